Context: an optimization exercise on an open-source flow, tuned for small area and few clock cycles. The choices shown serve that exercise and are no tape-out recipe. At most, simulation tests tie the RTL to the original design; equivalence was not proved. The runs stand in the order in which they began. Some may have run side by side, so a run need not build on the results above it, and the first need not be the original design. The series may have gaps, and a smaller design here may also do less where the tests do not look. For runs 16, 21 and 22, only the layout was checked, not whether the RTL still works. The clock port is modelled as an ideal driver; clocking choices that lean on that would not hold on a real chip.

`flow/constraint.sdc`:
```
create_clock -name core_clock -period 5.0 [get_ports {clk}]
set_input_delay 1.0000 -clock core_clock [delete_from_list [all_inputs] [get_ports {clk}]]
set_output_delay 1.0000 -clock core_clock [all_outputs]
set_load 0.01 [all_outputs]
```
`flow/design.v`:
```
`default_nettype none
package sat_pkg;
    localparam int LIT_W   = 8;
    localparam int VAR_W   = LIT_W - 1;
    localparam int VAR_MAX = 128;
    localparam int CLA_LEN = 4;
    typedef logic signed [LIT_W-1:0] lit_t;
    typedef lit_t [CLA_LEN-1:0] cla_t;
    typedef enum logic [1:0] {
        UNDEFINED = 2'd0,
        TRUE      = 2'd1,
        FALSE     = 2'd2
    } lit_state_t;
    typedef lit_state_t [CLA_LEN-1:0] state_vec_t;
    typedef enum logic [1:0] {
        CMD_ASSIGN = 2'd0,
        CMD_CLEAR  = 2'd1,
        CMD_EVAL   = 2'd2
    } cmd_op_t;
    typedef struct packed {
        cmd_op_t op;
        lit_t    lit;
        cla_t    cla;
    } bcp_cmd_t;
    typedef enum logic [1:0] {
        SAT        = 2'd0,
        CONFLICT   = 2'd1,
        UNIT       = 2'd2,
        UNRESOLVED = 2'd3
    } cla_status_t;
    typedef struct packed {
        cla_status_t status;
        lit_t        lit;
    } bcp_result_t;
    function automatic logic [VAR_W-1:0] lit_var(input logic [LIT_W-1:0] lit);
        logic [LIT_W-1:0] mag;
        mag = lit[LIT_W-1] ? (~lit + 1'b1) : lit;
        lit_var = mag[VAR_W-1:0];
    endfunction
endpackage
`default_nettype wire
`default_nettype none
module cmd_rx (
    input  wire logic               clk,
    input  wire logic               rst_n,
    input  wire logic               cmd_req,
    input  wire sat_pkg::bcp_cmd_t  cmd,
    output logic                    cmd_ack,
    output logic                    in_valid,
    input  wire logic               in_ready,
    output sat_pkg::bcp_cmd_t       in_cmd
);
    logic req_meta;
    logic req_sync;
    logic capture;
    always_ff @(posedge clk) begin
        if (rst_n) begin
            req_meta <= 1'b0;
            req_sync <= 1'b0;
        end else begin
            req_meta <= cmd_req;
            req_sync <= req_meta;
        end
    end
    assign capture = req_sync && !cmd_ack && !in_valid;
    always_ff @(posedge clk) begin
        if (rst_n) begin
            cmd_ack  <= 1'b0;
            in_valid <= 1'b0;
        end else if (capture) begin
            cmd_ack  <= 1'b1;
            in_valid <= 1'b1;
        end else begin
            if (!req_sync) begin
                cmd_ack <= 1'b0;
            end
            if (in_valid && in_ready) begin
                in_valid <= 1'b0;
            end
        end
    end
    always_ff @(posedge clk) begin
        if (capture) begin
            in_cmd <= cmd;
        end
    end
endmodule
`default_nettype wire
`default_nettype none
module bcp_dispatch #(
    parameter int NUM_ENGINE = 2
) (
    input  wire logic                   clk,
    input  wire logic                   rst_n,
    input  wire logic                   in_valid,
    output logic                        in_ready,
    input  wire sat_pkg::bcp_cmd_t      in_cmd,
    output logic                        wr_en,
    output sat_pkg::lit_t               wr_lit,
    output logic                        clr,
    output logic [NUM_ENGINE-1:0]       issue_valid,
    output logic [31:0]                 issue_cla,
    input  wire logic [NUM_ENGINE-1:0]  busy
);
    localparam int PTR_W = (NUM_ENGINE > 1) ? $clog2(NUM_ENGINE) : 1;
    logic [PTR_W-1:0] ptr;
    logic             is_eval;
    logic             issue_ok;
    assign is_eval  = (in_cmd.op == sat_pkg::CMD_EVAL);
    assign in_ready = !is_eval || !busy[ptr];
    assign issue_ok = in_valid && is_eval && !busy[ptr];
    assign wr_en  = in_valid && (in_cmd.op == sat_pkg::CMD_ASSIGN);
    assign wr_lit = in_cmd.lit;
    assign clr    = in_valid && (in_cmd.op == sat_pkg::CMD_CLEAR);
    assign issue_cla = in_cmd.cla;
    always_comb begin
        issue_valid = '0;
        if (issue_ok) begin
            issue_valid[ptr] = 1'b1;
        end
    end
    always_ff @(posedge clk) begin
        if (rst_n) begin
            ptr <= '0;
        end else if (issue_ok) begin
            if (ptr == PTR_W'(NUM_ENGINE - 1)) begin
                ptr <= '0;
            end else begin
                ptr <= ptr + PTR_W'(1);
            end
        end
    end
endmodule
`default_nettype wire
`default_nettype none
module gst #(
    parameter int NUM_ENGINE = 2
) (
    input  wire logic                                   clk,
    input  wire logic                                   rst_n,
    input  wire logic                                   wr_en,
    input  wire sat_pkg::lit_t                          wr_lit,
    input  wire logic                                   clr,
    input  wire logic [NUM_ENGINE*32-1:0]               look_cla,
    output logic [NUM_ENGINE*8-1:0]                     look_state
);
    sat_pkg::lit_state_t           tbl [sat_pkg::VAR_MAX];
    logic [sat_pkg::VAR_W-1:0]     wr_var;
    assign wr_var = sat_pkg::lit_var(wr_lit);
    always_ff @(posedge clk) begin
        if (rst_n) begin
            for (int v = 0; v < sat_pkg::VAR_MAX; v++) begin
                tbl[v] <= sat_pkg::UNDEFINED;
            end
        end else if (clr) begin
            for (int v = 0; v < sat_pkg::VAR_MAX; v++) begin
                tbl[v] <= sat_pkg::UNDEFINED;
            end
        end else if (wr_en) begin
            if (wr_lit[sat_pkg::LIT_W-1]) begin
                tbl[wr_var] <= sat_pkg::FALSE;
            end else begin
                tbl[wr_var] <= sat_pkg::TRUE;
            end
        end
    end
    always_comb begin
        sat_pkg::lit_t       lit;
        sat_pkg::lit_state_t st;
        for (int e = 0; e < NUM_ENGINE; e++) begin
            for (int i = 0; i < sat_pkg::CLA_LEN; i++) begin
                lit = look_cla[e*32 + i*8 +: 8];
                st  = tbl[sat_pkg::lit_var(lit)];
                if (lit == '0) begin
                    look_state[e*8 + i*2 +: 2] = sat_pkg::FALSE;
                end else if (st == sat_pkg::UNDEFINED || !lit[sat_pkg::LIT_W-1]) begin
                    look_state[e*8 + i*2 +: 2] = st;
                end else if (st == sat_pkg::TRUE) begin
                    look_state[e*8 + i*2 +: 2] = sat_pkg::FALSE;
                end else begin
                    look_state[e*8 + i*2 +: 2] = sat_pkg::TRUE;
                end
            end
        end
    end
endmodule
`default_nettype wire
`default_nettype none
module bcp_engine (
    input  wire logic                   clk,
    input  wire logic                   rst_n,
    input  wire logic                   issue,
    input  wire logic [31:0]            cla,
    output logic [31:0]                 look_cla,
    input  wire logic [7:0]             look_state,
    output logic                        busy,
    output logic                        done,
    input  wire logic                   take,
    output sat_pkg::bcp_result_t        result
);
    localparam int CNT_W = $clog2(sat_pkg::CLA_LEN + 1);
    logic [31:0]          cla_r;
    logic [7:0]           st_r;
    logic                 pend;
    sat_pkg::bcp_result_t verdict;
    assign look_cla = cla;
    always_ff @(posedge clk) begin
        if (rst_n) begin
            busy <= 1'b0;
            done <= 1'b0;
            pend <= 1'b0;
        end else begin
            if (issue) begin
                busy <= 1'b1;
                pend <= 1'b1;
            end
            if (pend) begin
                pend <= 1'b0;
                done <= 1'b1;
            end
            if (take) begin
                done <= 1'b0;
                busy <= 1'b0;
            end
        end
    end
    always_ff @(posedge clk) begin
        if (issue) begin
            cla_r <= cla;
            st_r  <= look_state;
        end
        if (pend) begin
            result <= verdict;
        end
    end
    always_comb begin
        logic              any_true;
        logic [CNT_W-1:0]  n_undef;
        sat_pkg::lit_t     unit_lit;
        any_true = 1'b0;
        n_undef  = '0;
        unit_lit = '0;
        for (int i = 0; i < sat_pkg::CLA_LEN; i++) begin
            if (st_r[i*2 +: 2] == sat_pkg::TRUE) begin
                any_true = 1'b1;
            end else if (st_r[i*2 +: 2] == sat_pkg::UNDEFINED) begin
                n_undef  = n_undef + CNT_W'(1);
                unit_lit = cla_r[i*8 +: 8];
            end
        end
        verdict.lit = '0;
        if (any_true) begin
            verdict.status = sat_pkg::SAT;
        end else if (n_undef == '0) begin
            verdict.status = sat_pkg::CONFLICT;
        end else if (n_undef == CNT_W'(1)) begin
            verdict.status = sat_pkg::UNIT;
            verdict.lit    = unit_lit;
        end else begin
            verdict.status = sat_pkg::UNRESOLVED;
        end
    end
endmodule
`default_nettype wire
`default_nettype none
module result_tx #(
    parameter int NUM_ENGINE = 2
) (
    input  wire logic                                       clk,
    input  wire logic                                       rst_n,
    input  wire logic [NUM_ENGINE-1:0]                      done,
    input  wire logic [NUM_ENGINE*10-1:0]                   result,
    output logic [NUM_ENGINE-1:0]                           take,
    output logic                                            res_req,
    output sat_pkg::bcp_result_t                            res,
    input  wire logic                                       res_ack
);
    localparam int PTR_W = (NUM_ENGINE > 1) ? $clog2(NUM_ENGINE) : 1;
    typedef enum logic [1:0] {
        TX_IDLE = 2'd0,
        TX_REQ  = 2'd1,
        TX_DROP = 2'd2
    } tx_state_t;
    tx_state_t        state;
    logic [PTR_W-1:0] ptr;
    logic             ack_meta;
    logic             ack_sync;
    logic             grab;
    always_ff @(posedge clk) begin
        if (rst_n) begin
            ack_meta <= 1'b0;
            ack_sync <= 1'b0;
        end else begin
            ack_meta <= res_ack;
            ack_sync <= ack_meta;
        end
    end
    assign grab = (state == TX_IDLE) && done[ptr];
    always_comb begin
        take = '0;
        if (grab) begin
            take[ptr] = 1'b1;
        end
    end
    always_ff @(posedge clk) begin
        if (rst_n) begin
            state   <= TX_IDLE;
            res_req <= 1'b0;
            ptr     <= '0;
        end else begin
            case (state)
                TX_IDLE: begin
                    if (grab) begin
                        res_req <= 1'b1;
                        state   <= TX_REQ;
                    end
                end
                TX_REQ: begin
                    if (ack_sync) begin
                        res_req <= 1'b0;
                        state   <= TX_DROP;
                    end
                end
                TX_DROP: begin
                    if (!ack_sync) begin
                        state <= TX_IDLE;
                        if (ptr == PTR_W'(NUM_ENGINE - 1)) begin
                            ptr <= '0;
                        end else begin
                            ptr <= ptr + PTR_W'(1);
                        end
                    end
                end
                default: begin
                    state   <= TX_IDLE;
                    res_req <= 1'b0;
                end
            endcase
        end
    end
    always_ff @(posedge clk) begin
        if (grab) begin
            res <= result[ptr*10 +: 10];
        end
    end
endmodule
`default_nettype wire
`default_nettype none
module sat_bcp_top #(
    parameter int NUM_ENGINE = 2
) (
    input  wire logic        clk,
    input  wire logic        rst_n,
    input  wire logic        cmd_req,
    input  wire logic [41:0] cmd,
    output logic             cmd_ack,
    output logic             res_req,
    output logic [9:0]       res,
    input  wire logic        res_ack
);
    sat_pkg::bcp_cmd_t    cmd_s;
    sat_pkg::bcp_result_t res_s;
    assign cmd_s = cmd;
    assign res   = res_s;
    logic                                   in_valid;
    logic                                   in_ready;
    sat_pkg::bcp_cmd_t                      in_cmd;
    logic                                   wr_en;
    sat_pkg::lit_t                          wr_lit;
    logic                                   clr;
    logic [NUM_ENGINE-1:0]                  issue_valid;
    logic [31:0]                            issue_cla;
    logic [NUM_ENGINE-1:0]                  busy;
    logic [NUM_ENGINE*32-1:0]               look_cla;
    logic [NUM_ENGINE*8-1:0]                look_state;
    logic [NUM_ENGINE-1:0]                  done;
    logic [NUM_ENGINE-1:0]                  take;
    logic [NUM_ENGINE*10-1:0]               result;
    cmd_rx u_cmd_rx (
        .clk      (clk),
        .rst_n    (rst_n),
        .cmd_req  (cmd_req),
        .cmd      (cmd_s),
        .cmd_ack  (cmd_ack),
        .in_valid (in_valid),
        .in_ready (in_ready),
        .in_cmd   (in_cmd)
    );
    bcp_dispatch #(.NUM_ENGINE(NUM_ENGINE)) u_dispatch (
        .clk         (clk),
        .rst_n       (rst_n),
        .in_valid    (in_valid),
        .in_ready    (in_ready),
        .in_cmd      (in_cmd),
        .wr_en       (wr_en),
        .wr_lit      (wr_lit),
        .clr         (clr),
        .issue_valid (issue_valid),
        .issue_cla   (issue_cla),
        .busy        (busy)
    );
    gst #(.NUM_ENGINE(NUM_ENGINE)) u_gst (
        .clk        (clk),
        .rst_n      (rst_n),
        .wr_en      (wr_en),
        .wr_lit     (wr_lit),
        .clr        (clr),
        .look_cla   (look_cla),
        .look_state (look_state)
    );
    for (genvar k = 0; k < NUM_ENGINE; k++) begin : g_engine
        bcp_engine u_engine (
            .clk        (clk),
            .rst_n      (rst_n),
            .issue      (issue_valid[k]),
            .cla        (issue_cla),
            .look_cla   (look_cla[k*32 +: 32]),
            .look_state (look_state[k*8 +: 8]),
            .busy       (busy[k]),
            .done       (done[k]),
            .take       (take[k]),
            .result     (result[k*10 +: 10])
        );
    end
    result_tx #(.NUM_ENGINE(NUM_ENGINE)) u_result_tx (
        .clk     (clk),
        .rst_n   (rst_n),
        .done    (done),
        .result  (result),
        .take    (take),
        .res_req (res_req),
        .res     (res_s),
        .res_ack (res_ack)
    );
endmodule
`default_nettype wire
```
`flow/config.mk`:
```
export PLATFORM = sky130hd
export DESIGN_NAME = sat_bcp_top
export DESIGN_NICKNAME = sat_bcp_top
export VERILOG_FILES = /design/flow/design.v
export SDC_FILE = /design/flow/constraint.sdc
export NUM_CORES = 4
export LEC_CHECK = 0
export CAP_MARGIN = 20
export CORE_MARGIN = 2
export CORE_UTILIZATION = 40
export SLEW_MARGIN = 20
```
`flow/run.sh`:
```
#!/bin/bash
# synth_recipe.tcl (not shown) runs the flow's synth.tcl, then flattens the netlist and writes it again
# the make line also repeats each setting of config.mk as NAME=value (left out here)
make -C /OpenROAD-flow-scripts/flow DESIGN_CONFIG=/design/flow/config.mk WORK_HOME=/design/flow/orfs CLKGATE_MAP_FILE= SYNTH_SCRIPT=/design/flow/synth_recipe.tcl finish
```
==> results of run 1 <==
-- Yosys cell counts, types with 14 or more instances --
cell / n / share of area
a21oi_1: 38 / 0.0074
a221oi_1: 21 / 0.0071
a22oi_1: 17 / 0.0049
a32oi_1: 17 / 0.0058
buf_2: 32 / 0.0062
buf_6: 18 / 0.0078
clkbuf_1: 135 / 0.020
dfxtp_1: 17 / 0.013
edfxtp_1: 408 / 0.47
inv_1: 17 / 0.0025
mux2_2: 21 / 0.0092
mux2i_1: 57 / 0.022
mux4_2: 251 / 0.22
nand2_1: 116 / 0.017
nand3_1: 14 / 0.0027
nor2_1: 63 / 0.0092
nor3_1: 302 / 0.058
o21ai_0: 143 / 0.028
xor2_1: 19 / 0.0064
-- worst paths after layout --
kind	from	slack [ns]	cells after the start	to
setup reg to reg	u_cmd_rx.in_cmd[0]	0.72	12	g_engine[0].u_engine.st_r[1]
hold reg to reg	u_cmd_rx.req_meta	0.44	1	u_cmd_rx.req_sync
hold / removal	u_cmd_rx.req_meta	0.44	1	u_cmd_rx.req_sync
setup / recovery	u_cmd_rx.in_cmd[0]	0.72	12	g_engine[0].u_engine.st_r[1]
-- stage by stage --
stage	util	area (µm²)	hold WS [ns]
finish	0.4517	28960	0.4408
global route	0.4517	28960	0.4749
CTS	0.4516	28950	0.4528
detailed placement	0.4260	27310	0.4341
global placement	0.4256	27280	0.4353
floorplan	-	25840	0.4138
-- per-layer routing --
| layer | track usage | part of all wire | wire, µm | vias to the layer above |
|---|---|---|---|---|
| li1 | - | - | - | 7797 |
| met1 | 0.3197 | 0.37 | 30210 | 9504 |
| met2 | 0.3842 | 0.47 | 38160 | 1299 |
| met3 | 0.05114 | 0.10 | 8487 | 240 |
| met4 | 0.1143 | 0.051 | 4123 | 0 |
| met5 | 0.002849 | 0 | 0 | - |
-- cells by family after synthesis --
family | count (synthesis) | synth area share
AO/OA/AOI/OAI | 316 | 0.07748
buffers and inverters | 221 | 0.04121
adder cells (fa/ha/maj) | 10 | 0.004842
flip-flops | 425 | 0.4873
AND/OR/NAND/NOR | 573 | 0.1083
XOR/XNOR | 40 | 0.01748
multiplexers | 343 | 0.2633
-- registers in the layout (all words and copies together), names as in the netlist, 2 cells and up --
signal,cells
u_cmd_rx.in_cmd,42
g_engine.u_engine.st_r,16
g_engine.u_engine.pend,2
g_engine.u_engine.cla_r,64
u_result_tx.state,2
u_result_tx.res,10
u_gst.tbl,256
g_engine.u_engine.result,20
g_engine.u_engine.done,2
g_engine.u_engine.busy,2
-- cell type report --
| cell class | count | area share |
|---|---|---|
| clock buffers | 56 | 0.04325 |
| repair buffers | 126 | 0.04390 |
| clock inverters | 34 | 0.01344 |
| flip-flops and latches | 425 | 0.4348 |
| inverters | 21 | 0.002722 |
| well taps | 855 | 0.03694 |
| multi-input cells | 1282 | 0.4249 |
==> results.ini, run 1 <==
[synth]
synthCells = 1928
ys_ff_latch = 425
async_reset_ff_frac = 0
synth-edff-count = 408
seq_area_frac_synth = 0.4873
netlist_area_um2 = 25840
synth_area_per_cell_um2 = 13.40
ys.flop_type = edfxtp_1
yosys.cell_types.count = 76
yosys_warnings = 5
syn_nets = 1984

[place]
place_ws_ns = 0.9424
place_congestion = 1.034
post-dp-hpwl_um = 54410
place_inst = 2709
io_buffer_count = 57

[floorplan]
start_util = 0.4030
coreArea_um2 = 64120
io-pin-count = 58
die_x_um = 258.2
num_rows = 93
die_h_um = 258.2
dieArea_um2 = 66650

[sta]
setup_viol = 0
setup_ws_ns = 0.7173
maxSlewViolCount = 0
fin_skew_ns = 0.03010
fin_crit_sh = 0.8565
tightest_slew_ns = 1.024
finalCriticalPeriod_ns = 4.283
hold_viol = 0
rsz0062_at_grt = false
maxSlewHeadroom = 0.3173
tns_ns = 0
fmax_mhz = 233.5

[drt]
wl_per_cell_um = 28.93
via_per_inst = 6.731
drtIter0Drc = 2538
vias = 18840
drc = 0
antenna_left = 0
drtPass1Iterations = 6
routed_wl_um = 80980

[clock_tree]
htree_levels = 2
path_clk_slew_ns = 0.06
clockRootBuffer = clkbuf_16
cts_buffers = 48
cts.path.max_buffers = 3
clk_latency_ns = 0.61
hold_buffers = 0
cts_resized = 0
clock-sinks = 425
cts_tree = built
post_cts_buffers = 0

[grt]
grt_pass1_vias = 18380
overflow = 0
grt_use_total = 0.2424
grt_max_degree = 129
grt_pass1_wl_um = 120600
antenna_found_initial = 0

[finish]
multi_input_area_um2 = 12310
n_fill_cell = 5665
area_growth_pct = 12.08
nNetsFinal = 1960
seq_area_um2 = 12590
layout_commonest_cell = edfxtp_1
layout_common_cells = edfxtp_1 (408), nor3_1 (300), mux4_2 (251)
drive_gt1_frac = 0.2341
final_cells = 2799
antenna_cells = 0

[setup_path]
critical_path.max_stage_delay_ns = 0.62
worst-path-max-fanout = 12
critPathTopFamily = compound AO/OA/AOI/OAI gates
cp_slowest_cell = nor3b_1
worstSetupPathType = flip-flop to flip-flop
start_kind = flip-flop
path_cells = buf_4, o31ai_2, xor2_2, buf_4, and2_1, a22oi_1, a21oi_1, o21ai_0, nand3_1, nor3b_1, a31o_1, a21oi_1
arrival_ns = 4.58
worstSetupEndpointType = flip-flop
worst-path-buf-inv = 2
required_ns = 5.29

[flow_run]
drv_cap = 0

[outcome]
status = no timing/DRC/antenna violations

[hold_path]
hp-class = flip-flop to flip-flop

Testbench counts, summed over its fixed seeds: cycles 99,279.
Power of run 1 is not shown: the default activity estimate is doubtful for this run.
==> run 2: changes to the inputs <==
==> flow/design.v (replaced) <==
`default_nettype none
package sat_pkg;
    localparam int LIT_W   = 8;
    localparam int VAR_W   = LIT_W - 1;
    localparam int VAR_MAX = 128;
    localparam int CLA_LEN = 4;
    typedef logic signed [LIT_W-1:0] lit_t;
    typedef lit_t [CLA_LEN-1:0] cla_t;
    typedef enum logic [1:0] {
        UNDEFINED = 2'd0,
        TRUE      = 2'd1,
        FALSE     = 2'd2
    } lit_state_t;
    typedef lit_state_t [CLA_LEN-1:0] state_vec_t;
    typedef enum logic [1:0] {
        CMD_ASSIGN = 2'd0,
        CMD_CLEAR  = 2'd1,
        CMD_EVAL   = 2'd2
    } cmd_op_t;
    typedef struct packed {
        cmd_op_t op;
        lit_t    lit;
        cla_t    cla;
    } bcp_cmd_t;
    typedef enum logic [1:0] {
        SAT        = 2'd0,
        CONFLICT   = 2'd1,
        UNIT       = 2'd2,
        UNRESOLVED = 2'd3
    } cla_status_t;
    typedef struct packed {
        cla_status_t status;
        lit_t        lit;
    } bcp_result_t;
    function automatic logic [VAR_W-1:0] lit_var(input logic [LIT_W-1:0] lit);
        logic [LIT_W-1:0] mag;
        mag = lit[LIT_W-1] ? (~lit + 1'b1) : lit;
        lit_var = mag[VAR_W-1:0];
    endfunction
endpackage
`default_nettype wire
`default_nettype none
module sat_bcp_top (
    input  wire logic        clk,
    input  wire logic        rst_n,
    input  wire logic        cmd_req,
    input  wire logic [41:0] cmd,
    output logic             cmd_ack,
    output logic             res_req,
    output logic [9:0]       res,
    input  wire logic        res_ack
);
    localparam logic [1:0] ST_SAT   = 2'd0;
    localparam logic [1:0] ST_CONF  = 2'd1;
    localparam logic [1:0] ST_UNIT  = 2'd2;
    localparam logic [1:0] ST_UNRES = 2'd3;
    logic req_meta, req_sync, ack_meta, ack_sync;
    always_ff @(posedge clk) begin
        if (rst_n) begin
            req_meta <= 1'b0;
            req_sync <= 1'b0;
            ack_meta <= 1'b0;
            ack_sync <= 1'b0;
        end else begin
            req_meta <= cmd_req;
            req_sync <= req_meta;
            ack_meta <= res_ack;
            ack_sync <= ack_meta;
        end
    end
    logic [1:0] step;
    logic [7:0] lit_c;
    logic [7:0] lit_d;
    logic       spec_u;
    logic       spec_t;
    logic [127:1] def_q;
    logic [127:1] val_q;
    logic [127:0] def_x;
    logic [127:0] val_x;
    assign def_x = {def_q, 1'b1};
    assign val_x = {val_q, 1'b0};
    logic       waiting;
    logic [7:0] pl;
    logic [6:0] pa;
    logic [127:0] dec;
    logic       rd_def;
    logic       rd_val;
    logic       pu;
    logic       pt;
    assign waiting = req_sync && !cmd_ack;
    always_comb begin
        if (step == 2'd1) begin
            pl = lit_c;
        end else if (step == 2'd2) begin
            pl = lit_d;
        end else if (waiting) begin
            pl = cmd[41] ? cmd[15:8] : cmd[39:32];
        end else begin
            pl = cmd[7:0];
        end
    end
    assign pa = pl[7] ? (~pl[6:0] + 7'd1) : pl[6:0];
    always_comb begin
        dec    = '0;
        dec[pa] = 1'b1;
    end
    assign rd_def = def_x[pa];
    assign rd_val = val_x[pa];
    assign pu = !rd_def;
    assign pt = rd_def && (rd_val ^ pl[7]);
    function automatic logic [9:0] upd(input logic [9:0] r, input logic u,
                                       input logic t, input logic [7:0] l);
        logic [9:0] n;
        n = r;
        if (r[9:8] != ST_SAT) begin
            if (t) begin
                n = {ST_SAT, 8'd0};
            end else if (u) begin
                if (r[9:8] == ST_CONF) begin
                    n = {ST_UNIT, l};
                end else if (r[9:8] == ST_UNIT) begin
                    n = {ST_UNRES, 8'd0};
                end
            end
        end
        upd = n;
    endfunction
    logic is_eval;
    logic res_free;
    logic cap;
    logic wr;
    logic clr;
    assign is_eval  = (cmd[41:40] == 2'd2);
    assign res_free = (step == 2'd0) && (!res_req || ack_sync);
    assign cap      = waiting && (is_eval ? res_free : (step[0] == step[1]));
    assign wr       = cap && (cmd[41:40] == 2'd0);
    assign clr      = rst_n || (cap && (cmd[41:40] == 2'd1));
    always_ff @(posedge clk) begin
        if (rst_n) begin
            cmd_ack <= 1'b0;
            res_req <= 1'b0;
            step    <= 2'd0;
        end else begin
            if (cap) begin
                cmd_ack <= 1'b1;
            end else if (!req_sync) begin
                cmd_ack <= 1'b0;
            end
            if (res_req && ack_sync) begin
                res_req <= 1'b0;
            end
            case (step)
                2'd0: begin
                    if (cap && is_eval) begin
                        step <= 2'd1;
                    end
                end
                2'd1: step <= 2'd2;
                default: begin
                    if (!ack_sync) begin
                        res_req <= 1'b1;
                        step    <= 2'd0;
                    end else begin
                        step    <= 2'd3;
                    end
                end
            endcase
        end
    end
    always_ff @(posedge clk) begin
        if (cap && is_eval) begin
            res <= upd(upd({ST_CONF, 8'd0}, spec_u, spec_t, cmd[7:0]), pu, pt, cmd[15:8]);
        end else if (step == 2'd1 || step == 2'd2) begin
            res <= upd(res, pu, pt, pl);
        end
    end
    always_ff @(posedge clk) begin
        if (step[0] == step[1] && !waiting) begin
            spec_u <= pu;
            spec_t <= pt;
        end
    end
    always_ff @(posedge clk) begin
        lit_c <= cmd[23:16];
        if (cap) begin
            lit_d <= cmd[31:24];
        end
    end
    always_ff @(posedge clk) begin
        for (int v = 1; v < 128; v++) begin
            if (clr) begin
                def_q[v] <= 1'b0;
            end else if (wr && dec[v]) begin
                def_q[v] <= 1'b1;
            end
            if (wr && dec[v]) begin
                val_q[v] <= !pl[7];
            end
        end
    end
endmodule
`default_nettype wire
==> run 2 against run 1 <==
Effect of this change:
- flip-flop and latch count fell by 135
- first-iteration DRC count decreased by 64%
- clock-buffer cell count decreased by 4
- critical path depth increased by 4
- largest cell class unchanged
- final area decreased by 41%
- setup slack lost 0.55 ns
- critical path type is now input pin to flip-flop
- global-route usage is 0.27 points lower
- critical endpoint is now res[5]
- die area fell by 48%
- non-clock buffer count increased by 146
==> results.ini, run 2 <==
[outcome]
status = no timing/DRC/antenna violations

[synth]
synth_comb_area_leader = simple AND/OR/NAND/NOR gates
synthCells = 1364
async_reset_ff_frac = 0
synth_top_area_cell = edfxtp_1
seq_area_frac_synth = 0.5462
synthTopCellsByArea = edfxtp_1 (33%), dfxtp_1 (21%), nor2_1 (7.6%), nand2_1 (5.4%), mux2i_1 (3.2%)
synth_top_area_frac = 0.3313
synthAdderAreaFrac = 0.008452
yosys.cell_types.count = 74
ys_ff_latch = 290
synth_mux_area_frac = 0.06893
yosys_warnings = 1
synth-simple-area-share = 0.2250
synth_compound_area_frac = 0.1080
synthXorXnorAreaFrac = 0.009110
netlist_area_um2 = 13320
synth_area_per_cell_um2 = 9.767
synth-edff-count = 147
synth_most_common_cell = nor2_1
ys.flop_type = edfxtp_1
synthTopCellsByCount = nor2_1 (270), nand2_1 (191), edfxtp_1 (147)
syn_nets = 1419

[sta]
setup_viol = 0
hold_viol = 0
fmax_mhz = 207.0
fin_skew_ns = 0.02522
rsz0062_at_grt = false
maxSlewViolCount = 0
fin_crit_sh = 0.9660
maxSlewHeadroom = 0.4164
tightest_slew_ns = 0.8736
finalCriticalPeriod_ns = 4.830

[clock_tree]
clk_latency_ns = 0.53
htree_levels = 2
cts_buffers = 34
cts.path.max_buffers = 3
clock-sinks = 290
cts_tree = built
clockRootBuffer = clkbuf_16
path_clk_slew_ns = 0.06

[floorplan]
io-pin-count = 58
coreArea_um2 = 32700
die_x_um = 186.5
die_h_um = 186.5
dieArea_um2 = 34780
start_util = 0.4074
num_rows = 66

[grt]
overflow = 0
antenna_found_initial = 1
grt_pass1_vias = 11130
grt_pass1_wl_um = 65030
grt_use_total = 0.2397
grt_max_degree = 53

[hold_path]
hold_start = def_q[112]
hp-class = flip-flop to flip-flop
whs_path_depth = 1
whs_endpoint = def_q[112]

[finish]
nNetsFinal = 1641
n_fill_cell = 3014
layout_commonest_cell = nor2_1
layout_common_cells = nor2_1 (270), buf_4 (200), nand2_1 (191)
top_regs = def_q x127, val_q x127, res x10
antenna_cells = 0
fin_util = 0.5219
drive_gt1_frac = 0.2050
area_growth_pct = 28.11

[setup_path]
r2r_setup_slack_ns = 0.27
required_ns = 5.25
worst-path-max-fanout = 11
arrival_ns = 5.08
worstSetupEndpointType = flip-flop
reg2reg_depth = 18
timing.rr.start = step[0]
reg2reg_to = res[5]
worstSetupPathType = input pin to flip-flop
start_kind = input pin

[drt]
drtIter0Drc = 917
drc = 0
drtPass1Iterations = 5
via_per_inst = 5.476
antenna_left = 0
wl_per_cell_um = 20.29
vias = 11240
routed_wl_um = 41640

[place]
io_buffer_count = 57
place_congestion = 0.9409
post-dp-hpwl_um = 29590

[flow_run]
drv_cap = 0

==> run 2: cell types whose count changed after synthesis, moves of 19 or more <==
cell / before / now
a21oi_1: 38 / 57
a221oi_1: 21 / 0
and3_1: 2 / 22
clkbuf_1: 135 / 41
dfxtp_1: 17 / 143
edfxtp_1: 408 / 147
mux4_2: 251 / 18
nand2_1: 116 / 191
nand3_1: 14 / 85
nor2_1: 63 / 270
nor3_1: 302 / 43
o21a_1: 5 / 45
o21ai_0: 143 / 18
==> run 2: through the flow <==
step | std cells | setup slack, ns | hold slack [ns] | TNS [ns] | cell area [µm²]
4_1_cts | 2052 | 0.001999 | 0.4656 | 0 | 17010
2_1_floorplan | 1364 | 0.0006395 | 0.4138 | 0 | 13440
6_report | 2052 | 0.1700 | 0.4643 | 0 | 17070
3_5_place_dp | 1992 | -0.5057 | 0.4294 | -42.92 | 15930
3_3_place_gp | 1992 | -0.4721 | 0.4325 | -31.84 | 15930
5_1_grt | 2052 | 0.008613 | 0.4750 | 0 | 17070
==> run 2: cell type report <==
cell class / count / area [µm²] / share of cell area
sequential: 290 / 7277 / 0.4264
multi-input combinational: 972 / 5746 / 0.3366
timing repair buffer: 272 / 2349 / 0.1376
clock buffer: 52 / 1011 / 0.05923
tap: 442 / 553.0 / 0.03240
clock inverter: 8 / 67.56 / 0.003959
inverter: 16 / 65.06 / 0.003812
==> run 2: worst max-delay path by stage <==
stage	from	end	slack, ns	cells after the start
2_1_floorplan	cmd[41]	res[0]	0.0006	23
3_3_place_gp	cmd[41]	res[7]	-0.47	17
3_5_place_dp	cmd[41]	res[4]	-0.51	18
4_1_cts	cmd[41]	res[5]	0.002	18
5_1_grt	cmd[0]	res[4]	0.009	17
6_report	cmd[0]	res[5]	0.17	16
==> run 2: timing repair <==
item	in CTS	in global routing
resized for setup	0	12
setup buffers	0	0
setup endpoints to repair	0	55
hold buffers	0	0
==> run 2: metal layers <==
metal | GRT usage | share of wire | wire, µm
met1 | 0.3199 | 0.43 | 18090
met2 | 0.3873 | 0.46 | 19130
met3 | 0.04457 | 0.069 | 2892
met4 | 0.09432 | 0.036 | 1513
met5 | 0 | 0.00024 | 10
==> run 2: cells by family (layout without fill, tap and decap cells) <==
kind of cell / count (synthesis) / in the layout
and+or+nand+nor: 679 / 679
DFF: 290 / 290
AOI/OAI and AO/OA: 204 / 204
buffers and inverters: 102 / 348
muxes: 67 / 67
xor gates and xnor gates: 13 / 13
adders and majority gates: 9 / 9
==> run 2: worst max-delay path: stages <==
cell	delay (ns)
clkdlybuf4s50_1	0.44
or3_1	0.43
a32oi_4	0.20
ha_1	0.21
inv_1	0.08
o221ai_2	0.16
xnor2_2	0.20
buf_6	0.19
and3_1	0.16
a311oi_2	0.32
a311oi_1	0.14
o41a_1	0.50
nor4_4	0.39
inv_2	0.17
and3_1	0.20
o31a_1	0.29
Testbench counts for the RTL of run 2, summed over its fixed seeds: cycles 96,000.
Power of run 2 is not shown: the default activity estimate is doubtful for this run.
==> run 3: changes to the inputs <==
--- a/flow/design.v
+++ b/flow/design.v
@@ -75,8 +75,5 @@
     logic       spec_t;
-    logic [127:1] def_q;
-    logic [127:1] val_q;
-    logic [127:0] def_x;
-    logic [127:0] val_x;
-    assign def_x = {def_q, 1'b1};
-    assign val_x = {val_q, 1'b0};
+    localparam int NGRP = 43;
+    localparam logic [4:0] ALLU = 5'b01000;
+    logic [NGRP*5-1:0] tbl;
     logic       waiting;
@@ -84,3 +81,2 @@
     logic [6:0] pa;
-    logic [127:0] dec;
     logic       rd_def;
@@ -102,8 +98,70 @@
     assign pa = pl[7] ? (~pl[6:0] + 7'd1) : pl[6:0];
-    always_comb begin
-        dec    = '0;
-        dec[pa] = 1'b1;
-    end
-    assign rd_def = def_x[pa];
-    assign rd_val = val_x[pa];
+    logic [5:0] grp;
+    logic [1:0] pos;
+    logic [4:0] gc;
+    logic       uu;
+    logic [2:0] gd;
+    logic [2:0] gv;
+    logic       pz;
+    always_comb begin
+        if (pa[1:0] != 2'd3) begin
+            grp = {1'b0, pa[6:2]};
+            pos = pa[1:0];
+        end else if (pa[3:2] != 2'd3) begin
+            grp = 6'd32 + 6'(pa[6:4]);
+            pos = pa[3:2];
+        end else if (pa[5:4] != 2'd3) begin
+            grp = 6'd40 + 6'(pa[6]);
+            pos = pa[5:4];
+        end else begin
+            grp = 6'd42;
+            pos = {1'b0, pa[6]};
+        end
+    end
+    logic [NGRP-1:0] gsel;
+    always_comb begin
+        for (int g = 0; g < NGRP; g++) begin
+            gsel[g] = (grp == 6'(g));
+        end
+    end
+    always_comb begin
+        gc = '0;
+        for (int g = 0; g < NGRP; g++) begin
+            gc = gc | (tbl[g*5 +: 5] & {5{gsel[g]}});
+        end
+    end
+    assign pz  = (pl == 8'd0);
+    assign uu    = !gc[4] && gc[3];
+    assign gd[0] = !uu && (gc[2] || !gc[1]);
+    assign gv[0] = gc[0];
+    assign gd[1] = !uu && (gc[2] || gc[1]);
+    assign gv[1] = gc[2] ? gc[1] : gc[0];
+    assign gd[2] = gc[4] || (gc[3] && gc[1]);
+    assign gv[2] = gc[4] ? gc[3] : gc[0];
+    assign rd_def = pz || gd[pos];
+    assign rd_val = !pz && gv[pos];
+    logic [2:0] nd;
+    logic [2:0] nv;
+    logic [2:0] pc;
+    logic [4:0] wcode;
+    always_comb begin
+        nd = gd;
+        nv = gv;
+        nd[pos] = 1'b1;
+        nv[pos] = !pl[7];
+        if (nd[0] && nd[1]) begin
+            pc = {1'b1, nv[1], nv[0]};
+        end else if (nd[0]) begin
+            pc = {2'b00, nv[0]};
+        end else begin
+            pc = {2'b01, nv[1]};
+        end
+        if (nd[2] && (nd[0] || nd[1])) begin
+            wcode = {1'b1, nv[2], pc};
+        end else if (nd[2]) begin
+            wcode = {4'b0101, nv[2]};
+        end else begin
+            wcode = {2'b00, pc};
+        end
+    end
     assign pu = !rd_def;
@@ -188,11 +246,8 @@
     end
-    always_ff @(posedge clk) begin
-        for (int v = 1; v < 128; v++) begin
-            if (clr) begin
-                def_q[v] <= 1'b0;
-            end else if (wr && dec[v]) begin
-                def_q[v] <= 1'b1;
-            end
-            if (wr && dec[v]) begin
-                val_q[v] <= !pl[7];
+    logic [4:0] wbus;
+    assign wbus = clr ? ALLU : wcode;
+    always_ff @(posedge clk) begin
+        for (int g = 0; g < NGRP; g++) begin
+            if (clr || (wr && gsel[g])) begin
+                tbl[g*5 +: 5] <= wbus;
             end
==> run 3 against run 2 <==
Effect of this change:
- critical path depth grew 11
- global-route usage grew 8.9 points
- first-iteration DRC count grew 62%
- largest cell class unchanged
- the layout now fails its checks (negative setup slack)
==> results.ini, run 3 <==
[sta]
finalCriticalPeriod_ns = 5.852
maxSlewHeadroom = 0.2969
tns_ns = -171.99
setup_ws_ns = -0.8519
fin_skew_ns = 0.01689
maxSlewViolCount = 0
rsz0062_at_grt = true
tightest_slew_ns = 1.052
setup_viol = 237
fin_crit_sh = 1.170
fmax_mhz = 170.9
hold_viol = 0

[synth]
seq_area_frac_synth = 0.5961
synthCells = 1001
synth_area_per_cell_um2 = 12.36
syn_nets = 1056
ys_ff_latch = 251
synth-edff-count = 235
synth_top_area_frac = 0.5702
synth_most_common_cell = edfxtp_1
async_reset_ff_frac = 0
synthTopCellsByArea = edfxtp_1 (57%), nand2_1 (2.7%), dfxtp_1 (2.6%), nand3_1 (2.0%), o21ai_0 (1.9%)
synthTopCellsByCount = edfxtp_1 (235), nand2_1 (89), nand3_1 (49)
synth_top_area_cell = edfxtp_1
ys.flop_type = edfxtp_1
yosys.cell_types.count = 103
netlist_area_um2 = 12380
yosys_warnings = 1

[floorplan]
die_h_um = 179.9
num_rows = 64
start_util = 0.4056
coreArea_um2 = 30510
io-pin-count = 58
dieArea_um2 = 32360
die_x_um = 179.9

[drt]
antenna_left = 0
routed.top_layer = met4
vias = 11740
drtPass1Iterations = 7
drtIter0Drc = 1483
dr_wl_met2_um = 24690
routed_wl_um = 55590
route.layer.met1.wl_um = 21360
met3WireLength_um = 5859
wl_per_cell_um = 29.09
via_per_inst = 6.142
drc = 0

[hold_path]
hp-class = flip-flop to flip-flop

[grt]
grt_max_degree = 54
overflow = 0
grt_pass1_vias = 11240
grt_pass1_wl_um = 77460
grt_use_total = 0.3290
antenna_found_initial = 1

[setup_path]
start_kind = input pin
arrival_ns = 6.29
worst-path-max-fanout = 12
worstSetupEndpointType = flip-flop
worstSetupPathType = input pin to flip-flop
r2r_setup_slack_ns = -0.84
required_ns = 5.44

[finish]
area_growth_pct = 53.02
largest_reg_flops = 215
layout_common_cells = buf_4 (388), edfxtp_1 (235), nand2_1 (83)
nNetsFinal = 1549
top_regs = tbl x215, res x10
n_fill_cell = 2451
multi_input_area_um2 = 5655
layout_commonest_cell = buf_4
seq_area_um2 = 7380
final_area_um2 = 18940
final_cells = 1911
drive_gt1_frac = 0.4439
regMostFlops = tbl

[clock_tree]
clockRootBuffer = clkbuf_16
cts_tree = built
clock-sinks = 251
cts.path.max_buffers = 3
path_clk_slew_ns = 0.06
cts_buffers = 27
htree_levels = 1
clk_latency_ns = 0.58

[outcome]
status = failed layout checks
violatedChecks = negative setup slack

[place]
place_ws_ns = -2.663
place_inst = 1769
io_buffer_count = 57
placed_area_um2 = 16290
place_congestion = 1.009
post-dp-hpwl_um = 38570

[flow_run]
drv_cap = 0

==> run 3: layout make-up <==
class | instances | area share
clock inverter | 17 | 0.01176
tap | 396 | 0.02616
inverter | 15 | 0.003105
multi-input combinational | 691 | 0.2986
timing repair buffer | 508 | 0.2338
antenna | 1 | 0.0001321
sequential | 251 | 0.3897
clock buffer | 32 | 0.03667
==> run 3: final timing paths <==
check            from       end  cells past startpoint
max reg2reg   step[0]   tbl[40]                     27
min          req_meta  req_sync                      1
max           cmd[41]   tbl[40]                     27
min reg2reg  req_meta  req_sync                      1
==> run 3: through the flow <==
stage | util | hold WS (ns)
4_1_cts | 0.5988 | 0.4437
5_1_grt | 0.6207 | 0.4596
3_5_place_dp | 0.5340 | 0.4278
3_3_place_gp | 0.5340 | 0.4195
6_report | 0.6207 | 0.4414
2_1_floorplan | - | 0.4136
==> run 3: critical path, stage by stage <==
cell,delay (ns)
buf_6,0.09
buf_6,0.13
nor2b_4,0.12
a2111oi_4,0.06
o41ai_4,0.28
inv_2,0.10
ha_4,0.18
or3_1,0.34
o32a_1,0.34
or2_4,0.28
a21oi_4,0.24
buf_4,0.17
nor3_2,0.07
buf_6,0.18
o221a_2,0.25
o21ai_0,0.22
buf_4,0.16
o221ai_1,0.14
or4_4,0.63
or2_4,0.30
nor2_2,0.08
a31oi_1,0.05
o311a_1,0.32
a21oi_4,0.15
buf_12,0.18
buf_6,0.12
buf_8,0.10
==> run 3: repair_timing <==
item,4_1_cts,5_1_grt
gates resized for setup,131,75
hold buffers,0,0
setup endpoints to repair,269,237
pin swaps,39,16
gates cloned,14,7
setup buffers,40,35
==> run 3: per-layer routing <==
| layer | up-vias | GRT usage |
|---|---|---|
| met5 | - | 0 |
| met4 | 0 | 0.1837 |
| met3 | 183 | 0.05045 |
| met2 | 813 | 0.5087 |
| met1 | 5695 | 0.4446 |
| li1 | 5047 | - |
==> run 3: logic make-up (layout without fill, tap and decap cells) <==
| group | Yosys count | after routing | synth area share |
|---|---|---|---|
| AO/OA/AOI/OAI | 290 | 290 | 0.1921 |
| buffers and inverters | 69 | 572 | 0.02699 |
| adder cells (fa/ha/maj) | 9 | 9 | 0.009099 |
| AND/OR/NAND/NOR | 348 | 358 | 0.1484 |
| XOR/XNOR | 8 | 8 | 0.005662 |
| multiplexers | 26 | 26 | 0.02164 |
| other | 0 | 1 | 0 |
| flip-flops | 251 | 251 | 0.5961 |
Testbench counts for the RTL of run 3, summed over its fixed seeds: cycles 96,000.
Power of run 3 is not shown: the default activity estimate is doubtful for this run.
==> run 4: changes to the inputs <==
--- a/flow/design.v
+++ b/flow/design.v
@@ -56,2 +56,7 @@
     localparam logic [1:0] ST_UNRES = 2'd3;
+    localparam logic [2:0] S_IDLE = 3'd0;
+    localparam logic [2:0] S_LIT1 = 3'd1;
+    localparam logic [2:0] S_LIT2 = 3'd2;
+    localparam logic [2:0] S_LIT3 = 3'd3;
+    localparam logic [2:0] S_RDY  = 3'd4;
     logic req_meta, req_sync, ack_meta, ack_sync;
@@ -70,7 +75,6 @@
     end
-    logic [1:0] step;
-    logic [7:0] lit_c;
-    logic [7:0] lit_d;
-    logic       spec_u;
-    logic       spec_t;
+    logic [2:0] step;
+    logic [7:0] lit_p;
+    logic [7:0] lit_x;
+    logic [7:0] lit_y;
     localparam int NGRP = 43;
@@ -78,22 +82,3 @@
     logic [NGRP*5-1:0] tbl;
-    logic       waiting;
-    logic [7:0] pl;
     logic [6:0] pa;
-    logic       rd_def;
-    logic       rd_val;
-    logic       pu;
-    logic       pt;
-    assign waiting = req_sync && !cmd_ack;
-    always_comb begin
-        if (step == 2'd1) begin
-            pl = lit_c;
-        end else if (step == 2'd2) begin
-            pl = lit_d;
-        end else if (waiting) begin
-            pl = cmd[41] ? cmd[15:8] : cmd[39:32];
-        end else begin
-            pl = cmd[7:0];
-        end
-    end
-    assign pa = pl[7] ? (~pl[6:0] + 7'd1) : pl[6:0];
     logic [5:0] grp;
@@ -105,2 +90,8 @@
     logic       pz;
+    logic       rd_def;
+    logic       rd_val;
+    logic       pu;
+    logic       pt;
+    assign pa = lit_p[7] ? (~lit_p[6:0] + 7'd1) : lit_p[6:0];
+    assign pz = (lit_p == 8'd0);
     always_comb begin
@@ -132,3 +123,2 @@
     end
-    assign pz  = (pl == 8'd0);
     assign uu    = !gc[4] && gc[3];
@@ -142,2 +132,4 @@
     assign rd_val = !pz && gv[pos];
+    assign pu = !rd_def;
+    assign pt = rd_def && (rd_val ^ lit_p[7]);
     logic [2:0] nd;
@@ -150,3 +142,3 @@
         nd[pos] = 1'b1;
-        nv[pos] = !pl[7];
+        nv[pos] = !lit_p[7];
         if (nd[0] && nd[1]) begin
@@ -166,4 +158,2 @@
     end
-    assign pu = !rd_def;
-    assign pt = rd_def && (rd_val ^ pl[7]);
     function automatic logic [9:0] upd(input logic [9:0] r, input logic u,
@@ -185,2 +175,3 @@
     endfunction
+    logic waiting;
     logic is_eval;
@@ -190,5 +181,8 @@
     logic clr;
+    logic busy;
+    assign busy     = (step == S_LIT1) || (step == S_LIT2) || (step == S_LIT3);
+    assign waiting  = req_sync && !cmd_ack;
     assign is_eval  = (cmd[41:40] == 2'd2);
-    assign res_free = (step == 2'd0) && (!res_req || ack_sync);
-    assign cap      = waiting && (is_eval ? res_free : (step[0] == step[1]));
+    assign res_free = (step == S_IDLE) && (!res_req || ack_sync);
+    assign cap      = waiting && (is_eval ? res_free : !busy);
     assign wr       = cap && (cmd[41:40] == 2'd0);
@@ -199,3 +193,3 @@
             res_req <= 1'b0;
-            step    <= 2'd0;
+            step    <= S_IDLE;
         end else begin
@@ -210,8 +204,9 @@
             case (step)
-                2'd0: begin
+                S_IDLE: begin
                     if (cap && is_eval) begin
-                        step <= 2'd1;
+                        step <= S_LIT1;
                     end
                 end
-                2'd1: step <= 2'd2;
+                S_LIT1: step <= S_LIT2;
+                S_LIT2: step <= S_LIT3;
                 default: begin
@@ -219,5 +214,5 @@
                         res_req <= 1'b1;
-                        step    <= 2'd0;
+                        step    <= S_IDLE;
                     end else begin
-                        step    <= 2'd3;
+                        step    <= S_RDY;
                     end
@@ -228,25 +223,28 @@
     always_ff @(posedge clk) begin
-        if (cap && is_eval) begin
-            res <= upd(upd({ST_CONF, 8'd0}, spec_u, spec_t, cmd[7:0]), pu, pt, cmd[15:8]);
-        end else if (step == 2'd1 || step == 2'd2) begin
-            res <= upd(res, pu, pt, pl);
-        end
-    end
-    always_ff @(posedge clk) begin
-        if (step[0] == step[1] && !waiting) begin
-            spec_u <= pu;
-            spec_t <= pt;
-        end
-    end
-    always_ff @(posedge clk) begin
-        lit_c <= cmd[23:16];
+        if ((cap && is_eval) || busy) begin
+            res <= upd(cap ? {ST_CONF, 8'd0} : res, pu, pt, lit_p);
+        end
+    end
+    always_ff @(posedge clk) begin
         if (cap) begin
-            lit_d <= cmd[31:24];
-        end
-    end
+            lit_p <= cmd[41] ? cmd[15:8] : cmd[39:32];
+        end else if (step == S_LIT1 || step == S_LIT2) begin
+            lit_p <= lit_x;
+        end else begin
+            lit_p <= cmd[41] ? cmd[7:0] : cmd[39:32];
+        end
+        lit_x <= cap ? cmd[23:16] : lit_y;
+        lit_y <= cmd[31:24];
+    end
+    logic [4:0] wcode_q;
+    logic       wr_q;
     logic [4:0] wbus;
-    assign wbus = clr ? ALLU : wcode;
+    always_ff @(posedge clk) begin
+        wcode_q <= wcode;
+        wr_q    <= wr && !rst_n;
+    end
+    assign wbus = clr ? ALLU : wcode_q;
     always_ff @(posedge clk) begin
         for (int g = 0; g < NGRP; g++) begin
-            if (clr || (wr && gsel[g])) begin
+            if (clr || (wr_q && gsel[g])) begin
                 tbl[g*5 +: 5] <= wbus;
==> run 4 against run 3 <==
Effect of this change:
- the run now finishes clean
- sequential share of layout area up 11 points
- via count down 14%
- setup slack better by 0.99 ns
- first-iteration DRC count down 10%
- clock-buffer cell count up 6
- fmax up 20%
- synthesized cell count up 4.5%
- critical path depth down 10
- non-clock buffer count down 352
- flip-flop and latch count up 13
- clock skew about the same
- final area down 20%
==> results.ini, run 4 <==
[synth]
synth_top_area_frac = 0.5411
synth_comb_area_leader = compound AO/OA/AOI/OAI gates
synth_area_per_cell_um2 = 11.94
synth_most_common_cell = edfxtp_1
synthTopCellsByCount = edfxtp_1 (225), nand2_1 (79), o21ai_0 (70)
synthXorXnorAreaFrac = 0.002806
seq_area_frac_synth = 0.6037
synth-edff-count = 225
yosys_warnings = 1
synth_mux_area_frac = 0.02976
ys_ff_latch = 264
ys.flop_type = edfxtp_1
synthCells = 1046
synth-simple-area-share = 0.1554
yosys.cell_types.count = 101
synthAdderAreaFrac = 0.005011
async_reset_ff_frac = 0
netlist_area_um2 = 12490
synth_compound_area_frac = 0.1752
synthTopCellsByArea = edfxtp_1 (54%), dfxtp_1 (6.3%), o21ai_0 (2.8%), a21oi_1 (2.4%), nand2_1 (2.4%)
synth_top_area_cell = edfxtp_1
syn_nets = 1097

[drt]
drc = 0
wl_per_cell_um = 27.18
via_per_inst = 6.325
routed_wl_um = 43130
antenna_left = 0
drtPass1Iterations = 7
drtIter0Drc = 1335
vias = 10040

[finish]
area_growth_pct = 21.34
regMostFlops = tbl
nNetsFinal = 1217
largest_reg_flops = 215
layout_common_cells = edfxtp_1 (225), buf_4 (94), nand2_1 (78)
layout_commonest_cell = edfxtp_1
drive_gt1_frac = 0.1807
n_fill_cell = 2759
top_regs = tbl x215, res x10

[clock_tree]
cts_buffers = 30
cts_tree = built
clock-sinks = 264
path_clk_slew_ns = 0.07
htree_levels = 1
clk_latency_ns = 0.56
cts.path.max_buffers = 3
clockRootBuffer = clkbuf_16

[floorplan]
die_h_um = 180.7
num_rows = 64
coreArea_um2 = 30670
dieArea_um2 = 32640
die_x_um = 180.7
io-pin-count = 58
start_util = 0.4071

[hold_path]
hp-class = flip-flop to flip-flop

[sta]
tightest_slew_ns = 1.044
setup_viol = 0
tns_ns = 0
maxSlewViolCount = 0
finalCriticalPeriod_ns = 4.862
maxSlewHeadroom = 0.3014
fin_crit_sh = 0.9725
setup_ws_ns = 0.1376
fmax_mhz = 205.7
fin_skew_ns = 0.01642
hold_viol = 0

[grt]
antenna_found_initial = 1
grt_max_degree = 44
overflow = 0
grt_pass1_vias = 9570
grt_pass1_wl_um = 64190
grt_use_total = 0.2590

[setup_path]
r2r_setup_slack_ns = 0.14
required_ns = 5.37
worstSetupEndpointType = flip-flop
worstSetupPathType = flip-flop to flip-flop
worst-path-max-fanout = 19
arrival_ns = 5.23
start_kind = flip-flop

[place]
post-dp-hpwl_um = 29740
place_congestion = 1.018
io_buffer_count = 57
place_ws_ns = 0.04075

[outcome]
status = no timing/DRC/antenna violations

[flow_run]
drv_cap = 0

[run 4: area by class of cell]
type | count | area (µm²) | area share
inverters | 12 | 45.04 | 0.002973
diodes | 1 | 2.502 | 0.0001652
multi-input cells | 702 | 4726 | 0.3119
well taps | 396 | 495.5 | 0.03270
clock buffers | 38 | 802.0 | 0.05294
flip-flops and latches | 264 | 7537 | 0.4975
clock inverters | 18 | 176.4 | 0.01164
repair buffers | 156 | 1366 | 0.09018
[run 4: timing repair]
item / CTS / global route
hold buffers: 0 / 0
setup buffers: 0 / 6
endpoints found under the setup margin: 0 / 10
resized for setup: 0 / 23
[run 4: per-layer routing]
metal,vias to the layer above,GRT usage,share of wire
li1,4429,-,-
met1,4848,0.3710,0.42
met2,641,0.3897,0.44
met3,119,0.05719,0.10
met4,0,0.08645,0.039
met5,-,0,0
[run 4: path summary, 6_finish.rpt]
check | startpoint | endpoint | depth (start not counted)
max | lit_p[0] | res[1] | 17
min | ack_sync | res_req | 1
max reg2reg | lit_p[0] | res[1] | 17
min reg2reg | ack_sync | res_req | 1
[run 4: stage by stage]
step | area [µm²] | cells | util | hold slack [ns]
after floorplan | 12490 | 1046 | - | 0.3936
after global placement | 14010 | 1523 | 0.4567 | 0.4041
after detailed placement | 14020 | 1524 | 0.4571 | 0.4106
after CTS | 15000 | 1580 | 0.4890 | 0.4226
after global routing | 15150 | 1587 | 0.4940 | 0.4568
final | 15150 | 1587 | 0.4940 | 0.4206
[run 4: cell families (layout without fill, tap and decap cells)]
logic type	Yosys count	count (layout)
mux	35	35
compound gates	310	310
buf+inv	80	224
fa+ha+maj	5	5
simple gates	348	348
xor+xnor	4	4
other cells	0	1
flops	264	264
[run 4: worst max-delay path, stage by stage (launching register included)]
cell and delay (ns):
dfxtp_1 0.34, inv_2 0.11, ha_1 0.21, buf_4 0.19, or3b_4 0.43, or3_1 0.34, and4b_2 0.38, a311o_1 0.37
a211oi_1 0.26, o32ai_1 0.14, nor4_1 0.34, nand4b_1 0.39, buf_4 0.27, a21oi_1 0.17, a2bb2oi_1 0.20, buf_4 0.26
nand4_1 0.14, o311ai_1 0.12
Testbench counts for the RTL of run 4, summed over its fixed seeds: cycles 96,000.
Power of run 4 is not shown: the default activity estimate is doubtful for this run.
==> run 5: changes to the inputs <==
--- a/flow/config.mk
+++ b/flow/config.mk
@@ -10,2 +10,3 @@
 export CORE_UTILIZATION = 40
+export CTS_BUF_LIST = sky130_fd_sc_hd__clkbuf_4 sky130_fd_sc_hd__clkbuf_8
 export SLEW_MARGIN = 20
==> run 5 against run 4 <==
Effect of this change:
- wire length about the same
- die area unchanged
- via count increased by 0.81%
- flip-flop and latch count unchanged
- fmax increased by 1.4%
- critical endpoint unchanged
- cell count increased by 1.8%
- core utilization decreased by 0.50 points
- setup slack improved by 0.066 ns
- hold slack improved by 0.00079 ns
==> results.ini, run 5 <==
[clock_tree]
cts_tree = built
path_clk_slew_ns = 0.06
clock-sinks = 264
clk_latency_ns = 0.58
cts.path.max_buffers = 3
cts_buffers = 46
clockRootBuffer = clkbuf_8
htree_levels = 2

[place]
place_congestion = 1.018
io_buffer_count = 57
post-dp-hpwl_um = 29740

[grt]
grt_pass1_vias = 9770
grt_pass1_wl_um = 64450
overflow = 0
grt_use_total = 0.2609
grt_max_degree = 44
antenna_found_initial = 0

[floorplan]
die_h_um = 180.7
die_x_um = 180.7
coreArea_um2 = 30670
io-pin-count = 58
dieArea_um2 = 32640
start_util = 0.4071
num_rows = 64

[setup_path]
worst-path-max-fanout = 24
r2r_setup_slack_ns = 0.20
worstSetupEndpointType = flip-flop
worstSetupPathType = flip-flop to flip-flop
arrival_ns = 5.08
start_kind = flip-flop
required_ns = 5.29

[synth]
synthXorXnorAreaFrac = 0.002806
synthTopCellsByCount = edfxtp_1 (225), nand2_1 (79), o21ai_0 (70)
synth_most_common_cell = edfxtp_1
synthCells = 1046
yosys_warnings = 1
ys_ff_latch = 264
synth_comb_area_leader = compound AO/OA/AOI/OAI gates
synth_area_per_cell_um2 = 11.94
seq_area_frac_synth = 0.6037
ys.flop_type = edfxtp_1
synth_top_area_cell = edfxtp_1
syn_nets = 1097
netlist_area_um2 = 12490
synth_mux_area_frac = 0.02976
yosys.cell_types.count = 101
synth-simple-area-share = 0.1554
async_reset_ff_frac = 0
synth_top_area_frac = 0.5411
synth_compound_area_frac = 0.1752
synth-edff-count = 225
synthTopCellsByArea = edfxtp_1 (54%), dfxtp_1 (6.3%), o21ai_0 (2.8%), a21oi_1 (2.4%), nand2_1 (2.4%)
synthAdderAreaFrac = 0.005011

[sta]
fin_crit_sh = 0.9593
setup_viol = 0
hold_viol = 0
rsz0062_at_grt = true
maxSlewViolCount = 0
fin_skew_ns = 0.03183
finalCriticalPeriod_ns = 4.797
fmax_mhz = 208.5
maxSlewHeadroom = 0.3013
tns_ns = 0
tightest_slew_ns = 1.037

[drt]
wl_per_cell_um = 26.68
routed_wl_um = 43090
via_per_inst = 6.265
antenna_left = 0
vias = 10120
drtPass1Iterations = 5
drtIter0Drc = 1230
drc = 0

[outcome]
status = no timing/DRC/antenna violations

[finish]
area_growth_pct = 20.12
top_regs = tbl x215, res x10
largest_reg_flops = 215
drive_gt1_frac = 0.1929
nNetsFinal = 1233
layout_commonest_cell = edfxtp_1
layout_common_cells = edfxtp_1 (225), buf_4 (94), nand2_1 (78)
fin_util = 0.4890
regMostFlops = tbl

[hold_path]
hp-class = flip-flop to flip-flop

[flow_run]
drv_cap = 0

run 5: cell types whose count changed in the layout (fill, tap and decap cells not counted), moves of 2 or more:
| cell | change |
|---|---|
| clkbuf_8 | +48 |
| clkbuf_16 | -31 |
| clkbuf_4 | +18 |
| clkbuf_1 | -7 |
| clkinv_1 | +7 |
| bufinv_16 | -3 |
| clkinv_4 | -2 |
| clkinvlp_4 | -2 |
run 5: through the flow:
step	setup WS (ns)	std cells	hold slack (ns)	area, µm²
detailed placement	0.04075	1524	0.4106	14020
global placement	0.03397	1523	0.4041	14010
global route	0.001537	1614	0.4575	15000
floorplan	0.6399	1046	0.3936	12490
finish	0.2033	1615	0.4213	15000
CTS	0.04018	1608	0.4218	14900
run 5: path summary, 6_finish.rpt:
| check | startpoint | depth (start not counted) | to |
|---|---|---|---|
| max | lit_p[0] | 16 | res[1] |
| min | ack_sync | 1 | res_req |
| max reg2reg | lit_p[0] | 16 | res[1] |
| min reg2reg | ack_sync | 1 | res_req |
run 5: cell type report:
type | count | area, µm²
Inverter | 12 | 45.04
Antenna cell | 1 | 2.502
Sequential cell | 264 | 7537
Clock inverter | 18 | 86.33
Clock buffer | 66 | 795.8
Tap cell | 396 | 495.5
Multi-Input combinational cell | 702 | 4669
Fill cell | 2780 | 15670
Timing Repair Buffer | 156 | 1366
run 5: critical path, cell delays in order (launching register included):
cell      delay (ns)
dfxtp_1         0.38
inv_2           0.09
ha_1            0.23
buf_4           0.17
nor3b_4         0.17
a31o_2          0.37
nor2_2          0.21
buf_12          0.21
o32ai_1         0.19
nand3_1         0.29
o221a_2         0.27
o211ai_1        0.13
or4_1           0.66
or4b_2          0.64
o41a_1          0.16
o211ai_4        0.19
o311ai_1        0.16
run 5: timing repair:
| item | 4_1_cts | 5_1_grt |
|---|---|---|
| resized for setup | 0 | 12 |
| setup buffers | 0 | 6 |
| hold buffers | 0 | 0 |
| setup endpoints to repair | 0 | 10 |
run 5: routing by layer:
layer	GRT usage	vias to the layer above	share of wire
met5	0	-	0
met4	0.1110	0	0.044
met3	0.06487	130	0.10
met2	0.3852	667	0.43
met1	0.3655	4857	0.42
li1	-	4464	-
run 5: cell families after synthesis:
group                      count (synthesis)
and+or+nand+nor                          348
AOI/OAI and AO/OA                        310
muxes                                     35
DFF                                      264
xor gates and xnor gates                   4
buffers and inverters                     80
adders and majority gates                  5
Power of run 5 is not shown: the default activity estimate is doubtful for this run.
==> run 6: changes to the inputs <==
==> flow/flow/run.sh (new file) <==
#!/bin/bash
# The standard ORFS layout (standard.sh, standard synthesis unchanged), with:
#  - port buffers of the smallest buffer cell,
#  - clock tree built from small clock buffers and no dummy loads,
#  - power recovery (downsizing of gates with slack) after global routing.
# Each step's full output is in orfs/logs; standard.sh's own output is in run_standard.log.
set -euo pipefail
export BUFFER_PORTS_ARGS="-buffer_cell sky130_fd_sc_hd__buf_1"
export CTS_ARGS="-sink_clustering_enable -repair_clock_nets -dont_use_dummy_load -buf_list {sky130_fd_sc_hd__clkbuf_4 sky130_fd_sc_hd__clkbuf_8}"
export RECOVER_POWER=100
bash standard.sh > run_standard.log 2>&1
==> flow/standard.sh (new file) <==
#!/bin/bash
# synth_recipe.tcl (not shown) runs the flow's synth.tcl, then flattens the netlist and writes it again
# the make line also repeats each setting of config.mk as NAME=value (left out here)
make -C /OpenROAD-flow-scripts/flow DESIGN_CONFIG=/design/flow/config.mk WORK_HOME=/design/flow/orfs CLKGATE_MAP_FILE= SYNTH_SCRIPT=/design/flow/synth_recipe.tcl "${@:-finish}"
--- a/flow/config.mk
+++ b/flow/config.mk
@@ -7,2 +7,3 @@
 export LEC_CHECK = 0
+export ABC_AREA = 1
 export CAP_MARGIN = 20
removed: flow/run.sh
==> run 6 against run 5 <==
Effect of this change:
- now fails the layout checks on max-capacitance violations, max-slew violations
- core utilization decreased by 4.3 points
- hold slack got worse by 0.020 ns
- global-route usage decreased by 4.4 points
- die area decreased by 1.4%
- synthesized area decreased by 1.4%
- final area decreased by 9.5%
- synthesized cell count increased by 20%
- sequential share of layout area increased by 5.3 points
- clock-buffer cell count decreased by 20
- critical endpoint is now res[5]
- first-iteration DRC count decreased by 20%
- clock skew increased by 0.034 ns
- largest cell class unchanged
- wire length decreased by 17%
==> results.ini, run 6 <==
[outcome]
status = failed layout checks
violatedChecks = max-capacitance violations, max-slew violations

[floorplan]
num_rows = 64
dieArea_um2 = 32190
die_h_um = 179.4
io-pin-count = 58
coreArea_um2 = 30430
die_x_um = 179.4
start_util = 0.4045

[finish]
top_regs = tbl x215, res x10
final_area_um2 = 13570
layout_commonest_cell = nand2_1
n_fill_cell = 2931
antenna_cells = 0
largest_reg_flops = 215
area_growth_pct = 10.22
regMostFlops = tbl
nNetsFinal = 1365
drive_gt1_frac = 0.09146
layout_common_cells = nand2_1 (328), edfxtp_1 (225), nand4_1 (141)

[synth]
yosys_warnings = 1
synth_top_area_frac = 0.5489
synthCells = 1250
netlist_area_um2 = 12310
syn_nets = 1301
seq_area_frac_synth = 0.6123
synth-edff-count = 225
yosys.cell_types.count = 43
synth_most_common_cell = nand2_1
synth_top_area_cell = edfxtp_1
ys_ff_latch = 264
ys.flop_type = edfxtp_1
async_reset_ff_frac = 0
synthTopCellsByArea = edfxtp_1 (55%), nand2_1 (10%), nand4_1 (7.2%), dfxtp_1 (6.3%), nand3_1 (3.9%)
synthTopCellsByCount = nand2_1 (328), edfxtp_1 (225), nand4_1 (141)
synth_area_per_cell_um2 = 9.847

[drt]
antenna_left = 0
routed_wl_um = 35650
via_per_inst = 5.690
drtPass1Iterations = 5
drc = 0
wl_per_cell_um = 20.87
drtIter0Drc = 982
vias = 9718

[clock_tree]
htree_levels = 2
clockRootBuffer = clkbuf_8
hold_buffers = 0
post_cts_buffers = 0
clk_latency_ns = 0.56
cts_buffers = 46
clock-sinks = 264
cts_tree = built
path_clk_slew_ns = 0.05
cts_resized = 0
cts.path.max_buffers = 3

[sta]
rsz0062_at_grt = false
finalHoldWorstSlack_ns = 0.4009
tightest_slew_ns = 1.893
finalCriticalPeriod_ns = 4.431
setup_viol = 0
maxSlewViolCount = 74
hold_viol = 0
maxSlewHeadroom = -0.2617
fin_crit_sh = 0.8863
fin_skew_ns = 0.06595
fmax_mhz = 225.7
setup_ws_ns = 0.5686
tns_ns = 0

[grt]
grtUsageMet1 = 0.3113
grt.busiest_layer = met2
antenna_found_initial = 0
use_met2 = 0.3284
grt_pass1_wl_um = 54430
grt_use_total = 0.2171
grt_max_degree = 62
overflow = 0
met3_usage = 0.04477
grt_pass1_vias = 9219

[place]
placed_area_um2 = 13020
post-dp-hpwl_um = 22570
io_buffer_count = 57
place_congestion = 0.9337
place_ws_ns = 0.8905

[setup_path]
r2r_setup_slack_ns = 0.57
reg2reg_to = res[5]
worstSetupPathType = flip-flop to flip-flop
worst-path-max-fanout = 18
reg2reg_depth = 25
timing.rr.start = lit_p[0]
arrival_ns = 4.68
start_kind = flip-flop
required_ns = 5.25
worstSetupEndpointType = flip-flop

[flow_run]
drv_cap = 2

[hold_path]
whs_endpoint = ack_sync
hp-class = flip-flop to flip-flop
hold_start = ack_meta
whs_path_depth = 2

==> run 6: layer usage <==
metal / share of wire / vias up
li1: - / 4513
met5: 0 / -
met2: 0.44 / 466
met4: 0.031 / 0
met1: 0.43 / 4654
met3: 0.095 / 85
==> run 6: how the worst max path moves through the flow <==
stage | slack [ns] | endpoint | depth (start not counted) | from
6_report | 0.57 | res[5] | 25 | lit_p[0]
3_5_place_dp | 0.89 | res[1] | 23 | lit_p[0]
2_1_floorplan | 1.81 | res[0] | 16 | cmd[41]
5_1_grt | 0.26 | res[5] | 25 | lit_p[0]
4_1_cts | 0.83 | res[6] | 23 | lit_p[0]
3_3_place_gp | 0.98 | res[7] | 22 | lit_p[0]
==> run 6: final cells by class <==
type                            instances  area (µm²)  share of cell area
Multi-Input combinational cell        821        4063              0.2995
Sequential cell                       264        7537              0.5556
Clock buffer                           46       633.1             0.04667
Timing Repair Buffer                   92       504.2             0.03717
Inverter                               89       334.1             0.02462
Tap cell                              396       495.5             0.03652
==> run 6: cell families (layout without fill, tap and decap cells) <==
group,Yosys count,after routing,share of synthesized area
compound gates,107,107,0.05255
fa+ha+maj,5,5,0.005082
buf+inv,165,227,0.06068
flops,264,264,0.6123
simple gates,709,709,0.2694
==> run 6: worst max-delay path, stage by stage, from the launching register on <==
cell     delay (ns)
dfxtp_1        0.36
inv_1          0.11
ha_1           0.30
nand2_1        0.08
o21ai_2        0.07
nand2_2        0.30
inv_2          0.07
buf_4          0.24
nor2_2         0.60
inv_1          0.38
nor2_2         0.28
nand2_1        0.10
nand2_1        0.07
inv_1          0.04
nand2_1        0.04
nor2_1         0.04
nand3_1        0.17
nand2_1        0.08
nand2_1        0.10
nand2_1        0.10
nand2_4        0.13
nor2_4         0.08
inv_1          0.09
nand3_4        0.13
nand3_1        0.10
nand2_1        0.05
==> run 6: stage by stage <==
stage	cells	utilization
global route	1708	0.4458
detailed placement	1662	0.4280
finish	1708	0.4458
floorplan	1250	-
global placement	1661	0.4273
CTS	1708	0.4488
Power of run 6 is not shown: the default activity estimate is doubtful for this run.
==> run 7: changes to the inputs <==
==> flow/flow/run.sh (replaced) <==
#!/bin/bash
# The standard ORFS layout (standard.sh, standard synthesis unchanged), with:
#  - port buffers of the smallest buffer cell,
#  - a clock tree built from small clock buffers and no dummy loads,
#  - power recovery (downsizing of gates with slack) after CTS, followed by slew and
#    capacitance repair (post_cts.tcl).
# Each step's full output is in orfs/logs; standard.sh's own output is in run_standard.log.
set -euo pipefail
here=$(cd "$(dirname "$0")" && pwd)
export BUFFER_PORTS_ARGS="-buffer_cell sky130_fd_sc_hd__buf_1"
export CTS_ARGS="-sink_clustering_enable -repair_clock_nets -dont_use_dummy_load -buf_list {sky130_fd_sc_hd__clkbuf_4 sky130_fd_sc_hd__clkbuf_8}"
export POST_CTS_TCL="$here/post_cts.tcl"
bash standard.sh > run_standard.log 2>&1
==> flow/flow/post_cts.tcl (new file) <==
# After CTS and its timing repair: downsize gates that have slack, then repair
# slew and capacitance again so the downsizing leaves no violation behind.
log_cmd estimate_parasitics -placement
log_cmd repair_timing -recover_power 100 -verbose
log_cmd repair_design -slew_margin 20 -cap_margin 20 -verbose
set result [catch { detailed_placement } msg]
if { $result != 0 } {
  error "Detailed placement failed after power recovery: $msg"
}
check_placement -verbose
report_metrics 4 "cts power recovered"
==> run 7 against run 6 <==
Effect of this change:
- now clean on timing, DRC and antenna
- critical endpoint unchanged
- clock-buffer cell count did not move
- highest routed layer unchanged
- via count is 0.74% lower
- flip-flop and latch count unchanged
==> results.ini, run 7 <==
[outcome]
status = no timing/DRC/antenna violations

[grt]
antenna_found_initial = 0
grt_use_total = 0.2177
grt_pass1_vias = 9267
overflow = 0
grt_max_degree = 62
grt_pass1_wl_um = 54580

[synth]
synthTopCellsByCount = nand2_1 (328), edfxtp_1 (225), nand4_1 (141)
synthCells = 1250
yosys_warnings = 1
netlist_area_um2 = 12310
ys.flop_type = edfxtp_1
synth_top_area_frac = 0.5489
synthTopCellsByArea = edfxtp_1 (55%), nand2_1 (10%), nand4_1 (7.2%), dfxtp_1 (6.3%), nand3_1 (3.9%)
syn_nets = 1301
seq_area_frac_synth = 0.6123
synth_top_area_cell = edfxtp_1
ys_ff_latch = 264
async_reset_ff_frac = 0
yosys.cell_types.count = 43
synth_area_per_cell_um2 = 9.847
synth_most_common_cell = nand2_1
synth-edff-count = 225

[floorplan]
die_x_um = 179.4
dieArea_um2 = 32190
coreArea_um2 = 30430
start_util = 0.4045
die_h_um = 179.4
io-pin-count = 58
num_rows = 64

[setup_path]
start_kind = flip-flop
arrival_ns = 4.84
r2r_setup_slack_ns = 0.40
reg2reg_depth = 25
worstSetupPathType = flip-flop to flip-flop
required_ns = 5.24
reg2reg_to = res[5]
worstSetupEndpointType = flip-flop
timing.rr.start = lit_p[0]
worst-path-max-fanout = 14

[sta]
finalCriticalPeriod_ns = 4.596
fin_crit_sh = 0.9191
fin_skew_ns = 0.06601
tns_ns = 0
setup_viol = 0
maxSlewHeadroom = 0.2905
maxSlewViolCount = 0
setup_ws_ns = 0.4045
finalHoldWorstSlack_ns = 0.4004
tightest_slew_ns = 1.064
rsz0062_at_grt = false
fmax_mhz = 217.6
hold_viol = 0

[flow_run]
drv_cap = 0

[place]
place_ws_ns = 0.8905
io_buffer_count = 57
place_congestion = 0.9337
post-dp-hpwl_um = 22570

[drt]
wl_per_cell_um = 20.76
drc = 0
antenna_left = 0
drtIter0Drc = 1086
vias = 9646
routed_wl_um = 35570
drtPass1Iterations = 7
via_per_inst = 5.631

[finish]
area_growth_pct = 11.29
antenna_cells = 0
seq_area_um2 = 7537
multi_input_area_um2 = 4056
nNetsFinal = 1370
layout_common_cells = nand2_1 (329), edfxtp_1 (225), nand4_1 (141)
top_regs = tbl x215, res x10
fin_util = 0.4502
largest_reg_flops = 215
layout_commonest_cell = nand2_1
regMostFlops = tbl
n_fill_cell = 2917
drive_gt1_frac = 0.09188

[clock_tree]
clk_latency_ns = 0.56
path_clk_slew_ns = 0.05
clock-sinks = 264
cts_tree = built

[hold_path]
whs_endpoint = ack_sync
hp-class = flip-flop to flip-flop
whs_path_depth = 2
hold_start = ack_meta

==> run 7: cell count changes in the layout (fill, tap and decap cells not counted), sizes merged <==
| cell | before | now |
|---|---|---|
| buf | 74 | 80 |
| clkbuf | 64 | 63 |
==> run 7: layout make-up <==
type / instances / share of cell area
inverter: 89 / 0.02439
sequential: 264 / 0.5502
clock buffer: 46 / 0.04621
tap: 396 / 0.03617
multi-input combinational: 821 / 0.2961
timing repair buffer: 97 / 0.04694
==> run 7: cells by family after synthesis <==
| logic type | Yosys count | share of synthesized area |
|---|---|---|
| and+or+nand+nor | 709 | 0.2694 |
| DFF | 264 | 0.6123 |
| buffers and inverters | 165 | 0.06068 |
| AOI/OAI and AO/OA | 107 | 0.05255 |
| adders and majority gates | 5 | 0.005082 |
==> run 7: how the worst max path moves through the flow <==
stage | depth (start not counted) | end | startpoint
after global routing | 25 | res[5] | lit_p[0]
after floorplan | 16 | res[0] | cmd[41]
after global placement | 22 | res[7] | lit_p[0]
after detailed placement | 23 | res[1] | lit_p[0]
final | 25 | res[5] | lit_p[0]
==> run 7: stage by stage <==
step,std cells,instance area (µm²)
after floorplan,1250,12310
after global placement,1661,13000
after detailed placement,1662,13020
after global routing,1713,13700
final,1713,13700
==> run 7: routing by layer <==
metal | vias up | GRT usage | routed length (µm) | share of wire
met4 | 0 | 0.07577 | 1121 | 0.032
met1 | 4575 | 0.3077 | 15310 | 0.43
met3 | 88 | 0.04558 | 3215 | 0.090
li1 | 4521 | - | - | -
met5 | - | 0 | 0 | 0
met2 | 462 | 0.3333 | 15920 | 0.45
==> run 7: worst max-delay path, cell delays in order, from the launching register on <==
cell	delay, ns
dfxtp_1	0.36
inv_1	0.11
ha_1	0.29
nand2_1	0.06
o21ai_2	0.10
nand2_2	0.24
a21oi_1	0.23
nand2_1	0.07
nand2_1	0.19
nand3_1	0.41
nor2_2	0.65
nand3_1	0.14
nand2_1	0.18
nor2_1	0.10
nand2_1	0.10
nor2_1	0.08
nand3_1	0.14
nand2_1	0.06
nand2_1	0.10
nand2_1	0.10
nand2_4	0.13
nor2_4	0.08
inv_1	0.09
nand3_4	0.12
nand3_1	0.10
nand2_1	0.05
Power of run 7 is not shown: the default activity estimate is doubtful for this run.
==> run 8: changes to the inputs <==
==> flow/run.sh (new file) <==
#!/bin/bash
# synth_recipe.tcl (not shown) runs the flow's synth.tcl, then flattens the netlist and writes it again
# the make line also repeats each setting of config.mk as NAME=value (left out here)
make -C /OpenROAD-flow-scripts/flow DESIGN_CONFIG=/design/flow/config.mk WORK_HOME=/design/flow/orfs CLKGATE_MAP_FILE= SYNTH_SCRIPT=/design/flow/synth_recipe.tcl finish
removed: flow/flow/run.sh
removed: flow/flow/post_cts.tcl
removed: flow/standard.sh
==> run 8 against run 7 <==
Effect of this change:
- clock skew shrank 0.035 ns
- core utilization grew 1.4 points
- setup slack gained 0.14 ns
- synthesized cell count is the same
- global-route usage grew 0.11 points
- cell count grew 1.3%
- wire length grew 0.83%
- final area grew 3.2%
- clock-buffer cell count grew 15
- via count grew 0.16%
- highest routed layer unchanged
- largest cell class unchanged
- critical path depth is the same
==> results.ini, run 8 <==
[sta]
rsz0062_at_grt = false
maxSlewHeadroom = 0.2594
fin_skew_ns = 0.03135
fin_crit_sh = 0.8902
tightest_slew_ns = 1.099
hold_viol = 0
maxSlewViolCount = 0
fmax_mhz = 224.7
tns_ns = 0
finalCriticalPeriod_ns = 4.451
setup_viol = 0

[synth]
yosys_warnings = 1
synth_area_per_cell_um2 = 9.847
async_reset_ff_frac = 0
synthTopCellsByCount = nand2_1 (328), edfxtp_1 (225), nand4_1 (141)
synth_most_common_cell = nand2_1
syn_nets = 1301
ys.flop_type = edfxtp_1
yosys.cell_types.count = 43
ys_ff_latch = 264
synth_top_area_frac = 0.5489
synthCells = 1250
synth-edff-count = 225
synth_top_area_cell = edfxtp_1
seq_area_frac_synth = 0.6123
synthTopCellsByArea = edfxtp_1 (55%), nand2_1 (10%), nand4_1 (7.2%), dfxtp_1 (6.3%), nand3_1 (3.9%)
netlist_area_um2 = 12310

[floorplan]
coreArea_um2 = 30430
num_rows = 64
dieArea_um2 = 32190
start_util = 0.4045
die_h_um = 179.4
die_x_um = 179.4
io-pin-count = 58

[place]
io_buffer_count = 57
placed_area_um2 = 13300
post-dp-hpwl_um = 22560
place_congestion = 0.8918

[drt]
routed_wl_um = 35860
drc = 0
antenna_left = 0
wl_per_cell_um = 20.66
drtIter0Drc = 1049
drtPass1Iterations = 5
vias = 9661
via_per_inst = 5.565

[setup_path]
cp_slowest_cell = nor2_4
worstSetupEndpointType = flip-flop
path_common_cell = nand2_1
worstSetupPathType = flip-flop to flip-flop
required_ns = 5.31
critPathTopFamily = simple AND/OR/NAND/NOR gates
critical_path.max_stage_delay_ns = 0.65
r2r_setup_slack_ns = 0.55
timing.rr.start = lit_p[0]
worst-path-max-fanout = 28
start_kind = flip-flop
arrival_ns = 4.76
worst-path-buf-inv = 3
crit_start = lit_p[0]

[hold_path]
hold_start = req_meta
hp-class = flip-flop to flip-flop

[grt]
grt_use_total = 0.2188
grt_pass1_vias = 9350
grt_pass1_wl_um = 54800
antenna_found_initial = 0
overflow = 0
grt_max_degree = 75

[clock_tree]
clk_latency_ns = 0.58
clock-sinks = 264
cts.path.max_buffers = 3
cts_buffers = 45
cts_resized = 0
hold_buffers = 0
post_cts_buffers = 0
clockRootBuffer = clkbuf_8
cts_tree = built
path_clk_slew_ns = 0.05
htree_levels = 2

[finish]
final_area_um2 = 14140
largest_reg_flops = 215
regMostFlops = tbl
area_growth_pct = 14.85
layout_commonest_cell = nand2_1
layout_common_cells = nand2_1 (328), edfxtp_1 (225), nand4_1 (141)
top_regs = tbl x215, res x10
drive_gt1_frac = 0.1164
nNetsFinal = 1360
n_fill_cell = 2905
antenna_cells = 0

[flow_run]
drv_cap = 0

[outcome]
status = no timing/DRC/antenna violations

run 8: cell counts after synthesis:
No cell type changed its count.
run 8: worst reg2reg max path, cell delays in order (launching register included):
cell     delay [ns]
dfxtp_1        0.39
inv_2          0.08
ha_1           0.28
nand2_1        0.06
o21ai_2        0.10
nand2_2        0.27
nand2_1        0.37
nand2_1        0.15
nor2_4         0.65
nand2_1        0.24
nor2_2         0.22
nand2_1        0.07
nand2_1        0.07
inv_1          0.04
nand2_1        0.07
nor2_1         0.05
nand3_1        0.18
nand2_1        0.09
nand2_1        0.11
nand2_1        0.10
nand2_4        0.13
nor2_4         0.09
inv_1          0.09
nand3_4        0.13
nand3_1        0.11
nand2_1        0.05
run 8: kinds of logic after synthesis:
kind of cell    synth area share
simple gates              0.2694
flops                     0.6123
fa+ha+maj               0.005082
buf+inv                  0.06068
compound gates           0.05255
run 8: layout make-up:
type / count / area [µm²] / area share
clock buffer: 61 / 758.2 / 0.05363
clock inverter: 17 / 81.33 / 0.005753
inverter: 89 / 334.1 / 0.02363
multi-input combinational: 821 / 4090 / 0.2893
sequential: 264 / 7537 / 0.5331
tap: 396 / 495.5 / 0.03505
timing repair buffer: 88 / 840.8 / 0.05947
run 8: metrics by stage:
step	cells	hold slack [ns]	worst slack (ns)	util
after floorplan	1250	0.3883	1.812	-
after global placement	1658	0.3888	0.7267	0.4367
after detailed placement	1658	0.3955	0.6009	0.4370
after CTS	1736	0.4047	0.5754	0.4646
after global routing	1736	0.4356	0.1897	0.4646
final	1736	0.4023	0.5492	0.4646
run 8: worst paths after layout:
kind                   end  cells past startpoint
setup / recovery    res[7]                     25
hold / removal    req_sync                      2
setup reg to reg    res[7]                     25
hold reg to reg   req_sync                      2
run 8: layer usage:
metal	up-vias	track usage	wire, µm
met1	4629	0.3137	15430
li1	4526	-	-
met2	435	0.3257	15950
met5	-	0	0
met3	71	0.05065	3423
met4	0	0.07707	1064
Power of run 8 is not shown: the default activity estimate is doubtful for this run.
==> run 9: changes to the inputs <==
--- a/flow/design.v
+++ b/flow/design.v
@@ -117,6 +117,17 @@
     end
+    logic [7:0] glo;
+    logic [7:0] ghi;
+    logic [4:0] gcol [6];
+    assign glo = 8'd1 << grp[2:0];
+    assign ghi = 8'd1 << grp[5:3];
     always_comb begin
         gc = '0;
-        for (int g = 0; g < NGRP; g++) begin
-            gc = gc | (tbl[g*5 +: 5] & {5{gsel[g]}});
+        for (int j = 0; j < 6; j++) begin
+            gcol[j] = '0;
+            for (int i = 0; i < 8; i++) begin
+                if (j*8+i < NGRP) begin
+                    gcol[j] = gcol[j] | (tbl[(j*8+i)*5 +: 5] & {5{glo[i]}});
+                end
+            end
+            gc = gc | (gcol[j] & {5{ghi[j]}});
         end
==> flow/flow/run.sh (new file) <==
#!/bin/bash
# The standard ORFS layout (standard.sh, standard synthesis unchanged), with:
#  - port buffers of the smallest buffer cell,
#  - a clock tree with larger sink clusters, clkbuf_8 buffers and no dummy loads.
# Each step's full output is in orfs/logs; standard.sh's own output is in run_standard.log.
set -euo pipefail
export BUFFER_PORTS_ARGS="-buffer_cell sky130_fd_sc_hd__buf_1"
export CTS_ARGS="-sink_clustering_enable -sink_clustering_size 16 -sink_clustering_max_diameter 60 -repair_clock_nets -dont_use_dummy_load -buf_list {sky130_fd_sc_hd__clkbuf_8}"
bash standard.sh > run_standard.log 2>&1
==> flow/standard.sh (new file) <==
#!/bin/bash
# synth_recipe.tcl (not shown) runs the flow's synth.tcl, then flattens the netlist and writes it again
# the make line also repeats each setting of config.mk as NAME=value (left out here)
make -C /OpenROAD-flow-scripts/flow DESIGN_CONFIG=/design/flow/config.mk WORK_HOME=/design/flow/orfs CLKGATE_MAP_FILE= SYNTH_SCRIPT=/design/flow/synth_recipe.tcl "${@:-finish}"
removed: flow/run.sh
==> run 9 against run 8 <==
Effect of this change:
- final area is 8.6% lower
- critical path depth is 4 higher
- still clean
- via count is 8.9% lower
- hold slack better by 0.0028 ns
- cell count is 3.1% lower
- critical endpoint unchanged
- core utilization is 2.6 points lower
- setup slack better by 0.14 ns
- register-to-register slack better by 0.14 ns
- die area is 3.3% lower
- synthesized cell count is 1.6% lower
- largest cell class unchanged
- clock skew is 0.020 ns higher
==> results.ini, run 9 <==
[outcome]
status = no timing/DRC/antenna violations

[drt]
drtPass1Iterations = 5
wl_per_cell_um = 17.75
drtIter0Drc = 901
routed_wl_um = 29880
vias = 8804
antenna_left = 0
drc = 0
via_per_inst = 5.231

[finish]
nNetsFinal = 1346
antenna_cells = 0
largest_reg_flops = 215
n_fill_cell = 2890
final_area_um2 = 12930
layout_common_cells = nand2_1 (468), edfxtp_1 (225), nor2_1 (92)
area_growth_pct = 8.689
final_cells = 1683
regMostFlops = tbl
top_regs = tbl x215, res x10
drive_gt1_frac = 0.07889
layout_commonest_cell = nand2_1

[place]
io_buffer_count = 57
place_inst = 1654
place_congestion = 0.8930
post-dp-hpwl_um = 19640
placed_area_um2 = 12530

[sta]
rsz0062_at_grt = false
hold_viol = 0
fin_crit_sh = 0.8622
setup_viol = 0
tns_ns = 0
maxSlewHeadroom = 0.2560
tightest_slew_ns = 1.104
fin_skew_ns = 0.05173
finalCriticalPeriod_ns = 4.311
fmax_mhz = 232.0
maxSlewViolCount = 0

[floorplan]
die_h_um = 176.4
dieArea_um2 = 31130
num_rows = 63
die_x_um = 176.4
io-pin-count = 58
coreArea_um2 = 29480
start_util = 0.4034

[setup_path]
path_common_cell = nand2_1
worstSetupEndpointType = flip-flop
start_kind = flip-flop
worst-path-buf-inv = 5
cp_slowest_cell = a21oi_2
required_ns = 5.39
worst-path-max-fanout = 11
critical_path.max_stage_delay_ns = 0.45
reg2reg_depth = 29
critPathTopFamily = simple AND/OR/NAND/NOR gates
reg2reg_to = res[7]
timing.rr.start = lit_p[0]
r2r_setup_slack_ns = 0.69
arrival_ns = 4.70
worstSetupPathType = flip-flop to flip-flop

[synth]
synth_top_area_frac = 0.5681
seq_area_frac_synth = 0.6337
syn_nets = 1281
async_reset_ff_frac = 0
synthTopCellsByCount = nand2_1 (468), edfxtp_1 (225), nor2_1 (97)
yosys_warnings = 2
synthTopCellsByArea = edfxtp_1 (57%), nand2_1 (15%), dfxtp_1 (6.6%), nand3_1 (3.6%), nor2_1 (3.1%)
synth_most_common_cell = nand2_1
synth_area_per_cell_um2 = 9.670
synthCells = 1230
yosys.cell_types.count = 37
ys.flop_type = edfxtp_1
synth-edff-count = 225
netlist_area_um2 = 11890
synth_top_area_cell = edfxtp_1
ys_ff_latch = 264

[grt]
grt_pass1_wl_um = 46800
met3_usage = 0.02304
grt.busiest_layer = met2
overflow = 0
antenna_found_initial = 0
grt_use_total = 0.1930
use_met2 = 0.3098
grtUsageMet1 = 0.2749
grt_max_degree = 57
grt_pass1_vias = 8391

[hold_path]
whs_endpoint = ack_sync
hold_start = ack_meta
hp-class = flip-flop to flip-flop
whs_path_depth = 2

[flow_run]
drv_cap = 0

[clock_tree]
cts_buffers = 25
cts.path.max_buffers = 3
clk_latency_ns = 0.57
clockRootBuffer = clkbuf_8
htree_levels = 1
hold_buffers = 0
path_clk_slew_ns = 0.09
clock-sinks = 264
cts_tree = built

-- run 9: cell count changes after synthesis, sizes merged, moves of 2 or more --
cell / delta
buf: -22
nor2: -10
inv: -15
nand3b: -2
nand2: +136
o21ai: +5
clkbuf: -2
o31ai: -8
nand3: -13
nand4: -90
-- run 9: metrics by stage --
stage	util	hold slack [ns]	setup slack [ns]
2_1_floorplan	-	0.3883	1.810
3_3_place_gp	0.4251	0.3914	0.6126
3_5_place_dp	0.4251	0.3937	0.5774
4_1_cts	0.4368	0.4075	0.5255
5_1_grt	0.4385	0.4276	0.2241
6_report	0.4385	0.4052	0.6890
-- run 9: kinds of logic after synthesis --
family	Yosys count	synth area share
and+or+nand+nor	731	0.2615
DFF	264	0.6337
buffers and inverters	127	0.04944
AOI/OAI and AO/OA	103	0.05008
adders and majority gates	5	0.005260
-- run 9: area by class of cell --
cell class                      count  area, µm²  area share
Tap cell                          390      488.0     0.03775
Timing Repair Buffer               89      479.2     0.03707
Multi-Input combinational cell    840       3797      0.2937
Clock buffer                       25      344.1     0.02662
Sequential cell                   264       7537      0.5830
Inverter                           75      281.5     0.02178
-- run 9: repair_timing --
action	in CTS	in global routing
endpoints found under the setup margin	0	7
gates resized for setup	0	2
setup buffers	0	3
-- run 9: worst max-delay path by stage --
| stage | cells past startpoint | slack [ns] | to | from |
|---|---|---|---|---|
| final | 29 | 0.69 | res[7] | lit_p[0] |
| after global routing | 29 | 0.22 | res[7] | lit_p[0] |
| after CTS | 30 | 0.53 | res[7] | lit_p[0] |
| after detailed placement | 27 | 0.58 | res[7] | lit_p[7] |
| after global placement | 27 | 0.61 | res[8] | lit_p[0] |
| after floorplan | 27 | 1.81 | res[6] | lit_p[0] |
-- run 9: metal layers --
layer	vias up	routed length (µm)
met3	53	1895
met5	-	0
li1	4256	-
met2	306	13830
met1	4189	13350
met4	0	810
-- run 9: worst min-delay path: cells and delay by family (launching register included) --
kind / cells / cell delay, ns
buffers and inverters: 1 / 0.04
flip-flops: 1 / 0.31
AND/OR/NAND/NOR: 1 / 0.03
Testbench counts for the RTL of run 9, summed over its fixed seeds: cycles 96,000.
Power of run 9 is not shown: the default activity estimate is doubtful for this run.
==> run 10: changes to the inputs <==
==> flow/run.sh (new file) <==
#!/bin/bash
# synth_recipe.tcl (not shown) runs the flow's synth.tcl, then flattens the netlist and writes it again
# the make line also repeats each setting of config.mk as NAME=value (left out here)
make -C /OpenROAD-flow-scripts/flow DESIGN_CONFIG=/design/flow/config.mk WORK_HOME=/design/flow/orfs CLKGATE_MAP_FILE= SYNTH_SCRIPT=/design/flow/synth_recipe.tcl finish
removed: flow/flow/run.sh
removed: flow/standard.sh
==> run 10 against run 9 <==
Effect of this change:
- final area rose by 6.4%
- sequential share of layout area fell by 3.5 points
- global-route usage rose by 0.15 points
- synthesized area did not move
- highest routed layer unchanged
==> results.ini, run 10 <==
[sta]
setup_ws_ns = 0.6114
finalCriticalPeriod_ns = 4.389
maxSlewHeadroom = 0.2713
setup_viol = 0
fin_crit_sh = 0.8777
maxSlewViolCount = 0
hold_viol = 0
fin_skew_ns = 0.02045
rsz0062_at_grt = false
tns_ns = 0
tightest_slew_ns = 1.082
fmax_mhz = 227.9

[setup_path]
required_ns = 5.30
start_kind = flip-flop
worstSetupPathType = flip-flop to flip-flop
worst-path-max-fanout = 13
crit_start = lit_p[0]
endpoint = res[8]
timing.rr.start = lit_p[0]
reg2reg_to = res[8]
r2r_setup_slack_ns = 0.61
worstSetupEndpointType = flip-flop
reg2reg_depth = 27
arrival_ns = 4.69

[finish]
drive_gt1_frac = 0.1067
layout_common_cells = nand2_1 (468), edfxtp_1 (225), nor2_1 (92)
largest_reg_flops = 215
layout_commonest_cell = nand2_1
nNetsFinal = 1358
area_growth_pct = 15.66
final_area_um2 = 13760
n_fill_cell = 2806
regMostFlops = tbl
final_cells = 1730
top_regs = tbl x215, res x10
antenna_cells = 0

[place]
post-dp-hpwl_um = 20110
place_ws_ns = 0.5782
place_inst = 1649
io_buffer_count = 57
placed_area_um2 = 12850
place_congestion = 0.8771

[synth]
ys.flop_type = edfxtp_1
synthTopCellsByArea = edfxtp_1 (57%), nand2_1 (15%), dfxtp_1 (6.6%), nand3_1 (3.6%), nor2_1 (3.1%)
yosys_warnings = 2
async_reset_ff_frac = 0
synth_area_per_cell_um2 = 9.670
ys_ff_latch = 264
synth_most_common_cell = nand2_1
synth_top_area_frac = 0.5681
netlist_area_um2 = 11890
yosys.cell_types.count = 37
synthTopCellsByCount = nand2_1 (468), edfxtp_1 (225), nor2_1 (97)
synthCells = 1230
synth_top_area_cell = edfxtp_1
synth-edff-count = 225
seq_area_frac_synth = 0.6337
syn_nets = 1281

[outcome]
status = no timing/DRC/antenna violations

[drt]
drtIter0Drc = 769
vias = 8867
routed_wl_um = 30020
drtPass1Iterations = 5
drc = 0
wl_per_cell_um = 17.35
via_per_inst = 5.125
antenna_left = 0

[clock_tree]
cts_tree = built
post_cts_buffers = 0
path_clk_slew_ns = 0.05
clk_latency_ns = 0.56
hold_buffers = 0
cts.path.max_buffers = 3
cts_buffers = 46
clockRootBuffer = clkbuf_8
cts_resized = 0
clock-sinks = 264
htree_levels = 2

[floorplan]
io-pin-count = 58
start_util = 0.4034
die_h_um = 176.4
coreArea_um2 = 29480
num_rows = 63
dieArea_um2 = 31130
die_x_um = 176.4

[grt]
grt_pass1_vias = 8477
grt_max_degree = 44
grt_pass1_wl_um = 46530
overflow = 0
antenna_found_initial = 0
grt_use_total = 0.1946

[flow_run]
drv_cap = 0

[hold_path]
hp-class = flip-flop to flip-flop

==> run 10: cell counts after synthesis <==
Identical to the previous run, type by type.
==> run 10: metrics by stage <==
step / utilization / hold slack [ns]
final: 0.4666 / 0.3991
after global routing: 0.4666 / 0.4218
after CTS: 0.4666 / 0.4010
after detailed placement: 0.4359 / 0.3931
after global placement: 0.4359 / 0.3895
after floorplan: - / 0.3883
==> run 10: how the worst min path moves through the flow <==
stage	startpoint	to	slack, ns	cells after the start
floorplan	ack_meta	ack_sync	0.39	2
global placement	ack_meta	ack_sync	0.39	2
detailed placement	ack_meta	ack_sync	0.39	2
CTS	ack_meta	ack_sync	0.40	2
global route	ack_meta	ack_sync	0.42	2
finish	ack_meta	ack_sync	0.40	2
==> run 10: cells by family (layout without fill, tap and decap cells) <==
family | after synthesis | in the layout | share of synthesized area
AND/OR/NAND/NOR | 731 | 731 | 0.2615
flip-flops | 264 | 264 | 0.6337
buffers and inverters | 127 | 237 | 0.04944
AO/OA/AOI/OAI | 103 | 103 | 0.05008
adder cells (fa/ha/maj) | 5 | 5 | 0.005260
==> run 10: final cells by class <==
type	instances	area (µm²)	share of cell area
sequential	264	7537	0.5479
clock buffer	65	800.8	0.05821
clock inverter	16	105.1	0.007640
timing repair buffer	81	763.2	0.05548
multi-input combinational	839	3781	0.2749
tap	390	488.0	0.03547
inverter	75	281.5	0.02046
==> run 10: routing by layer <==
| layer | track usage | vias up | share of wire |
|---|---|---|---|
| met1 | 0.2734 | 4215 | 0.45 |
| li1 | - | 4330 | - |
| met3 | 0.03316 | 56 | 0.061 |
| met4 | 0.07163 | 0 | 0.026 |
| met2 | 0.3039 | 266 | 0.46 |
| met5 | 0 | - | 0 |
==> run 10: critical path: stages, from the launching register on <==
cell      delay [ns]
dfxtp_1         0.32
inv_2           0.15
ha_1            0.22
inv_1           0.05
nand2_1         0.06
nand2_1         0.07
a21boi_2        0.24
nand2_2         0.13
clkinv_1        0.06
nand3_1         0.10
a21oi_2         0.39
nand2_1         0.15
nor2_2          0.67
nand2_1         0.10
nand2_1         0.11
nor2_1          0.04
nand2_1         0.08
nand2_1         0.07
nand2_1         0.10
inv_1           0.05
nand2_1         0.12
nand2_2         0.10
nand3_1         0.11
nand2_2         0.07
nor2_2          0.35
nand2_1         0.08
o21ai_0         0.09
nor2_1          0.06
Power of run 10 is not shown: the default activity estimate is doubtful for this run.
==> run 11: changes to the inputs <==
==> flow/flow/run.sh (new file) <==
#!/bin/bash
# The standard ORFS layout (standard.sh, standard synthesis unchanged), with:
#  - port buffers of the smallest buffer cell,
#  - a clock tree with larger sink clusters, clkbuf_8 buffers and no dummy loads.
# Each step's full output is in orfs/logs; standard.sh's own output is in run_standard.log.
set -euo pipefail
export BUFFER_PORTS_ARGS="-buffer_cell sky130_fd_sc_hd__buf_1"
export CTS_ARGS="-sink_clustering_enable -sink_clustering_size 16 -sink_clustering_max_diameter 60 -repair_clock_nets -dont_use_dummy_load -buf_list {sky130_fd_sc_hd__clkbuf_8}"
bash standard.sh > run_standard.log 2>&1
==> flow/standard.sh (new file) <==
#!/bin/bash
# synth_recipe.tcl (not shown) runs the flow's synth.tcl, then flattens the netlist and writes it again
# the make line also repeats each setting of config.mk as NAME=value (left out here)
make -C /OpenROAD-flow-scripts/flow DESIGN_CONFIG=/design/flow/config.mk WORK_HOME=/design/flow/orfs CLKGATE_MAP_FILE= SYNTH_SCRIPT=/design/flow/synth_recipe.tcl "${@:-finish}"
--- a/flow/config.mk
+++ b/flow/config.mk
@@ -12,2 +12,3 @@
 export CTS_BUF_LIST = sky130_fd_sc_hd__clkbuf_4 sky130_fd_sc_hd__clkbuf_8
+export GPL_TIMING_DRIVEN = 0
 export SLEW_MARGIN = 20
removed: flow/run.sh
==> run 11 against run 10 <==
Effect of this change:
- clock skew up 0.049 ns
- critical path depth up 2
- die area unchanged
- non-clock buffer count up 34
- flip-flop and latch count unchanged
- highest routed layer unchanged
- synthesized cell count unchanged
==> results.ini, run 11 <==
[outcome]
status = no timing/DRC/antenna violations

[finish]
layout_commonest_cell = nand2_1
top_regs = tbl x215, res x10
drive_gt1_frac = 0.08264
n_fill_cell = 2839
area_growth_pct = 10.15
antenna_cells = 0
largest_reg_flops = 215
layout_common_cells = nand2_1 (468), edfxtp_1 (225), nor2_1 (93)
nNetsFinal = 1372
regMostFlops = tbl

[clock_tree]
clock-sinks = 264
hold_buffers = 0
htree_levels = 1
cts_resized = 0
path_clk_slew_ns = 0.09
post_cts_buffers = 0
clk_latency_ns = 0.60
cts_tree = built
cts_buffers = 26
cts.path.max_buffers = 3
clockRootBuffer = clkbuf_8

[synth]
ys_ff_latch = 264
syn_nets = 1281
synth_top_area_cell = edfxtp_1
yosys_warnings = 2
yosys.cell_types.count = 37
async_reset_ff_frac = 0
synth-edff-count = 225
seq_area_frac_synth = 0.6337
synth_most_common_cell = nand2_1
synthCells = 1230
ys.flop_type = edfxtp_1
netlist_area_um2 = 11890
synth_top_area_frac = 0.5681
synth_area_per_cell_um2 = 9.670
synthTopCellsByCount = nand2_1 (468), edfxtp_1 (225), nor2_1 (97)
synthTopCellsByArea = edfxtp_1 (57%), nand2_1 (15%), dfxtp_1 (6.6%), nand3_1 (3.6%), nor2_1 (3.1%)

[sta]
fin_crit_sh = 0.8427
finalCriticalPeriod_ns = 4.213
rsz0062_at_grt = false
tightest_slew_ns = 1.112
hold_viol = 0
maxSlewViolCount = 0
fin_skew_ns = 0.06987
fmax_mhz = 237.3
maxSlewHeadroom = 0.2506
setup_viol = 0
tns_ns = 0

[flow_run]
drv_cap = 0

[grt]
grt_pass1_vias = 8401
grt_use_total = 0.2068
grt_max_degree = 44
grt_pass1_wl_um = 48780
overflow = 0
antenna_found_initial = 0

[hold_path]
hp-class = flip-flop to flip-flop
hold_start = req_meta

[setup_path]
worstSetupEndpointType = flip-flop
path_common_cell = nand2_1
required_ns = 5.30
start_kind = flip-flop
timing.rr.start = lit_p[0]
cp_slowest_cell = o21ai_2
critical_path.max_stage_delay_ns = 0.40
crit_start = lit_p[0]
worstSetupPathType = flip-flop to flip-flop
r2r_setup_slack_ns = 0.79
arrival_ns = 4.51
worst-path-max-fanout = 10

[floorplan]
io-pin-count = 58
dieArea_um2 = 31130
coreArea_um2 = 29480
die_h_um = 176.4
start_util = 0.4034
die_x_um = 176.4
num_rows = 63

[drt]
vias = 8975
drtIter0Drc = 937
drtPass1Iterations = 5
wl_per_cell_um = 18.72
drc = 0
routed_wl_um = 32000
via_per_inst = 5.252
antenna_left = 0

[place]
post-dp-hpwl_um = 22050
io_buffer_count = 55
place_congestion = 0.8882

## run 11: area by class of cell
type,count,area (µm²),share of cell area
Clock buffer,26,357.8,0.02731
Timing Repair Buffer,63,331.6,0.02531
Buffer,52,306.5,0.02340
Tap cell,390,488.0,0.03725
Inverter,75,281.5,0.02149
Sequential cell,264,7537,0.5753
Multi-Input combinational cell,839,3799,0.2899
## run 11: cell families after synthesis
group / synth area share
and+or+nand+nor: 0.2615
DFF: 0.6337
buffers and inverters: 0.04944
AOI/OAI and AO/OA: 0.05008
adders and majority gates: 0.005260
## run 11: critical path: cells and delay by family, from the launching register on
kind / cells / cell delay (ns)
fa+ha+maj: 1 / 0.24
flops: 1 / 0.37
simple gates: 24 / 2.49
buf+inv: 3 / 0.45
compound gates: 1 / 0.40
## run 11: layer usage
layer,vias up,global-route usage,part of all wire
met1,4272,0.2917,0.44
li1,4312,-,-
met4,0,0.06715,0.032
met3,76,0.02799,0.070
met2,315,0.3312,0.46
met5,-,0,0
## run 11: path summary, 6_finish.rpt
check,cells after the start,to
setup reg to reg,29,res[1]
hold reg to reg,2,req_sync
hold / removal,2,req_sync
setup / recovery,29,res[1]
## run 11: metrics by stage
step	cell area (µm²)	setup WS (ns)	std cells	utilization	hold slack [ns]
floorplan	11890	1.810	1230	-	0.3883
global placement	12590	0.1660	1675	0.4270	0.3915
detailed placement	12730	0.7775	1681	0.4319	0.3942
CTS	13090	0.7453	1707	0.4441	0.3826
global route	13100	0.3291	1709	0.4444	0.4299
finish	13100	0.7866	1709	0.4444	0.3869
Power of run 11 is not shown: the default activity estimate is doubtful for this run.
==> run 12: changes to the inputs <==
--- a/flow/flow/run.sh
+++ b/flow/flow/run.sh
@@ -3,3 +3,4 @@
 #  - port buffers of the smallest buffer cell,
-#  - a clock tree with larger sink clusters, clkbuf_8 buffers and no dummy loads.
+#  - a clock tree with larger sink clusters, clkbuf_8 buffers and no dummy loads,
+#  - timing-driven placement that does not keep its virtual repair buffers.
 # Each step's full output is in orfs/logs; standard.sh's own output is in run_standard.log.
@@ -8,2 +9,3 @@
 export CTS_ARGS="-sink_clustering_enable -sink_clustering_size 16 -sink_clustering_max_diameter 60 -repair_clock_nets -dont_use_dummy_load -buf_list {sky130_fd_sc_hd__clkbuf_8}"
+export GPL_KEEP_OVERFLOW=0
 bash standard.sh > run_standard.log 2>&1
--- a/flow/config.mk
+++ b/flow/config.mk
@@ -12,3 +12,2 @@
 export CTS_BUF_LIST = sky130_fd_sc_hd__clkbuf_4 sky130_fd_sc_hd__clkbuf_8
-export GPL_TIMING_DRIVEN = 0
 export SLEW_MARGIN = 20
==> run 12 against run 11 <==
Effect of this change:
- synthesized cell count did not move
- still clean on timing, DRC and antenna
- critical endpoint unchanged
- flip-flop and latch count did not move
- die area did not move
- wire length fell by 2.9%
- via count fell by 1.3%
- global-route usage fell by 1.2 points
- critical path depth fell by 1
==> results.ini, run 12 <==
[sta]
setup_ws_ns = 0.4844
fin_crit_sh = 0.9031
tightest_slew_ns = 1.069
hold_viol = 0
maxSlewViolCount = 0
finalCriticalPeriod_ns = 4.516
rsz0062_at_grt = false
maxSlewHeadroom = 0.2799
setup_viol = 0
fmax_mhz = 221.5
fin_skew_ns = 0.04665

[setup_path]
worstSetupPathType = flip-flop to flip-flop
worst-path-buf-inv = 5
start_kind = flip-flop
arrival_ns = 4.79
worst-path-max-fanout = 13
cp_slowest_cell = nor2_2
path_common_cell = nand2_1
worstSetupEndpointType = flip-flop
reg2reg_depth = 28
critPathTopFamily = simple AND/OR/NAND/NOR gates
required_ns = 5.28
critical_path.max_stage_delay_ns = 0.55
cp_num_cells = 28
r2r_setup_slack_ns = 0.48

[clock_tree]
cts.path.max_buffers = 3
cts_buffers = 26
clk_latency_ns = 0.57
hold_buffers = 0
cts_tree = built
htree_levels = 1
clock-sinks = 264
path_clk_slew_ns = 0.07
clockRootBuffer = clkbuf_8

[synth]
seq_area_frac_synth = 0.6337
synth_top_area_frac = 0.5681
ys.flop_type = edfxtp_1
synth_top_area_cell = edfxtp_1
synthTopCellsByCount = nand2_1 (468), edfxtp_1 (225), nor2_1 (97)
yosys.cell_types.count = 37
synthXorXnorAreaFrac = 0
synth-simple-area-share = 0.2615
synthAdderAreaFrac = 0.005260
synth_compound_area_frac = 0.05007
synth_area_per_cell_um2 = 9.670
synthTopCellsByArea = edfxtp_1 (57%), nand2_1 (15%), dfxtp_1 (6.6%), nand3_1 (3.6%), nor2_1 (3.1%)
synth-edff-count = 225
synth_most_common_cell = nand2_1
syn_nets = 1281
yosys_warnings = 2
ys_ff_latch = 264
netlist_area_um2 = 11890
synth_mux_area_frac = 0
synthCells = 1230
synth_comb_area_leader = simple AND/OR/NAND/NOR gates
async_reset_ff_frac = 0

[place]
place_ws_ns = -0.1842
io_buffer_count = 57
place_congestion = 0.9036
post-dp-hpwl_um = 20110

[finish]
top_regs = tbl x215, res x10
antenna_cells = 0
largest_reg_flops = 215
nNetsFinal = 1343
area_growth_pct = 10.28
regMostFlops = tbl
layout_common_cells = nand2_1 (467), edfxtp_1 (225), nor2_1 (89)
drive_gt1_frac = 0.07984
layout_commonest_cell = nand2_1

[floorplan]
num_rows = 63
die_x_um = 176.4
coreArea_um2 = 29480
dieArea_um2 = 31130
die_h_um = 176.4
start_util = 0.4034
io-pin-count = 58

[drt]
drtIter0Drc = 792
routed_wl_um = 31080
vias = 8854
drc = 0
antenna_left = 0
drtPass1Iterations = 7
wl_per_cell_um = 18.50
via_per_inst = 5.270

[grt]
overflow = 0
grt_pass1_vias = 8275
grt_pass1_wl_um = 46940
grt_use_total = 0.1948
grt_max_degree = 59
antenna_found_initial = 0

[flow_run]
drv_cap = 0

[hold_path]
hp-class = flip-flop to flip-flop
whs_path_depth = 2

[outcome]
status = no timing/DRC/antenna violations

run 12: per-stage QoR:
stage	cells	instance area [µm²]	utilization	TNS [ns]	hold WS, ns
2_1_floorplan	1230	11890	-	0	0.3883
3_3_place_gp	1625	12290	0.4169	-163.82	0.3901
3_5_place_dp	1633	12530	0.4251	-1.406	0.3922
4_1_cts	1659	12890	0.4374	0	0.4023
5_1_grt	1680	13120	0.4449	0	0.4145
6_report	1680	13120	0.4449	0	0.4012
run 12: final cells by class:
cell class / instances / area [µm²]
Clock buffer: 26 / 357.8
Inverter: 75 / 284.0
Tap cell: 390 / 488.0
Sequential cell: 264 / 7537
Fill cell: 2836 / 16360
Multi-Input combinational cell: 842 / 3860
Timing Repair Buffer: 83 / 589.3
run 12: final timing paths:
| kind | startpoint | endpoint |
|---|---|---|
| worst min-delay path | ack_meta | ack_sync |
| worst max-delay path | lit_p[0] | res[1] |
| worst min register to register | ack_meta | ack_sync |
| worst max register to register | lit_p[0] | res[1] |
run 12: what timing repair did:
action	4_1_cts	5_1_grt
cloned	0	3
gates resized for setup	2	3
setup endpoints to repair	1	12
pin swaps	0	7
setup buffers	0	17
run 12: metal layers:
layer / vias up / global-route usage / part of all wire
li1: 4261 / - / -
met1: 4233 / 0.2739 / 0.44
met2: 309 / 0.3198 / 0.47
met3: 51 / 0.02433 / 0.062
met4: 0 / 0.05269 / 0.025
met5: - / 0 / 0
run 12: cell families (layout without fill, tap and decap cells):
family | Yosys count | count (layout)
compound gates | 103 | 104
fa+ha+maj | 5 | 5
buf+inv | 127 | 184
flops | 264 | 264
simple gates | 731 | 733
run 12: tightest hold or removal path: stages (launching register included):
cell	delay [ns]
dfxtp_1	0.30
inv_1	0.04
nor2_1	0.03
Power of run 12 is not shown: the default activity estimate is doubtful for this run.
==> run 13: changes to the inputs <==
==> flow/flow/run.sh (replaced) <==
#!/bin/bash
# The standard ORFS layout (standard.sh, standard synthesis unchanged), with:
#  - port buffers of the smallest buffer cell,
#  - a clock tree with larger sink clusters, clkbuf_8 buffers and no dummy loads.
# Each step's full output is in orfs/logs; standard.sh's own output is in run_standard.log.
set -euo pipefail
export BUFFER_PORTS_ARGS="-buffer_cell sky130_fd_sc_hd__buf_1"
export CTS_ARGS="-sink_clustering_enable -sink_clustering_size 16 -sink_clustering_max_diameter 60 -repair_clock_nets -dont_use_dummy_load -buf_list {sky130_fd_sc_hd__clkbuf_8}"
bash standard.sh > run_standard.log 2>&1
--- a/flow/config.mk
+++ b/flow/config.mk
@@ -10,3 +10,3 @@
 export CORE_MARGIN = 2
-export CORE_UTILIZATION = 40
+export CORE_UTILIZATION = 65
 export CTS_BUF_LIST = sky130_fd_sc_hd__clkbuf_4 sky130_fd_sc_hd__clkbuf_8
==> run 13 against run 12 <==
Effect of this change:
- highest routed layer unchanged
- fmax rose by 2.8%
- critical path depth fell by 4
- synthesized cell count did not move
- hold slack improved by 0.010 ns
- wire length fell by 9.6%
- cell count fell by 10%
- register-to-register slack improved by 0.12 ns
- sequential share of layout area rose by 2.5 points
- clock skew rose by 0.0065 ns
==> results.ini, run 13 <==
[finish]
largest_reg_flops = 215
layout_common_cells = nand2_1 (468), edfxtp_1 (225), nor2_1 (92)
n_fill_cell = 1385
multi_input_area_um2 = 3781
area_growth_pct = 5.660
drive_gt1_frac = 0.06953
regMostFlops = tbl
final_area_um2 = 12570
nNetsFinal = 1333
top_regs = tbl x215, res x10
layout_commonest_cell = nand2_1
seq_area_um2 = 7537
antenna_cells = 0

[grt]
grt_pass1_vias = 8275
grt_max_degree = 44
grt_use_total = 0.2910
antenna_found_initial = 0
grt_pass1_wl_um = 44110
overflow = 0

[clock_tree]
clock-sinks = 264
post_cts_buffers = 0
cts.path.max_buffers = 3
cts_tree = built
clockRootBuffer = clkbuf_8
cts_buffers = 21
cts_resized = 0
hold_buffers = 0
clk_latency_ns = 0.55
htree_levels = 1
path_clk_slew_ns = 0.10

[sta]
rsz0062_at_grt = false
setup_ws_ns = 0.6057
finalCriticalPeriod_ns = 4.394
maxSlewViolCount = 0
tns_ns = 0
finalHoldWorstSlack_ns = 0.4115
fin_crit_sh = 0.8789
fin_skew_ns = 0.05318
fmax_mhz = 227.6
maxSlewHeadroom = 0.3196
hold_viol = 0
tightest_slew_ns = 1.010
setup_viol = 0

[place]
io_buffer_count = 57
post-dp-hpwl_um = 18400
placed_area_um2 = 12270
place_congestion = 0.9658
place_ws_ns = 0.6908

[outcome]
status = no timing/DRC/antenna violations

[floorplan]
die_x_um = 139.3
num_rows = 49
start_util = 0.6621
io-pin-count = 58
coreArea_um2 = 17960
dieArea_um2 = 19400
die_h_um = 139.3

[drt]
antenna_left = 0
drtPass1Iterations = 5
drtIter0Drc = 1020
drc = 0
vias = 8799
wl_per_cell_um = 18.62
routed_wl_um = 28100
via_per_inst = 5.831

[setup_path]
start_kind = flip-flop
reg2reg_depth = 24
worstSetupEndpointType = flip-flop
arrival_ns = 4.70
required_ns = 5.31
worstSetupPathType = flip-flop to flip-flop
r2r_setup_slack_ns = 0.61
worst-path-max-fanout = 20

[synth]
synth_top_area_frac = 0.5681
synthTopCellsByCount = nand2_1 (468), edfxtp_1 (225), nor2_1 (97)
async_reset_ff_frac = 0
netlist_area_um2 = 11890
yosys.cell_types.count = 37
yosys_warnings = 2
synthCells = 1230
synth_top_area_cell = edfxtp_1
ys.flop_type = edfxtp_1
ys_ff_latch = 264
synth_most_common_cell = nand2_1
synth_area_per_cell_um2 = 9.670
synthTopCellsByArea = edfxtp_1 (57%), nand2_1 (15%), dfxtp_1 (6.6%), nand3_1 (3.6%), nor2_1 (3.1%)
syn_nets = 1281
seq_area_frac_synth = 0.6337
synth-edff-count = 225

[hold_path]
hp-class = flip-flop to flip-flop
whs_path_depth = 2

[flow_run]
drv_cap = 0

==> run 13: area by class of cell <==
| class | count | share of cell area |
|---|---|---|
| sequential | 264 | 0.5998 |
| clock buffer | 21 | 0.02300 |
| multi-input combinational | 839 | 0.3009 |
| timing repair buffer | 81 | 0.03116 |
| inverter | 75 | 0.02240 |
| tap | 229 | 0.02280 |
==> run 13: kinds of logic after synthesis <==
family	Yosys count	share of synthesized area
buffers and inverters	127	0.04944
and+or+nand+nor	731	0.2615
AOI/OAI and AO/OA	103	0.05008
DFF	264	0.6337
adders and majority gates	5	0.005260
==> run 13: final timing paths <==
kind / from / end
max: lit_p[7] / res[8]
min: ack_meta / ack_sync
max reg2reg: lit_p[7] / res[8]
min reg2reg: ack_meta / ack_sync
==> run 13: per-layer routing <==
layer | GRT usage | part of all wire | up-vias
met1 | 0.4363 | 0.43 | 4105
met3 | 0.04680 | 0.084 | 53
met4 | 0.08347 | 0.023 | 0
met2 | 0.4481 | 0.46 | 402
li1 | - | - | 4239
met5 | 0 | 0 | -
==> run 13: critical path, stage by stage, from the launching register on <==
cell and delay [ns]:
dfxtp_1 0.63, inv_2 0.15, nand2_1 0.08, a21boi_2 0.24
nand3_1 0.18, o21ai_2 0.11, nand2_1 0.08, nand2_2 0.34
nand2_1 0.23, nor2_4 0.54, nand2_1 0.11, nand2_1 0.09
nor2_1 0.05, nand2_1 0.06, nand2_1 0.08, nand2_1 0.11
inv_1 0.07, nand2_1 0.14, nand2_1 0.10, nand3_1 0.09
nand2_2 0.07, nor2_2 0.35, nand2_1 0.09, o21ai_0 0.09
nor2_1 0.08
==> run 13: stage by stage <==
stage                     std cells  utilization
after global placement         1487       0.6832
after floorplan                1230            -
after CTS                      1508       0.6993
after detailed placement       1487       0.6832
final                          1509       0.6996
after global routing           1509       0.6996
Power of run 13 is not shown: the default activity estimate is doubtful for this run.
==> run 14: changes to the inputs <==
--- a/flow/config.mk
+++ b/flow/config.mk
@@ -10,4 +10,5 @@
 export CORE_MARGIN = 2
-export CORE_UTILIZATION = 65
+export CORE_UTILIZATION = 55
 export CTS_BUF_LIST = sky130_fd_sc_hd__clkbuf_4 sky130_fd_sc_hd__clkbuf_8
+export PLACE_DENSITY = 0.75
 export SLEW_MARGIN = 20
==> run 14 against run 13 <==
Effect of this change:
- register-to-register slack lost 0.18 ns
- via count shrank 0.55%
- critical path depth grew 3
- non-clock buffer count shrank 3
- largest cell class unchanged
- highest routed layer unchanged
==> results.ini, run 14 <==
[clock_tree]
clockRootBuffer = clkbuf_8
cts_buffers = 21
clock-sinks = 264
cts_resized = 0
clk_latency_ns = 0.55
path_clk_slew_ns = 0.09
cts_tree = built
htree_levels = 1
hold_buffers = 0
post_cts_buffers = 0
cts.path.max_buffers = 3

[synth]
async_reset_ff_frac = 0
ys_ff_latch = 264
synth_top_area_frac = 0.5681
yosys.cell_types.count = 37
netlist_area_um2 = 11890
syn_nets = 1281
synth_area_per_cell_um2 = 9.670
synthTopCellsByArea = edfxtp_1 (57%), nand2_1 (15%), dfxtp_1 (6.6%), nand3_1 (3.6%), nor2_1 (3.1%)
ys.flop_type = edfxtp_1
seq_area_frac_synth = 0.6337
synthCells = 1230
synth_top_area_cell = edfxtp_1
synth_most_common_cell = nand2_1
synthTopCellsByCount = nand2_1 (468), edfxtp_1 (225), nor2_1 (97)
yosys_warnings = 2
synth-edff-count = 225

[grt]
grt_pass1_wl_um = 43810
antenna_found_initial = 0
grtUsageMet1 = 0.3734
grt.busiest_layer = met2
overflow = 0
grt_pass1_vias = 7995
grt_use_total = 0.2524
grt_max_degree = 57
use_met2 = 0.3925
met3_usage = 0.03404

[drt]
drtPass1Iterations = 8
vias = 8751
via_per_inst = 5.639
antenna_left = 0
routed_wl_um = 28500
wl_per_cell_um = 18.36
drtIter0Drc = 858
drc = 0

[flow_run]
drv_cap = 0

[setup_path]
worstSetupEndpointType = flip-flop
worst-path-max-fanout = 30
reg2reg_to = res[6]
r2r_setup_slack_ns = 0.42
path_common_cell = nand2_1
worst-path-buf-inv = 4
arrival_ns = 4.85
worstSetupPathType = flip-flop to flip-flop
timing.rr.start = lit_p[7]
critical_path.max_stage_delay_ns = 0.63
critPathTopFamily = simple AND/OR/NAND/NOR gates
start_kind = flip-flop
cp_slowest_cell = dfxtp_1
reg2reg_depth = 27
required_ns = 5.27

[floorplan]
dieArea_um2 = 22820
start_util = 0.5623
die_h_um = 151.1
io-pin-count = 58
coreArea_um2 = 21150
die_x_um = 151.1
num_rows = 53

[place]
io_buffer_count = 57
post-dp-hpwl_um = 18960
place_congestion = 0.9327
place_ws_ns = 0.5139
place_inst = 1530

[finish]
multi_input_area_um2 = 3781
top_regs = tbl x215, res x10
n_fill_cell = 1787
largest_reg_flops = 215
area_growth_pct = 6.270
layout_commonest_cell = nand2_1
layout_common_cells = nand2_1 (468), edfxtp_1 (225), nor2_1 (92)
nNetsFinal = 1330
antenna_cells = 0
regMostFlops = tbl
drive_gt1_frac = 0.06735
final_cells = 1552
seq_area_um2 = 7537

[sta]
fin_skew_ns = 0.04235
hold_viol = 0
setup_ws_ns = 0.4218
tns_ns = 0
rsz0062_at_grt = false
tightest_slew_ns = 1.154
finalCriticalPeriod_ns = 4.578
maxSlewHeadroom = 0.2226
setup_viol = 0
fmax_mhz = 218.4
finalHoldWorstSlack_ns = 0.4113
maxSlewViolCount = 0
fin_crit_sh = 0.9156

[outcome]
status = no timing/DRC/antenna violations

[hold_path]
whs_path_depth = 2
hp-class = flip-flop to flip-flop
whs_endpoint = ack_sync
hold_start = ack_meta

## run 14: metal layers
layer  wire [µm]  vias up
li1            -     4235
met1       12270     4090
met2       13080      373
met3        2562       53
met4         589        0
met5           0        -
## run 14: cell families after synthesis
family	synth area share
adder cells (fa/ha/maj)	0.005260
flip-flops	0.6337
buffers and inverters	0.04944
AND/OR/NAND/NOR	0.2615
AO/OA/AOI/OAI	0.05008
## run 14: worst max-delay path by stage
stage	startpoint	endpoint	cells past startpoint
6_report	lit_p[7]	res[6]	27
5_1_grt	lit_p[7]	res[8]	25
4_1_cts	lit_p[7]	res[6]	27
3_5_place_dp	lit_p[7]	res[0]	26
3_3_place_gp	lit_p[7]	res[6]	27
2_1_floorplan	lit_p[0]	res[6]	27
## run 14: cell type report
type / count / share of cell area
sequential: 264 / 0.5963
tap: 275 / 0.02722
inverter: 75 / 0.02227
multi-input combinational: 839 / 0.2991
timing repair buffer: 78 / 0.03217
clock buffer: 21 / 0.02287
## run 14: worst min-delay path: stages, from the launching register on
cell	delay (ns)
dfxtp_1	0.31
inv_1	0.04
nor2_1	0.03
## run 14: metrics by stage
stage,util,instance area (µm²)
floorplan,-,11890
global placement,0.5836,12350
detailed placement,0.5836,12350
CTS,0.5973,12630
global route,0.5975,12640
finish,0.5975,12640
Power of run 14 is not shown: the default activity estimate is doubtful for this run.
==> run 15: changes to the inputs <==
--- a/flow/config.mk
+++ b/flow/config.mk
@@ -12,3 +12,2 @@
 export CTS_BUF_LIST = sky130_fd_sc_hd__clkbuf_4 sky130_fd_sc_hd__clkbuf_8
-export PLACE_DENSITY = 0.75
 export SLEW_MARGIN = 20
==> run 15 against run 14 <==
Effect of this change:
- die area did not move
- flip-flop and latch count did not move
- sequential share of layout area did not move
- critical endpoint is now res[8]
- synthesized area did not move
- cell count rose by 0.19%
- fmax rose by 5.0%
- global-route usage rose by 0.74 points
- highest routed layer unchanged
- hold slack got worse by 0.0045 ns
- via count fell by 2.2%
- still clean
- non-clock buffer count rose by 1
==> results.ini, run 15 <==
[floorplan]
num_rows = 53
start_util = 0.5623
coreArea_um2 = 21150
dieArea_um2 = 22820
die_h_um = 151.1
io-pin-count = 58
die_x_um = 151.1

[grt]
overflow = 0
grt_pass1_wl_um = 44370
grt_pass1_vias = 7968
antenna_found_initial = 0
grt_use_total = 0.2598
grt_max_degree = 44

[setup_path]
critPathTopFamily = simple AND/OR/NAND/NOR gates
arrival_ns = 4.61
reg2reg_to = res[8]
timing.rr.start = lit_p[0]
critical_path.max_stage_delay_ns = 0.81
worstSetupEndpointType = flip-flop
cp_slowest_cell = nor2_2
r2r_setup_slack_ns = 0.64
reg2reg_depth = 28
worst-path-buf-inv = 4
worst-path-max-fanout = 20
crit_start = lit_p[0]
path_common_cell = nand2_1
worstSetupPathType = flip-flop to flip-flop
required_ns = 5.25
cp_num_cells = 28
endpoint = res[8]
start_kind = flip-flop

[finish]
top_regs = tbl x215, res x10
layout_common_cells = nand2_1 (468), edfxtp_1 (225), nor2_1 (92)
multi_input_area_um2 = 3781
nNetsFinal = 1333
area_growth_pct = 6.270
n_fill_cell = 1877
drive_gt1_frac = 0.06953
seq_area_um2 = 7537
final_area_um2 = 12640
antenna_cells = 0
largest_reg_flops = 215
regMostFlops = tbl
layout_commonest_cell = nand2_1

[drt]
via_per_inst = 5.502
drtIter0Drc = 781
drtPass1Iterations = 5
vias = 8555
wl_per_cell_um = 18.78
routed_wl_um = 29200
drc = 0
antenna_left = 0

[hold_path]
hp-class = flip-flop to flip-flop

[clock_tree]
hold_buffers = 0
post_cts_buffers = 0
clockRootBuffer = clkbuf_8
cts.path.max_buffers = 3
htree_levels = 1
cts_tree = built
clk_latency_ns = 0.54
cts_buffers = 23
clock-sinks = 264
path_clk_slew_ns = 0.09
cts_resized = 0

[synth]
seq_area_frac_synth = 0.6337
synthCells = 1230
synth_top_area_frac = 0.5681
synth_top_area_cell = edfxtp_1
synth_most_common_cell = nand2_1
synthTopCellsByArea = edfxtp_1 (57%), nand2_1 (15%), dfxtp_1 (6.6%), nand3_1 (3.6%), nor2_1 (3.1%)
ys.flop_type = edfxtp_1
ys_ff_latch = 264
synth_area_per_cell_um2 = 9.670
syn_nets = 1281
netlist_area_um2 = 11890
synth-edff-count = 225
yosys_warnings = 2
synthTopCellsByCount = nand2_1 (468), edfxtp_1 (225), nor2_1 (97)
async_reset_ff_frac = 0
yosys.cell_types.count = 37

[sta]
finalHoldWorstSlack_ns = 0.4069
tightest_slew_ns = 1.111
fin_skew_ns = 0.05544
rsz0062_at_grt = false
hold_viol = 0
fin_crit_sh = 0.8720
tns_ns = 0
fmax_mhz = 229.4
finalCriticalPeriod_ns = 4.360
setup_viol = 0
maxSlewViolCount = 0
maxSlewHeadroom = 0.2517
setup_ws_ns = 0.6402

[outcome]
status = no timing/DRC/antenna violations

[place]
post-dp-hpwl_um = 19550
placed_area_um2 = 12320
io_buffer_count = 57
place_congestion = 0.8810
place_ws_ns = 0.6237

[flow_run]
drv_cap = 0

-- run 15: changes by cell type in the layout (fill, tap and decap cells not counted), sizes merged --
cell | before | now
clkbuf | 22 | 23
buf | 77 | 79
-- run 15: worst min-delay path by stage --
| stage | from | to | slack [ns] | depth (start not counted) |
|---|---|---|---|---|
| after floorplan | ack_meta | ack_sync | 0.39 | 2 |
| after global placement | req_meta | req_sync | 0.39 | 2 |
| after detailed placement | ack_meta | ack_sync | 0.40 | 2 |
| after CTS | ack_meta | ack_sync | 0.41 | 2 |
| after global routing | ack_meta | ack_sync | 0.42 | 2 |
| final | ack_meta | ack_sync | 0.41 | 2 |
-- run 15: layout make-up --
| class | count | area share |
|---|---|---|
| Sequential cell | 264 | 0.5963 |
| Multi-Input combinational cell | 839 | 0.2991 |
| Timing Repair Buffer | 79 | 0.02999 |
| Tap cell | 275 | 0.02722 |
| Clock buffer | 23 | 0.02504 |
| Inverter | 75 | 0.02227 |
-- run 15: logic make-up (layout without fill, tap and decap cells) --
| logic type | count (synthesis) | in the layout | synth area share |
|---|---|---|---|
| AOI/OAI and AO/OA | 103 | 103 | 0.05008 |
| adders and majority gates | 5 | 5 | 0.005260 |
| buffers and inverters | 127 | 177 | 0.04944 |
| and+or+nand+nor | 731 | 731 | 0.2615 |
| DFF | 264 | 264 | 0.6337 |
-- run 15: per-stage QoR --
stage | cells | utilization
floorplan | 1230 | -
global placement | 1532 | 0.5825
detailed placement | 1532 | 0.5825
CTS | 1555 | 0.5975
global route | 1555 | 0.5975
finish | 1555 | 0.5975
-- run 15: metal layers --
layer / share of wire / vias up / wire length (µm) / GRT usage
met5: 0 / - / 0 / 0
met2: 0.46 / 288 / 13350 / 0.4123
met3: 0.064 / 53 / 1858 / 0.03554
li1: - / 4227 / - / -
met4: 0.027 / 0 / 783 / 0.07290
met1: 0.45 / 3987 / 13210 / 0.3794
-- run 15: tightest hold or removal path, stage by stage, from the launching register on --
cell,delay (ns)
dfxtp_1,0.31
inv_1,0.04
nor2_1,0.03
Power of run 15 is not shown: the default activity estimate is doubtful for this run.
==> run 16: changes to the inputs <==
--- a/flow/design.v
+++ b/flow/design.v
@@ -249,13 +249,7 @@
     end
-    logic [4:0] wcode_q;
-    logic       wr_q;
     logic [4:0] wbus;
-    always_ff @(posedge clk) begin
-        wcode_q <= wcode;
-        wr_q    <= wr && !rst_n;
-    end
-    assign wbus = clr ? ALLU : wcode_q;
+    assign wbus = clr ? ALLU : wcode;
     always_ff @(posedge clk) begin
         for (int g = 0; g < NGRP; g++) begin
-            if (clr || (wr_q && gsel[g])) begin
+            if (clr || (wr && gsel[g])) begin
                 tbl[g*5 +: 5] <= wbus;
==> run 16 against run 15 <==
Effect of this change:
- still clean on timing, DRC and antenna
- clock skew shrank 0.024 ns
- cell count grew 1.8%
- register-to-register slack lost 0.14 ns
- critical path type unchanged
==> results.ini, run 16 <==
[outcome]
status = no timing/DRC/antenna violations

[clock_tree]
hold_buffers = 0
cts_tree = built
cts_buffers = 21
clk_latency_ns = 0.55
cts.path.max_buffers = 3
clock-sinks = 258
htree_levels = 1
clockRootBuffer = clkbuf_8
path_clk_slew_ns = 0.09

[synth]
synthCells = 1233
synth_top_area_frac = 0.5737
synth_top_area_cell = edfxtp_1
synthTopCellsByCount = nand2_1 (452), edfxtp_1 (225), nor2_1 (98)
syn_nets = 1283
ys_ff_latch = 258
synth_most_common_cell = nand2_1
synth-edff-count = 225
yosys_warnings = 2
synth_area_per_cell_um2 = 9.551
synthTopCellsByArea = edfxtp_1 (57%), nand2_1 (14%), dfxtp_1 (5.6%), nand4_1 (4.4%), nor2_1 (3.1%)
netlist_area_um2 = 11780
seq_area_frac_synth = 0.6298
ys.flop_type = edfxtp_1
yosys.cell_types.count = 33
async_reset_ff_frac = 0

[sta]
hold_viol = 0
fin_skew_ns = 0.03171
setup_viol = 0
finalCriticalPeriod_ns = 4.495
fmax_mhz = 222.5
tns_ns = 0
maxSlewViolCount = 0
rsz0062_at_grt = false
tightest_slew_ns = 1.173
maxSlewHeadroom = 0.2098
fin_crit_sh = 0.8990

[setup_path]
cp_slowest_cell = buf_4
worstSetupPathType = flip-flop to flip-flop
path_common_cell = nand2_1
critPathTopFamily = simple AND/OR/NAND/NOR gates
crit_start = lit_p[0]
worstSetupEndpointType = flip-flop
worst-path-max-fanout = 45
start_kind = flip-flop
timing.rr.start = lit_p[0]
arrival_ns = 4.81
required_ns = 5.31
critical_path.max_stage_delay_ns = 0.44
worst-path-buf-inv = 6

[grt]
grt_use_total = 0.2692
antenna_found_initial = 0
grt_max_degree = 60
grt_pass1_vias = 8253
overflow = 0
grt_pass1_wl_um = 46070

[hold_path]
hp-class = flip-flop to flip-flop
hold_start = ack_meta

[finish]
layout_common_cells = nand2_1 (451), edfxtp_1 (225), nor2_1 (95)
nNetsFinal = 1360
area_growth_pct = 8.628
layout_commonest_cell = nand2_1
largest_reg_flops = 215
top_regs = tbl x215, res x10
drive_gt1_frac = 0.08563
antenna_cells = 0
regMostFlops = tbl

[floorplan]
coreArea_um2 = 21020
num_rows = 53
io-pin-count = 58
die_x_um = 150.3
start_util = 0.5602
die_h_um = 150.3
dieArea_um2 = 22600

[flow_run]
drv_cap = 0

[drt]
antenna_left = 0
drc = 0
routed_wl_um = 29870
drtPass1Iterations = 5
wl_per_cell_um = 18.87
drtIter0Drc = 944
vias = 8945
via_per_inst = 5.651

[place]
place_congestion = 0.8878
io_buffer_count = 57
post-dp-hpwl_um = 19890

-- run 16: changes by cell type in the layout (fill, tap and decap cells not counted), moves of 3 or more --
cell and change:
buf_4 +31, nand4_1 +31, nand2_1 -17, nand3_1 -14, dfxtp_1 -7, o21ai_0 +4
inv_2 -3, nor2_1 +3
-- run 16: layer usage --
metal | routed length [µm] | global-route usage
met5 | 0 | 0
met4 | 745 | 0.07972
met3 | 1775 | 0.03545
met2 | 13470 | 0.4132
met1 | 13880 | 0.4036
-- run 16: worst reg2reg max path: cells and delay by family (launching register included) --
kind / cells / cell delay [ns]
AO/OA/AOI/OAI: 1 / 0.13
adder cells (fa/ha/maj): 1 / 0.24
buffers and inverters: 6 / 1.19
flip-flops: 1 / 0.35
AND/OR/NAND/NOR: 20 / 2.37
-- run 16: final cells by class --
cell class | count | area, µm²
fill | 1848 | 8229
sequential | 258 | 7418
multi-input combinational | 846 | 3840
timing repair buffer | 112 | 634.4
tap | 275 | 344.1
clock buffer | 21 | 289.0
inverter | 71 | 266.5
-- run 16: path summary, 6_finish.rpt --
kind | to | slack [ns] | cells after the start
min | ack_sync | 0.41 | 2
max | tbl[65] | 0.51 | 28
min reg2reg | ack_sync | 0.41 | 2
max reg2reg | tbl[65] | 0.51 | 28
-- run 16: timing repair --
item	4_1_cts	5_1_grt
setup buffers	0	0
gates resized for setup	0	4
endpoints found under the setup margin	0	86
-- run 16: through the flow --
step           std cells  utilization  worst slack [ns]  hold WS [ns]  area [µm²]
2_1_floorplan       1233            -            0.2328        0.3883       11780
3_3_place_gp        1562       0.5940            0.3959        0.3914       12490
3_5_place_dp        1562       0.5940            0.3455        0.4034       12490
4_1_cts             1583       0.6078            0.3253        0.4165       12780
5_1_grt             1583       0.6085           0.06983        0.4289       12790
6_report            1583       0.6085            0.5051        0.4124       12790
-- run 16: cell families (layout without fill, tap and decap cells) --
family                     Yosys count  in the layout  synth area share
and+or+nand+nor                    732            732            0.2655
DFF                                258            258            0.6298
buffers and inverters              129            204           0.04707
AOI/OAI and AO/OA                  110            110           0.05334
adders and majority gates            4              4          0.004250
Power of run 16 is not shown: the default activity estimate is doubtful for this run.
==> run 17: changes to the inputs <==
--- a/flow/design.v
+++ b/flow/design.v
@@ -249,7 +249,13 @@
     end
+    logic [4:0] wcode_q;
+    logic       wr_q;
     logic [4:0] wbus;
-    assign wbus = clr ? ALLU : wcode;
+    always_ff @(posedge clk) begin
+        wcode_q <= wcode;
+        wr_q    <= wr && !rst_n;
+    end
+    assign wbus = clr ? ALLU : wcode_q;
     always_ff @(posedge clk) begin
         for (int g = 0; g < NGRP; g++) begin
-            if (clr || (wr && gsel[g])) begin
+            if (clr || (wr_q && gsel[g])) begin
                 tbl[g*5 +: 5] <= wbus;
==> flow/flow/run.sh (replaced) <==
#!/bin/bash
# The standard ORFS layout (standard.sh, standard synthesis unchanged), with:
#  - port buffers of the smallest buffer cell,
#  - a clock tree with larger sink clusters, clkbuf_16 buffers and no dummy loads.
# Each step's full output is in orfs/logs; standard.sh's own output is in run_standard.log.
set -euo pipefail
export BUFFER_PORTS_ARGS="-buffer_cell sky130_fd_sc_hd__buf_1"
export CTS_ARGS="-sink_clustering_enable -sink_clustering_size 30 -sink_clustering_max_diameter 80 -repair_clock_nets -dont_use_dummy_load -buf_list {sky130_fd_sc_hd__clkbuf_16}"
bash standard.sh > run_standard.log 2>&1
==> run 17 against run 16 <==
Effect of this change:
- hold slack lost 0.0030 ns
- critical path type unchanged
- register-to-register slack gained 0.14 ns
- core utilization shrank 0.94 points
- still clean on timing, DRC and antenna
- synthesized area grew 1.0%
- critical path depth shrank 1
- clock skew grew 0.010 ns
- setup slack gained 0.14 ns
- final area shrank 0.93%
- cell count shrank 2.3%
- non-clock buffer count shrank 33
==> results.ini, run 17 <==
[setup_path]
arrival_ns = 4.59
worst-path-max-fanout = 20
worstSetupEndpointType = flip-flop
critical_path.max_stage_delay_ns = 0.82
start_kind = flip-flop
path_common_cell = nand2_1
cp_slowest_cell = nor2_2
required_ns = 5.23
r2r_setup_slack_ns = 0.65
worstSetupPathType = flip-flop to flip-flop

[synth]
seq_area_frac_synth = 0.6337
netlist_area_um2 = 11890
synth_top_area_frac = 0.5681
ys.flop_type = edfxtp_1
synth_area_per_cell_um2 = 9.670
yosys_warnings = 2
async_reset_ff_frac = 0
synthTopCellsByCount = nand2_1 (468), edfxtp_1 (225), nor2_1 (97)
synth_top_area_cell = edfxtp_1
ys_ff_latch = 264
synthTopCellsByArea = edfxtp_1 (57%), nand2_1 (15%), dfxtp_1 (6.6%), nand3_1 (3.6%), nor2_1 (3.1%)
synth-edff-count = 225
syn_nets = 1281
yosys.cell_types.count = 37
synth_most_common_cell = nand2_1
synthCells = 1230

[floorplan]
dieArea_um2 = 22820
die_h_um = 151.1
num_rows = 53
coreArea_um2 = 21150
die_x_um = 151.1
start_util = 0.5623
io-pin-count = 58

[sta]
setup_viol = 0
hold_viol = 0
maxSlewHeadroom = 0.2637
fin_crit_sh = 0.8710
fin_skew_ns = 0.04192
fmax_mhz = 229.6
tightest_slew_ns = 1.093
maxSlewViolCount = 0
finalCriticalPeriod_ns = 4.355
rsz0062_at_grt = false
tns_ns = 0

[drt]
antenna_left = 0
drc = 0
vias = 8575
drtIter0Drc = 797
via_per_inst = 5.547
wl_per_cell_um = 18.90
routed_wl_um = 29220
drtPass1Iterations = 6

[finish]
layout_common_cells = nand2_1 (468), edfxtp_1 (225), nor2_1 (92)
top_regs = tbl x215, res x10
drive_gt1_frac = 0.06294
final_area_um2 = 12670
layout_commonest_cell = nand2_1
largest_reg_flops = 215
nNetsFinal = 1324
regMostFlops = tbl
area_growth_pct = 6.554
antenna_cells = 0

[grt]
grt.busiest_layer = met2
grt_max_degree = 44
grt_pass1_vias = 7903
met3_usage = 0.03102
use_met2 = 0.4127
grt_use_total = 0.2595
overflow = 0
grtUsageMet1 = 0.3792
grt_pass1_wl_um = 44140
antenna_found_initial = 0

[place]
io_buffer_count = 57
placed_area_um2 = 12320
place_congestion = 0.8810
post-dp-hpwl_um = 19550

[clock_tree]
clk_latency_ns = 0.49
cts_buffers = 14
htree_levels = 1
hold_buffers = 0
path_clk_slew_ns = 0.10
cts.path.max_buffers = 3
cts_resized = 0
clock-sinks = 264
cts_tree = built
post_cts_buffers = 0
clockRootBuffer = clkbuf_16

[outcome]
status = no timing/DRC/antenna violations

[flow_run]
drv_cap = 0

[hold_path]
hp-class = flip-flop to flip-flop

run 17: cell types whose count changed in the layout (fill, tap and decap cells not counted), sizes merged, moves of 6 or more:
cell	before	now
buf	112	79
clkbuf	21	14
dfxtp	33	39
nand2	459	476
nand3	74	88
nand4	82	51
run 17: worst max-delay path, delay by kind of cell (launching register included):
family | cells | cell delay [ns]
simple gates | 22 | 2.67
buf+inv | 4 | 0.60
flops | 1 | 0.60
compound gates | 1 | 0.25
run 17: metrics by stage:
| step | std cells | hold WS (ns) | utilization | setup slack, ns |
|---|---|---|---|---|
| detailed placement | 1532 | 0.3955 | 0.5825 | 0.6237 |
| CTS | 1546 | 0.4105 | 0.5991 | 0.6088 |
| floorplan | 1230 | 0.3883 | - | 1.810 |
| global placement | 1532 | 0.3898 | 0.5825 | 0.7796 |
| global route | 1546 | 0.4209 | 0.5991 | 0.1260 |
| finish | 1546 | 0.4094 | 0.5991 | 0.6451 |
run 17: final timing paths:
kind | startpoint | cells after the start | endpoint
worst min register to register | ack_meta | 2 | ack_sync
worst min-delay path | ack_meta | 2 | ack_sync
worst max register to register | lit_p[7] | 27 | res[3]
worst max-delay path | lit_p[7] | 27 | res[3]
run 17: logic make-up (layout without fill, tap and decap cells):
kind of cell,count (synthesis),count (layout),synth area share
and+or+nand+nor,731,731,0.2615
DFF,264,264,0.6337
buffers and inverters,127,168,0.04944
AOI/OAI and AO/OA,103,103,0.05008
adders and majority gates,5,5,0.005260
run 17: area by class of cell:
cell class                      instances  area [µm²]
Fill cell                            1871        8481
Sequential cell                       264        7537
Multi-Input combinational cell        839        3781
Timing Repair Buffer                   79       379.1
Clock buffer                           14       350.3
Tap cell                              275       344.1
Inverter                               75       281.5
run 17: per-layer routing:
layer | wire length (µm) | vias to the layer above
met3 | 1866 | 56
met1 | 13080 | 4006
met2 | 13380 | 295
met4 | 900 | 0
met5 | 0 | -
li1 | - | 4218
Testbench counts for the RTL of run 17, summed over its fixed seeds: cycles 96,000.
Power of run 17 is not shown: the default activity estimate is doubtful for this run.
==> run 18: changes to the inputs <==
==> flow/flow/run.sh (replaced) <==
#!/bin/bash
# The standard ORFS layout (standard.sh, standard synthesis unchanged), with:
#  - port buffers of the smallest buffer cell,
#  - a clock tree with larger sink clusters, clkbuf_8 buffers and no dummy loads.
# Each step's full output is in orfs/logs; standard.sh's own output is in run_standard.log.
set -euo pipefail
export BUFFER_PORTS_ARGS="-buffer_cell sky130_fd_sc_hd__buf_1"
export CTS_ARGS="-sink_clustering_enable -sink_clustering_size 16 -sink_clustering_max_diameter 60 -repair_clock_nets -dont_use_dummy_load -buf_list {sky130_fd_sc_hd__clkbuf_8}"
bash standard.sh > run_standard.log 2>&1
--- a/flow/config.mk
+++ b/flow/config.mk
@@ -8,3 +8,3 @@
 export ABC_AREA = 1
-export CAP_MARGIN = 20
+export CAP_MARGIN = 5
 export CORE_MARGIN = 2
@@ -12,2 +12,2 @@
 export CTS_BUF_LIST = sky130_fd_sc_hd__clkbuf_4 sky130_fd_sc_hd__clkbuf_8
-export SLEW_MARGIN = 20
+export SLEW_MARGIN = 5
==> run 18 against run 17 <==
Effect of this change:
- still clean on timing, DRC and antenna
- synthesized area is the same
- setup slack got worse by 0.027 ns
- via count is the same
- cell count rose by 0.58%
- largest cell class unchanged
- wire length shrank 0.18%
- register-to-register slack got worse by 0.03 ns
==> results.ini, run 18 <==
[finish]
regMostFlops = tbl
drive_gt1_frac = 0.06953
area_growth_pct = 6.270
top_regs = tbl x215, res x10
antenna_cells = 0
fin_util = 0.5975
layout_common_cells = nand2_1 (468), edfxtp_1 (225), nor2_1 (92)
largest_reg_flops = 215
layout_commonest_cell = nand2_1
nNetsFinal = 1333

[sta]
finalHoldWorstSlack_ns = 0.4068
tightest_slew_ns = 1.124
fin_crit_sh = 0.8765
finalCriticalPeriod_ns = 4.382
setup_viol = 0
tns_ns = 0
maxSlewHeadroom = 0.2427
setup_ws_ns = 0.6177
fmax_mhz = 228.2
rsz0062_at_grt = false
fin_skew_ns = 0.05477
maxSlewViolCount = 0
hold_viol = 0

[synth]
syn_nets = 1281
async_reset_ff_frac = 0
ys_ff_latch = 264
yosys.cell_types.count = 37
synthCells = 1230
ys.flop_type = edfxtp_1
synth_area_per_cell_um2 = 9.670
synthTopCellsByArea = edfxtp_1 (57%), nand2_1 (15%), dfxtp_1 (6.6%), nand3_1 (3.6%), nor2_1 (3.1%)
yosys_warnings = 2
synth_most_common_cell = nand2_1
synth-edff-count = 225
synth_top_area_cell = edfxtp_1
synth_top_area_frac = 0.5681
synthTopCellsByCount = nand2_1 (468), edfxtp_1 (225), nor2_1 (97)
seq_area_frac_synth = 0.6337
netlist_area_um2 = 11890

[flow_run]
drv_cap = 0

[grt]
grt_pass1_vias = 7968
grt_use_total = 0.2598
grt_pass1_wl_um = 44370
grt_max_degree = 44
overflow = 0
antenna_found_initial = 0

[clock_tree]
cts_tree = built
clk_latency_ns = 0.54
post_cts_buffers = 0
path_clk_slew_ns = 0.09
hold_buffers = 0
cts.path.max_buffers = 3
cts_buffers = 23
htree_levels = 1
cts_resized = 0
clock-sinks = 264
clockRootBuffer = clkbuf_8

[setup_path]
worstSetupPathType = flip-flop to flip-flop
critPathTopFamily = simple AND/OR/NAND/NOR gates
worst-path-buf-inv = 4
arrival_ns = 4.64
worstSetupEndpointType = flip-flop
start_kind = flip-flop
critical_path.max_stage_delay_ns = 0.82
cp_slowest_cell = nor2_2
worst-path-max-fanout = 20
r2r_setup_slack_ns = 0.62
required_ns = 5.25
path_common_cell = nand2_1

[drt]
wl_per_cell_um = 18.76
drtIter0Drc = 789
routed_wl_um = 29170
drtPass1Iterations = 6
vias = 8575
antenna_left = 0
via_per_inst = 5.514
drc = 0

[place]
place_ws_ns = 0.6237
io_buffer_count = 57
place_congestion = 0.8810
post-dp-hpwl_um = 19550

[floorplan]
io-pin-count = 58
coreArea_um2 = 21150
dieArea_um2 = 22820
num_rows = 53
die_h_um = 151.1
die_x_um = 151.1
start_util = 0.5623

[outcome]
status = no timing/DRC/antenna violations

[hold_path]
hp-class = flip-flop to flip-flop

-- run 18: cell types whose count changed in the layout (fill, tap and decap cells not counted), sizes merged --
cell and change:
clkbuf +9
-- run 18: per-layer routing --
layer  vias to the layer above  part of all wire  global-route usage
met1                      3981              0.45              0.3794
met2                       311              0.45              0.4123
met5                         -                 0                   0
met4                         0             0.028             0.07290
met3                        53             0.071             0.03554
li1                       4230                 -                   -
-- run 18: metrics by stage --
stage               cells  cell area, µm²
global route         1555           12640
detailed placement   1532           12320
finish               1555           12640
floorplan            1230           11890
CTS                  1555           12640
global placement     1532           12320
-- run 18: kinds of logic after synthesis --
| family | count (synthesis) | share of synthesized area |
|---|---|---|
| AO/OA/AOI/OAI | 103 | 0.05008 |
| adder cells (fa/ha/maj) | 5 | 0.005260 |
| buffers and inverters | 127 | 0.04944 |
| flip-flops | 264 | 0.6337 |
| AND/OR/NAND/NOR | 731 | 0.2615 |
-- run 18: worst paths after layout --
| check | cells past startpoint | from | end |
|---|---|---|---|
| hold / removal | 2 | ack_meta | ack_sync |
| setup reg to reg | 28 | lit_p[0] | res[8] |
| setup / recovery | 28 | lit_p[0] | res[8] |
| hold reg to reg | 2 | ack_meta | ack_sync |
-- run 18: worst register-to-register path: cells and delay by family (launching register included) --
| family | cells | cell delay, ns |
|---|---|---|
| flip-flops | 1 | 0.32 |
| buffers and inverters | 4 | 0.58 |
| AO/OA/AOI/OAI | 2 | 0.32 |
| AND/OR/NAND/NOR | 21 | 2.71 |
| adder cells (fa/ha/maj) | 1 | 0.21 |
-- run 18: area by class of cell --
type                            instances  area, µm²
Multi-Input combinational cell        839       3781
Sequential cell                       264       7537
Tap cell                              275      344.1
Timing Repair Buffer                   79      379.1
Fill cell                            1877       8514
Inverter                               75      281.5
Clock buffer                           23      316.6
Power of run 18 is not shown: the default activity estimate is doubtful for this run.
==> run 19: changes to the inputs <==
--- a/flow/config.mk
+++ b/flow/config.mk
@@ -8,6 +8,6 @@
 export ABC_AREA = 1
-export CAP_MARGIN = 5
+export CAP_MARGIN = 20
 export CORE_MARGIN = 2
-export CORE_UTILIZATION = 55
+export CORE_UTILIZATION = 48
 export CTS_BUF_LIST = sky130_fd_sc_hd__clkbuf_4 sky130_fd_sc_hd__clkbuf_8
-export SLEW_MARGIN = 5
+export SLEW_MARGIN = 20
==> run 19 against run 18 <==
Effect of this change:
- still clean on timing, DRC and antenna
- final area grew 0.69%
- hold slack lost 0.0073 ns
- sequential share of layout area shrank 0.41 points
==> results.ini, run 19 <==
[floorplan]
num_rows = 57
coreArea_um2 = 24320
die_h_um = 161.4
dieArea_um2 = 26050
die_x_um = 161.4
io-pin-count = 58
start_util = 0.4891

[sta]
tightest_slew_ns = 1.094
fin_skew_ns = 0.06089
finalCriticalPeriod_ns = 4.490
maxSlewViolCount = 0
fmax_mhz = 222.7
finalHoldWorstSlack_ns = 0.3996
rsz0062_at_grt = false
setup_ws_ns = 0.5103
maxSlewHeadroom = 0.2626
fin_crit_sh = 0.8979
tns_ns = 0
hold_viol = 0
setup_viol = 0

[clock_tree]
cts.path.max_buffers = 3
clock-sinks = 264
cts_tree = built
post_cts_buffers = 0
htree_levels = 1
clk_latency_ns = 0.57
cts_resized = 0
hold_buffers = 0
clockRootBuffer = clkbuf_8
cts_buffers = 24
path_clk_slew_ns = 0.09

[finish]
top_regs = tbl x215, res x10
layout_commonest_cell = nand2_1
multi_input_area_um2 = 3781
largest_reg_flops = 215
antenna_cells = 0
area_growth_pct = 7.006
n_fill_cell = 2267
layout_common_cells = nand2_1 (468), edfxtp_1 (225), nor2_1 (92)
nNetsFinal = 1334
regMostFlops = tbl
drive_gt1_frac = 0.07026
final_cells = 1605
seq_area_um2 = 7537

[synth]
yosys.cell_types.count = 37
netlist_area_um2 = 11890
synthTopCellsByArea = edfxtp_1 (57%), nand2_1 (15%), dfxtp_1 (6.6%), nand3_1 (3.6%), nor2_1 (3.1%)
async_reset_ff_frac = 0
ys.flop_type = edfxtp_1
synthCells = 1230
synth_area_per_cell_um2 = 9.670
synth-edff-count = 225
synth_most_common_cell = nand2_1
seq_area_frac_synth = 0.6337
synth_top_area_frac = 0.5681
synthTopCellsByCount = nand2_1 (468), edfxtp_1 (225), nor2_1 (97)
ys_ff_latch = 264
syn_nets = 1281
yosys_warnings = 2
synth_top_area_cell = edfxtp_1

[grt]
antenna_found_initial = 0
grt_pass1_vias = 8083
grt_use_total = 0.2293
overflow = 0
grt_pass1_wl_um = 46050
grt_max_degree = 44

[drt]
drc = 0
antenna_left = 0
routed_wl_um = 29790
vias = 8652
drtPass1Iterations = 5
wl_per_cell_um = 18.56
drtIter0Drc = 747
via_per_inst = 5.391

[hold_path]
hp-class = flip-flop to flip-flop
hold_start = ack_meta

[setup_path]
critical_path.max_stage_delay_ns = 0.61
worst-path-max-fanout = 21
path_common_cell = nand2_1
timing.rr.start = lit_p[7]
crit_start = lit_p[7]
worstSetupEndpointType = flip-flop
critPathTopFamily = simple AND/OR/NAND/NOR gates
required_ns = 5.39
arrival_ns = 4.88
cp_slowest_cell = dfxtp_1
worstSetupPathType = flip-flop to flip-flop
start_kind = flip-flop
worst-path-buf-inv = 1

[outcome]
status = no timing/DRC/antenna violations

[place]
place_congestion = 0.8768
place_inst = 1581
place_ws_ns = 0.5667
io_buffer_count = 57
post-dp-hpwl_um = 19730

[flow_run]
drv_cap = 0

-- run 19: changes by cell type in the layout (fill, tap and decap cells not counted) --
cell | previous run | this run
o21ai_0 | 49 | 47
o21ai_1 | 5 | 7
buf_4 | 22 | 21
clkbuf_8 | 23 | 24
buf_12 | 0 | 1
-- run 19: worst reg2reg max path, cell delays in order (launching register included) --
cell and delay [ns]:
dfxtp_1 0.61, inv_2 0.17, nand2_1 0.08, a21boi_2 0.26, nand3_1 0.18, o21ai_2 0.11
nand2_1 0.09, nand2_2 0.36, nand2_1 0.24, nor2_4 0.52, nand2_1 0.13, nand2_1 0.09
nor2_1 0.04, nand2_1 0.05, nand2_1 0.05, nand2_1 0.13, nor2_1 0.07, nand2_1 0.12
nand2_2 0.10, nand3_1 0.11, nand2_2 0.07, nor2_2 0.38, nand2_1 0.13, nand2_1 0.10
nand3_1 0.07, nand2_1 0.06
-- run 19: cells by family (layout without fill, tap and decap cells) --
family	after synthesis	after routing	share of synthesized area
and+or+nand+nor	731	731	0.2615
DFF	264	264	0.6337
buffers and inverters	127	178	0.04944
AOI/OAI and AO/OA	103	103	0.05008
adders and majority gates	5	5	0.005260
-- run 19: through the flow --
step                area, µm²    util
finish                  12730  0.5233
global route            12730  0.5233
floorplan               11890       -
detailed placement      12400  0.5097
CTS                     12730  0.5233
global placement        12400  0.5097
-- run 19: path summary, 6_finish.rpt --
| kind | end | slack (ns) | depth (start not counted) |
|---|---|---|---|
| hold reg to reg | ack_sync | 0.40 | 2 |
| hold / removal | ack_sync | 0.40 | 2 |
| setup / recovery | res[6] | 0.51 | 25 |
| setup reg to reg | res[6] | 0.51 | 25 |
-- run 19: cell type report --
class | count | share of cell area
multi-input cells | 839 | 0.2971
well taps | 324 | 0.03185
inverters | 75 | 0.02212
repair buffers | 79 | 0.03077
clock buffers | 24 | 0.02595
flip-flops and latches | 264 | 0.5922
-- run 19: layer usage --
layer	GRT usage	wire length [µm]
met1	0.3463	13470
met3	0.03159	2058
met2	0.3530	13620
met5	0	0
met4	0.05438	640
Power of run 19 is not shown: the default activity estimate is doubtful for this run.
==> run 20: changes to the inputs <==
--- a/flow/config.mk
+++ b/flow/config.mk
@@ -10,4 +10,5 @@
 export CORE_MARGIN = 2
-export CORE_UTILIZATION = 48
+export CORE_UTILIZATION = 55
 export CTS_BUF_LIST = sky130_fd_sc_hd__clkbuf_4 sky130_fd_sc_hd__clkbuf_8
+export GPL_ROUTABILITY_DRIVEN = 0
 export SLEW_MARGIN = 20
==> run 20 against run 19 <==
Effect of this change:
- clock skew shrank 0.020 ns
- critical path type unchanged
- global-route usage grew 3.2 points
- largest cell class unchanged
- hold slack gained 0.0080 ns
==> results.ini, run 20 <==
[sta]
maxSlewViolCount = 0
hold_viol = 0
setup_ws_ns = 0.5279
setup_viol = 0
fin_crit_sh = 0.8944
rsz0062_at_grt = false
fmax_mhz = 223.6
maxSlewHeadroom = 0.2937
fin_skew_ns = 0.04081
tns_ns = 0
tightest_slew_ns = 1.048
finalCriticalPeriod_ns = 4.472

[grt]
grt_use_total = 0.2608
overflow = 0
grt_pass1_vias = 7899
grt_max_degree = 44
grt_pass1_wl_um = 44730
antenna_found_initial = 0

[setup_path]
worstSetupEndpointType = flip-flop
r2r_setup_slack_ns = 0.53
worstSetupPathType = flip-flop to flip-flop
critical_path.max_stage_delay_ns = 0.71
worst-path-max-fanout = 20
path_common_cell = nand2_1
arrival_ns = 4.78
timing.rr.start = lit_p[7]
required_ns = 5.31
start_kind = flip-flop
cp_slowest_cell = nor2_2
reg2reg_to = res[8]
reg2reg_depth = 25

[place]
io_buffer_count = 57
post-dp-hpwl_um = 19230
place_ws_ns = 0.5571
placed_area_um2 = 12370

[outcome]
status = no timing/DRC/antenna violations

[clock_tree]
htree_levels = 1
cts_buffers = 23
post_cts_buffers = 0
cts_tree = built
clk_latency_ns = 0.56
path_clk_slew_ns = 0.09
cts_resized = 0
clock-sinks = 264
clockRootBuffer = clkbuf_8
cts.path.max_buffers = 3
hold_buffers = 0

[drt]
drtIter0Drc = 979
drtPass1Iterations = 6
antenna_left = 0
vias = 8665
drc = 0
via_per_inst = 5.562
routed_wl_um = 29130
wl_per_cell_um = 18.69

[floorplan]
die_h_um = 151.1
start_util = 0.5623
die_x_um = 151.1
coreArea_um2 = 21150
io-pin-count = 58
num_rows = 53
dieArea_um2 = 22820

[finish]
regMostFlops = tbl
final_area_um2 = 12690
layout_commonest_cell = nand2_1
multi_input_area_um2 = 3781
top_regs = tbl x215, res x10
fin_util = 0.5998
layout_common_cells = nand2_1 (468), edfxtp_1 (225), nor2_1 (92)
antenna_cells = 0
drive_gt1_frac = 0.07171
seq_area_um2 = 7537
nNetsFinal = 1336
n_fill_cell = 1841
area_growth_pct = 6.670
largest_reg_flops = 215

[synth]
yosys_warnings = 2
synth_top_area_frac = 0.5681
async_reset_ff_frac = 0
synthCells = 1230
netlist_area_um2 = 11890
ys.flop_type = edfxtp_1
synth_area_per_cell_um2 = 9.670
synthTopCellsByArea = edfxtp_1 (57%), nand2_1 (15%), dfxtp_1 (6.6%), nand3_1 (3.6%), nor2_1 (3.1%)
ys_ff_latch = 264
synth-edff-count = 225
synth_top_area_cell = edfxtp_1
yosys.cell_types.count = 37
synthTopCellsByCount = nand2_1 (468), edfxtp_1 (225), nor2_1 (97)
seq_area_frac_synth = 0.6337
synth_most_common_cell = nand2_1
syn_nets = 1281

[hold_path]
hp-class = flip-flop to flip-flop
whs_endpoint = ack_sync
hold_start = ack_meta
whs_path_depth = 2

[flow_run]
drv_cap = 0

==> run 20: cell counts after synthesis <==
Identical to the previous run, type by type.
==> run 20: cell families (layout without fill, tap and decap cells) <==
| kind of cell | count (synthesis) | after routing | share of synthesized area |
|---|---|---|---|
| AND/OR/NAND/NOR | 731 | 731 | 0.2615 |
| flip-flops | 264 | 264 | 0.6337 |
| buffers and inverters | 127 | 180 | 0.04944 |
| AO/OA/AOI/OAI | 103 | 103 | 0.05008 |
| adder cells (fa/ha/maj) | 5 | 5 | 0.005260 |
==> run 20: final cells by class <==
| cell class | instances | share of cell area |
|---|---|---|
| repair buffers | 82 | 0.03363 |
| clock buffers | 23 | 0.02495 |
| flip-flops and latches | 264 | 0.5941 |
| multi-input cells | 839 | 0.2980 |
| inverters | 75 | 0.02219 |
| well taps | 275 | 0.02712 |
==> run 20: critical path, delay by kind of cell (launching register included) <==
family / cells / cell delay, ns
DFF: 1 / 0.61
and+or+nand+nor: 20 / 2.66
buffers and inverters: 3 / 0.58
AOI/OAI and AO/OA: 2 / 0.36
==> run 20: per-layer routing <==
metal  vias to the layer above  track usage  wire, µm  part of all wire
met4                         0      0.06729       624             0.021
met1                      4048       0.4002     13350              0.46
met2                       323       0.4014     13170              0.45
met5                         -            0         0                 0
li1                       4247            -         -                 -
met3                        47      0.02681      1976             0.068
==> run 20: worst max path at each step <==
stage,to,from,cells after the start,slack (ns)
global placement,res[8],lit_p[7],25,0.61
detailed placement,res[8],lit_p[7],25,0.56
finish,res[8],lit_p[7],25,0.53
global route,res[8],lit_p[7],23,0.06
CTS,res[8],lit_p[7],25,0.55
floorplan,res[6],lit_p[0],27,1.81
==> run 20: stage by stage <==
stage | hold slack [ns] | std cells
2_1_floorplan | 0.3883 | 1230
3_3_place_gp | 0.3893 | 1535
3_5_place_dp | 0.3964 | 1535
4_1_cts | 0.4090 | 1558
5_1_grt | 0.4154 | 1558
6_report | 0.4076 | 1558
Power of run 20 is not shown: the default activity estimate is doubtful for this run.
==> run 21: changes to the inputs <==
--- a/flow/design.v
+++ b/flow/design.v
@@ -56,7 +56,6 @@
     localparam logic [1:0] ST_UNRES = 2'd3;
-    localparam logic [2:0] S_IDLE = 3'd0;
-    localparam logic [2:0] S_LIT1 = 3'd1;
-    localparam logic [2:0] S_LIT2 = 3'd2;
-    localparam logic [2:0] S_LIT3 = 3'd3;
-    localparam logic [2:0] S_RDY  = 3'd4;
+    localparam logic [1:0] S_IDLE = 2'd0;
+    localparam logic [1:0] S_LIT2 = 2'd1;
+    localparam logic [1:0] S_LIT3 = 2'd2;
+    localparam logic [1:0] S_RDY  = 2'd3;
     logic req_meta, req_sync, ack_meta, ack_sync;
@@ -75,6 +74,11 @@
     end
-    logic [2:0] step;
+    logic [1:0] step;
     logic [7:0] lit_p;
     logic [7:0] lit_x;
-    logic [7:0] lit_y;
+    logic       spec_u;
+    logic       spec_t;
+    logic       wr_q;
+    logic       waiting;
+    logic       busy;
+    logic [7:0] pl;
     localparam int NGRP = 43;
@@ -94,4 +98,7 @@
     logic       pt;
-    assign pa = lit_p[7] ? (~lit_p[6:0] + 7'd1) : lit_p[6:0];
-    assign pz = (lit_p == 8'd0);
+    assign busy    = (step == S_LIT2) || (step == S_LIT3);
+    assign waiting = req_sync && !cmd_ack;
+    assign pl      = (waiting || busy || wr_q) ? lit_p : cmd[7:0];
+    assign pa = pl[7] ? (~pl[6:0] + 7'd1) : pl[6:0];
+    assign pz = (pl == 8'd0);
     always_comb begin
@@ -144,3 +151,3 @@
     assign pu = !rd_def;
-    assign pt = rd_def && (rd_val ^ lit_p[7]);
+    assign pt = rd_def && (rd_val ^ pl[7]);
     logic [2:0] nd;
@@ -153,3 +160,3 @@
         nd[pos] = 1'b1;
-        nv[pos] = !lit_p[7];
+        nv[pos] = !pl[7];
         if (nd[0] && nd[1]) begin
@@ -186,3 +193,2 @@
     endfunction
-    logic waiting;
     logic is_eval;
@@ -192,5 +198,2 @@
     logic clr;
-    logic busy;
-    assign busy     = (step == S_LIT1) || (step == S_LIT2) || (step == S_LIT3);
-    assign waiting  = req_sync && !cmd_ack;
     assign is_eval  = (cmd[41:40] == 2'd2);
@@ -217,6 +220,5 @@
                     if (cap && is_eval) begin
-                        step <= S_LIT1;
+                        step <= S_LIT2;
                     end
                 end
-                S_LIT1: step <= S_LIT2;
                 S_LIT2: step <= S_LIT3;
@@ -234,4 +236,12 @@
     always_ff @(posedge clk) begin
-        if ((cap && is_eval) || busy) begin
-            res <= upd(cap ? {ST_CONF, 8'd0} : res, pu, pt, lit_p);
+        if (cap && is_eval) begin
+            res <= upd(upd({ST_CONF, 8'd0}, spec_u, spec_t, cmd[7:0]), pu, pt, pl);
+        end else if (busy) begin
+            res <= upd(res, pu, pt, pl);
+        end
+    end
+    always_ff @(posedge clk) begin
+        if (!waiting && !busy && !wr_q) begin
+            spec_u <= pu;
+            spec_t <= pt;
         end
@@ -240,13 +250,11 @@
         if (cap) begin
+            lit_p <= cmd[41] ? cmd[23:16] : cmd[39:32];
+        end else if (step == S_LIT2) begin
+            lit_p <= lit_x;
+        end else begin
             lit_p <= cmd[41] ? cmd[15:8] : cmd[39:32];
-        end else if (step == S_LIT1 || step == S_LIT2) begin
-            lit_p <= lit_x;
-        end else begin
-            lit_p <= cmd[41] ? cmd[7:0] : cmd[39:32];
-        end
-        lit_x <= cap ? cmd[23:16] : lit_y;
-        lit_y <= cmd[31:24];
+        end
+        lit_x <= cmd[31:24];
     end
     logic [4:0] wcode_q;
-    logic       wr_q;
     logic [4:0] wbus;
--- a/flow/config.mk
+++ b/flow/config.mk
@@ -12,3 +12,2 @@
 export CTS_BUF_LIST = sky130_fd_sc_hd__clkbuf_4 sky130_fd_sc_hd__clkbuf_8
-export GPL_ROUTABILITY_DRIVEN = 0
 export SLEW_MARGIN = 20
==> run 21 against run 20 <==
Effect of this change:
- still clean
- core utilization increased by 1.9 points
- setup slack worse by 0.20 ns
- register-to-register slack worse by 0.20 ns
- cell count is 4.6% higher
- critical path depth is 7 higher
- critical endpoint is now res[7]
==> results.ini, run 21 <==
[outcome]
status = no timing/DRC/antenna violations

[flow_run]
drv_cap = 0

[finish]
antenna_cells = 0
top_regs = tbl x215, res x10
final_cells = 1630
largest_reg_flops = 215
layout_common_cells = nand2_1 (423), edfxtp_1 (227), nor2_1 (92)
area_growth_pct = 11.26
fin_util = 0.6190
regMostFlops = tbl
nNetsFinal = 1406
drive_gt1_frac = 0.1281
layout_commonest_cell = nand2_1

[synth]
syn_nets = 1314
ys_ff_latch = 257
yosys_warnings = 2
netlist_area_um2 = 12070
seq_area_frac_synth = 0.6147
synth_area_per_cell_um2 = 9.576
synthCells = 1260
synth_top_area_cell = edfxtp_1
synth-edff-count = 227
yosys.cell_types.count = 41
ys.flop_type = edfxtp_1
synthTopCellsByCount = nand2_1 (433), edfxtp_1 (227), nor2_1 (105)
synth_top_area_frac = 0.5650
async_reset_ff_frac = 0
synthTopCellsByArea = edfxtp_1 (56%), nand2_1 (13%), dfxtp_1 (5.0%), nand4_1 (4.5%), nor2_1 (3.3%)
synth_most_common_cell = nand2_1

[drt]
wl_per_cell_um = 19.50
drtPass1Iterations = 7
drtIter0Drc = 889
drc = 0
via_per_inst = 5.643
vias = 9198
antenna_left = 0
routed_wl_um = 31780

[setup_path]
start_kind = flip-flop
path_common_cell = nand2_1
worstSetupPathType = flip-flop to flip-flop
worst-path-max-fanout = 25
required_ns = 5.23
arrival_ns = 4.90
cp_slowest_cell = dfxtp_2
worstSetupEndpointType = flip-flop
critical_path.max_stage_delay_ns = 0.35

[grt]
antenna_found_initial = 0
use_met2 = 0.4131
grt_pass1_wl_um = 49510
met3_usage = 0.03023
grt_use_total = 0.2734
grt_max_degree = 44
grtUsageMet1 = 0.4228
grt.busiest_layer = met1
overflow = 0
grt_pass1_vias = 8759

[floorplan]
dieArea_um2 = 23140
die_x_um = 152.1
num_rows = 54
coreArea_um2 = 21690
start_util = 0.5563
io-pin-count = 58
die_h_um = 152.1

[sta]
fmax_mhz = 213.9
tightest_slew_ns = 1.097
fin_skew_ns = 0.09947
maxSlewHeadroom = 0.2607
setup_viol = 0
finalCriticalPeriod_ns = 4.674
hold_viol = 0
fin_crit_sh = 0.9349
tns_ns = 0
setup_ws_ns = 0.3256
maxSlewViolCount = 0

[clock_tree]
clockRootBuffer = clkbuf_8
clock-sinks = 257
path_clk_slew_ns = 0.09
cts.path.max_buffers = 3
cts_buffers = 22
cts_tree = built
clk_latency_ns = 0.58
htree_levels = 1

[place]
place_congestion = 0.8957
io_buffer_count = 57
post-dp-hpwl_um = 21810
place_inst = 1601
place_ws_ns = 0.06340

[hold_path]
hp-class = flip-flop to flip-flop

==> run 21: stage by stage <==
stage,hold slack (ns),instance area (µm²)
finish,0.4129,13420
global route,0.4508,13420
CTS,0.4133,13160
detailed placement,0.3949,12860
global placement,0.3934,12860
floorplan,0.3883,12070
==> run 21: repair_timing <==
| action | CTS | global route |
|---|---|---|
| hold buffers | 0 | 0 |
| endpoints found under the setup margin | 0 | 25 |
| setup buffers | 0 | 6 |
| endpoints found under the hold margin | 0 | 0 |
| gates resized for setup | 0 | 56 |
==> run 21: kinds of logic (layout without fill, tap and decap cells) <==
kind of cell | count (synthesis) | after routing | synth area share
simple gates | 738 | 738 | 0.2672
compound gates | 112 | 112 | 0.05361
fa+ha+maj | 8 | 8 | 0.008297
buf+inv | 145 | 235 | 0.05610
flops | 257 | 257 | 0.6147
==> run 21: worst max-delay path: cells and delay by family (launching register included) <==
kind	cells	cell delay [ns]
DFF	1	0.35
and+or+nand+nor	19	1.98
AOI/OAI and AO/OA	3	0.50
buffers and inverters	8	0.97
adders and majority gates	2	0.60
==> run 21: final cells by class <==
| cell class | count | area (µm²) |
|---|---|---|
| Clock buffer | 22 | 302.8 |
| Fill cell | 1879 | 8264 |
| Inverter | 85 | 329.1 |
| Multi-Input combinational cell | 858 | 4138 |
| Sequential cell | 257 | 7418 |
| Timing Repair Buffer | 128 | 885.9 |
| Tap cell | 280 | 350.3 |
==> run 21: final timing paths <==
check | startpoint | to | slack [ns] | cells after the start
hold reg to reg | req_meta | req_sync | 0.41 | 2
setup reg to reg | step[0] | res[7] | 0.33 | 32
hold / removal | req_meta | req_sync | 0.41 | 2
setup / recovery | step[0] | res[7] | 0.33 | 32
==> run 21: metal layers <==
metal	vias up	routed length (µm)
met4	0	722
met3	51	2363
met5	-	0
met1	4339	14490
li1	4458	-
met2	350	14210
Power of run 21 is not shown: the default activity estimate is doubtful for this run.
==> run 22: changes to the inputs <==
--- a/flow/design.v
+++ b/flow/design.v
@@ -56,6 +56,7 @@
     localparam logic [1:0] ST_UNRES = 2'd3;
-    localparam logic [1:0] S_IDLE = 2'd0;
-    localparam logic [1:0] S_LIT2 = 2'd1;
-    localparam logic [1:0] S_LIT3 = 2'd2;
-    localparam logic [1:0] S_RDY  = 2'd3;
+    localparam logic [2:0] S_IDLE = 3'd0;
+    localparam logic [2:0] S_LIT1 = 3'd1;
+    localparam logic [2:0] S_LIT2 = 3'd2;
+    localparam logic [2:0] S_LIT3 = 3'd3;
+    localparam logic [2:0] S_RDY  = 3'd4;
     logic req_meta, req_sync, ack_meta, ack_sync;
@@ -74,13 +75,9 @@
     end
-    logic [1:0] step;
+    logic [2:0] step;
     logic [7:0] lit_p;
     logic [7:0] lit_x;
-    logic       spec_u;
-    logic       spec_t;
-    logic       wr_q;
-    logic       waiting;
-    logic       busy;
-    logic [7:0] pl;
+    logic [7:0] lit_y;
     localparam int NGRP = 43;
-    localparam logic [4:0] ALLU = 5'b01000;
+    localparam logic [4:0] ALLU  = 5'b01000;
+    localparam logic [4:0] G0CLR = 5'b00000;
     logic [NGRP*5-1:0] tbl;
@@ -93,3 +90,2 @@
     logic [2:0] gv;
-    logic       pz;
     logic       rd_def;
@@ -98,7 +94,3 @@
     logic       pt;
-    assign busy    = (step == S_LIT2) || (step == S_LIT3);
-    assign waiting = req_sync && !cmd_ack;
-    assign pl      = (waiting || busy || wr_q) ? lit_p : cmd[7:0];
-    assign pa = pl[7] ? (~pl[6:0] + 7'd1) : pl[6:0];
-    assign pz = (pl == 8'd0);
+    assign pa = lit_p[7] ? (~lit_p[6:0] + 7'd1) : lit_p[6:0];
     always_comb begin
@@ -148,6 +140,6 @@
     assign gv[2] = gc[4] ? gc[3] : gc[0];
-    assign rd_def = pz || gd[pos];
-    assign rd_val = !pz && gv[pos];
+    assign rd_def = gd[pos];
+    assign rd_val = gv[pos];
     assign pu = !rd_def;
-    assign pt = rd_def && (rd_val ^ pl[7]);
+    assign pt = rd_def && (rd_val ^ lit_p[7]);
     logic [2:0] nd;
@@ -160,3 +152,3 @@
         nd[pos] = 1'b1;
-        nv[pos] = !pl[7];
+        nv[pos] = !lit_p[7];
         if (nd[0] && nd[1]) begin
@@ -193,2 +185,3 @@
     endfunction
+    logic waiting;
     logic is_eval;
@@ -198,2 +191,5 @@
     logic clr;
+    logic busy;
+    assign busy     = (step == S_LIT1) || (step == S_LIT2) || (step == S_LIT3);
+    assign waiting  = req_sync && !cmd_ack;
     assign is_eval  = (cmd[41:40] == 2'd2);
@@ -220,5 +216,6 @@
                     if (cap && is_eval) begin
-                        step <= S_LIT2;
+                        step <= S_LIT1;
                     end
                 end
+                S_LIT1: step <= S_LIT2;
                 S_LIT2: step <= S_LIT3;
@@ -236,12 +233,4 @@
     always_ff @(posedge clk) begin
-        if (cap && is_eval) begin
-            res <= upd(upd({ST_CONF, 8'd0}, spec_u, spec_t, cmd[7:0]), pu, pt, pl);
-        end else if (busy) begin
-            res <= upd(res, pu, pt, pl);
-        end
-    end
-    always_ff @(posedge clk) begin
-        if (!waiting && !busy && !wr_q) begin
-            spec_u <= pu;
-            spec_t <= pt;
+        if ((cap && is_eval) || busy) begin
+            res <= upd(cap ? {ST_CONF, 8'd0} : res, pu, pt, lit_p);
         end
@@ -250,11 +239,13 @@
         if (cap) begin
-            lit_p <= cmd[41] ? cmd[23:16] : cmd[39:32];
-        end else if (step == S_LIT2) begin
+            lit_p <= cmd[41] ? cmd[15:8] : cmd[39:32];
+        end else if (step == S_LIT1 || step == S_LIT2) begin
             lit_p <= lit_x;
         end else begin
-            lit_p <= cmd[41] ? cmd[15:8] : cmd[39:32];
-        end
-        lit_x <= cmd[31:24];
+            lit_p <= cmd[41] ? cmd[7:0] : cmd[39:32];
+        end
+        lit_x <= cap ? cmd[23:16] : lit_y;
+        lit_y <= cmd[31:24];
     end
     logic [4:0] wcode_q;
+    logic       wr_q;
     logic [4:0] wbus;
@@ -264,5 +255,10 @@
     end
-    assign wbus = clr ? ALLU : wcode_q;
-    always_ff @(posedge clk) begin
-        for (int g = 0; g < NGRP; g++) begin
+    logic [4:0] wbus0;
+    assign wbus  = clr ? ALLU : wcode_q;
+    assign wbus0 = clr ? G0CLR : wcode_q;
+    always_ff @(posedge clk) begin
+        if (clr || (wr_q && gsel[0])) begin
+            tbl[4:0] <= wbus0;
+        end
+        for (int g = 1; g < NGRP; g++) begin
             if (clr || (wr_q && gsel[g])) begin
==> run 22 against run 21 <==
Effect of this change:
- critical path type unchanged
- wire length down 3.7%
- critical endpoint unchanged
- still clean
- clock-buffer cell count unchanged
- first-iteration DRC count decreased by 14%
- sequential share of layout area up 2.7 points
- register-to-register slack better by 0.16 ns
- critical path depth decreased by 5
- core utilization down 1.9 points
- final area down 3.1%
- via count shrank 3.1%
- global-route usage fell by 1.1 points
- die area hardly changed
==> results.ini, run 22 <==
[finish]
nNetsFinal = 1372
largest_reg_flops = 215
area_growth_pct = 7.766
drive_gt1_frac = 0.09249
fin_util = 0.5996
final_area_um2 = 13000
top_regs = tbl x215, res x10
regMostFlops = tbl
layout_common_cells = nand2_1 (433), edfxtp_1 (225), nor2_1 (108)
antenna_cells = 0
layout_commonest_cell = nand2_1

[sta]
fin_crit_sh = 0.9033
maxSlewViolCount = 0
finalCriticalPeriod_ns = 4.517
hold_viol = 0
setup_viol = 0
rsz0062_at_grt = false
setup_ws_ns = 0.4835
tns_ns = 0
tightest_slew_ns = 0.9431
fmax_mhz = 221.4
fin_skew_ns = 0.05847
maxSlewHeadroom = 0.3646

[drt]
drc = 0
wl_per_cell_um = 19.14
routed_wl_um = 30600
vias = 8914
via_per_inst = 5.575
antenna_left = 0
drtPass1Iterations = 5
drtIter0Drc = 767

[place]
placed_area_um2 = 12700
place_congestion = 0.9394
io_buffer_count = 57
place_ws_ns = 0.5382
post-dp-hpwl_um = 20750

[setup_path]
worst-path-max-fanout = 14
required_ns = 5.27
worstSetupPathType = flip-flop to flip-flop
cp_slowest_cell = dfxtp_1
worstSetupEndpointType = flip-flop
critical_path.max_stage_delay_ns = 0.67
start_kind = flip-flop
path_common_cell = nand2_1
arrival_ns = 4.78

[synth]
synthTopCellsByArea = edfxtp_1 (56%), nand2_1 (14%), dfxtp_1 (6.5%), nand3_1 (3.5%), nor2_1 (3.5%)
yosys.cell_types.count = 45
ys.flop_type = edfxtp_1
synthCells = 1246
synthTopCellsByCount = nand2_1 (434), edfxtp_1 (225), nor2_1 (112)
synth-edff-count = 225
netlist_area_um2 = 12070
async_reset_ff_frac = 0
syn_nets = 1297
synth_top_area_cell = edfxtp_1
yosys_warnings = 2
synth_area_per_cell_um2 = 9.684
ys_ff_latch = 264
synth_top_area_frac = 0.5599
seq_area_frac_synth = 0.6246
synth_most_common_cell = nand2_1

[floorplan]
die_h_um = 152.1
die_x_um = 152.1
coreArea_um2 = 21690
io-pin-count = 58
num_rows = 54
dieArea_um2 = 23140
start_util = 0.5564

[hold_path]
hp-class = flip-flop to flip-flop

[grt]
grt_pass1_wl_um = 47440
grt_max_degree = 45
overflow = 0
grt_pass1_vias = 8278
antenna_found_initial = 0
grt_use_total = 0.2627

[clock_tree]
cts.path.max_buffers = 3
htree_levels = 1
post_cts_buffers = 0
cts_buffers = 22
clk_latency_ns = 0.56
hold_buffers = 0
cts_tree = built
cts_resized = 0
path_clk_slew_ns = 0.09
clockRootBuffer = clkbuf_8
clock-sinks = 264

[flow_run]
drv_cap = 0

[outcome]
status = no timing/DRC/antenna violations

==> run 22: area by class of cell <==
class	count	area (µm²)
tap	280	350.3
clock buffer	22	302.8
fill	1902	8685
timing repair buffer	105	586.8
inverter	83	314.1
sequential	264	7537
multi-input combinational	845	3913
==> run 22: layer usage <==
layer	track usage	wire, µm
met5	0	0
met4	0.05741	567
met3	0.03195	2038
met1	0.3899	13840
met2	0.4213	14160
==> run 22: path summary, 6_finish.rpt <==
kind	slack [ns]	end	cells after the start	start
worst max-delay path	0.48	res[7]	27	lit_p[7]
worst min register to register	0.41	req_sync	2	req_meta
worst max register to register	0.48	res[7]	27	lit_p[7]
worst min-delay path	0.41	req_sync	2	req_meta
==> run 22: kinds of logic after synthesis <==
kind of cell    count (synthesis)  synth area share
compound gates                108           0.05299
fa+ha+maj                       5          0.005185
buf+inv                       137           0.05216
flops                         264            0.6246
simple gates                  732            0.2650
==> run 22: per-stage QoR <==
step,std cells,hold WS (ns)
3_3_place_gp,1577,0.3906
3_5_place_dp,1577,0.3949
5_1_grt,1599,0.4393
2_1_floorplan,1246,0.3883
4_1_cts,1599,0.4082
6_report,1599,0.4057
==> run 22: critical path: cells and delay by family, from the launching register on <==
kind,cells,cell delay (ns)
simple gates,21,2.39
flops,1,0.67
compound gates,2,0.66
buf+inv,4,0.50
Power of run 22 is not shown: the default activity estimate is doubtful for this run.

re-timing with driven ports:
The results above use ideal ports. As a check the final layouts listed here were re-extracted and re-timed, cells and wires unchanged. Step 1 sets driving cells, clkbuf_16 on the clock port and buf_2 on the other inputs (assumed; they add their load-dependent delay and slew). Step 2 moves the port delays by t, midway between the first and last clock arrival at a register: inputs arrive t later, outputs are due t later. That takes back most of the time a late clock gives input paths. a / b / c = ideal / step 1 / step 2; a / b = the first two.
run	t (ns)	slack for setup (ns)	cell pins on the clock port's net
run 1	0.661	0.717 / 0.717 / 0.717	1
run 2	0.567	0.170 / 0.192 / -0.374	1
run 3	0.623	-0.852 / -0.836 / -1.456	1
run 4	0.606	0.138 / 0.138 / 0.138	1
run 5	0.610	0.203 / 0.203 / 0.203	1
run 6	0.580	0.569 / 0.569 / 0.218	1
run 7	0.572	0.404 / 0.404 / 0.404	1
run 8	0.611	0.549 / 0.549 / 0.549	1
run 9	0.591	0.689 / 0.689 / 0.689	1
run 10	0.599	0.611 / 0.611 / 0.611	1
run 11	0.607	0.787 / 0.787 / 0.787	1
run 12	0.587	0.484 / 0.484 / 0.227	1
run 13	0.564	0.606 / 0.606 / 0.606	1
run 14	0.570	0.422 / 0.422 / 0.422	1
run 15	0.562	0.640 / 0.640 / 0.640	1
run 16	0.576	0.505 / 0.505 / 0.505	1
run 17	0.518	0.645 / 0.645 / 0.645	1
run 18	0.559	0.618 / 0.618 / 0.618	1
run 19	0.587	0.510 / 0.510 / 0.510	1
run 20	0.585	0.528 / 0.528 / 0.528	1
run 21	0.572	0.326 / 0.326 / 0.083	1
run 22	0.581	0.483 / 0.483 / 0.483	1
Met with ideal ports but missed after step 2: setup timing in run 2. For run 3, which loses most, drivers alone change the setup slack by +0.016 ns; drivers and shift together by -0.604 ns.
